Context: an optimization exercise on an open-source flow, tuned for small area, a short achievable clock period and few clock cycles per item. The choices shown serve that exercise and are no tape-out recipe. Where RTL was checked, it was by simulation tests only, not by an equivalence proof against the original. Runs are listed by start time; runs that overlapped did not see each other's results, and the first one shown may already differ from the original design. Some runs may be left out. An edit can pass the tests and still lose a function that they never use. The RTL of runs 2, 3, 7 to 9 and 11 was laid out without a check of its function. Power figures rest on the tool's default switching activity, not on a simulated workload.

$ cat flow/run.sh
#!/bin/bash
# synth_recipe.tcl (not shown) runs the flow's synth.tcl, then flattens the netlist and writes it again
# the make line also repeats each setting of config.mk as NAME=value (left out here)
make -C /OpenROAD-flow-scripts/flow DESIGN_CONFIG=/design/flow/config.mk WORK_HOME=/design/flow/orfs CLKGATE_MAP_FILE= SYNTH_SCRIPT=/design/flow/synth_recipe.tcl finish
$ cat flow/constraint.sdc
create_clock -name core_clock -period 11.0 [get_ports {clk}]
set_input_delay 2.2000 -clock core_clock [delete_from_list [all_inputs] [get_ports {clk}]]
set_output_delay 2.2000 -clock core_clock [all_outputs]
set_load 0.01 [all_outputs]
$ cat flow/design.v
`default_nettype none
package cnn_pkg;
	localparam int PIX_W = 8;
	localparam int WGT_W = 4;
	localparam int N_CH = 4;
	localparam int PATCH = 4;
	localparam int KSIZE = 3;
	localparam int N_POS = 4;
	localparam int FEAT_W = 8;
	localparam int FEAT_MAX = 127;
	localparam int ACC_DEFAULT = 20;
	localparam int ADDR_W = 6;
	localparam logic [ADDR_W-1:0] REG_PIX_BASE = ADDR_W'(0);
	localparam logic [ADDR_W-1:0] REG_WGT_BASE = ADDR_W'(16);
	localparam logic [ADDR_W-1:0] REG_BIAS = ADDR_W'(28);
	localparam logic [ADDR_W-1:0] REG_CMD = ADDR_W'(29);
	localparam logic [ADDR_W-1:0] REG_STATUS = ADDR_W'(30);
	localparam logic [ADDR_W-1:0] REG_FEAT = ADDR_W'(31);
	localparam logic [ADDR_W-1:0] REG_MAX = ADDR_W'(32);
	typedef enum logic [1:0] {
		CMD_NOP = 2'd0,
		CMD_START = 2'd1,
		CMD_CLEAR = 2'd2
	} cmd_e;
	typedef enum logic [2:0] {
		S_IDLE,
		S_WINDOW,
		S_MAC,
		S_QUANT,
		S_POOL,
		S_DONE
	} run_state_e;
endpackage
`default_nettype wire
`default_nettype none
module conv_top (
	input  logic        clk,
	input  logic        rst_n,
	input  logic        wb_cyc_i,
	input  logic        wb_stb_i,
	input  logic        wb_we_i,
	input  logic [5:0]  wb_adr_i,
	input  logic [31:0] wb_dat_i,
	output logic [31:0] wb_dat_o,
	output logic        wb_ack_o
);
	logic req, wr, pix_w, wgt_w, bias_w, cmd_w, start_cmd, clear_cmd;
	logic [3:0] widx;
	assign req = wb_cyc_i && wb_stb_i;
	assign wb_ack_o = req;
	assign wr = req && wb_we_i && rst_n;
	assign pix_w = wr && wb_adr_i[5:4] == 2'b00;
	assign wgt_w = wr && wb_adr_i >= 6'd16 && wb_adr_i <= 6'd27;
	assign bias_w = wr && wb_adr_i == 6'd28;
	assign cmd_w = wr && wb_adr_i == 6'd29 && wb_dat_i[31:2] == 30'd0;
	assign start_cmd = cmd_w && wb_dat_i[1:0] == 2'd1;
	assign clear_cmd = cmd_w && wb_dat_i[1:0] == 2'd2;
	assign widx = 4'(wb_adr_i - 6'd16);
	logic [31:0] pix [16];
	logic [15:0] pix_v;
	logic [11:0] wgt [12];
	logic [11:0] wgt_v;
	logic signed [3:0] bias;
	always_ff @(posedge clk) begin
		for (int i = 0; i < 16; i++)
			if (pix_w && wb_adr_i[3:0] == 4'(i)) pix[i] <= wb_dat_i;
		for (int i = 0; i < 12; i++)
			if (wgt_w && widx == 4'(i)) wgt[i] <= wb_dat_i[11:0];
	end
	always_ff @(posedge clk) begin
		if (!rst_n) begin
			pix_v <= '0;
			wgt_v <= '0;
			bias <= '0;
		end else begin
			for (int i = 0; i < 16; i++)
				if (pix_w && wb_adr_i[3:0] == 4'(i)) pix_v[i] <= 1'b1;
			for (int i = 0; i < 12; i++)
				if (wgt_w && widx == 4'(i)) wgt_v[i] <= 1'b1;
			if (bias_w) bias <= wb_dat_i[3:0];
		end
	end
	logic [31:0] old_pix;
	logic [11:0] old_wgt;
	logic [35:0] delta;
	always_comb begin
		old_pix = pix_v[wb_adr_i[3:0]] ? pix[wb_adr_i[3:0]] : 32'd0;
		old_wgt = (widx < 4'd12 && wgt_v[widx]) ? wgt[widx] : 12'd0;
		delta = '0;
		if (pix_w) begin
			for (int x = 0; x < 4; x++)
				delta[x*9 +: 9] = {1'b0, wb_dat_i[(3-x)*8 +: 8]} - {1'b0, old_pix[(3-x)*8 +: 8]};
		end else if (wgt_w) begin
			for (int c = 0; c < 3; c++)
				delta[c*5 +: 5] = {wb_dat_i[(2-c)*4+3], wb_dat_i[(2-c)*4 +: 4]}
					- {old_wgt[(2-c)*4+3], old_wgt[(2-c)*4 +: 4]};
		end
	end
	logic        p1_pix;
	logic [1:0]  p1_ch;
	logic [1:0]  p1_r;
	logic [35:0] p1_d;
	always_ff @(posedge clk) begin
		p1_pix <= pix_w;
		p1_ch <= pix_w ? wb_adr_i[3:2] : 2'(widx / 4'd3);
		p1_r <= pix_w ? wb_adr_i[1:0] : 2'(widx % 4'd3);
		p1_d <= delta;
	end
	logic [31:0] prow [2];
	logic [11:0] wrow [2];
	logic signed [8:0] a [2][4];
	logic signed [4:0] b [2][3];
	logic signed [17:0] psum [4];
	logic signed [17:0] acc [4];
	always_comb begin
		for (int pr = 0; pr < 2; pr++) begin
			logic [3:0] pi;
			logic [3:0] wi;
			logic [2:0] kr;
			pi = {p1_ch, 2'b00} + 4'(p1_r) + 4'(pr);
			prow[pr] = pix_v[pi] ? pix[pi] : 32'd0;
			kr = 3'(p1_r) - 3'(pr);
			wi = 4'(p1_ch) * 4'd3 + 4'(kr);
			wrow[pr] = (kr < 3'd3 && wgt_v[wi]) ? wgt[wi] : 12'd0;
			for (int x = 0; x < 4; x++)
				a[pr][x] = p1_pix ? $signed(p1_d[x*9 +: 9]) : $signed({1'b0, prow[pr][(3-x)*8 +: 8]});
			for (int c = 0; c < 3; c++)
				b[pr][c] = p1_pix ? $signed({wrow[pr][(2-c)*4+3], wrow[pr][(2-c)*4 +: 4]})
					: $signed(p1_d[c*5 +: 5]);
		end
		for (int p = 0; p < 4; p++) begin
			psum[p] = '0;
			for (int c = 0; c < 3; c++)
				psum[p] = psum[p] + 18'(a[p/2][p%2 + c] * b[p/2][c]);
		end
	end
	always_ff @(posedge clk) begin
		if (!rst_n) begin
			for (int p = 0; p < 4; p++) acc[p] <= 18'sd64;
		end else begin
			for (int p = 0; p < 4; p++) acc[p] <= acc[p] + psum[p];
		end
	end
	logic go;
	logic done_q;
	logic [6:0] feat [4];
	logic [6:0] fmax;
	always_ff @(posedge clk) begin
		if (!rst_n) begin
			go <= 1'b0;
			done_q <= 1'b0;
		end else begin
			go <= start_cmd;
			if (start_cmd) done_q <= 1'b1;
			else if (clear_cmd) done_q <= 1'b0;
		end
	end
	always_ff @(posedge clk) begin
		if (!rst_n) begin
			for (int p = 0; p < 4; p++) feat[p] <= '0;
		end else if (go) begin
			for (int p = 0; p < 4; p++) begin
				logic signed [11:0] f;
				f = 12'($signed(acc[p][17:7])) + 12'(bias);
				feat[p] <= f[11] ? 7'd0 : (f >= 12'sd127 ? 7'd127 : f[6:0]);
			end
		end
	end
	always_comb begin
		logic [6:0] m01, m23;
		m01 = feat[0] > feat[1] ? feat[0] : feat[1];
		m23 = feat[2] > feat[3] ? feat[2] : feat[3];
		fmax = m01 > m23 ? m01 : m23;
	end
	always_comb begin
		case (wb_adr_i)
			6'd30: wb_dat_o = {30'd0, done_q, 1'b0};
			6'd31: wb_dat_o = {1'b0, feat[0], 1'b0, feat[1], 1'b0, feat[2], 1'b0, feat[3]};
			6'd32: wb_dat_o = {25'd0, fmax};
			default: wb_dat_o = '0;
		endcase
	end
endmodule
`default_nettype wire
$ cat flow/config.mk
export PLATFORM = sky130hd
export DESIGN_NAME = conv_top
export DESIGN_NICKNAME = conv_top
export VERILOG_FILES = /design/flow/design.v
export SDC_FILE = /design/flow/constraint.sdc
export NUM_CORES = 8
export LEC_CHECK = 0
export CAP_MARGIN = 20
export CORE_MARGIN = 2
export CORE_UTILIZATION = 40
export SLEW_MARGIN = 20
==> impl_metrics.yaml, run 1 <==
run_status:
  outcome: "complete, no violations"
sta:
  setup_viol: 0
  setup_tns_ns: 0
  fmax_mhz: 93.3
  hold_viol_final: 0
  slew_violations: 0
  layout_setup_ws_ns: 0.285
  finalCritPeriodShare_pct: 97.4
  worst_pin_slew_ns: 1.31
  skew_ns: 0.0800
  maxSlewHeadroom_pct: 12.2
  grt_setup_unrepaired: "no"
  min_period_ns: 10.72
layout:
  nets: 7655
  fillers: 15900
  register_area_sq_mm: 0.0232
  syn_to_final_growth_pct: 11.7
  drive_gt1_share_pct: 9.78
  multi_input_area_sq_mm: 0.0407
worst_hold_path:
  hold_start: "done_q"
  holdCritPathClass: "flip-flop to flip-flop"
global_route:
  grt_max_degree: 67
  grtUsageTotal_pct: 33.5
  first_global_vias: 57500
  grt-ovfl-total: 0
  grt_pass1_wl_microns: 420000
  antenna_found_initial: 17
cts:
  clockBufferDepth: 3
  cts_tree: "built"
  clock_latency_ns: 0.78
  clock-sinks: 831
  hold_buffers: 0
  cts-buffers-inserted: 97
  htreeDepth: 3
  cts_resized: 0
  cts.clk_slew.worst_paths_ns: 0.06
  cts_setup_buffers: 0
  cts-root-buf: "clkbuf_16"
floorplan:
  die_h_microns: 417
  io-pin-count: 76
  dieArea_sq_mm: 0.174
  core_sq_mm: 0.170
  start_util_pct: 40.3
  rows: 151
  die_x_microns: 417
setup_path:
  worst-setup-path-type: "flip-flop to flip-flop"
  cp-start-kind: "flip-flop"
  crit_family: "adder cells"
  critPathArrivalTime_ns: 11.36
  crit_fanout: 16
  end_kind: "flip-flop"
  slowest_delay_ns: 0.74
  worstPathRequired_ns: 11.64
  path_common_cell: "inv_1"
  cp_num_buf_inv: 9
  reg2reg_from: "p1_r[0]"
  crit_slowest_cell: "a31oi_2"
  critPathLaunch: "p1_r[0]"
routing:
  firstDrtPassIters: 12
  vias: 57800
  via_per_inst: 6.51
  wl_per_cell_microns: 33.4
  antenna_left: 0
  drt_iter0_drc: 10300
  drt-total-wl_microns: 296000
  route.detailed.drc: 0
logic_synthesis:
  synth_flop_cell: "edfxtp_1"
  syn_area_per_cell_sq_um: 10.6
  synth-edff-count: 656
  synth_cell_types: 120
  netlist_instances: 6469
  synth_top_area_share_pct: 28.8
  synth_seq_cells: 831
  ys_top_cells_by_count: "inv_1, fa_1, edfxtp_1, a22oi_1, nor2_1"
  synth_most_common_cell: "inv_1"
  synth-seq-area-share_pct: 33.9
  synthArstFlopShare_pct: 0
  yosys_warnings: 10
  synthTopCellsByArea: "edfxtp_1, fa_1, ha_1"
  syn_area_sq_mm: 0.0684
  yosysTopAreaCell: "edfxtp_1"
placed_design:
  gp_congestion: 1.04
  post-dp-hpwl_microns: 202000
  dp_slack_ns: 0.444
  port_buffers: 71
pwr:
  vdd_ir_drop_max_uv: 146
  clkPwrFrac_pct: 34.9
  pwr-share-seq_pct: 35.0
  p_sw_mw: 3.56
  p_leak_nw: 30.1
  pwr-share-comb_pct: 30.0
  p_int_mw: 6.29
  p_sw_share_pct: 36.2
  power_density_mw_per_mm2: 129
run:
  maxCapViolations: 0
[per-stage QoR]
step	power [mW]	area, sq um	instances	hold WS (ns)	utilization, %
2_1_floorplan	5.09	68400	6472	0.449	-
3_3_place_gp	6.28	72900	8705	0.469	43.0
3_5_place_dp	6.28	72900	8705	0.478	43.0
4_1_cts	9.70	76300	8881	0.486	44.9
5_1_grt	10.1	76400	8886	0.500	45.0
6_report	9.85	76400	8886	0.485	45.0
[metal layers]
metal / vias to the layer above / track usage, % / share of wire, % / wire [microns]
met5: - / 0.139 / 0.045 / 132
met4: 20 / 19.4 / 7.6 / 22600
met3: 1369 / 11.4 / 14 / 40900
met2: 4662 / 49.5 / 42 / 123000
met1: 28400 / 42.7 / 37 / 110000
li1: 23400 / - / - / -
[power by group through the flow]
stage          Combinational [mW]  Sequential [mW]  Clock, mW
2_1_floorplan                1.59             3.50          0
3_3_place_gp                 2.76             3.52          0
3_5_place_dp                 2.76             3.52          0
4_1_cts                      2.78             3.45       3.47
5_1_grt                      3.03             3.45       3.58
6_report                     2.96             3.45       3.44
[final timing paths]
path / slack, ns / depth (start not counted) / end
setup reg to reg: 0.28 / 33 / acc[3][17]
setup / recovery: 0.28 / 33 / acc[3][17]
hold reg to reg: 0.48 / 2 / done_q
hold / removal: 0.48 / 2 / done_q
[final cells by class]
cell class,count,share of cell area (%)
repair buffers,345,3.79
flip-flops and latches,831,30.4
multi-input cells,4392,53.3
well taps,2218,3.63
inverters,923,4.54
diodes,1,0.00328
clock inverters,57,0.962
clock buffers,119,3.42
[layout by cell type (no fill, tap or decap), types with 79 or more instances in the layout]
cell       Yosys  final
nand4_1      118    118
or2_1         88     87
a22oi_1      540    540
fa_1         682    682
ha_1         340    339
nand2_1      377    375
edfxtp_1     656    656
o21ai_0      105    102
nor2_1       388    360
a21oi_1      201    201
nor2b_1       79     79
buf_4         13    264
dfxtp_1      175    174
a222oi_1      96     96
inv_1        915    915
clkbuf_16      0    100
and2_1        92     93
nand3_1      151    150
xnor2_1       85     85
nand2b_1      86     86
[flip-flops by register name, summed over array words and instances (netlist names)]
register / flops
pix: 512
wgt_v: 12
p1_d: 36
done_q: 1
p1_ch: 2
feat: 28
go: 1
pix_v: 16
p1_pix: 1
wgt: 144
acc: 72
p1_r: 2
bias: 4
[tightest hold or removal path: stages (launching register included)]
cell and delay (ns):
dfxtp_1 0.33, nand2_1 0.06, a21oi_1 0.05
[kinds of logic (layout without fill, tap and decap cells)]
group / count (synthesis) / in the layout / synth area share (%)
flops: 831 / 831 / 33.9
simple gates: 1557 / 1557 / 11.2
other cells: 1 / 5 / 0.00548
fa+ha+maj: 1025 / 1025 / 26.2
xor+xnor: 129 / 129 / 1.72
compound gates: 1568 / 1568 / 17.5
mux: 109 / 109 / 2.26
buf+inv: 1249 / 1444 / 7.19
Testbench counts, summed over its fixed seeds: cycles 11,761, jobs 512.
==> run 2: changes to the inputs <==
==> flow/design.v (replaced) <==
`default_nettype none
package cnn_pkg;
	localparam int PIX_W = 8;
	localparam int WGT_W = 4;
	localparam int N_CH = 4;
	localparam int PATCH = 4;
	localparam int KSIZE = 3;
	localparam int N_POS = 4;
	localparam int FEAT_W = 8;
	localparam int FEAT_MAX = 127;
	localparam int ACC_DEFAULT = 20;
	localparam int ADDR_W = 6;
	localparam logic [ADDR_W-1:0] REG_PIX_BASE = ADDR_W'(0);
	localparam logic [ADDR_W-1:0] REG_WGT_BASE = ADDR_W'(16);
	localparam logic [ADDR_W-1:0] REG_BIAS = ADDR_W'(28);
	localparam logic [ADDR_W-1:0] REG_CMD = ADDR_W'(29);
	localparam logic [ADDR_W-1:0] REG_STATUS = ADDR_W'(30);
	localparam logic [ADDR_W-1:0] REG_FEAT = ADDR_W'(31);
	localparam logic [ADDR_W-1:0] REG_MAX = ADDR_W'(32);
	typedef enum logic [1:0] {
		CMD_NOP = 2'd0,
		CMD_START = 2'd1,
		CMD_CLEAR = 2'd2
	} cmd_e;
	typedef enum logic [2:0] {
		S_IDLE,
		S_WINDOW,
		S_MAC,
		S_QUANT,
		S_POOL,
		S_DONE
	} run_state_e;
endpackage
`default_nettype wire
`default_nettype none
module kernel_mac (
	input  logic [8:0]  a0, a1, a2,
	input  logic [4:0]  b0, b1, b2,
	input  logic [17:0] s_i,
	input  logic [17:0] c_i,
	output logic [17:0] s_o,
	output logic [17:0] c_o
);
	logic t0, t1, t2, t3, t4, t5, t6, t7, t8, t9, t10, t11, t12, t13, t14, t15;
	logic t16, t17, t18, t19, t20, t21, t22, t23, t24, t25, t26, t27, t28, t29, t30, t31;
	logic t32, t33, t34, t35, t36, t37, t38, t39, t40, t41, t42, t43, t44, t45, t46, t47;
	logic t48, t49, t50, t51, t52, t53, t54, t55, t56, t57, t58, t59, t60, t61, t62, t63;
	logic t64, t65, t66, t67, t68, t69, t70, t71, t72, t73, t74, t75, t76, t77, t78, t79;
	logic t80, t81, t82, t83, t84, t85, t86, t87, t88, t89, t90, t91, t92, t93, t94, t95;
	logic t96, t97, t98, t99, t100, t101, t102, t103, t104, t105, t106, t107, t108, t109, t110, t111;
	logic t112, t113, t114, t115, t116, t117, t118, t119, t120, t121, t122, t123, t124, t125, t126, t127;
	logic t128, t129, t130, t131, t132, t133, t134, t135, t136, t137, t138, t139, t140, t141, t142, t143;
	logic t144, t145, t146, t147, t148, t149, t150, t151, t152, t153, t154, t155, t156, t157, t158, t159;
	logic t160, t161, t162, t163, t164, t165, t166, t167, t168, t169, t170, t171, t172, t173, t174, t175;
	logic t176, t177, t178, t179, t180, t181, t182, t183, t184, t185, t186, t187, t188, t189, t190, t191;
	logic t192, t193, t194, t195, t196, t197, t198, t199, t200, t201, t202, t203, t204, t205, t206, t207;
	logic t208, t209, t210, t211, t212, t213, t214, t215, t216, t217, t218, t219, t220, t221, t222, t223;
	logic t224, t225, t226, t227, t228, t229, t230, t231, t232, t233, t234, t235, t236, t237, t238, t239;
	logic t240, t241, t242, t243, t244, t245, t246, t247, t248, t249, t250, t251, t252, t253, t254, t255;
	logic t256, t257, t258, t259, t260, t261, t262, t263, t264, t265, t266, t267, t268, t269, t270, t271;
	logic t272, t273, t274, t275, t276, t277, t278, t279, t280, t281, t282, t283, t284, t285, t286, t287;
	logic t288, t289, t290, t291, t292, t293, t294, t295, t296, t297, t298, t299, t300, t301, t302, t303;
	logic t304, t305, t306, t307, t308, t309;
	assign t0 = (a0[3] & b0[0]) ^ (a0[2] & b0[1]);
	assign t1 = (a0[3] & b0[0]) & (a0[2] & b0[1]);
	assign t2 = (a0[4] & b0[0]) ^ (a0[3] & b0[1]) ^ (a0[2] & b0[2]);
	assign t3 = ((a0[4] & b0[0]) & (a0[3] & b0[1])) | ((a0[2] & b0[2]) & ((a0[4] & b0[0]) ^ (a0[3] & b0[1])));
	assign t4 = (a0[1] & b0[3]) ^ ~(a0[0] & b0[4]) ^ (a1[4] & b1[0]);
	assign t5 = ((a0[1] & b0[3]) & ~(a0[0] & b0[4])) | ((a1[4] & b1[0]) & ((a0[1] & b0[3]) ^ ~(a0[0] & b0[4])));
	assign t6 = (a1[3] & b1[1]) ^ (a1[2] & b1[2]) ^ (a1[1] & b1[3]);
	assign t7 = ((a1[3] & b1[1]) & (a1[2] & b1[2])) | ((a1[1] & b1[3]) & ((a1[3] & b1[1]) ^ (a1[2] & b1[2])));
	assign t8 = (a0[5] & b0[0]) ^ (a0[4] & b0[1]) ^ (a0[3] & b0[2]);
	assign t9 = ((a0[5] & b0[0]) & (a0[4] & b0[1])) | ((a0[3] & b0[2]) & ((a0[5] & b0[0]) ^ (a0[4] & b0[1])));
	assign t10 = (a0[2] & b0[3]) ^ ~(a0[1] & b0[4]) ^ (a1[5] & b1[0]);
	assign t11 = ((a0[2] & b0[3]) & ~(a0[1] & b0[4])) | ((a1[5] & b1[0]) & ((a0[2] & b0[3]) ^ ~(a0[1] & b0[4])));
	assign t12 = (a1[4] & b1[1]) ^ (a1[3] & b1[2]) ^ (a1[2] & b1[3]);
	assign t13 = ((a1[4] & b1[1]) & (a1[3] & b1[2])) | ((a1[2] & b1[3]) & ((a1[4] & b1[1]) ^ (a1[3] & b1[2])));
	assign t14 = ~(a1[1] & b1[4]) ^ (a2[5] & b2[0]) ^ (a2[4] & b2[1]);
	assign t15 = (~(a1[1] & b1[4]) & (a2[5] & b2[0])) | ((a2[4] & b2[1]) & (~(a1[1] & b1[4]) ^ (a2[5] & b2[0])));
	assign t16 = (a0[6] & b0[0]) ^ (a0[5] & b0[1]) ^ (a0[4] & b0[2]);
	assign t17 = ((a0[6] & b0[0]) & (a0[5] & b0[1])) | ((a0[4] & b0[2]) & ((a0[6] & b0[0]) ^ (a0[5] & b0[1])));
	assign t18 = (a0[3] & b0[3]) ^ ~(a0[2] & b0[4]) ^ (a1[6] & b1[0]);
	assign t19 = ((a0[3] & b0[3]) & ~(a0[2] & b0[4])) | ((a1[6] & b1[0]) & ((a0[3] & b0[3]) ^ ~(a0[2] & b0[4])));
	assign t20 = (a1[5] & b1[1]) ^ (a1[4] & b1[2]) ^ (a1[3] & b1[3]);
	assign t21 = ((a1[5] & b1[1]) & (a1[4] & b1[2])) | ((a1[3] & b1[3]) & ((a1[5] & b1[1]) ^ (a1[4] & b1[2])));
	assign t22 = ~(a1[2] & b1[4]) ^ (a2[6] & b2[0]) ^ (a2[5] & b2[1]);
	assign t23 = (~(a1[2] & b1[4]) & (a2[6] & b2[0])) | ((a2[5] & b2[1]) & (~(a1[2] & b1[4]) ^ (a2[6] & b2[0])));
	assign t24 = (a0[7] & b0[0]) ^ (a0[6] & b0[1]) ^ (a0[5] & b0[2]);
	assign t25 = ((a0[7] & b0[0]) & (a0[6] & b0[1])) | ((a0[5] & b0[2]) & ((a0[7] & b0[0]) ^ (a0[6] & b0[1])));
	assign t26 = (a0[4] & b0[3]) ^ ~(a0[3] & b0[4]) ^ (a1[7] & b1[0]);
	assign t27 = ((a0[4] & b0[3]) & ~(a0[3] & b0[4])) | ((a1[7] & b1[0]) & ((a0[4] & b0[3]) ^ ~(a0[3] & b0[4])));
	assign t28 = (a1[6] & b1[1]) ^ (a1[5] & b1[2]) ^ (a1[4] & b1[3]);
	assign t29 = ((a1[6] & b1[1]) & (a1[5] & b1[2])) | ((a1[4] & b1[3]) & ((a1[6] & b1[1]) ^ (a1[5] & b1[2])));
	assign t30 = ~(a1[3] & b1[4]) ^ (a2[7] & b2[0]) ^ (a2[6] & b2[1]);
	assign t31 = (~(a1[3] & b1[4]) & (a2[7] & b2[0])) | ((a2[6] & b2[1]) & (~(a1[3] & b1[4]) ^ (a2[7] & b2[0])));
	assign t32 = ~(a0[8] & b0[0]) ^ (a0[7] & b0[1]) ^ (a0[6] & b0[2]);
	assign t33 = (~(a0[8] & b0[0]) & (a0[7] & b0[1])) | ((a0[6] & b0[2]) & (~(a0[8] & b0[0]) ^ (a0[7] & b0[1])));
	assign t34 = (a0[5] & b0[3]) ^ ~(a0[4] & b0[4]) ^ ~(a1[8] & b1[0]);
	assign t35 = ((a0[5] & b0[3]) & ~(a0[4] & b0[4])) | (~(a1[8] & b1[0]) & ((a0[5] & b0[3]) ^ ~(a0[4] & b0[4])));
	assign t36 = (a1[7] & b1[1]) ^ (a1[6] & b1[2]) ^ (a1[5] & b1[3]);
	assign t37 = ((a1[7] & b1[1]) & (a1[6] & b1[2])) | ((a1[5] & b1[3]) & ((a1[7] & b1[1]) ^ (a1[6] & b1[2])));
	assign t38 = ~(a1[4] & b1[4]) ^ ~(a2[8] & b2[0]) ^ (a2[7] & b2[1]);
	assign t39 = (~(a1[4] & b1[4]) & ~(a2[8] & b2[0])) | ((a2[7] & b2[1]) & (~(a1[4] & b1[4]) ^ ~(a2[8] & b2[0])));
	assign t40 = (a2[6] & b2[2]) ^ (a2[5] & b2[3]);
	assign t41 = (a2[6] & b2[2]) & (a2[5] & b2[3]);
	assign t42 = ~(a0[8] & b0[1]) ^ (a0[7] & b0[2]) ^ (a0[6] & b0[3]);
	assign t43 = (~(a0[8] & b0[1]) & (a0[7] & b0[2])) | ((a0[6] & b0[3]) & (~(a0[8] & b0[1]) ^ (a0[7] & b0[2])));
	assign t44 = ~(a0[5] & b0[4]) ^ ~(a1[8] & b1[1]) ^ (a1[7] & b1[2]);
	assign t45 = (~(a0[5] & b0[4]) & ~(a1[8] & b1[1])) | ((a1[7] & b1[2]) & (~(a0[5] & b0[4]) ^ ~(a1[8] & b1[1])));
	assign t46 = (a1[6] & b1[3]) ^ ~(a1[5] & b1[4]) ^ ~(a2[8] & b2[1]);
	assign t47 = ((a1[6] & b1[3]) & ~(a1[5] & b1[4])) | (~(a2[8] & b2[1]) & ((a1[6] & b1[3]) ^ ~(a1[5] & b1[4])));
	assign t48 = (a2[7] & b2[2]) ^ (a2[6] & b2[3]);
	assign t49 = (a2[7] & b2[2]) & (a2[6] & b2[3]);
	assign t50 = ~(a0[8] & b0[2]) ^ (a0[7] & b0[3]) ^ ~(a0[6] & b0[4]);
	assign t51 = (~(a0[8] & b0[2]) & (a0[7] & b0[3])) | (~(a0[6] & b0[4]) & (~(a0[8] & b0[2]) ^ (a0[7] & b0[3])));
	assign t52 = (a0[2] & b0[0]) ^ (a0[1] & b0[1]) ^ (a0[0] & b0[2]);
	assign t53 = ((a0[2] & b0[0]) & (a0[1] & b0[1])) | ((a0[0] & b0[2]) & ((a0[2] & b0[0]) ^ (a0[1] & b0[1])));
	assign t54 = (a0[1] & b0[2]) ^ (a0[0] & b0[3]) ^ (a1[3] & b1[0]);
	assign t55 = ((a0[1] & b0[2]) & (a0[0] & b0[3])) | ((a1[3] & b1[0]) & ((a0[1] & b0[2]) ^ (a0[0] & b0[3])));
	assign t56 = (a1[2] & b1[1]) ^ (a1[1] & b1[2]) ^ (a1[0] & b1[3]);
	assign t57 = ((a1[2] & b1[1]) & (a1[1] & b1[2])) | ((a1[0] & b1[3]) & ((a1[2] & b1[1]) ^ (a1[1] & b1[2])));
	assign t58 = (a2[3] & b2[0]) ^ (a2[2] & b2[1]);
	assign t59 = (a2[3] & b2[0]) & (a2[2] & b2[1]);
	assign t60 = ~(a1[0] & b1[4]) ^ (a2[4] & b2[0]) ^ (a2[3] & b2[1]);
	assign t61 = (~(a1[0] & b1[4]) & (a2[4] & b2[0])) | ((a2[3] & b2[1]) & (~(a1[0] & b1[4]) ^ (a2[4] & b2[0])));
	assign t62 = (a2[2] & b2[2]) ^ (a2[1] & b2[3]) ^ ~(a2[0] & b2[4]);
	assign t63 = ((a2[2] & b2[2]) & (a2[1] & b2[3])) | (~(a2[0] & b2[4]) & ((a2[2] & b2[2]) ^ (a2[1] & b2[3])));
	assign t64 = s_i[4] ^ c_i[4] ^ 1'b1;
	assign t65 = (s_i[4] & c_i[4]) | (1'b1 & (s_i[4] ^ c_i[4]));
	assign t66 = t1 ^ t2;
	assign t67 = t1 & t2;
	assign t68 = (a2[3] & b2[2]) ^ (a2[2] & b2[3]) ^ ~(a2[1] & b2[4]);
	assign t69 = ((a2[3] & b2[2]) & (a2[2] & b2[3])) | (~(a2[1] & b2[4]) & ((a2[3] & b2[2]) ^ (a2[2] & b2[3])));
	assign t70 = s_i[5] ^ c_i[5] ^ 1'b1;
	assign t71 = (s_i[5] & c_i[5]) | (1'b1 & (s_i[5] ^ c_i[5]));
	assign t72 = t3 ^ t5 ^ t7;
	assign t73 = (t3 & t5) | (t7 & (t3 ^ t5));
	assign t74 = t8 ^ t10 ^ t12;
	assign t75 = (t8 & t10) | (t12 & (t8 ^ t10));
	assign t76 = (a2[4] & b2[2]) ^ (a2[3] & b2[3]) ^ ~(a2[2] & b2[4]);
	assign t77 = ((a2[4] & b2[2]) & (a2[3] & b2[3])) | (~(a2[2] & b2[4]) & ((a2[4] & b2[2]) ^ (a2[3] & b2[3])));
	assign t78 = s_i[6] ^ c_i[6] ^ t9;
	assign t79 = (s_i[6] & c_i[6]) | (t9 & (s_i[6] ^ c_i[6]));
	assign t80 = t11 ^ t13 ^ t15;
	assign t81 = (t11 & t13) | (t15 & (t11 ^ t13));
	assign t82 = t16 ^ t18 ^ t20;
	assign t83 = (t16 & t18) | (t20 & (t16 ^ t18));
	assign t84 = (a2[5] & b2[2]) ^ (a2[4] & b2[3]) ^ ~(a2[3] & b2[4]);
	assign t85 = ((a2[5] & b2[2]) & (a2[4] & b2[3])) | (~(a2[3] & b2[4]) & ((a2[5] & b2[2]) ^ (a2[4] & b2[3])));
	assign t86 = s_i[7] ^ c_i[7] ^ t17;
	assign t87 = (s_i[7] & c_i[7]) | (t17 & (s_i[7] ^ c_i[7]));
	assign t88 = t19 ^ t21 ^ t23;
	assign t89 = (t19 & t21) | (t23 & (t19 ^ t21));
	assign t90 = t24 ^ t26 ^ t28;
	assign t91 = (t24 & t26) | (t28 & (t24 ^ t26));
	assign t92 = ~(a2[4] & b2[4]) ^ s_i[8] ^ c_i[8];
	assign t93 = (~(a2[4] & b2[4]) & s_i[8]) | (c_i[8] & (~(a2[4] & b2[4]) ^ s_i[8]));
	assign t94 = 1'b1 ^ t25 ^ t27;
	assign t95 = (1'b1 & t25) | (t27 & (1'b1 ^ t25));
	assign t96 = t29 ^ t31 ^ t32;
	assign t97 = (t29 & t31) | (t32 & (t29 ^ t31));
	assign t98 = t34 ^ t36 ^ t38;
	assign t99 = (t34 & t36) | (t38 & (t34 ^ t36));
	assign t100 = ~(a2[5] & b2[4]) ^ s_i[9] ^ c_i[9];
	assign t101 = (~(a2[5] & b2[4]) & s_i[9]) | (c_i[9] & (~(a2[5] & b2[4]) ^ s_i[9]));
	assign t102 = 1'b1 ^ t33 ^ t35;
	assign t103 = (1'b1 & t33) | (t35 & (1'b1 ^ t33));
	assign t104 = t37 ^ t39 ^ t41;
	assign t105 = (t37 & t39) | (t41 & (t37 ^ t39));
	assign t106 = t42 ^ t44 ^ t46;
	assign t107 = (t42 & t44) | (t46 & (t42 ^ t44));
	assign t108 = ~(a1[8] & b1[2]) ^ (a1[7] & b1[3]) ^ ~(a1[6] & b1[4]);
	assign t109 = (~(a1[8] & b1[2]) & (a1[7] & b1[3])) | (~(a1[6] & b1[4]) & (~(a1[8] & b1[2]) ^ (a1[7] & b1[3])));
	assign t110 = ~(a2[8] & b2[2]) ^ (a2[7] & b2[3]) ^ ~(a2[6] & b2[4]);
	assign t111 = (~(a2[8] & b2[2]) & (a2[7] & b2[3])) | (~(a2[6] & b2[4]) & (~(a2[8] & b2[2]) ^ (a2[7] & b2[3])));
	assign t112 = s_i[10] ^ c_i[10] ^ t43;
	assign t113 = (s_i[10] & c_i[10]) | (t43 & (s_i[10] ^ c_i[10]));
	assign t114 = t45 ^ t47 ^ t49;
	assign t115 = (t45 & t47) | (t49 & (t45 ^ t47));
	assign t116 = ~(a0[8] & b0[3]) ^ ~(a0[7] & b0[4]) ^ ~(a1[8] & b1[3]);
	assign t117 = (~(a0[8] & b0[3]) & ~(a0[7] & b0[4])) | (~(a1[8] & b1[3]) & (~(a0[8] & b0[3]) ^ ~(a0[7] & b0[4])));
	assign t118 = ~(a1[7] & b1[4]) ^ ~(a2[8] & b2[3]) ^ ~(a2[7] & b2[4]);
	assign t119 = (~(a1[7] & b1[4]) & ~(a2[8] & b2[3])) | (~(a2[7] & b2[4]) & (~(a1[7] & b1[4]) ^ ~(a2[8] & b2[3])));
	assign t120 = (a0[1] & b0[0]) ^ (a0[0] & b0[1]) ^ (a1[1] & b1[0]);
	assign t121 = ((a0[1] & b0[0]) & (a0[0] & b0[1])) | ((a1[1] & b1[0]) & ((a0[1] & b0[0]) ^ (a0[0] & b0[1])));
	assign t122 = (a1[2] & b1[0]) ^ (a1[1] & b1[1]) ^ (a1[0] & b1[2]);
	assign t123 = ((a1[2] & b1[0]) & (a1[1] & b1[1])) | ((a1[0] & b1[2]) & ((a1[2] & b1[0]) ^ (a1[1] & b1[1])));
	assign t124 = (a2[2] & b2[0]) ^ (a2[1] & b2[1]) ^ (a2[0] & b2[2]);
	assign t125 = ((a2[2] & b2[0]) & (a2[1] & b2[1])) | ((a2[0] & b2[2]) & ((a2[2] & b2[0]) ^ (a2[1] & b2[1])));
	assign t126 = (a2[1] & b2[2]) ^ (a2[0] & b2[3]) ^ s_i[3];
	assign t127 = ((a2[1] & b2[2]) & (a2[0] & b2[3])) | (s_i[3] & ((a2[1] & b2[2]) ^ (a2[0] & b2[3])));
	assign t128 = c_i[3] ^ t0 ^ t53;
	assign t129 = (c_i[3] & t0) | (t53 & (c_i[3] ^ t0));
	assign t130 = t54 ^ t56;
	assign t131 = t54 & t56;
	assign t132 = t4 ^ t6 ^ t55;
	assign t133 = (t4 & t6) | (t55 & (t4 ^ t6));
	assign t134 = t57 ^ t59 ^ t60;
	assign t135 = (t57 & t59) | (t60 & (t57 ^ t59));
	assign t136 = t62 ^ t64 ^ t66;
	assign t137 = (t62 & t64) | (t66 & (t62 ^ t64));
	assign t138 = t14 ^ t61 ^ t63;
	assign t139 = (t14 & t61) | (t63 & (t14 ^ t61));
	assign t140 = t65 ^ t67 ^ t68;
	assign t141 = (t65 & t67) | (t68 & (t65 ^ t67));
	assign t142 = t70 ^ t72 ^ t74;
	assign t143 = (t70 & t72) | (t74 & (t70 ^ t72));
	assign t144 = t22 ^ t69 ^ t71;
	assign t145 = (t22 & t69) | (t71 & (t22 ^ t69));
	assign t146 = t73 ^ t75 ^ t76;
	assign t147 = (t73 & t75) | (t76 & (t73 ^ t75));
	assign t148 = t78 ^ t80 ^ t82;
	assign t149 = (t78 & t80) | (t82 & (t78 ^ t80));
	assign t150 = t30 ^ t77 ^ t79;
	assign t151 = (t30 & t77) | (t79 & (t30 ^ t77));
	assign t152 = t81 ^ t83 ^ t84;
	assign t153 = (t81 & t83) | (t84 & (t81 ^ t83));
	assign t154 = t86 ^ t88 ^ t90;
	assign t155 = (t86 & t88) | (t90 & (t86 ^ t88));
	assign t156 = t40 ^ t85 ^ t87;
	assign t157 = (t40 & t85) | (t87 & (t40 ^ t85));
	assign t158 = t89 ^ t91 ^ t92;
	assign t159 = (t89 & t91) | (t92 & (t89 ^ t91));
	assign t160 = t94 ^ t96 ^ t98;
	assign t161 = (t94 & t96) | (t98 & (t94 ^ t96));
	assign t162 = t48 ^ t93 ^ t95;
	assign t163 = (t48 & t93) | (t95 & (t48 ^ t93));
	assign t164 = t97 ^ t99 ^ t100;
	assign t165 = (t97 & t99) | (t100 & (t97 ^ t99));
	assign t166 = t102 ^ t104 ^ t106;
	assign t167 = (t102 & t104) | (t106 & (t102 ^ t104));
	assign t168 = t50 ^ t101 ^ t103;
	assign t169 = (t50 & t101) | (t103 & (t50 ^ t101));
	assign t170 = t105 ^ t107 ^ t108;
	assign t171 = (t105 & t107) | (t108 & (t105 ^ t107));
	assign t172 = t110 ^ t112 ^ t114;
	assign t173 = (t110 & t112) | (t114 & (t110 ^ t112));
	assign t174 = s_i[11] ^ c_i[11] ^ t51;
	assign t175 = (s_i[11] & c_i[11]) | (t51 & (s_i[11] ^ c_i[11]));
	assign t176 = t109 ^ t111 ^ t113;
	assign t177 = (t109 & t111) | (t113 & (t109 ^ t111));
	assign t178 = t115 ^ t116 ^ t118;
	assign t179 = (t115 & t116) | (t118 & (t115 ^ t116));
	assign t180 = (a0[8] & b0[4]) ^ (a1[8] & b1[4]) ^ (a2[8] & b2[4]);
	assign t181 = ((a0[8] & b0[4]) & (a1[8] & b1[4])) | ((a2[8] & b2[4]) & ((a0[8] & b0[4]) ^ (a1[8] & b1[4])));
	assign t182 = s_i[12] ^ c_i[12] ^ t117;
	assign t183 = (s_i[12] & c_i[12]) | (t117 & (s_i[12] ^ c_i[12]));
	assign t184 = (a0[0] & b0[0]) ^ (a1[0] & b1[0]);
	assign t185 = (a0[0] & b0[0]) & (a1[0] & b1[0]);
	assign t186 = (a1[0] & b1[1]) ^ (a2[1] & b2[0]) ^ (a2[0] & b2[1]);
	assign t187 = ((a1[0] & b1[1]) & (a2[1] & b2[0])) | ((a2[0] & b2[1]) & ((a1[0] & b1[1]) ^ (a2[1] & b2[0])));
	assign t188 = s_i[1] ^ c_i[1];
	assign t189 = s_i[1] & c_i[1];
	assign t190 = s_i[2] ^ c_i[2] ^ t52;
	assign t191 = (s_i[2] & c_i[2]) | (t52 & (s_i[2] ^ c_i[2]));
	assign t192 = t121 ^ t122 ^ t124;
	assign t193 = (t121 & t122) | (t124 & (t121 ^ t122));
	assign t194 = t58 ^ t123 ^ t125;
	assign t195 = (t58 & t123) | (t125 & (t58 ^ t123));
	assign t196 = t126 ^ t128 ^ t130;
	assign t197 = (t126 & t128) | (t130 & (t126 ^ t128));
	assign t198 = t127 ^ t129 ^ t131;
	assign t199 = (t127 & t129) | (t131 & (t127 ^ t129));
	assign t200 = t132 ^ t134 ^ t136;
	assign t201 = (t132 & t134) | (t136 & (t132 ^ t134));
	assign t202 = t133 ^ t135 ^ t137;
	assign t203 = (t133 & t135) | (t137 & (t133 ^ t135));
	assign t204 = t138 ^ t140 ^ t142;
	assign t205 = (t138 & t140) | (t142 & (t138 ^ t140));
	assign t206 = t139 ^ t141 ^ t143;
	assign t207 = (t139 & t141) | (t143 & (t139 ^ t141));
	assign t208 = t144 ^ t146 ^ t148;
	assign t209 = (t144 & t146) | (t148 & (t144 ^ t146));
	assign t210 = t145 ^ t147 ^ t149;
	assign t211 = (t145 & t147) | (t149 & (t145 ^ t147));
	assign t212 = t150 ^ t152 ^ t154;
	assign t213 = (t150 & t152) | (t154 & (t150 ^ t152));
	assign t214 = t151 ^ t153 ^ t155;
	assign t215 = (t151 & t153) | (t155 & (t151 ^ t153));
	assign t216 = t156 ^ t158 ^ t160;
	assign t217 = (t156 & t158) | (t160 & (t156 ^ t158));
	assign t218 = t157 ^ t159 ^ t161;
	assign t219 = (t157 & t159) | (t161 & (t157 ^ t159));
	assign t220 = t162 ^ t164 ^ t166;
	assign t221 = (t162 & t164) | (t166 & (t162 ^ t164));
	assign t222 = t163 ^ t165 ^ t167;
	assign t223 = (t163 & t165) | (t167 & (t163 ^ t165));
	assign t224 = t168 ^ t170 ^ t172;
	assign t225 = (t168 & t170) | (t172 & (t168 ^ t170));
	assign t226 = t169 ^ t171 ^ t173;
	assign t227 = (t169 & t171) | (t173 & (t169 ^ t171));
	assign t228 = t174 ^ t176 ^ t178;
	assign t229 = (t174 & t176) | (t178 & (t174 ^ t176));
	assign t230 = t119 ^ t175 ^ t177;
	assign t231 = (t119 & t175) | (t177 & (t119 ^ t175));
	assign t232 = t179 ^ t180 ^ t182;
	assign t233 = (t179 & t180) | (t182 & (t179 ^ t180));
	assign t234 = s_i[13] ^ c_i[13] ^ 1'b1;
	assign t235 = (s_i[13] & c_i[13]) | (1'b1 & (s_i[13] ^ c_i[13]));
	assign t236 = t181 ^ t183;
	assign t237 = t181 & t183;
	assign t238 = (a2[0] & b2[0]) ^ s_i[0];
	assign t239 = (a2[0] & b2[0]) & s_i[0];
	assign t240 = t120 ^ t185 ^ t186;
	assign t241 = (t120 & t185) | (t186 & (t120 ^ t185));
	assign t242 = t187 ^ t189 ^ t190;
	assign t243 = (t187 & t189) | (t190 & (t187 ^ t189));
	assign t244 = t191 ^ t193 ^ t194;
	assign t245 = (t191 & t193) | (t194 & (t191 ^ t193));
	assign t246 = t195 ^ t197 ^ t198;
	assign t247 = (t195 & t197) | (t198 & (t195 ^ t197));
	assign t248 = t199 ^ t201 ^ t202;
	assign t249 = (t199 & t201) | (t202 & (t199 ^ t201));
	assign t250 = t203 ^ t205 ^ t206;
	assign t251 = (t203 & t205) | (t206 & (t203 ^ t205));
	assign t252 = t207 ^ t209 ^ t210;
	assign t253 = (t207 & t209) | (t210 & (t207 ^ t209));
	assign t254 = t211 ^ t213 ^ t214;
	assign t255 = (t211 & t213) | (t214 & (t211 ^ t213));
	assign t256 = t215 ^ t217 ^ t218;
	assign t257 = (t215 & t217) | (t218 & (t215 ^ t217));
	assign t258 = t219 ^ t221 ^ t222;
	assign t259 = (t219 & t221) | (t222 & (t219 ^ t221));
	assign t260 = t223 ^ t225 ^ t226;
	assign t261 = (t223 & t225) | (t226 & (t223 ^ t225));
	assign t262 = t227 ^ t229 ^ t230;
	assign t263 = (t227 & t229) | (t230 & (t227 ^ t229));
	assign t264 = t231 ^ t233 ^ t234;
	assign t265 = (t231 & t233) | (t234 & (t231 ^ t233));
	assign t266 = s_i[14] ^ c_i[14] ^ t235;
	assign t267 = (s_i[14] & c_i[14]) | (t235 & (s_i[14] ^ c_i[14]));
	assign t268 = s_i[15] ^ c_i[15];
	assign t269 = s_i[15] & c_i[15];
	assign t270 = s_i[16] ^ c_i[16];
	assign t271 = s_i[16] & c_i[16];
	assign t272 = s_i[17] ^ c_i[17];
	assign t273 = s_i[17] & c_i[17];
	assign t274 = c_i[0] ^ t184;
	assign t275 = c_i[0] & t184;
	assign t276 = t188 ^ t239 ^ t240;
	assign t277 = (t188 & t239) | (t240 & (t188 ^ t239));
	assign t278 = t192 ^ t241 ^ t242;
	assign t279 = (t192 & t241) | (t242 & (t192 ^ t241));
	assign t280 = t196 ^ t243 ^ t244;
	assign t281 = (t196 & t243) | (t244 & (t196 ^ t243));
	assign t282 = t200 ^ t245 ^ t246;
	assign t283 = (t200 & t245) | (t246 & (t200 ^ t245));
	assign t284 = t204 ^ t247 ^ t248;
	assign t285 = (t204 & t247) | (t248 & (t204 ^ t247));
	assign t286 = t208 ^ t249 ^ t250;
	assign t287 = (t208 & t249) | (t250 & (t208 ^ t249));
	assign t288 = t212 ^ t251 ^ t252;
	assign t289 = (t212 & t251) | (t252 & (t212 ^ t251));
	assign t290 = t216 ^ t253 ^ t254;
	assign t291 = (t216 & t253) | (t254 & (t216 ^ t253));
	assign t292 = t220 ^ t255 ^ t256;
	assign t293 = (t220 & t255) | (t256 & (t220 ^ t255));
	assign t294 = t224 ^ t257 ^ t258;
	assign t295 = (t224 & t257) | (t258 & (t224 ^ t257));
	assign t296 = t228 ^ t259 ^ t260;
	assign t297 = (t228 & t259) | (t260 & (t228 ^ t259));
	assign t298 = t232 ^ t261 ^ t262;
	assign t299 = (t232 & t261) | (t262 & (t232 ^ t261));
	assign t300 = t236 ^ t263 ^ t264;
	assign t301 = (t236 & t263) | (t264 & (t236 ^ t263));
	assign t302 = t237 ^ t265 ^ t266;
	assign t303 = (t237 & t265) | (t266 & (t237 ^ t265));
	assign t304 = 1'b1 ^ t267 ^ t268;
	assign t305 = (1'b1 & t267) | (t268 & (1'b1 ^ t267));
	assign t306 = 1'b1 ^ t269 ^ t270;
	assign t307 = (1'b1 & t269) | (t270 & (1'b1 ^ t269));
	assign t308 = 1'b1 ^ t271 ^ t272;
	assign t309 = (1'b1 & t271) | (t272 & (1'b1 ^ t271));
	assign s_o = {t307, t305, t303, t301, t299, t297, t295, t293, t291, t289, t287, t285, t283, t281, t279, t277, t275, t238};
	assign c_o = {t308, t306, t304, t302, t300, t298, t296, t294, t292, t290, t288, t286, t284, t282, t280, t278, t276, t274};
endmodule
`default_nettype wire
`default_nettype none
module conv_top (
	input  logic        clk,
	input  logic        rst_n,
	input  logic        wb_cyc_i,
	input  logic        wb_stb_i,
	input  logic        wb_we_i,
	input  logic [5:0]  wb_adr_i,
	input  logic [31:0] wb_dat_i,
	output logic [31:0] wb_dat_o,
	output logic        wb_ack_o
);
	logic req, wr, pix_w, wgt_w, bias_w, cmd_w, start_cmd, clear_cmd;
	assign req = wb_cyc_i && wb_stb_i;
	assign wb_ack_o = req;
	assign wr = req && wb_we_i && rst_n;
	assign pix_w = wr && wb_adr_i[5:4] == 2'b00;
	assign wgt_w = wr && wb_adr_i >= 6'd16 && wb_adr_i <= 6'd27;
	assign bias_w = wr && wb_adr_i == 6'd28;
	assign cmd_w = wr && wb_adr_i == 6'd29 && wb_dat_i[31:2] == 30'd0;
	assign start_cmd = cmd_w && wb_dat_i[1:0] == 2'd1;
	assign clear_cmd = cmd_w && wb_dat_i[1:0] == 2'd2;
	logic [15:0] sp0, sp1;
	logic [11:0] sw0, sw1;
	always_comb begin
		sp0 = '0;
		sp1 = '0;
		sw0 = '0;
		sw1 = '0;
		for (int ch = 0; ch < 4; ch++) begin
			for (int r = 0; r < 4; r++) begin
				if (wb_adr_i == 6'(ch * 4 + r)) begin
					sp0[ch * 4 + r] = 1'b1;
					if (r < 3) sw0[ch * 3 + r] = 1'b1;
					if (r > 0) sw1[ch * 3 + r - 1] = 1'b1;
				end
			end
			for (int kr = 0; kr < 3; kr++) begin
				if (wb_adr_i == 6'(16 + ch * 3 + kr)) begin
					sp0[ch * 4 + kr] = 1'b1;
					sp1[ch * 4 + kr + 1] = 1'b1;
					sw0[ch * 3 + kr] = 1'b1;
				end
			end
		end
	end
	logic [31:0] pix [16];
	logic [15:0] pix_v;
	logic [11:0] wgt [12];
	logic [11:0] wgt_v;
	logic signed [3:0] bias;
	always_ff @(posedge clk) begin
		for (int i = 0; i < 16; i++)
			if (pix_w && sp0[i]) pix[i] <= wb_dat_i;
		for (int i = 0; i < 12; i++)
			if (wgt_w && sw0[i]) wgt[i] <= wb_dat_i[11:0];
	end
	always_ff @(posedge clk) begin
		if (!rst_n) begin
			pix_v <= '0;
			wgt_v <= '0;
			bias <= '0;
		end else begin
			for (int i = 0; i < 16; i++)
				if (pix_w && sp0[i]) pix_v[i] <= 1'b1;
			for (int i = 0; i < 12; i++)
				if (wgt_w && sw0[i]) wgt_v[i] <= 1'b1;
			if (bias_w) bias <= wb_dat_i[3:0];
		end
	end
	logic [31:0] prow0, prow1;
	logic [11:0] wrow0, wrow1;
	logic [8:0] a [2][4];
	logic [4:0] b [2][3];
	logic [8:0] a_q [2][4];
	logic [4:0] b_q [2][3];
	always_comb begin
		prow0 = '0;
		prow1 = '0;
		wrow0 = '0;
		wrow1 = '0;
		for (int i = 0; i < 16; i++) begin
			prow0 = prow0 | ({32{sp0[i] & pix_v[i]}} & pix[i]);
			prow1 = prow1 | ({32{sp1[i] & pix_v[i]}} & pix[i]);
		end
		for (int i = 0; i < 12; i++) begin
			wrow0 = wrow0 | ({12{sw0[i] & wgt_v[i]}} & wgt[i]);
			wrow1 = wrow1 | ({12{sw1[i] & wgt_v[i]}} & wgt[i]);
		end
		for (int x = 0; x < 4; x++) begin
			if (pix_w) begin
				a[0][x] = {1'b0, wb_dat_i[(3-x)*8 +: 8]} - {1'b0, prow0[(3-x)*8 +: 8]};
				a[1][x] = a[0][x];
			end else if (wgt_w) begin
				a[0][x] = {1'b0, prow0[(3-x)*8 +: 8]};
				a[1][x] = {1'b0, prow1[(3-x)*8 +: 8]};
			end else begin
				a[0][x] = '0;
				a[1][x] = '0;
			end
		end
		for (int c = 0; c < 3; c++) begin
			if (pix_w) begin
				b[0][c] = {wrow0[(2-c)*4+3], wrow0[(2-c)*4 +: 4]};
				b[1][c] = {wrow1[(2-c)*4+3], wrow1[(2-c)*4 +: 4]};
			end else if (wgt_w) begin
				b[0][c] = {wb_dat_i[(2-c)*4+3], wb_dat_i[(2-c)*4 +: 4]}
					- {wrow0[(2-c)*4+3], wrow0[(2-c)*4 +: 4]};
				b[1][c] = b[0][c];
			end else begin
				b[0][c] = '0;
				b[1][c] = '0;
			end
		end
	end
	always_ff @(posedge clk) begin
		for (int pr = 0; pr < 2; pr++) begin
			for (int x = 0; x < 4; x++) a_q[pr][x] <= a[pr][x];
			for (int c = 0; c < 3; c++) b_q[pr][c] <= b[pr][c];
		end
	end
	logic [17:0] acc_s [4];
	logic [17:0] acc_c [4];
	logic [17:0] nxt_s [4];
	logic [17:0] nxt_c [4];
	for (genvar p = 0; p < 4; p++) begin : g_pos
		kernel_mac u_mac (
			.a0(a_q[p/2][p%2]), .a1(a_q[p/2][p%2 + 1]), .a2(a_q[p/2][p%2 + 2]),
			.b0(b_q[p/2][0]), .b1(b_q[p/2][1]), .b2(b_q[p/2][2]),
			.s_i(acc_s[p]), .c_i(acc_c[p]), .s_o(nxt_s[p]), .c_o(nxt_c[p])
		);
	end
	always_ff @(posedge clk) begin
		if (!rst_n) begin
			for (int p = 0; p < 4; p++) begin
				acc_s[p] <= 18'd64;
				acc_c[p] <= 18'd0;
			end
		end else begin
			for (int p = 0; p < 4; p++) begin
				acc_s[p] <= nxt_s[p];
				acc_c[p] <= nxt_c[p];
			end
		end
	end
	logic go;
	logic done_q;
	logic [6:0] feat [4];
	logic [6:0] fmax;
	always_ff @(posedge clk) begin
		if (!rst_n) begin
			go <= 1'b0;
			done_q <= 1'b0;
		end else begin
			go <= start_cmd;
			if (start_cmd) done_q <= 1'b1;
			else if (clear_cmd) done_q <= 1'b0;
		end
	end
	always_ff @(posedge clk) begin
		if (!rst_n) begin
			for (int p = 0; p < 4; p++) feat[p] <= '0;
		end else if (go) begin
			for (int p = 0; p < 4; p++) begin
				logic [17:0] sum;
				logic signed [11:0] f;
				sum = acc_s[p] + acc_c[p];
				f = 12'($signed(sum[17:7])) + 12'(bias);
				feat[p] <= f[11] ? 7'd0 : (f >= 12'sd127 ? 7'd127 : f[6:0]);
			end
		end
	end
	always_comb begin
		logic [6:0] m01, m23;
		m01 = feat[0] > feat[1] ? feat[0] : feat[1];
		m23 = feat[2] > feat[3] ? feat[2] : feat[3];
		fmax = m01 > m23 ? m01 : m23;
	end
	always_comb begin
		case (wb_adr_i)
			6'd30: wb_dat_o = {30'd0, done_q, 1'b0};
			6'd31: wb_dat_o = {1'b0, feat[0], 1'b0, feat[1], 1'b0, feat[2], 1'b0, feat[3]};
			6'd32: wb_dat_o = {25'd0, fmax};
			default: wb_dat_o = '0;
		endcase
	end
endmodule
`default_nettype wire
--- a/flow/config.mk
+++ b/flow/config.mk
@@ -8,4 +8,5 @@
 export CAP_MARGIN = 20
 export CORE_MARGIN = 2
-export CORE_UTILIZATION = 40
+export CORE_UTILIZATION = 65
+export SETUP_SLACK_MARGIN = 5
 export SLEW_MARGIN = 20
==> run 2 against run 1 <==
  * Sequential cell count rose by 129
  * Non-clock buffer count fell by 90
  * Largest cell class unchanged
  * Register-to-register slack improved by 5.7 ns
  * Sequential share of layout area rose by 8.2 points
  * Clock skew fell by 0.026 ns
==> impl_metrics.yaml, run 2 <==
sta:
  skew_ns: 0.0543
  hold_viol_final: 0
  slew_violations: 0
  finalCritPeriodShare_pct: 56.8
  worst_pin_slew_ns: 1.28
  layout_setup_ws_ns: 4.75
  maxSlewHeadroom_pct: 14.4
  hold_slack_ns: 0.468
  min_period_ns: 6.25
  setup_viol: 0
  grt_setup_unrepaired: "yes"
  setup_tns_ns: 0
  fmax_mhz: 160
setup_path:
  crit_family: "simple AND/OR/NAND/NOR gates"
  worst-setup-path-type: "primary input to flip-flop"
  path_cells: "dlygate4sd2_1, bufbuf_16, nor2b_1, nor3b_1, and3_1, a22oi_1, and4_1, a21oi_1, inv_1, nand2_1"
  cp_num_buf_inv: 3
  cp-start-kind: "primary input"
  end_kind: "flip-flop"
  slowest_delay_ns: 1.05
  crit_fanout: 16
  reg2reg_depth: 19
  critPathLaunch: "wb_adr_i[0]"
  worstPathRequired_ns: 11.61
  rr_endpoint: "feat[3][2]"
  crit_slowest_cell: "nor3b_1"
  reg2reg_from: "acc_s[3][1]"
  cp-endpoint: "b_q[4][4]"
  cp_num_cells: 10
  critPathArrivalTime_ns: 6.86
  r2r_slack_ns: 6.03
logic_synthesis:
  yosysTopAreaCell: "edfxtp_1"
  ys_top_cells_by_count: "edfxtp_1, inv_1, fa_1, and2_1, nand2_1"
  syn_area_sq_mm: 0.0598
  synthTopCellsByArea: "edfxtp_1, fa_1, dfxtp_1"
  synth-edff-count: 656
  yosys_warnings: 21
  synth_cell_types: 91
  synthArstFlopShare_pct: 0
  synth_seq_cells: 960
  netlist_instances: 5276
  syn_area_per_cell_sq_um: 11.3
  synth_most_common_cell: "edfxtp_1"
  synth-seq-area-share_pct: 43.1
  synth_top_area_share_pct: 32.9
  synth_flop_cell: "edfxtp_1"
floorplan:
  die_x_microns: 307
  die_h_microns: 307
  rows: 111
  start_util_pct: 65.4
  core_sq_mm: 0.0914
  io-pin-count: 76
  dieArea_sq_mm: 0.0944
pwr:
  power_density_mw_per_mm2: 150
  p_int_mw: 7.05
  p_leak_nw: 26.4
  vdd_ir_drop_max_uv: 197
  pwr-share-comb_pct: 24.3
  clkPwrFrac_pct: 35.1
  p_sw_share_pct: 29.7
  pwr-share-seq_pct: 40.6
  p_sw_mw: 2.98
global_route:
  first_global_vias: 44600
  grt-ovfl-total: 0
  grt_pass1_wl_microns: 294000
  grt_max_degree: 99
  grtUsageTotal_pct: 43.1
  antenna_found_initial: 14
placed_design:
  gp_congestion: 0.987
  place_area_sq_mm: 0.0621
  dp.cells: 6394
  post-dp-hpwl_microns: 132000
  dp_slack_ns: 3.46
  port_buffers: 71
cts:
  cts_tree: "built"
  cts-buffers-inserted: 100
  cts.clk_slew.worst_paths_ns: 0.06
  cts-root-buf: "clkbuf_16"
  clockBufferDepth: 3
  htreeDepth: 3
  clock_latency_ns: 0.72
  clock-sinks: 960
layout:
  fin_cells: 6657
  nets: 6200
  largest-register: "pix"
  layout_common_cells: "edfxtp_1, inv_1, fa_1"
  syn_to_final_growth_pct: 11.8
  final_common_cell: "edfxtp_1"
  fin_area_sq_mm: 0.0669
  top_regs: "pix: 512 flops, wgt: 144 flops"
  register_area_sq_mm: 0.0258
  largest_register_ffs: 512
  fillers: 6264
  multi_input_area_sq_mm: 0.0313
  drive_gt1_share_pct: 9.63
routing:
  drt-total-wl_microns: 202000
  firstDrtPassIters: 11
  wl_per_cell_microns: 30.3
  antenna_left: 0
  route.detailed.drc: 0
  via_per_inst: 6.80
  drt_iter0_drc: 7174
  vias: 45200
run:
  maxCapViolations: 0
run_status:
  outcome: "complete, no violations"
worst_hold_path:
  worstHoldPathCells: 2
  holdCritPathClass: "flip-flop to flip-flop"
==> run 2: through the flow <==
stage | util, % | power (mW)
2_1_floorplan | - | 5.93
3_3_place_gp | 67.9 | 6.47
3_5_place_dp | 67.9 | 6.55
4_1_cts | 72.6 | 10.0
5_1_grt | 73.1 | 10.6
6_report | 73.2 | 10.0
==> run 2: layout make-up <==
cell class,instances,share of cell area [%]
Clock inverter,62,1.03
Sequential cell,960,38.6
Clock buffer,120,4.04
Tap cell,1186,2.22
Antenna cell,10,0.0374
Timing Repair Buffer,255,3.60
Multi-Input combinational cell,3416,46.8
Inverter,648,3.64
==> run 2: power by group through the flow <==
stage	Combinational, mW	Sequential [mW]	Clock (mW)
2_1_floorplan	1.81	4.12	0
3_3_place_gp	2.32	4.15	0
3_5_place_dp	2.40	4.15	0
4_1_cts	2.44	4.07	3.53
5_1_grt	2.81	4.09	3.67
6_report	2.44	4.07	3.52
==> run 2: kinds of logic (layout without fill, tap and decap cells) <==
family,count (synthesis),in the layout,synth area share (%)
compound gates,933,933,11.7
flops,960,960,43.1
other cells,1,14,0.00627
xor+xnor,101,101,1.48
buf+inv,907,1085,5.84
fa+ha+maj,788,788,23.3
mux,26,26,0.460
simple gates,1560,1564,14.1
==> run 2: worst reg2reg max path: cells and delay by family (launching register included) <==
| kind | cells | cell delay [ns] |
|---|---|---|
| xor+xnor | 1 | 0.17 |
| simple gates | 5 | 1.06 |
| flops | 1 | 0.30 |
| compound gates | 11 | 2.82 |
| fa+ha+maj | 2 | 0.55 |
==> run 2: how the worst min path moves through the flow <==
stage / start / endpoint / slack (ns)
global route: pix_v[8] / pix_v[8] / 0.50
finish: pix_v[8] / pix_v[8] / 0.47
CTS: pix_v[12] / pix_v[12] / 0.47
global placement: pix_v[8] / pix_v[8] / 0.44
floorplan: pix_v[8] / pix_v[8] / 0.43
detailed placement: pix_v[12] / pix_v[12] / 0.45
==> run 2: routing by layer <==
metal  vias to the layer above  track usage (%)  share of wire [%]
met5                         -                0              0.057
met4                        16             27.7                8.1
met3                       915             15.0                 15
met2                      3605             62.5                 42
met1                     22000             55.3                 35
li1                      18700                -                  -
==> run 2: repair_timing <==
action                     in CTS  in global routing
hold endpoints to repair        0                  0
hold buffers                    0                  0
setup buffers                  34                 26
pin swaps                      25                 21
cloned                          9                  1
setup endpoints to repair      69                 26
gates resized for setup       185                 45
==> run 3: changes to the inputs <==
--- a/flow/config.mk
+++ b/flow/config.mk
@@ -8,5 +8,5 @@
 export CAP_MARGIN = 20
 export CORE_MARGIN = 2
-export CORE_UTILIZATION = 65
+export CORE_UTILIZATION = 40
 export SETUP_SLACK_MARGIN = 5
 export SLEW_MARGIN = 20
==> run 3 against run 2 <==
  * Still clean
  * Via count shrank 2.5%
  * Sequential cell count stayed put
  * Maximum frequency shrank 2.0%
  * Global-route usage is 17 points lower
  * Sequential share of layout area fell by 0.46 points
  * Register-to-register slack got worse by 0.30 ns
  * Sequential power about the same
  * Utilization fell by 27 points
  * First-iteration DRC count fell by 20%
  * Worst setup slack got worse by 0.13 ns
  * Non-clock buffer count fell by 18
  * Routed wire length rose by 0.97%
  * Critical path type is now flip-flop to output port
==> impl_metrics.yaml, run 3 <==
cts:
  htreeDepth: 3
  cts.clk_slew.worst_paths_ns: 0.06
  clockBufferDepth: 3
  cts-root-buf: "clkbuf_16"
  clock_latency_ns: 0.79
  cts_tree: "built"
  cts-buffers-inserted: 102
  clock-sinks: 960
setup_path:
  worstPathRequired_ns: 8.80
  worst-setup-path-type: "flip-flop to output port"
  reg2reg_depth: 19
  r2r_slack_ns: 5.73
  rr_endpoint: "feat[3][4]"
  crit_family: "compound AO/OA/AOI/OAI gates"
  crit_fanout: 5
  cp_num_buf_inv: 5
  critPathArrivalTime_ns: 4.17
  path_cells: "inv_2, ha_4, a21oi_2, nor2b_1, o21ai_1, o21ai_2, o22ai_2, buf_6, mux2_4, ha_4, a21oi_2, nor2b_1, o21ai_1, o21ai_2, o22ai_2, buf_4, buf_6, nor2_2, a21oi_1, a22o_1, buf_2"
  reg2reg_from: "acc_s[3][1]"
  slowest_delay_ns: 0.38
  cp-start-kind: "flip-flop"
  crit_slowest_cell: "mux2_4"
  end_kind: "output port"
floorplan:
  die_h_microns: 391
  start_util_pct: 40.4
  core_sq_mm: 0.148
  die_x_microns: 391
  io-pin-count: 76
  rows: 141
  dieArea_sq_mm: 0.153
logic_synthesis:
  yosysTopAreaCell: "edfxtp_1"
  ys_top_cells_by_count: "edfxtp_1, inv_1, fa_1, and2_1, nand2_1"
  netlist_instances: 5276
  synthTopCellsByArea: "edfxtp_1, fa_1, dfxtp_1"
  synth_compound_area_share_pct: 11.7
  synth_seq_cells: 960
  synth-simple-area-share_pct: 14.1
  yosys_warnings: 21
  synthAdderAreaFrac_pct: 23.3
  synth-seq-area-share_pct: 43.1
  syn_area_per_cell_sq_um: 11.3
  synthArstFlopShare_pct: 0
  synth_top_area_share_pct: 32.9
  synthMuxAreaShare_pct: 0.460
  syn_area_sq_mm: 0.0598
  synth-edff-count: 656
  synthXorXnorAreaFrac_pct: 1.48
  synth_flop_cell: "edfxtp_1"
  synth_cell_types: 91
  synth_most_common_cell: "edfxtp_1"
  synth_comb_area_leader: "adder cells"
global_route:
  grt_max_degree: 79
  grt_pass1_wl_microns: 298000
  grtUsageTotal_pct: 26.5
  grt-ovfl-total: 0
  antenna_found_initial: 15
  first_global_vias: 44800
layout:
  final_common_cell: "edfxtp_1"
  multi_input_area_sq_mm: 0.0312
  largest-register: "pix"
  syn_to_final_growth_pct: 13.2
  register_area_sq_mm: 0.0258
  fillers: 13400
  fin_cells: 7384
  top_regs: "pix: 512 flops, wgt: 144 flops"
  final_util_pct: 45.7
  largest_register_ffs: 512
  nets: 6182
  drive_gt1_share_pct: 9.67
  layout_common_cells: "edfxtp_1, inv_1, fa_1"
pwr:
  power_density_mw_per_mm2: 151
  vdd_ir_drop_max_uv: 161
  p_leak_nw: 26.3
routing:
  drt-total-wl_microns: 204000
  wl_per_cell_microns: 27.6
  antenna_left: 0
  vias: 44100
  route.detailed.drc: 0
  firstDrtPassIters: 9
  drt_iter0_drc: 5753
  via_per_inst: 5.97
sta:
  setup_viol: 0
  hold_viol_final: 0
  setup_tns_ns: 0
  maxSlewHeadroom_pct: 24.4
  skew_ns: 0.0688
  min_period_ns: 6.37
  worst_pin_slew_ns: 1.12
  slew_violations: 0
  fmax_mhz: 157
  finalCritPeriodShare_pct: 57.9
  grt_setup_unrepaired: "yes"
worst_hold_path:
  hold_path_end: "pix_v[4]"
  worstHoldPathCells: 2
  hold_start: "pix_v[4]"
  holdCritPathClass: "flip-flop to flip-flop"
placed_design:
  port_buffers: 71
  gp_congestion: 0.952
  post-dp-hpwl_microns: 135000
  dp.cells: 7133
run:
  maxCapViolations: 0
run_status:
  outcome: "complete, no violations"
run 3: cell types whose count changed in the layout (fill, tap and decap cells not counted), moves of 5 or more:
cell	previous run	this run
inv_6	0	5
buf_4	152	135
buf_6	10	17
dfxtp_2	7	12
buf_12	14	8
diode_2	10	4
dlygate4sd2_1	25	19
clkbuf_1	11	16
run 3: area by class of cell:
cell class / instances / share of cell area (%)
tap: 1930 / 3.57
multi-input combinational: 3414 / 46.1
antenna: 4 / 0.0148
sequential: 960 / 38.2
inverter: 648 / 3.59
timing repair buffer: 237 / 3.25
clock inverter: 63 / 1.15
clock buffer: 128 / 4.10
run 3: power breakdown:
| group | switching (mW) | internal [mW] | leakage, nW |
|---|---|---|---|
| Combinational | 1.38 | 1.06 | 16.2 |
| Clock | 1.57 | 2.11 | 1.72 |
| Sequential | 0.0824 | 3.99 | 8.38 |
run 3: per-stage QoR:
| stage | power, mW | hold WS (ns) | setup slack, ns | area [sq um] |
|---|---|---|---|---|
| after global routing | 10.8 | 0.505 | 4.49 | 67700 |
| after global placement | 6.51 | 0.446 | 3.35 | 62900 |
| after detailed placement | 6.58 | 0.455 | 3.18 | 63000 |
| after floorplan | 5.93 | 0.430 | 5.01 | 59800 |
| final | 10.2 | 0.462 | 4.63 | 67700 |
| after CTS | 10.3 | 0.470 | 4.71 | 67400 |
run 3: worst max path at each step:
stage / startpoint / end / slack [ns] / depth (start not counted)
final: feat[1][4] / wb_dat_o[5] / 4.63 / 21
after global routing: feat[1][4] / wb_dat_o[5] / 4.49 / 24
after CTS: feat[1][4] / wb_dat_o[5] / 4.71 / 22
after detailed placement: wb_adr_i[3] / a_q[5][7] / 3.18 / 19
after global placement: wb_adr_i[3] / a_q[1][7] / 3.35 / 19
after floorplan: wb_adr_i[2] / a_q[5][8] / 5.01 / 19
run 3: per-layer routing:
metal	global-route usage, %	up-vias	wire, microns
met2	41.7	2755	91700
met4	13.3	6	11400
li1	-	18600	-
met5	0.128	-	42
met1	34.4	22000	78300
met3	6.07	670	22100
run 3: cell families (layout without fill, tap and decap cells):
| family | Yosys count | count (layout) |
|---|---|---|
| buffers and inverters | 907 | 1076 |
| DFF | 960 | 960 |
| other | 1 | 8 |
| adders and majority gates | 788 | 788 |
| muxes | 26 | 26 |
| AOI/OAI and AO/OA | 933 | 933 |
| xor gates and xnor gates | 101 | 101 |
| and+or+nand+nor | 1560 | 1562 |
run 3: worst min-delay path: stages (launching register included):
cell and delay, ns:
dfxtp_1 0.32, nor2_1 0.04, nor2_1 0.07
run 3: repair_timing:
action / 4_1_cts / 5_1_grt
cloned: 9 / 0
setup buffers: 39 / 8
pin swaps: 22 / 21
hold buffers: 0 / 0
endpoints found under the setup margin: 71 / 33
resized for setup: 185 / 45
==> run 4: changes to the inputs <==
--- a/flow/design.v
+++ b/flow/design.v
@@ -388,8 +388,12 @@
 	output logic        wb_ack_o
 );
+	logic go, go2;
+	logic done_q;
 	logic req, wr, pix_w, wgt_w, bias_w, cmd_w, start_cmd, clear_cmd;
+	logic max_wait;
 	assign req = wb_cyc_i && wb_stb_i;
-	assign wb_ack_o = req;
+	assign wb_ack_o = req && !(max_wait && wb_adr_i == 6'd32);
 	assign wr = req && wb_we_i && rst_n;
+	assign max_wait = go || go2;
 	assign pix_w = wr && wb_adr_i[5:4] == 2'b00;
 	assign wgt_w = wr && wb_adr_i >= 6'd16 && wb_adr_i <= 6'd27;
@@ -429,7 +433,7 @@
 	always_ff @(posedge clk) begin
 		for (int i = 0; i < 16; i++)
-			if (pix_w && sp0[i]) pix[i] <= wb_dat_i;
+			if (wr && wb_adr_i == 6'(i)) pix[i] <= wb_dat_i;
 		for (int i = 0; i < 12; i++)
-			if (wgt_w && sw0[i]) wgt[i] <= wb_dat_i[11:0];
+			if (wr && wb_adr_i == 6'(16 + i)) wgt[i] <= wb_dat_i[11:0];
 	end
 	always_ff @(posedge clk) begin
@@ -440,7 +444,7 @@
 		end else begin
 			for (int i = 0; i < 16; i++)
-				if (pix_w && sp0[i]) pix_v[i] <= 1'b1;
+				if (wr && wb_adr_i == 6'(i)) pix_v[i] <= 1'b1;
 			for (int i = 0; i < 12; i++)
-				if (wgt_w && sw0[i]) wgt_v[i] <= 1'b1;
+				if (wr && wb_adr_i == 6'(16 + i)) wgt_v[i] <= 1'b1;
 			if (bias_w) bias <= wb_dat_i[3:0];
 		end
@@ -448,8 +452,7 @@
 	logic [31:0] prow0, prow1;
 	logic [11:0] wrow0, wrow1;
-	logic [8:0] a [2][4];
-	logic [4:0] b [2][3];
-	logic [8:0] a_q [2][4];
-	logic [4:0] b_q [2][3];
+	logic        q_pix, q_wgt;
+	logic [31:0] x0_q, x1_q;
+	logic [11:0] y0_q, y1_q;
 	always_comb begin
 		prow0 = '0;
@@ -465,23 +468,39 @@
 			wrow1 = wrow1 | ({12{sw1[i] & wgt_v[i]}} & wgt[i]);
 		end
+	end
+	always_ff @(posedge clk) begin
+		if (!rst_n) begin
+			q_pix <= 1'b0;
+			q_wgt <= 1'b0;
+		end else begin
+			q_pix <= pix_w;
+			q_wgt <= wgt_w;
+		end
+	end
+	always_ff @(posedge clk) begin
+		x0_q <= pix_w ? wb_dat_i : prow0;
+		x1_q <= pix_w ? prow0 : prow1;
+		y0_q <= pix_w ? wrow0 : wb_dat_i[11:0];
+		y1_q <= pix_w ? wrow1 : wrow0;
+	end
+	logic [8:0] a [2][4];
+	logic [4:0] b [2][3];
+	always_comb begin
 		for (int x = 0; x < 4; x++) begin
-			if (pix_w) begin
-				a[0][x] = {1'b0, wb_dat_i[(3-x)*8 +: 8]} - {1'b0, prow0[(3-x)*8 +: 8]};
+			if (q_pix) begin
+				a[0][x] = {1'b0, x0_q[(3-x)*8 +: 8]} - {1'b0, x1_q[(3-x)*8 +: 8]};
 				a[1][x] = a[0][x];
-			end else if (wgt_w) begin
-				a[0][x] = {1'b0, prow0[(3-x)*8 +: 8]};
-				a[1][x] = {1'b0, prow1[(3-x)*8 +: 8]};
 			end else begin
-				a[0][x] = '0;
-				a[1][x] = '0;
+				a[0][x] = {1'b0, x0_q[(3-x)*8 +: 8]};
+				a[1][x] = {1'b0, x1_q[(3-x)*8 +: 8]};
 			end
 		end
 		for (int c = 0; c < 3; c++) begin
-			if (pix_w) begin
-				b[0][c] = {wrow0[(2-c)*4+3], wrow0[(2-c)*4 +: 4]};
-				b[1][c] = {wrow1[(2-c)*4+3], wrow1[(2-c)*4 +: 4]};
-			end else if (wgt_w) begin
-				b[0][c] = {wb_dat_i[(2-c)*4+3], wb_dat_i[(2-c)*4 +: 4]}
-					- {wrow0[(2-c)*4+3], wrow0[(2-c)*4 +: 4]};
+			if (q_pix) begin
+				b[0][c] = {y0_q[(2-c)*4+3], y0_q[(2-c)*4 +: 4]};
+				b[1][c] = {y1_q[(2-c)*4+3], y1_q[(2-c)*4 +: 4]};
+			end else if (q_wgt) begin
+				b[0][c] = {y0_q[(2-c)*4+3], y0_q[(2-c)*4 +: 4]}
+					- {y1_q[(2-c)*4+3], y1_q[(2-c)*4 +: 4]};
 				b[1][c] = b[0][c];
 			end else begin
@@ -491,10 +510,4 @@
 		end
 	end
-	always_ff @(posedge clk) begin
-		for (int pr = 0; pr < 2; pr++) begin
-			for (int x = 0; x < 4; x++) a_q[pr][x] <= a[pr][x];
-			for (int c = 0; c < 3; c++) b_q[pr][c] <= b[pr][c];
-		end
-	end
 	logic [17:0] acc_s [4];
 	logic [17:0] acc_c [4];
@@ -503,6 +516,6 @@
 	for (genvar p = 0; p < 4; p++) begin : g_pos
 		kernel_mac u_mac (
-			.a0(a_q[p/2][p%2]), .a1(a_q[p/2][p%2 + 1]), .a2(a_q[p/2][p%2 + 2]),
-			.b0(b_q[p/2][0]), .b1(b_q[p/2][1]), .b2(b_q[p/2][2]),
+			.a0(a[p/2][p%2]), .a1(a[p/2][p%2 + 1]), .a2(a[p/2][p%2 + 2]),
+			.b0(b[p/2][0]), .b1(b[p/2][1]), .b2(b[p/2][2]),
 			.s_i(acc_s[p]), .c_i(acc_c[p]), .s_o(nxt_s[p]), .c_o(nxt_c[p])
 		);
@@ -521,6 +534,4 @@
 		end
 	end
-	logic go;
-	logic done_q;
 	logic [6:0] feat [4];
 	logic [6:0] fmax;
@@ -535,24 +546,37 @@
 		end
 	end
+	logic [6:0] fc [4];
+	logic [6:0] fm;
+	always_comb begin
+		logic ge [4][4];
+		for (int p = 0; p < 4; p++) begin
+			logic [17:0] sum;
+			logic [10:0] f;
+			sum = acc_s[p] + acc_c[p] + {{7{bias[3]}}, bias, 7'd0};
+			f = sum[17:7];
+			fc[p] = f[10] ? 7'd0 : (f[9:7] != 3'd0 ? 7'd127 : f[6:0]);
+		end
+		for (int i = 0; i < 4; i++)
+			for (int j = 0; j < 4; j++)
+				ge[i][j] = feat[i] >= feat[j];
+		if (ge[0][1] && ge[0][2] && ge[0][3]) fm = feat[0];
+		else if (ge[1][2] && ge[1][3]) fm = feat[1];
+		else if (ge[2][3]) fm = feat[2];
+		else fm = feat[3];
+	end
 	always_ff @(posedge clk) begin
 		if (!rst_n) begin
 			for (int p = 0; p < 4; p++) feat[p] <= '0;
-		end else if (go) begin
-			for (int p = 0; p < 4; p++) begin
-				logic [17:0] sum;
-				logic signed [11:0] f;
-				sum = acc_s[p] + acc_c[p];
-				f = 12'($signed(sum[17:7])) + 12'(bias);
-				feat[p] <= f[11] ? 7'd0 : (f >= 12'sd127 ? 7'd127 : f[6:0]);
+			fmax <= '0;
+			go2 <= 1'b0;
+		end else begin
+			if (go) begin
+				for (int p = 0; p < 4; p++) feat[p] <= fc[p];
 			end
+			if (go2) fmax <= fm;
+			go2 <= go;
 		end
 	end
 	always_comb begin
-		logic [6:0] m01, m23;
-		m01 = feat[0] > feat[1] ? feat[0] : feat[1];
-		m23 = feat[2] > feat[3] ? feat[2] : feat[3];
-		fmax = m01 > m23 ? m01 : m23;
-	end
-	always_comb begin
 		case (wb_adr_i)
 			6'd30: wb_dat_o = {30'd0, done_q, 1'b0};
--- a/flow/config.mk
+++ b/flow/config.mk
@@ -8,5 +8,5 @@
 export CAP_MARGIN = 20
 export CORE_MARGIN = 2
-export CORE_UTILIZATION = 40
+export CORE_UTILIZATION = 65
 export SETUP_SLACK_MARGIN = 5
 export SLEW_MARGIN = 20
==> run 4 against run 3 <==
  * Sequential power is 1% higher
  * Non-clock buffer count stayed put
  * Worst setup slack improved by 0.38 ns
  * Total power down 4.2%
  * Via count is 1.3% lower
  * Area after synthesis hardly changed
  * Clock power is 5.4% lower
  * Critical path depth decreased by 15
  * First-iteration DRC count is 0.52% higher
  * Die area shrank 38%
  * Largest cell class unchanged
  * Highest routed layer unchanged
==> impl_metrics.yaml, run 4 <==
placed_design:
  port_buffers: 71
  gp_congestion: 0.977
  post-dp-hpwl_microns: 120000
  dp_slack_ns: 3.25
  dp.cells: 6351
layout:
  top_regs: "pix: 512 flops, wgt: 144 flops"
  largest-register: "pix"
  syn_to_final_growth_pct: 10.6
  drive_gt1_share_pct: 10.7
  nets: 6173
  layout_common_cells: "inv_1, edfxtp_1, fa_1"
  largest_register_ffs: 512
  final_common_cell: "inv_1"
  fin_cells: 6574
logic_synthesis:
  synth_flop_cell: "edfxtp_1"
  synth_seq_cells: 960
  syn_area_sq_mm: 0.0598
  netlist_instances: 5209
  yosysTopAreaCell: "edfxtp_1"
  yosys_warnings: 21
  synthTopCellsByArea: "edfxtp_1, fa_1, dfxtp_1"
  syn_area_per_cell_sq_um: 11.5
  synth_cell_types: 91
  ys_top_cells_by_count: "inv_1, edfxtp_1, fa_1, nor2_1, a22oi_1"
  synth_most_common_cell: "inv_1"
  synthArstFlopShare_pct: 0
  synth-edff-count: 656
  synth_top_area_share_pct: 32.9
  synth-seq-area-share_pct: 43.1
routing:
  firstDrtPassIters: 10
  antenna_left: 0
  drt-total-wl_microns: 186000
  route.detailed.drc: 0
  via_per_inst: 6.62
  wl_per_cell_microns: 28.3
  vias: 43500
  drt_iter0_drc: 5783
cts:
  cts_tree: "built"
  clock_latency_ns: 0.72
  cts-buffers-inserted: 100
  cts-root-buf: "clkbuf_16"
  clockBufferDepth: 3
  cts.clk_slew.worst_paths_ns: 0.06
  htreeDepth: 3
  clock-sinks: 960
  hold_buffers: 0
global_route:
  grt_max_degree: 99
  grt-ovfl-total: 0
  antenna_found_initial: 10
  first_global_vias: 43800
  grtUsageTotal_pct: 39.5
  grt_pass1_wl_microns: 274000
sta:
  worst_pin_slew_ns: 1.25
  layout_setup_ws_ns: 5.01
  skew_ns: 0.0327
  setup_viol: 0
  fmax_mhz: 167
  grt_setup_unrepaired: "yes"
  min_period_ns: 5.99
  slew_violations: 0
  setup_tns_ns: 0
  finalCritPeriodShare_pct: 54.4
  hold_viol_final: 0
  maxSlewHeadroom_pct: 16.5
setup_path:
  worstPathRequired_ns: 8.80
  crit_fanout: 23
  worst-setup-path-type: "primary input to output port"
  end_kind: "output port"
  cp-start-kind: "primary input"
  critPathArrivalTime_ns: 3.79
floorplan:
  rows: 111
  core_sq_mm: 0.0914
  die_h_microns: 307
  die_x_microns: 307
  io-pin-count: 76
  dieArea_sq_mm: 0.0944
  start_util_pct: 65.4
run:
  maxCapViolations: 0
pwr:
  vdd_ir_drop_max_uv: 167
  power_density_mw_per_mm2: 148
  p_leak_nw: 25.4
  total_power_mw: 9.76
run_status:
  outcome: "complete, no violations"
worst_hold_path:
  holdCritPathClass: "flip-flop to flip-flop"
==> run 4: cell types whose count changed in the layout (fill, tap and decap cells not counted), moves of 51 or more <==
cell      before  now
a21oi_1       89  151
a221oi_1      31  106
a222oi_1     109   44
a22oi_1      263  359
and2_1       516  147
nand2_1      367  208
nand3_1       92   26
nor2_1       195  438
or2_2          8   84
xnor2_1       78   27
==> run 4: area by class of cell <==
class / instances / area [sq um]
fill: 6595 / 25200
inverter: 667 / 2500
tap: 1186 / 1480
sequential: 960 / 25800
clock buffer: 128 / 2740
antenna: 3 / 7.51
clock inverter: 57 / 658
multi-input combinational: 3336 / 30900
timing repair buffer: 237 / 2090
==> run 4: worst max-delay path, cell delays in order <==
cell and delay, ns:
clkbuf_4 0.23, nor2b_4 0.19, nand3_1 0.12, buf_6 0.20, nor3_1 0.25, clkdlybuf4s50_1 0.57
==> run 4: worst paths after layout <==
kind                    start           end  slack (ns)  depth (start not counted)
setup reg to reg     x1_q[17]  acc_c[1][10]        5.19                         20
hold reg to reg      pix_v[8]      pix_v[8]        0.45                          1
hold / removal       pix_v[8]      pix_v[8]        0.45                          1
setup / recovery  wb_adr_i[5]  wb_dat_o[24]        5.01                          6
==> run 4: power by group <==
| part | switching (mW) | internal [mW] | leakage [nW] |
|---|---|---|---|
| clock | 1.48 | 2.01 | 1.65 |
| sequential | 0.114 | 4.01 | 8.38 |
| combinational | 1.21 | 0.944 | 15.4 |
| total | 2.81 | 6.95 | 25.4 |
==> run 4: metal layers <==
| metal | track usage [%] | up-vias | wire length (microns) |
|---|---|---|---|
| li1 | - | 18500 | - |
| met1 | 50.1 | 21400 | 66800 |
| met2 | 63.4 | 2969 | 85700 |
| met3 | 10.3 | 670 | 22900 |
| met4 | 19.6 | 10 | 10700 |
| met5 | 0 | - | 68 |
==> run 4: cells by family (layout without fill, tap and decap cells) <==
group                      count (synthesis)  count (layout)  synth area share, %
xor gates and xnor gates                  48              48                0.703
muxes                                     63              64                 1.15
AOI/OAI and AO/OA                       1084            1086                 13.5
DFF                                      960             960                 43.1
buffers and inverters                    919            1089                 6.08
adders and majority gates                828             828                 24.6
other                                      1               7              0.00627
and+or+nand+nor                         1306            1306                 10.9
==> run 4: metrics by stage <==
| stage | utilization, % | instance area (sq um) | hold slack, ns |
|---|---|---|---|
| 2_1_floorplan | - | 59800 | 0.418 |
| 3_3_place_gp | 68.0 | 62100 | 0.427 |
| 3_5_place_dp | 68.0 | 62200 | 0.434 |
| 4_1_cts | 71.9 | 65700 | 0.451 |
| 5_1_grt | 72.4 | 66200 | 0.470 |
| 6_report | 72.4 | 66200 | 0.452 |
==> run 4: timing repair <==
| action | in CTS | in global routing |
|---|---|---|
| setup buffers | 6 | 23 |
| gates resized for setup | 61 | 55 |
| gates cloned | 1 | 4 |
| setup endpoints to repair | 65 | 80 |
| pin swaps | 3 | 14 |
Testbench counts for the RTL of run 4, summed over its fixed seeds: cycles 11,761, jobs 512.
==> run 5: changes to the inputs <==
==> flow/flow/run.sh (new file) <==
#!/bin/bash
set -euo pipefail
MARGIN=6.5
sed "s/SETUP_SLACK_MARGIN=[0-9.]*/SETUP_SLACK_MARGIN=$MARGIN/" standard.sh > standard_margin.sh
grep -q "SETUP_SLACK_MARGIN=$MARGIN" standard_margin.sh
bash standard_margin.sh > standard.log 2>&1
==> flow/standard.sh (new file) <==
#!/bin/bash
# synth_recipe.tcl (not shown) runs the flow's synth.tcl, then flattens the netlist and writes it again
# the make line also repeats each setting of config.mk as NAME=value (left out here)
make -C /OpenROAD-flow-scripts/flow DESIGN_CONFIG=/design/flow/config.mk WORK_HOME=/design/flow/orfs CLKGATE_MAP_FILE= SYNTH_SCRIPT=/design/flow/synth_recipe.tcl "${@:-finish}"
removed: flow/run.sh
==> run 5 against run 4 <==
  * Register-to-register slack better by 0.25 ns
  * Die area unchanged
  * Total power up 3.9%
  * Final area up 6.5%
==> impl_metrics.yaml, run 5 <==
sta:
  slew_violations: 0
  fmax_mhz: 178
  finalCritPeriodShare_pct: 51.1
  hold_viol_final: 0
  grt_setup_unrepaired: "yes"
  min_period_ns: 5.63
  skew_ns: 0.0509
  worst_pin_slew_ns: 1.19
  setup_tns_ns: 0
  maxSlewHeadroom_pct: 20.5
  hold_slack_ns: 0.446
  setup_viol: 0
logic_synthesis:
  synthArstFlopShare_pct: 0
  netlist_instances: 5209
  synth-edff-count: 656
  synth-seq-area-share_pct: 43.1
  synthTopCellsByArea: "edfxtp_1, fa_1, dfxtp_1"
  yosys_warnings: 21
  yosysTopAreaCell: "edfxtp_1"
  syn_area_sq_mm: 0.0598
  synth_most_common_cell: "inv_1"
  ys_top_cells_by_count: "inv_1, edfxtp_1, fa_1, nor2_1, a22oi_1"
  synth_seq_cells: 960
  synth_flop_cell: "edfxtp_1"
  synth_cell_types: 91
  synth_top_area_share_pct: 32.9
  syn_area_per_cell_sq_um: 11.5
worst_hold_path:
  holdCritPathClass: "flip-flop to flip-flop"
  worstHoldPathCells: 1
  hold_start: "pix_v[4]"
  hold_path_end: "pix_v[4]"
setup_path:
  critPathArrivalTime_ns: 3.43
  rr_endpoint: "acc_c[3][8]"
  cp-start-kind: "primary input"
  reg2reg_from: "x0_q[16]"
  worst-setup-path-type: "primary input to output port"
  crit_fanout: 8
  end_kind: "output port"
  r2r_slack_ns: 5.44
  reg2reg_depth: 23
  worstPathRequired_ns: 8.80
global_route:
  grt_pass1_wl_microns: 291000
  antenna_found_initial: 14
  grt_max_degree: 111
  first_global_vias: 46200
  grtUsageTotal_pct: 42.1
  grt-ovfl-total: 0
cts:
  hold_buffers: 0
  cts.clk_slew.worst_paths_ns: 0.06
  cts-buffers-inserted: 101
  cts_tree: "built"
  clockBufferDepth: 3
  cts-root-buf: "clkbuf_16"
  htreeDepth: 3
  clock_latency_ns: 0.72
  clock-sinks: 960
routing:
  antenna_left: 0
  route.detailed.drc: 0
  vias: 45500
  drt-total-wl_microns: 199000
  firstDrtPassIters: 12
  drt_iter0_drc: 6276
  via_per_inst: 6.74
  wl_per_cell_microns: 29.4
layout:
  fin_cells: 6749
  fin_area_sq_mm: 0.0704
  drive_gt1_share_pct: 25.4
  largest-register: "pix"
  top_regs: "pix: 512 flops, wgt: 144 flops"
  fillers: 5719
  layout_common_cells: "edfxtp_1, inv_1, nor2_1"
  final_common_cell: "edfxtp_1"
  largest_register_ffs: 512
  nets: 6343
  syn_to_final_growth_pct: 17.8
floorplan:
  die_h_microns: 307
  start_util_pct: 65.4
  io-pin-count: 76
  rows: 111
  die_x_microns: 307
  core_sq_mm: 0.0914
  dieArea_sq_mm: 0.0944
pwr:
  power_density_mw_per_mm2: 144
  vdd_ir_drop_max_uv: 174
  p_leak_nw: 26.6
  total_power_mw: 10.1
placed_design:
  place_area_sq_mm: 0.0631
  gp_congestion: 0.951
  post-dp-hpwl_microns: 118000
  port_buffers: 71
  dp.cells: 6328
run_status:
  outcome: "complete, no violations"
run:
  maxCapViolations: 0
-- run 5: logic make-up after synthesis --
| family | synth area share [%] |
|---|---|
| other | 0.00627 |
| buffers and inverters | 6.08 |
| flip-flops | 43.1 |
| AND/OR/NAND/NOR | 10.9 |
| AO/OA/AOI/OAI | 13.5 |
| adder cells (fa/ha/maj) | 24.6 |
| XOR/XNOR | 0.703 |
| multiplexers | 1.15 |
-- run 5: worst max path at each step --
| stage | from | end | slack, ns | cells past startpoint |
|---|---|---|---|---|
| CTS | wb_adr_i[0] | wb_ack_o | 5.43 | 9 |
| global route | x0_q[8] | acc_c[1][8] | 5.28 | 24 |
| detailed placement | wb_adr_i[5] | wb_dat_o[6] | 3.47 | 6 |
| finish | wb_adr_i[0] | wb_ack_o | 5.37 | 9 |
| global placement | wb_adr_i[5] | wb_dat_o[5] | 3.56 | 6 |
| floorplan | wb_adr_i[2] | wb_ack_o | 5.65 | 6 |
-- run 5: where the power goes --
group / switching, mW / total, mW / internal [mW]
registers: 0.113 / 4.12 / 4.00
logic: 1.36 / 2.51 / 1.15
clock network: 1.50 / 3.52 / 2.02
-- run 5: repair_timing --
item	CTS	global route
setup endpoints to repair	459	242
pin swaps	220	138
cloned	15	1
gates resized for setup	574	179
setup buffers	178	33
-- run 5: per-layer routing --
layer	global-route usage, %	vias up	part of all wire [%]	wire, microns
li1	-	18800	-	-
met1	51.4	22200	34	68400
met2	66.7	3408	46	90600
met3	11.5	981	12	24800
met4	26.7	14	7.5	14800
met5	0	-	0.042	84
-- run 5: worst max-delay path, cell delays in order --
cell,delay [ns]
buf_6,0.10
buf_12,0.13
nor2_4,0.13
nand2_4,0.08
nor3b_4,0.24
buf_12,0.18
o21ai_4,0.06
and3_4,0.17
buf_6,0.11
-- run 5: layout make-up --
type | instances | area, sq um | share of cell area, %
inverters | 667 | 2510 | 3.56
diodes | 7 | 17.5 | 0.0249
flip-flops and latches | 960 | 25800 | 36.7
clock buffers | 124 | 2670 | 3.78
repair buffers | 396 | 3860 | 5.48
clock inverters | 63 | 734 | 1.04
multi-input cells | 3346 | 33300 | 47.3
well taps | 1186 | 1480 | 2.11
-- run 5: per-stage QoR --
stage               util, %  worst slack, ns
finish                 77.1             5.37
CTS                    76.1             5.43
detailed placement     69.1             3.47
global route           77.1             5.28
global placement       69.1             3.56
floorplan                 -             5.65
==> run 6: changes to the inputs <==
==> flow/run.sh (new file) <==
#!/bin/bash
# synth_recipe.tcl (not shown) runs the flow's synth.tcl, then flattens the netlist and writes it again
# the make line also repeats each setting of config.mk as NAME=value (left out here)
make -C /OpenROAD-flow-scripts/flow DESIGN_CONFIG=/design/flow/config.mk WORK_HOME=/design/flow/orfs CLKGATE_MAP_FILE= SYNTH_SCRIPT=/design/flow/synth_recipe.tcl finish
--- a/flow/config.mk
+++ b/flow/config.mk
@@ -9,4 +9,5 @@
 export CORE_MARGIN = 2
 export CORE_UTILIZATION = 65
+export CTS_BUF_LIST = sky130_fd_sc_hd__clkbuf_4 sky130_fd_sc_hd__clkbuf_8
 export SETUP_SLACK_MARGIN = 5
 export SLEW_MARGIN = 20
removed: flow/flow/run.sh
removed: flow/standard.sh
==> run 6 against run 5 <==
  * Via count shrank 3.2%
  * Area after synthesis did not move
  * Sequential cell count did not move
  * Global-route usage down 2.4 points
  * Total power shrank 5.4%
  * Non-clock buffer count decreased by 162
  * Combinational power decreased by 14%
  * Largest cell class unchanged
==> impl_metrics.yaml, run 6 <==
sta:
  grt_setup_unrepaired: "yes"
  setup_viol: 0
  fmax_mhz: 167
  skew_ns: 0.0517
  min_period_ns: 5.98
  finalCritPeriodShare_pct: 54.3
  slew_violations: 0
  maxSlewHeadroom_pct: 16.6
  hold_viol_final: 0
  setup_tns_ns: 0
  worst_pin_slew_ns: 1.25
  layout_setup_ws_ns: 5.02
logic_synthesis:
  synthTopCellsByArea: "edfxtp_1, fa_1, dfxtp_1"
  synthArstFlopShare_pct: 0
  yosysTopAreaCell: "edfxtp_1"
  ys_top_cells_by_count: "inv_1, edfxtp_1, fa_1, nor2_1, a22oi_1"
  synth-seq-area-share_pct: 43.1
  synth_flop_cell: "edfxtp_1"
  syn_area_per_cell_sq_um: 11.5
  yosys_warnings: 21
  synth-edff-count: 656
  synth_top_area_share_pct: 32.9
  synth_cell_types: 91
  syn_area_sq_mm: 0.0598
  netlist_instances: 5209
  synth_most_common_cell: "inv_1"
  synth_seq_cells: 960
placed_design:
  place_area_sq_mm: 0.0622
  post-dp-hpwl_microns: 120000
  dp_slack_ns: 3.25
  gp_congestion: 0.977
  port_buffers: 71
cts:
  clock_latency_ns: 0.88
  htreeDepth: 4
  clockBufferDepth: 3
  cts-buffers-inserted: 158
  cts_tree: "built"
  cts-root-buf: "clkbuf_8"
  clock-sinks: 960
  cts.clk_slew.worst_paths_ns: 0.06
layout:
  syn_to_final_growth_pct: 10.5
  fin_area_sq_mm: 0.0661
  largest-register: "pix"
  nets: 6228
  drive_gt1_share_pct: 12.5
  largest_register_ffs: 512
  layout_common_cells: "inv_1, edfxtp_1, fa_1"
  final_common_cell: "inv_1"
  top_regs: "pix: 512 flops, wgt: 144 flops"
floorplan:
  die_h_microns: 307
  rows: 111
  start_util_pct: 65.4
  core_sq_mm: 0.0914
  io-pin-count: 76
  die_x_microns: 307
  dieArea_sq_mm: 0.0944
setup_path:
  slowest_delay_ns: 0.57
  r2r_slack_ns: 5.14
  crit_fanout: 23
  reg2reg_depth: 16
  rr_endpoint: "acc_c[1][6]"
  critPathArrivalTime_ns: 3.78
  crit_family: "buffers and inverters"
  cp_num_buf_inv: 3
  crit_slowest_cell: "clkdlybuf4s50_1"
  cp-start-kind: "primary input"
  worst-setup-path-type: "primary input to output port"
  reg2reg_from: "y0_q[7]"
  cp_num_cells: 6
  critPathLaunch: "wb_adr_i[5]"
  end_kind: "output port"
  cp-endpoint: "wb_dat_o[24]"
  worstPathRequired_ns: 8.80
  path_cells: "clkbuf_4, nor2b_4, nand3_1, buf_6, nor3_1, clkdlybuf4s50_1"
routing:
  firstDrtPassIters: 10
  vias: 44000
  antenna_left: 0
  route.detailed.drc: 0
  drt-total-wl_microns: 187000
  via_per_inst: 6.59
  wl_per_cell_microns: 28.0
  drt_iter0_drc: 5919
global_route:
  grtUsageTotal_pct: 39.7
  grt-ovfl-total: 0
  grt_pass1_wl_microns: 275000
  first_global_vias: 44300
  antenna_found_initial: 17
  grt_max_degree: 99
worst_hold_path:
  holdCritPathClass: "flip-flop to flip-flop"
  hold_start: "pix_v[13]"
run:
  maxCapViolations: 0
pwr:
  p_leak_nw: 25.6
  power_density_mw_per_mm2: 145
  vdd_ir_drop_max_uv: 178
run_status:
  outcome: "complete, no violations"
==> run 6: area by class of cell <==
| class | count | area (sq um) |
|---|---|---|
| clock buffers | 225 | 2780 |
| well taps | 1186 | 1480 |
| fillers | 6662 | 25300 |
| clock inverters | 63 | 552 |
| inverters | 667 | 2500 |
| repair buffers | 234 | 2080 |
| flip-flops and latches | 960 | 25800 |
| multi-input cells | 3336 | 30900 |
| diodes | 8 | 20.0 |
==> run 6: worst min-delay path by stage <==
stage / cells after the start / endpoint / slack [ns]
after global placement: 1 / pix_v[12] / 0.43
after detailed placement: 1 / pix_v[12] / 0.43
final: 1 / pix_v[13] / 0.45
after floorplan: 1 / pix_v[4] / 0.42
after CTS: 1 / pix_v[12] / 0.45
after global routing: 1 / pix_v[8] / 0.47
==> run 6: worst reg2reg max path: stages, from the launching register on <==
cell and delay [ns]:
dfxtp_1 0.70, ha_1 0.38, nor3_1 0.41, nor3_4 0.17, a21oi_4 0.54, nor2_1 0.16, fa_1 0.56, inv_1 0.05
fa_1 0.57, inv_1 0.07, fa_1 0.41, inv_1 0.09, fa_1 0.42, fa_1 0.55, inv_1 0.06, fa_1 0.45
and2_1 0.16
==> run 6: report_power, final <==
group	leakage (nW)	total, mW	switching (mW)	internal (mW)
Sequential	8.38	4.12	0.112	4.01
Combinational	15.5	2.15	1.21	0.941
Clock	1.76	3.33	1.50	1.83
==> run 6: logic make-up (layout without fill, tap and decap cells) <==
group	Yosys count	after routing	share of synthesized area (%)
other cells	1	12	0.00627
mux	63	64	1.15
simple gates	1306	1306	10.9
compound gates	1084	1086	13.5
fa+ha+maj	828	828	24.6
xor+xnor	48	48	0.703
buf+inv	919	1189	6.08
flops	960	960	43.1
==> run 6: layer usage <==
metal	wire [microns]	global-route usage (%)	vias up	part of all wire, %
li1	-	-	18600	-
met1	66400	50.1	21600	36
met2	85900	62.9	3136	46
met3	23300	10.6	720	12
met4	11000	21.6	10	5.9
met5	71	0	-	0.038
==> run 6: through the flow <==
stage               utilization [%]  std cells  hold WS, ns  power (mW)
global placement               68.0       6350        0.427        6.25
detailed placement             68.0       6351        0.434        6.34
CTS                            71.8       6646        0.453        9.63
global route                   72.3       6677        0.473        10.1
finish                         72.3       6679        0.455        9.59
floorplan                         -       5212        0.418        5.78
==> run 6: what timing repair did <==
item,CTS,global route
cloned,1,4
setup buffers,6,20
endpoints found under the setup margin,63,75
resized for setup,61,56
pin swaps,3,7
hold buffers,0,0
==> run 7: changes to the inputs <==
--- a/flow/design.v
+++ b/flow/design.v
@@ -488,11 +488,10 @@
 	always_comb begin
 		for (int x = 0; x < 4; x++) begin
-			if (q_pix) begin
-				a[0][x] = {1'b0, x0_q[(3-x)*8 +: 8]} - {1'b0, x1_q[(3-x)*8 +: 8]};
-				a[1][x] = a[0][x];
-			end else begin
-				a[0][x] = {1'b0, x0_q[(3-x)*8 +: 8]};
-				a[1][x] = {1'b0, x1_q[(3-x)*8 +: 8]};
-			end
+			logic [7:0] m0, s1, m1;
+			m0 = q_pix ? x1_q[(3-x)*8 +: 8] : 8'd0;
+			s1 = q_pix ? x0_q[(3-x)*8 +: 8] : x1_q[(3-x)*8 +: 8];
+			m1 = q_pix ? x1_q[(3-x)*8 +: 8] : 8'd0;
+			a[0][x] = {1'b0, x0_q[(3-x)*8 +: 8]} - {1'b0, m0};
+			a[1][x] = {1'b0, s1} - {1'b0, m1};
 		end
 		for (int c = 0; c < 3; c++) begin
@@ -518,18 +517,21 @@
 			.a0(a[p/2][p%2]), .a1(a[p/2][p%2 + 1]), .a2(a[p/2][p%2 + 2]),
 			.b0(b[p/2][0]), .b1(b[p/2][1]), .b2(b[p/2][2]),
-			.s_i(acc_s[p]), .c_i(acc_c[p]), .s_o(nxt_s[p]), .c_o(nxt_c[p])
+			.s_i(fb_s[p]), .c_i(fb_c[p]), .s_o(nxt_s[p]), .c_o(nxt_c[p])
 		);
 	end
+	logic rst_q;
+	logic [17:0] fb_s [4];
+	logic [17:0] fb_c [4];
+	always_ff @(posedge clk) rst_q <= !rst_n;
+	always_comb begin
+		for (int p = 0; p < 4; p++) begin
+			fb_s[p] = rst_q ? 18'd64 : acc_s[p];
+			fb_c[p] = rst_q ? 18'd0 : acc_c[p];
+		end
+	end
 	always_ff @(posedge clk) begin
-		if (!rst_n) begin
-			for (int p = 0; p < 4; p++) begin
-				acc_s[p] <= 18'd64;
-				acc_c[p] <= 18'd0;
-			end
-		end else begin
-			for (int p = 0; p < 4; p++) begin
-				acc_s[p] <= nxt_s[p];
-				acc_c[p] <= nxt_c[p];
-			end
+		for (int p = 0; p < 4; p++) begin
+			acc_s[p] <= nxt_s[p];
+			acc_c[p] <= nxt_c[p];
 		end
 	end
--- a/flow/config.mk
+++ b/flow/config.mk
@@ -9,5 +9,7 @@
 export CORE_MARGIN = 2
 export CORE_UTILIZATION = 65
-export CTS_BUF_LIST = sky130_fd_sc_hd__clkbuf_4 sky130_fd_sc_hd__clkbuf_8
+export CTS_BUF_LIST = sky130_fd_sc_hd__clkbuf_8
+export CTS_CLUSTER_DIAMETER = 50
+export CTS_CLUSTER_SIZE = 22
 export SETUP_SLACK_MARGIN = 5
 export SLEW_MARGIN = 20
==> run 7 against run 6 <==
  * Register-to-register slack got worse by 0.02 ns
  * Sequential power increased by 1%
  * Synthesized cell count increased by 0.65%
  * Non-clock buffer count increased by 5
  * Critical path type unchanged
==> impl_metrics.yaml, run 7 <==
logic_synthesis:
  synthArstFlopShare_pct: 0
  syn_area_sq_mm: 0.0606
  syn_area_per_cell_sq_um: 11.6
  yosysTopAreaCell: "edfxtp_1"
  synthXorXnorAreaFrac_pct: 1.26
  synthMuxAreaShare_pct: 1.57
  synth_seq_cells: 961
  synth_top_area_share_pct: 32.5
  yosys_warnings: 25
  synth_most_common_cell: "edfxtp_1"
  ys_top_cells_by_count: "edfxtp_1, inv_1, fa_1, nor2_1, nand2_1"
  synth_comb_area_leader: "adder cells"
  synth_compound_area_share_pct: 12.6
  netlist_instances: 5243
  synth-edff-count: 656
  synth_cell_types: 89
  synthAdderAreaFrac_pct: 25.1
  synthTopCellsByArea: "edfxtp_1, fa_1, dfxtp_1"
  synth_flop_cell: "edfxtp_1"
  synth-seq-area-share_pct: 42.6
  synth-simple-area-share_pct: 11.5
sta:
  layout_setup_ws_ns: 5.03
  slew_violations: 0
  grt_setup_unrepaired: "yes"
  maxSlewHeadroom_pct: 20.3
  worst_pin_slew_ns: 1.19
  min_period_ns: 5.97
  finalCritPeriodShare_pct: 54.2
  skew_ns: 0.0729
  setup_tns_ns: 0
  fmax_mhz: 168
  setup_viol: 0
  hold_viol_final: 0
placed_design:
  dp.cells: 6432
  port_buffers: 71
  place_area_sq_mm: 0.0630
  gp_congestion: 1.01
  dp_slack_ns: 2.68
  post-dp-hpwl_microns: 127000
cts:
  clockBufferDepth: 3
  cts.clk_slew.worst_paths_ns: 0.10
  clock-sinks: 961
  hold_buffers: 0
  cts-buffers-inserted: 98
  cts-root-buf: "clkbuf_8"
  htreeDepth: 3
  clock_latency_ns: 0.82
  cts_tree: "built"
layout:
  layout_common_cells: "edfxtp_1, inv_1, fa_1"
  top_regs: "pix: 512 flops, wgt: 144 flops"
  syn_to_final_growth_pct: 9.67
  fin_cells: 6678
  drive_gt1_share_pct: 11.4
  fillers: 6521
  largest-register: "pix"
  largest_register_ffs: 512
  nets: 6252
  fin_area_sq_mm: 0.0665
  final_common_cell: "edfxtp_1"
pwr:
  total_power_mw: 9.26
  vdd_ir_drop_max_uv: 160
  p_leak_nw: 25.8
  power_density_mw_per_mm2: 139
global_route:
  grt-ovfl-total: 0
  grt_pass1_wl_microns: 284000
  antenna_found_initial: 11
  grt_max_degree: 81
  grtUsageTotal_pct: 40.8
  first_global_vias: 44700
setup_path:
  end_kind: "output port"
  critPathArrivalTime_ns: 3.77
  worst-setup-path-type: "primary input to output port"
  worstPathRequired_ns: 8.80
  reg2reg_from: "q_pix"
  rr_endpoint: "acc_c[1][8]"
  cp-endpoint: "wb_dat_o[27]"
  crit_fanout: 18
  r2r_slack_ns: 5.12
  critPathLaunch: "wb_adr_i[4]"
  cp-start-kind: "primary input"
  reg2reg_depth: 19
run_status:
  outcome: "complete, no violations"
worst_hold_path:
  holdCritPathClass: "flip-flop to flip-flop"
routing:
  drt_iter0_drc: 6849
  drt-total-wl_microns: 193000
  firstDrtPassIters: 10
  wl_per_cell_microns: 28.9
  antenna_left: 0
  via_per_inst: 6.66
  vias: 44500
  route.detailed.drc: 0
floorplan:
  dieArea_sq_mm: 0.0957
  rows: 111
  start_util_pct: 65.8
  die_h_microns: 309
  core_sq_mm: 0.0921
  die_x_microns: 309
  io-pin-count: 76
run:
  maxCapViolations: 0
run 7: power breakdown:
group          switching [mW]  total, mW  internal, mW
Combinational            1.43       2.46          1.03
Clock                    1.54       2.62          1.08
Sequential              0.131       4.18          4.05
Total                    3.10       9.26          6.16
run 7: timing repair:
action | in CTS | in global routing
gates cloned | 4 | 1
setup buffers | 32 | 17
setup endpoints to repair | 105 | 77
pin swaps | 10 | 18
hold endpoints to repair | 0 | 0
gates resized for setup | 103 | 84
run 7: per-layer routing:
metal / wire (microns) / vias up / share of wire [%] / global-route usage [%]
met5: 13 / - / 0.0067 / 0
li1: - / 18700 / - / -
met1: 68600 / 21600 / 35 / 51.6
met4: 13000 / 2 / 6.7 / 22.1
met3: 24700 / 782 / 13 / 11.1
met2: 86900 / 3322 / 45 / 64.4
run 7: metrics by stage:
stage | utilization, % | hold slack [ns]
final | 72.2 | 0.454
after global routing | 72.2 | 0.472
after CTS | 71.6 | 0.456
after detailed placement | 68.4 | 0.433
after global placement | 68.4 | 0.427
after floorplan | - | 0.418
run 7: how the worst min path moves through the flow:
| stage | endpoint | from | depth (start not counted) |
|---|---|---|---|
| after global placement | pix_v[12] | pix_v[12] | 1 |
| after global routing | pix_v[15] | pix_v[15] | 1 |
| final | pix_v[8] | pix_v[8] | 1 |
| after CTS | pix_v[8] | pix_v[8] | 1 |
| after floorplan | pix_v[8] | pix_v[8] | 1 |
| after detailed placement | pix_v[8] | pix_v[8] | 1 |
run 7: final cells by class:
class	instances	area, sq um	area share, %
antenna	5	12.5	0.0188
clock buffer	100	1380	2.07
clock inverter	86	970	1.46
inverter	590	2210	3.33
multi-input combinational	3454	32300	48.6
sequential	961	25800	38.8
tap	1243	1560	2.34
timing repair buffer	239	2210	3.32
run 7: kinds of logic after synthesis:
| kind of cell | count (synthesis) |
|---|---|
| mux | 87 |
| compound gates | 992 |
| flops | 961 |
| fa+ha+maj | 865 |
| buf+inv | 831 |
| simple gates | 1419 |
| xor+xnor | 87 |
| other cells | 1 |
run 7: critical path, stage by stage:
cell,delay [ns]
buf_4,0.24
nor2b_4,0.24
and3_4,0.34
and3_1,0.19
clkdlybuf4s50_1,0.54
==> run 8: changes to the inputs <==
==> flow/flow/run.sh (new file) <==
#!/bin/bash
# The standard layout (standard.sh) with one step added after the standard
# synthesis: flow/fa_polarity.py re-polarises the full adders of the synthesized
# netlist to drop the inverters between them (same function, same registers).
# SETUP_SLACK_MARGIN below sets how far below the clock period ORFS's setup repair
# aims; the clock period and constraints are the standard flow's.
set -euo pipefail
MARGIN=5
sed "s/SETUP_SLACK_MARGIN=[0-9.]*/SETUP_SLACK_MARGIN=$MARGIN/" standard.sh > standard_margin.sh
grep -q "SETUP_SLACK_MARGIN=$MARGIN" standard_margin.sh
R=$(pwd)/orfs/results/sky130hd/conv_top/base
bash standard_margin.sh synth > synth.log 2>&1
cp "$R/1_2_yosys.v" yosys_standard.v
python3 flow/fa_polarity.py yosys_standard.v "$R/1_2_yosys.v" > fa_polarity.log 2>&1
touch "$R/1_2_yosys.v"
bash standard_margin.sh do-1_synth > synth_odb.log 2>&1
bash standard_margin.sh > layout.log 2>&1
==> flow/flow/fa_polarity.py (new file) <==
#!/usr/bin/env python3
"""Re-polarise the full adders of a flat sky130 netlist to drop inverters.

A full adder is self-dual: FA(~a, ~b, ~c) = (~cout, ~sum). Yosys's adder
extraction picks each adder's polarity on its own, so chains of adders are often
joined through inverters. This picks a polarity per full adder (flipping one
complements all its pins) that needs as few inverters as possible, then rewires
the netlist: every signal is taken from its driver, through one shared inverter
where the polarity differs. Registers, ports and all other cells are untouched
except for which net feeds their inputs. The function is unchanged.

usage: fa_polarity.py IN.v OUT.v
"""
import re, sys, random, collections

OUT_PINS = {"X", "Y", "Q", "Q_N", "SUM", "COUT", "HI", "LO"}
INV_RE = re.compile(r"^sky130_fd_sc_hd__inv_\d+$")
FA_RE = re.compile(r"^sky130_fd_sc_hd__fa_\d+$")

src = open(sys.argv[1]).read()
m = re.search(r"\bmodule\s+(\S+)\s*\((.*?)\);(.*)\bendmodule", src, re.S)
head_end = m.start(3)
body = m.group(3)

# statements of the body
stmts = [s.strip() for s in re.split(r";\s*\n", body) if s.strip()]
decls = []   # input/output/wire declarations, kept as is
cells = []   # [type, name, [(pin, net)], ]
other = []
cell_re = re.compile(r"^(\S+)\s+(\S+)\s*\((.*)\)$", re.S)
pin_re = re.compile(r"\.(\w+)\s*\(\s*(.*?)\s*\)\s*(?:,|$)", re.S)
ports_out = set()
ports_in = set()
for s in stmts:
    s2 = s.rstrip(";").strip()
    w = s2.split()[0]
    if w in ("input", "output", "wire", "inout"):
        decls.append(s2)
        toks = s2.replace(",", " ").split()
        names = [t for t in toks[1:] if not t.startswith("[")]
        rng = re.search(r"\[(\d+):(\d+)\]", s2)
        for n in names:
            if w == "wire":
                continue
            if rng:
                hi, lo = int(rng.group(1)), int(rng.group(2))
                bits = [f"{n}[{i}]" for i in range(min(hi, lo), max(hi, lo) + 1)]
            else:
                bits = [n]
            (ports_out if w == "output" else ports_in).update(bits)
        continue
    if w == "assign":
        other.append(s2)
        continue
    mm = cell_re.match(s2)
    if not mm:
        other.append(s2)
        continue
    pins = [(p, n.strip()) for p, n in pin_re.findall(mm.group(3))]
    cells.append([mm.group(1), mm.group(2), pins])

if any(o.startswith("assign") for o in other):
    # nets joined by assigns would need aliasing; leave such netlists alone
    open(sys.argv[2], "w").write(src)
    print("assign statements present: netlist left unchanged")
    sys.exit(0)

def norm(n):
    return n.replace(" ", "")

def is_const(n):
    return "'" in n

driver = {}
for ci, (t, name, pins) in enumerate(cells):
    for p, n in pins:
        if p in OUT_PINS and not is_const(n):
            driver[norm(n)] = (ci, p)

# inverters that may be removed: output not a port
inv_cells = set()
for ci, (t, name, pins) in enumerate(cells):
    if INV_RE.match(t):
        d = dict(pins)
        if norm(d["Y"]) not in ports_out:
            inv_cells.add(ci)

def root(n):
    n = norm(n)
    par = 0
    seen = 0
    while n in driver and driver[n][0] in inv_cells and seen < 100:
        ci = driver[n][0]
        n = norm(dict(cells[ci][2])["A"])
        par ^= 1
        seen += 1
    return n, par

fa_cells = [ci for ci, c in enumerate(cells) if FA_RE.match(c[0])]
fa_index = {ci: k for k, ci in enumerate(fa_cells)}

# loads: (cell index or None for port, pin, root net, parity)
loads = collections.defaultdict(list)   # root -> list of (ci, pin, par)
for ci, (t, name, pins) in enumerate(cells):
    if ci in inv_cells:
        continue
    for p, n in pins:
        if p in OUT_PINS or is_const(n):
            continue
        r, par = root(n)
        loads[r].append((ci, p, par))
for pn in ports_out:
    if pn in driver and driver[pn][0] in inv_cells:
        pass  # not possible: such inverters are kept
# roots driven by a kept inverter whose output is a port: those are ordinary cells

flip = [0] * len(fa_cells)

def provided(r):
    d = driver.get(r)
    if d and d[0] in fa_index:
        return flip[fa_index[d[0]]]
    return 0

def need(ci, p, par):
    if ci in fa_index and p in ("A", "B", "CIN"):
        return par ^ flip[fa_index[ci]]
    return par

def root_cost(r):
    q = provided(r)
    for ci, p, par in loads[r]:
        if need(ci, p, par) != q:
            return 1
    return 0

# roots touched by each fa
fa_roots = []
for ci in fa_cells:
    rs = set()
    for p, n in cells[ci][2]:
        if is_const(n):
            continue
        if p in OUT_PINS:
            rs.add(norm(n))
        else:
            rs.add(root(n)[0])
    fa_roots.append(rs)

def total():
    return sum(root_cost(r) for r in loads)

best = total()
print("inverters before:", len(inv_cells), "needed with current polarity:", best)
improved = True
it = 0
while improved and it < 50:
    improved = False
    it += 1
    order = list(range(len(fa_cells)))
    random.Random(it).shuffle(order)
    for k in order:
        before = sum(root_cost(r) for r in fa_roots[k])
        flip[k] ^= 1
        after = sum(root_cost(r) for r in fa_roots[k])
        if after < before:
            improved = True
        else:
            flip[k] ^= 1
# simulated annealing on top of the greedy result
import math
rng = random.Random(12345)
cur = total()
bestflip = flip[:]
bestcost = cur
T = 1.0
steps = 400000
for st in range(steps):
    T = 1.0 * (1 - st / steps) + 0.02
    k = rng.randrange(len(fa_cells))
    before = sum(root_cost(r) for r in fa_roots[k])
    flip[k] ^= 1
    after = sum(root_cost(r) for r in fa_roots[k])
    d = after - before
    if d <= 0 or rng.random() < math.exp(-d / T):
        cur += d
        if cur < bestcost:
            bestcost = cur
            bestflip = flip[:]
    else:
        flip[k] ^= 1
flip[:] = bestflip
final = total()
print("inverters needed after polarity choice:", final, "flipped:", sum(flip))

# rewrite
newinv = {}
uid = 0
def inv_net(r):
    global uid
    if r not in newinv:
        uid += 1
        newinv[r] = (f"_fapol_inv_{uid}_", f"_fapol_n_{uid}_")
    return newinv[r][1]

def fmt(n):
    return n if (n.startswith("\\") is False) else n + " "

netname = {}
for ci, (t, name, pins) in enumerate(cells):
    for p, n in pins:
        netname.setdefault(norm(n), n)

for r in loads:
    q = provided(r)
    for ci, p, par in loads[r]:
        want = need(ci, p, par)
        pins = cells[ci][2]
        for k, (pp, n) in enumerate(pins):
            if pp == p:
                if want == q:
                    pins[k] = (pp, netname.get(r, r))
                else:
                    pins[k] = (pp, inv_net(r))

out = [src[:head_end]]
for d in decls:
    out.append("  " + d + " ;\n")
for r, (iname, nnet) in newinv.items():
    out.append(f"  wire {nnet};\n")
for ci, (t, name, pins) in enumerate(cells):
    if ci in inv_cells:
        continue
    conn = ",\n".join(f"    .{p}({n if not n.startswith(chr(92)) else n.rstrip() + ' '})" for p, n in pins)
    out.append(f"  {t} {name} (\n{conn}\n  );\n")
for r, (iname, nnet) in newinv.items():
    rn = netname.get(r, r)
    if rn.startswith("\\"):
        rn = rn.rstrip() + " "
    out.append(f"  sky130_fd_sc_hd__inv_1 {iname} (\n    .A({rn}),\n    .Y({nnet})\n  );\n")
out.append("endmodule\n")
open(sys.argv[2], "w").write("".join(out))
print("inverters written:", len(newinv), "kept port inverters:",
      sum(1 for ci, c in enumerate(cells) if INV_RE.match(c[0]) and ci not in inv_cells))
==> flow/standard.sh (new file) <==
#!/bin/bash
# synth_recipe.tcl (not shown) runs the flow's synth.tcl, then flattens the netlist and writes it again
# the make line also repeats each setting of config.mk as NAME=value (left out here)
make -C /OpenROAD-flow-scripts/flow DESIGN_CONFIG=/design/flow/config.mk WORK_HOME=/design/flow/orfs CLKGATE_MAP_FILE= SYNTH_SCRIPT=/design/flow/synth_recipe.tcl "${@:-finish}"
removed: flow/run.sh
==> run 8 against run 7 <==
  * Final area decreased by 1.5%
  * Combinational power decreased by 2%
  * Cell count decreased by 4.5%
  * Global-route usage increased by 0.49 points
  * Sequential share of layout area increased by 0.59 points
  * First-iteration DRC count decreased by 0.32%
  * Via count decreased by 1.2%
  * Critical endpoint is now wb_ack_o
  * Largest power group unchanged
==> impl_metrics.yaml, run 8 <==
placed_design:
  post-dp-hpwl_microns: 127000
  gp_congestion: 1.00
  port_buffers: 71
  dp_slack_ns: 3.47
layout:
  largest-register: "pix"
  final_util_pct: 71.6
  nets: 6015
  drive_gt1_share_pct: 11.9
  top_regs: "pix: 512 flops, wgt: 144 flops"
  layout_common_cells: "edfxtp_1, fa_1, nor2_1"
  syn_to_final_growth_pct: 9.64
  final_common_cell: "edfxtp_1"
  largest_register_ffs: 512
  fillers: 6516
sta:
  min_period_ns: 6.00
  grt_setup_unrepaired: "yes"
  skew_ns: 0.0885
  hold_viol_final: 0
  setup_tns_ns: 0
  slew_violations: 0
  setup_viol: 0
  finalCritPeriodShare_pct: 54.6
  layout_setup_ws_ns: 5.00
  maxSlewHeadroom_pct: 24.6
  worst_pin_slew_ns: 1.13
  fmax_mhz: 167
  hold_slack_ns: 0.461
logic_synthesis:
  syn_area_sq_mm: 0.0597
  yosys_warnings: 25
  syn_area_per_cell_sq_um: 11.9
  netlist_instances: 5006
cts:
  cts.clk_slew.worst_paths_ns: 0.09
  htreeDepth: 3
  cts-buffers-inserted: 97
  clock_latency_ns: 0.85
  clockBufferDepth: 3
  cts_tree: "built"
  clock-sinks: 961
  cts-root-buf: "clkbuf_8"
setup_path:
  slowest_delay_ns: 0.28
  crit_fanout: 15
  path_cells: "buf_2, buf_12, nor2_4, nand2_4, nor3b_2, buf_4, o21ai_2, and3_1, dlygate4sd2_1"
  cp-start-kind: "primary input"
  end_kind: "output port"
  reg2reg_depth: 18
  worst-setup-path-type: "primary input to output port"
  worstPathRequired_ns: 8.80
  critPathArrivalTime_ns: 3.80
  cp_num_cells: 9
  crit_slowest_cell: "dlygate4sd2_1"
  cp_num_buf_inv: 4
  crit_family: "buffers and inverters"
floorplan:
  start_util_pct: 65.3
  rows: 111
  dieArea_sq_mm: 0.0943
  core_sq_mm: 0.0914
  io-pin-count: 76
  die_x_microns: 307
  die_h_microns: 307
routing:
  route.detailed.drc: 0
  drt_iter0_drc: 6827
  vias: 43900
  wl_per_cell_microns: 30.3
  firstDrtPassIters: 10
  drt-total-wl_microns: 193000
  via_per_inst: 6.89
  antenna_left: 0
pwr:
  vdd_ir_drop_max_uv: 171
  p_leak_nw: 25.5
  power_density_mw_per_mm2: 141
run_status:
  outcome: "complete, no violations"
global_route:
  first_global_vias: 44200
  grt_pass1_wl_microns: 283000
  grtUsageTotal_pct: 41.3
  grt-ovfl-total: 0
  antenna_found_initial: 11
  grt_max_degree: 83
worst_hold_path:
  worstHoldPathCells: 2
  holdCritPathClass: "flip-flop to flip-flop"
run:
  maxCapViolations: 0
-- run 8: final cells by class --
| class | count | area (sq um) | share of cell area [%] |
|---|---|---|---|
| Inverter | 353 | 1330 | 2.02 |
| Multi-Input combinational cell | 3455 | 32300 | 49.4 |
| Clock buffer | 97 | 1340 | 2.04 |
| Tap cell | 1186 | 1480 | 2.27 |
| Timing Repair Buffer | 239 | 2200 | 3.36 |
| Sequential cell | 961 | 25800 | 39.4 |
| Clock inverter | 83 | 941 | 1.44 |
| Antenna cell | 4 | 10.0 | 0.0153 |
-- run 8: worst paths after layout --
path                            slack, ns     endpoint   startpoint
worst max-delay path                 5.00     wb_ack_o  wb_adr_i[0]
worst min-delay path                 0.46      bias[0]      bias[0]
worst max register to register       5.14  acc_c[1][9]        q_pix
worst min register to register       0.46      bias[0]      bias[0]
-- run 8: through the flow --
stage,instance area [sq um],total power [mW],cells
after CTS,64900,9.23,6353
after global routing,65500,9.75,6376
final,65500,9.22,6378
after global placement,62000,6.55,6143
after floorplan,59800,6.00,5009
after detailed placement,62000,6.65,6143
-- run 8: power breakdown --
group	switching (mW)	internal, mW
registers	0.143	4.05
logic	1.37	1.06
clock network	1.52	1.09
-- run 8: per-layer routing --
metal  track usage (%)  part of all wire [%]  vias to the layer above
met1              53.1                    35                    21400
met3              11.7                    13                      806
met5             0.724                 0.072                        -
met2              63.8                    45                     3443
li1                  -                     -                    18200
met4              22.3                   6.5                       12
-- run 8: worst register-to-register path: stages (launching register included) --
cell,delay (ns)
dfxtp_4,0.39
buf_12,0.14
buf_16,0.19
nand2_1,0.13
ha_1,0.29
a21o_1,0.16
a21o_1,0.20
a21o_1,0.20
a21o_4,0.24
a2111oi_4,0.35
nor3_4,0.11
or2_1,0.24
fa_1,0.54
inv_1,0.06
fa_1,0.51
fa_1,0.47
fa_1,0.51
fa_1,0.51
fa_1,0.48
-- run 8: timing repair --
item                                    4_1_cts  5_1_grt
cloned                                        3        3
setup buffers                                27       17
hold buffers                                  0        0
pin swaps                                     9       31
endpoints found under the setup margin       97       64
gates resized for setup                     112       94
==> run 9: changes to the inputs <==
--- a/flow/flow/run.sh
+++ b/flow/flow/run.sh
@@ -6,5 +6,5 @@
 # aims; the clock period and constraints are the standard flow's.
 set -euo pipefail
-MARGIN=5
+MARGIN=6.5
 sed "s/SETUP_SLACK_MARGIN=[0-9.]*/SETUP_SLACK_MARGIN=$MARGIN/" standard.sh > standard_margin.sh
 grep -q "SETUP_SLACK_MARGIN=$MARGIN" standard_margin.sh
==> run 9 against run 8 <==
  * Worst hold slack better by 0.0070 ns
  * Synthesized cell count unchanged
  * Count of clock-buffer cells in the layout is 6 higher
  * Final area grew 5.8%
  * Worst setup slack improved by 0.21 ns
  * Sequential cell count unchanged
  * Total power rose by 3.1%
  * Combinational power rose by 9.9%
  * Clock skew shrank 0.012 ns
==> impl_metrics.yaml, run 9 <==
global_route:
  grt.met3_usage_pct: 11.1
  antenna_found_initial: 13
  grt_max_degree: 78
  grt_pass1_wl_microns: 293000
  busiest_layer: "met2"
  grtUsageTotal_pct: 42.8
  grt-ovfl-total: 0
  use_met2_pct: 67.1
  first_global_vias: 45800
  use_met1_pct: 53.3
logic_synthesis:
  syn_area_sq_mm: 0.0597
  syn_area_per_cell_sq_um: 11.9
  yosys_warnings: 25
  netlist_instances: 5006
sta:
  grt_setup_unrepaired: "yes"
  min_period_ns: 5.79
  finalCritPeriodShare_pct: 52.7
  fmax_mhz: 173
  setup_tns_ns: 0
  skew_ns: 0.0769
  hold_viol_final: 0
  worst_pin_slew_ns: 1.17
  setup_viol: 0
  maxSlewHeadroom_pct: 21.6
  slew_violations: 0
routing:
  route.detailed.drc: 0
  drt-total-wl_microns: 202000
  antenna_left: 0
  firstDrtPassIters: 10
  via_per_inst: 6.88
  drt_iter0_drc: 6753
  vias: 44900
  wl_per_cell_microns: 30.9
cts:
  cts_tree: "built"
  clockBufferDepth: 3
  clock_latency_ns: 0.87
  htreeDepth: 3
  cts.clk_slew.worst_paths_ns: 0.12
  hold_buffers: 0
  clock-sinks: 961
  cts-root-buf: "clkbuf_8"
  cts-buffers-inserted: 99
setup_path:
  path_cells: "buf_16, buf_8, mux2i_4, inv_1, ha_1, nor2b_4, o21ai_4, a21boi_4, o21ai_2, a21oi_2, o21ai_2, nor3b_4, buf_4, nor3_4, fa_1, fa_1, fa_2, fa_1, fa_1, fa_2"
  slowest_delay_ns: 0.58
  worst-setup-path-type: "flip-flop to flip-flop"
  critPathLaunch: "q_pix"
  rr_endpoint: "acc_c[2][8]"
  crit_family: "adder cells"
  cp-endpoint: "acc_c[2][8]"
  crit_fanout: 5
  crit_slowest_cell: "fa_1"
  worstPathRequired_ns: 11.69
  cp_num_buf_inv: 4
  r2r_slack_ns: 5.21
  path_common_cell: "fa_1"
  end_kind: "flip-flop"
  cp-start-kind: "flip-flop"
  reg2reg_from: "q_pix"
  reg2reg_depth: 20
  cp_num_cells: 20
  critPathArrivalTime_ns: 6.48
floorplan:
  die_x_microns: 307
  start_util_pct: 65.3
  dieArea_sq_mm: 0.0943
  io-pin-count: 76
  core_sq_mm: 0.0914
  die_h_microns: 307
  rows: 111
pwr:
  p_leak_nw: 26.9
  vdd_ir_drop_max_uv: 177
  power_density_mw_per_mm2: 137
  total_power_mw: 9.51
layout:
  fin_cells: 6533
  fin_area_sq_mm: 0.0693
  final_common_cell: "edfxtp_1"
  syn_to_final_growth_pct: 16.0
  largest_register_ffs: 512
  top_regs: "pix: 512 flops, wgt: 144 flops"
  largest-register: "pix"
  nets: 6162
  layout_common_cells: "edfxtp_1, nor2_1, fa_1"
  drive_gt1_share_pct: 23.4
placed_design:
  dp.cells: 6137
  post-dp-hpwl_microns: 128000
  gp_congestion: 0.975
  place_area_sq_mm: 0.0631
  port_buffers: 71
run:
  maxCapViolations: 0
worst_hold_path:
  holdCritPathClass: "flip-flop to flip-flop"
run_status:
  outcome: "complete, no violations"
-- run 9: power breakdown --
group	total (mW)	internal [mW]	leakage (nW)	switching [mW]
Clock	2.67	1.11	1.19	1.55
Combinational	2.66	1.15	17.3	1.51
Sequential	4.19	4.05	8.39	0.139
-- run 9: final cells by class --
class | instances | area [sq um]
sequential | 961 | 25800
fill | 5981 | 22100
clock buffer | 103 | 1420
timing repair buffer | 385 | 3700
multi-input combinational | 3454 | 34500
tap | 1186 | 1480
inverter | 353 | 1330
clock inverter | 84 | 947
antenna | 7 | 17.5
-- run 9: metrics by stage --
stage | hold slack [ns] | util (%) | worst slack, ns
floorplan | 0.418 | - | 5.46
global placement | 0.427 | 69.0 | 3.77
detailed placement | 0.437 | 69.0 | 3.69
CTS | 0.460 | 74.8 | 5.34
global route | 0.477 | 75.8 | 5.04
finish | 0.468 | 75.8 | 5.21
-- run 9: how the worst min path moves through the flow --
| stage | cells after the start | slack, ns | to | start |
|---|---|---|---|---|
| finish | 2 | 0.47 | bias[0] | bias[0] |
| global route | 1 | 0.48 | pix_v[8] | pix_v[8] |
| CTS | 1 | 0.46 | pix_v[8] | pix_v[8] |
| detailed placement | 1 | 0.44 | pix_v[8] | pix_v[8] |
| global placement | 1 | 0.43 | pix_v[8] | pix_v[8] |
| floorplan | 1 | 0.42 | pix_v[8] | pix_v[8] |
-- run 9: worst reg2reg max path, delay by kind of cell, from the launching register on --
family	cells	cell delay, ns
AOI/OAI and AO/OA	5	0.72
adders and majority gates	7	3.21
buffers and inverters	4	0.53
DFF	1	0.46
muxes	1	0.22
and+or+nand+nor	3	0.52
-- run 9: metal layers --
layer  routed length [microns]  vias to the layer above
met5                        12                        -
met4                     15900                        2
met3                     26100                      992
met2                     90700                     3480
met1                     69300                    21900
li1                          -                    18500
-- run 9: repair_timing --
action	CTS	global route
setup buffers	151	42
endpoints found under the setup margin	292	162
cloned	9	0
pin swaps	174	123
gates resized for setup	536	140
==> run 10: changes to the inputs <==
--- a/flow/design.v
+++ b/flow/design.v
@@ -488,10 +488,11 @@
 	always_comb begin
 		for (int x = 0; x < 4; x++) begin
-			logic [7:0] m0, s1, m1;
-			m0 = q_pix ? x1_q[(3-x)*8 +: 8] : 8'd0;
-			s1 = q_pix ? x0_q[(3-x)*8 +: 8] : x1_q[(3-x)*8 +: 8];
-			m1 = q_pix ? x1_q[(3-x)*8 +: 8] : 8'd0;
-			a[0][x] = {1'b0, x0_q[(3-x)*8 +: 8]} - {1'b0, m0};
-			a[1][x] = {1'b0, s1} - {1'b0, m1};
+			if (q_pix) begin
+				a[0][x] = {1'b0, x0_q[(3-x)*8 +: 8]} - {1'b0, x1_q[(3-x)*8 +: 8]};
+				a[1][x] = a[0][x];
+			end else begin
+				a[0][x] = {1'b0, x0_q[(3-x)*8 +: 8]};
+				a[1][x] = {1'b0, x1_q[(3-x)*8 +: 8]};
+			end
 		end
 		for (int c = 0; c < 3; c++) begin
@@ -517,21 +518,18 @@
 			.a0(a[p/2][p%2]), .a1(a[p/2][p%2 + 1]), .a2(a[p/2][p%2 + 2]),
 			.b0(b[p/2][0]), .b1(b[p/2][1]), .b2(b[p/2][2]),
-			.s_i(fb_s[p]), .c_i(fb_c[p]), .s_o(nxt_s[p]), .c_o(nxt_c[p])
+			.s_i(acc_s[p]), .c_i(acc_c[p]), .s_o(nxt_s[p]), .c_o(nxt_c[p])
 		);
 	end
-	logic rst_q;
-	logic [17:0] fb_s [4];
-	logic [17:0] fb_c [4];
-	always_ff @(posedge clk) rst_q <= !rst_n;
-	always_comb begin
-		for (int p = 0; p < 4; p++) begin
-			fb_s[p] = rst_q ? 18'd64 : acc_s[p];
-			fb_c[p] = rst_q ? 18'd0 : acc_c[p];
-		end
-	end
 	always_ff @(posedge clk) begin
-		for (int p = 0; p < 4; p++) begin
-			acc_s[p] <= nxt_s[p];
-			acc_c[p] <= nxt_c[p];
+		if (!rst_n) begin
+			for (int p = 0; p < 4; p++) begin
+				acc_s[p] <= 18'd64;
+				acc_c[p] <= 18'd0;
+			end
+		end else begin
+			for (int p = 0; p < 4; p++) begin
+				acc_s[p] <= nxt_s[p];
+				acc_c[p] <= nxt_c[p];
+			end
 		end
 	end
==> flow/run.sh (new file) <==
#!/bin/bash
# synth_recipe.tcl (not shown) runs the flow's synth.tcl, then flattens the netlist and writes it again
# the make line also repeats each setting of config.mk as NAME=value (left out here)
make -C /OpenROAD-flow-scripts/flow DESIGN_CONFIG=/design/flow/config.mk WORK_HOME=/design/flow/orfs CLKGATE_MAP_FILE= SYNTH_SCRIPT=/design/flow/synth_recipe.tcl finish
--- a/flow/config.mk
+++ b/flow/config.mk
@@ -11,5 +11,5 @@
 export CTS_BUF_LIST = sky130_fd_sc_hd__clkbuf_8
 export CTS_CLUSTER_DIAMETER = 50
-export CTS_CLUSTER_SIZE = 22
+export CTS_CLUSTER_SIZE = 25
 export SETUP_SLACK_MARGIN = 5
 export SLEW_MARGIN = 20
removed: flow/flow/run.sh
removed: flow/flow/fa_polarity.py
removed: flow/standard.sh
==> run 10 against run 9 <==
  * Sequential share of layout area grew 2.4 points
  * Non-clock buffer count shrank 150
  * First-iteration DRC count shrank 11%
  * Final area shrank 6.2%
  * Worst hold slack lost 0.0060 ns
  * Utilization shrank 4.7 points
==> impl_metrics.yaml, run 10 <==
run_status:
  outcome: "complete, no violations"
logic_synthesis:
  yosysTopAreaCell: "edfxtp_1"
  synth-seq-area-share_pct: 43.1
  synthArstFlopShare_pct: 0
  netlist_instances: 5209
  synth-edff-count: 656
  synth_top_area_share_pct: 32.9
  yosys_warnings: 21
  synth_seq_cells: 960
  synth_flop_cell: "edfxtp_1"
  synth_cell_types: 91
  synth_most_common_cell: "inv_1"
  syn_area_per_cell_sq_um: 11.5
  synthTopCellsByArea: "edfxtp_1, fa_1, dfxtp_1"
  syn_area_sq_mm: 0.0598
  ys_top_cells_by_count: "inv_1, edfxtp_1, fa_1, nor2_1, a22oi_1"
placed_design:
  gp_congestion: 0.977
  post-dp-hpwl_microns: 120000
  port_buffers: 71
cts:
  clock_latency_ns: 0.85
  clock-sinks: 960
  cts.clk_slew.worst_paths_ns: 0.09
  cts-root-buf: "clkbuf_8"
  hold_buffers: 0
  cts_tree: "built"
  htreeDepth: 3
  clockBufferDepth: 3
  cts-buffers-inserted: 97
pwr:
  vdd_ir_drop_max_uv: 135
  p_leak_nw: 25.0
  power_density_mw_per_mm2: 135
sta:
  hold_viol_final: 0
  maxSlewHeadroom_pct: 18.5
  fmax_mhz: 167
  min_period_ns: 5.99
  grt_setup_unrepaired: "yes"
  skew_ns: 0.0858
  slew_violations: 0
  worst_pin_slew_ns: 1.22
  setup_tns_ns: 0
  setup_viol: 0
  finalCritPeriodShare_pct: 54.5
routing:
  route.detailed.drc: 0
  drt-total-wl_microns: 186000
  drt_iter0_drc: 6024
  vias: 43500
  antenna_left: 0
  firstDrtPassIters: 9
  wl_per_cell_microns: 28.3
  via_per_inst: 6.63
floorplan:
  rows: 111
  die_h_microns: 307
  die_x_microns: 307
  core_sq_mm: 0.0914
  io-pin-count: 76
  dieArea_sq_mm: 0.0944
  start_util_pct: 65.4
layout:
  register_area_sq_mm: 0.0258
  nets: 6169
  top_regs: "pix: 512 flops, wgt: 144 flops"
  drive_gt1_share_pct: 11.0
  largest_register_ffs: 512
  layout_common_cells: "inv_1, edfxtp_1, fa_1"
  syn_to_final_growth_pct: 8.66
  fillers: 6751
  multi_input_area_sq_mm: 0.0309
  final_common_cell: "inv_1"
  largest-register: "pix"
  final_util_pct: 71.1
setup_path:
  worstPathRequired_ns: 8.80
  crit_fanout: 23
  worst-setup-path-type: "primary input to output port"
  end_kind: "output port"
  cp-start-kind: "primary input"
  critPathArrivalTime_ns: 3.79
global_route:
  grt_pass1_wl_microns: 273000
  grtUsageTotal_pct: 39.4
  grt_max_degree: 99
  antenna_found_initial: 15
  first_global_vias: 43600
  grt-ovfl-total: 0
worst_hold_path:
  holdCritPathClass: "flip-flop to flip-flop"
run:
  maxCapViolations: 0
[run 10: changes by cell type in the layout (fill, tap and decap cells not counted), sizes merged, moves of 74 or more]
cell	delta
and2	+129
inv	+306
nand2b	-106
buf	-176
a22oi	+111
nand2	-103
a21oi	+74
[run 10: final timing paths]
| path | from | to | slack (ns) | depth (start not counted) |
|---|---|---|---|---|
| min | pix_v[12] | pix_v[12] | 0.46 | 1 |
| max | wb_adr_i[5] | wb_dat_o[24] | 5.01 | 6 |
| max reg2reg | y0_q[7] | acc_c[3][10] | 5.11 | 16 |
| min reg2reg | pix_v[12] | pix_v[12] | 0.46 | 1 |
[run 10: metal layers]
metal | part of all wire (%) | vias to the layer above | global-route usage [%] | wire (microns)
met5 | 0.025 | - | 0 | 47
met4 | 5.7 | 6 | 20.4 | 10600
met3 | 12 | 659 | 9.35 | 22400
met2 | 46 | 3016 | 63.0 | 86000
met1 | 36 | 21400 | 50.4 | 66600
li1 | - | 18400 | - | -
[run 10: kinds of logic after synthesis]
family	Yosys count	synth area share [%]
AND/OR/NAND/NOR	1306	10.9
AO/OA/AOI/OAI	1084	13.5
flip-flops	960	43.1
buffers and inverters	919	6.08
adder cells (fa/ha/maj)	828	24.6
multiplexers	63	1.15
XOR/XNOR	48	0.703
other	1	0.00627
[run 10: final cells by class]
type,count,area share (%)
timing repair buffer,235,3.21
multi-input combinational,3337,47.6
clock inverter,78,1.29
tap,1186,2.28
sequential,960,39.7
antenna,5,0.0193
clock buffer,99,2.10
inverter,667,3.85
[run 10: timing repair]
action / in CTS / in global routing
setup buffers: 11 / 17
cloned: 2 / 4
hold endpoints to repair: 0 / 0
resized for setup: 65 / 59
setup endpoints to repair: 65 / 79
pin swaps: 4 / 6
[run 10: per-stage QoR]
step | hold WS (ns) | power (mW) | cells | cell area [sq um] | setup slack (ns)
floorplan | 0.418 | 5.78 | 5212 | 59800 | 4.54
global placement | 0.427 | 6.25 | 6350 | 62100 | 3.36
detailed placement | 0.434 | 6.34 | 6351 | 62200 | 3.25
CTS | 0.461 | 8.82 | 6541 | 64600 | 4.96
global route | 0.480 | 9.32 | 6566 | 65000 | 4.92
finish | 0.462 | 8.79 | 6567 | 65000 | 5.01
[run 10: critical path, stage by stage]
cell             delay [ns]
clkbuf_4               0.23
nor2b_4                0.19
nand3_1                0.12
buf_6                  0.20
nor3_1                 0.24
clkdlybuf4s50_1        0.57
[run 10: where the power goes]
group / switching [mW] / internal [mW] / leakage, nW / total (mW)
clock: 1.50 / 1.02 / 1.11 / 2.53
combinational: 1.21 / 0.943 / 15.5 / 2.15
sequential: 0.113 / 4.00 / 8.38 / 4.11
Testbench counts for the RTL of run 10, summed over its fixed seeds: cycles 11,761, jobs 512.
==> run 11: changes to the inputs <==
--- a/flow/design.v
+++ b/flow/design.v
@@ -518,18 +518,21 @@
 			.a0(a[p/2][p%2]), .a1(a[p/2][p%2 + 1]), .a2(a[p/2][p%2 + 2]),
 			.b0(b[p/2][0]), .b1(b[p/2][1]), .b2(b[p/2][2]),
-			.s_i(acc_s[p]), .c_i(acc_c[p]), .s_o(nxt_s[p]), .c_o(nxt_c[p])
+			.s_i(fb_s[p]), .c_i(fb_c[p]), .s_o(nxt_s[p]), .c_o(nxt_c[p])
 		);
 	end
+	logic rst_q;
+	logic [17:0] fb_s [4];
+	logic [17:0] fb_c [4];
+	always_ff @(posedge clk) rst_q <= !rst_n;
+	always_comb begin
+		for (int p = 0; p < 4; p++) begin
+			fb_s[p] = rst_q ? 18'd64 : acc_s[p];
+			fb_c[p] = rst_q ? 18'd0 : acc_c[p];
+		end
+	end
 	always_ff @(posedge clk) begin
-		if (!rst_n) begin
-			for (int p = 0; p < 4; p++) begin
-				acc_s[p] <= 18'd64;
-				acc_c[p] <= 18'd0;
-			end
-		end else begin
-			for (int p = 0; p < 4; p++) begin
-				acc_s[p] <= nxt_s[p];
-				acc_c[p] <= nxt_c[p];
-			end
+		for (int p = 0; p < 4; p++) begin
+			acc_s[p] <= nxt_s[p];
+			acc_c[p] <= nxt_c[p];
 		end
 	end
@@ -551,8 +554,22 @@
 		logic ge [4][4];
 		for (int p = 0; p < 4; p++) begin
-			logic [17:0] sum;
-			logic [10:0] f;
-			sum = acc_s[p] + acc_c[p] + {{7{bias[3]}}, bias, 7'd0};
-			f = sum[17:7];
+			logic [7:0] k;
+			logic [10:0] be, u, v, f;
+			logic [11:0] cy;
+			k[0] = 1'b0;
+			for (int i = 0; i < 7; i++)
+				k[i+1] = (acc_s[p][i] & acc_c[p][i]) | ((acc_s[p][i] | acc_c[p][i]) & k[i]);
+			be = {{7{bias[3]}}, bias};
+			for (int i = 0; i < 11; i++) begin
+				u[i] = acc_s[p][7+i] ^ acc_c[p][7+i] ^ be[i];
+				v[i] = (acc_s[p][7+i] & acc_c[p][7+i]) | (be[i] & (acc_s[p][7+i] ^ acc_c[p][7+i]));
+			end
+			cy[0] = k[7];
+			for (int i = 0; i < 11; i++) begin
+				logic vi;
+				vi = (i == 0) ? 1'b0 : v[i-1];
+				f[i] = u[i] ^ vi ^ cy[i];
+				cy[i+1] = (u[i] & vi) | (cy[i] & (u[i] ^ vi));
+			end
 			fc[p] = f[10] ? 7'd0 : (f[9:7] != 3'd0 ? 7'd127 : f[6:0]);
 		end
==> flow/flow/run.sh (new file) <==
#!/bin/bash
# The standard layout (standard.sh) with two changes:
#  - after the standard synthesis, flow/fa_polarity.py re-polarises the full adders
#    of the synthesized netlist to drop the inverters between them (same function,
#    same registers, same cells otherwise);
#  - the port buffers that ORFS puts on every input and output are BUF cells of
#    drive 4 instead of ORFS's default pick.
# MARGIN is ORFS's SETUP_SLACK_MARGIN (how far below the clock period the setup
# repair aims); the clock period and constraints are the standard flow's.
set -euo pipefail
MARGIN=5
PORTBUF=sky130_fd_sc_hd__buf_4
sed -e "s/SETUP_SLACK_MARGIN=[0-9.]*/SETUP_SLACK_MARGIN=$MARGIN/" \
    -e "s/ \"\${@:-finish}\"/ BUFFER_PORTS_ARGS=\"-buffer_cell $PORTBUF\" \"\${@:-finish}\"/" \
    standard.sh > standard_mod.sh
grep -q "SETUP_SLACK_MARGIN=$MARGIN" standard_mod.sh
grep -q "BUFFER_PORTS_ARGS" standard_mod.sh
R=$(pwd)/orfs/results/sky130hd/conv_top/base
bash standard_mod.sh synth > synth.log 2>&1
cp "$R/1_2_yosys.v" yosys_standard.v
python3 flow/fa_polarity.py yosys_standard.v "$R/1_2_yosys.v" > fa_polarity.log 2>&1
touch "$R/1_2_yosys.v"
bash standard_mod.sh do-1_synth > synth_odb.log 2>&1
bash standard_mod.sh > layout.log 2>&1
==> flow/flow/fa_polarity.py: back to that of run 8 <==
==> flow/standard.sh (new file) <==
#!/bin/bash
# synth_recipe.tcl (not shown) runs the flow's synth.tcl, then flattens the netlist and writes it again
# the make line also repeats each setting of config.mk as NAME=value (left out here)
make -C /OpenROAD-flow-scripts/flow DESIGN_CONFIG=/design/flow/config.mk WORK_HOME=/design/flow/orfs CLKGATE_MAP_FILE= SYNTH_SCRIPT=/design/flow/synth_recipe.tcl "${@:-finish}"
--- a/flow/config.mk
+++ b/flow/config.mk
@@ -11,5 +11,5 @@
 export CTS_BUF_LIST = sky130_fd_sc_hd__clkbuf_8
 export CTS_CLUSTER_DIAMETER = 50
-export CTS_CLUSTER_SIZE = 25
+export CTS_CLUSTER_SIZE = 18
 export SETUP_SLACK_MARGIN = 5
 export SLEW_MARGIN = 20
removed: flow/run.sh
==> run 11 against run 10 <==
  * Critical path type is now flip-flop to flip-flop
  * Still clean
  * Total power rose by 3.4%
  * Highest routed layer unchanged
  * Worst hold slack improved by 0.011 ns
  * Maximum frequency shrank 5.8%
  * Area after synthesis down 3.4%
  * Clock power increased by 4%
==> impl_metrics.yaml, run 11 <==
run_status:
  outcome: "complete, no violations"
pwr:
  p_leak_nw: 22.3
  vdd_ir_drop_max_uv: 366
  power_density_mw_per_mm2: 145
  p_sw_share_pct: 31.5
  p_int_mw: 6.23
  pwr-share-seq_pct: 46.0
  p_sw_mw: 2.86
  pwr-share-comb_pct: 25.0
  clkPwrFrac_pct: 29.0
layout:
  layout_common_cells: "edfxtp_1, fa_1, inv_1"
  top_regs: "pix: 512 flops, wgt: 144 flops"
  largest-register: "pix"
  final_common_cell: "edfxtp_1"
  drive_gt1_share_pct: 12.7
  nets: 5633
  final_util_pct: 70.9
  largest_register_ffs: 512
  syn_to_final_growth_pct: 8.29
sta:
  skew_ns: 0.0728
  fmax_mhz: 157
  grt_setup_unrepaired: "yes"
  hold_viol_final: 0
  worst_pin_slew_ns: 1.26
  setup_viol: 0
  hold_slack_ns: 0.472
  maxSlewHeadroom_pct: 16.2
  finalCritPeriodShare_pct: 57.8
  min_period_ns: 6.36
  setup_tns_ns: 0
  slew_violations: 0
setup_path:
  crit_fanout: 7
  worst-setup-path-type: "flip-flop to flip-flop"
  crit_slowest_cell: "fa_2"
  cp-endpoint: "feat[0][5]"
  reg2reg_depth: 22
  cp-start-kind: "flip-flop"
  rr_endpoint: "feat[0][5]"
  slowest_delay_ns: 0.37
  critPathLaunch: "acc_s[0][1]"
  r2r_slack_ns: 4.64
  reg2reg_from: "acc_s[0][1]"
  critPathArrivalTime_ns: 7.07
  worstPathRequired_ns: 11.71
  path_common_cell: "fa_2"
  path_cells: "o211ai_1, a31oi_1, maj3_2, maj3_2, maj3_2, maj3_2, ha_2, fa_2, fa_2, fa_2, fa_2, fa_2, fa_2, fa_2, fa_2, fa_2, xnor2_2, xnor2_2, xor2_2, buf_6, o211ai_1, a21oi_1"
  end_kind: "flip-flop"
cts:
  clock_latency_ns: 0.83
  cts.clk_slew.worst_paths_ns: 0.10
  cts-root-buf: "clkbuf_8"
  clock-sinks: 961
  htreeDepth: 3
  cts-buffers-inserted: 98
  hold_buffers: 0
  cts_tree: "built"
  clockBufferDepth: 3
global_route:
  grt_max_degree: 96
  antenna_found_initial: 13
  first_global_vias: 42200
  grt_pass1_wl_microns: 275000
  grtUsageTotal_pct: 42.0
  grt-ovfl-total: 0
floorplan:
  core_sq_mm: 0.0882
  io-pin-count: 76
  dieArea_sq_mm: 0.0912
  start_util_pct: 65.4
  die_h_microns: 302
  rows: 109
  die_x_microns: 302
routing:
  antenna_left: 0
  drt-total-wl_microns: 190000
  via_per_inst: 6.92
  wl_per_cell_microns: 31.3
  route.detailed.drc: 0
  vias: 41900
  firstDrtPassIters: 14
  drt_iter0_drc: 6472
logic_synthesis:
  yosys_warnings: 25
  syn_area_per_cell_sq_um: 12.1
  netlist_instances: 4758
  syn_area_sq_mm: 0.0577
placed_design:
  post-dp-hpwl_microns: 122000
  port_buffers: 71
  gp_congestion: 1.01
worst_hold_path:
  holdCritPathClass: "flip-flop to flip-flop"
run:
  maxCapViolations: 0
run 11: cell count changes in the layout (fill, tap and decap cells not counted), sizes merged, moves of 89 or more:
cell    previous run  this run
inv              703       407
a22oi            359       195
nand2            212       362
nand2b            52       141
nor2             463       342
and2             149        43
run 11: repair_timing:
| item | CTS | global route |
|---|---|---|
| gates resized for setup | 28 | 19 |
| cloned | 0 | 1 |
| setup endpoints to repair | 111 | 76 |
| pin swaps | 21 | 3 |
| setup buffers | 10 | 6 |
run 11: area by class of cell:
type | instances | area (sq um)
multi-input combinational | 3178 | 30000
sequential | 961 | 25800
fill | 6323 | 25700
timing repair buffer | 204 | 1610
tap | 1165 | 1460
clock buffer | 100 | 1380
inverter | 362 | 1360
clock inverter | 85 | 937
antenna | 4 | 10.0
run 11: worst min path at each step:
stage | slack [ns] | end | cells past startpoint | startpoint
CTS | 0.47 | pix_v[4] | 1 | pix_v[4]
global placement | 0.44 | pix_v[4] | 1 | pix_v[4]
global route | 0.48 | pix_v[8] | 1 | pix_v[8]
detailed placement | 0.45 | pix_v[4] | 1 | pix_v[4]
finish | 0.47 | pix_v[8] | 1 | pix_v[8]
floorplan | 0.43 | pix_v[4] | 1 | pix_v[4]
run 11: critical path: cells and delay by family (launching register included):
| family | cells | cell delay, ns |
|---|---|---|
| compound gates | 4 | 0.59 |
| buf+inv | 1 | 0.14 |
| fa+ha+maj | 14 | 4.69 |
| xor+xnor | 3 | 0.49 |
| flops | 1 | 0.34 |
run 11: routing by layer:
metal / GRT usage, % / up-vias / part of all wire, %
met5: 0 / - / 0.044
met4: 23.4 / 12 / 6.6
met3: 11.7 / 754 / 13
met2: 64.5 / 3202 / 45
met1: 54.3 / 20700 / 35
li1: - / 17200 / -
run 11: per-stage QoR:
step | instances | worst slack [ns] | power [mW] | instance area [sq um]
floorplan | 4761 | 4.92 | 5.80 | 57900
CTS | 6048 | 4.63 | 9.11 | 62400
global route | 6059 | 4.40 | 9.60 | 62500
finish | 6059 | 4.64 | 9.09 | 62500
global placement | 5853 | 3.84 | 6.33 | 59800
detailed placement | 5853 | 3.67 | 6.40 | 59800
run 11: power groups by stage:
stage	Combinational, mW	Clock, mW	Sequential (mW)
3_5_place_dp	2.14	0	4.26
6_report	2.27	2.64	4.18
5_1_grt	2.61	2.79	4.20
4_1_cts	2.28	2.65	4.18
2_1_floorplan	1.58	0	4.22
3_3_place_gp	2.08	0	4.26
==> run 12: changes to the inputs <==
--- a/flow/design.v
+++ b/flow/design.v
@@ -554,22 +554,8 @@
 		logic ge [4][4];
 		for (int p = 0; p < 4; p++) begin
-			logic [7:0] k;
-			logic [10:0] be, u, v, f;
-			logic [11:0] cy;
-			k[0] = 1'b0;
-			for (int i = 0; i < 7; i++)
-				k[i+1] = (acc_s[p][i] & acc_c[p][i]) | ((acc_s[p][i] | acc_c[p][i]) & k[i]);
-			be = {{7{bias[3]}}, bias};
-			for (int i = 0; i < 11; i++) begin
-				u[i] = acc_s[p][7+i] ^ acc_c[p][7+i] ^ be[i];
-				v[i] = (acc_s[p][7+i] & acc_c[p][7+i]) | (be[i] & (acc_s[p][7+i] ^ acc_c[p][7+i]));
-			end
-			cy[0] = k[7];
-			for (int i = 0; i < 11; i++) begin
-				logic vi;
-				vi = (i == 0) ? 1'b0 : v[i-1];
-				f[i] = u[i] ^ vi ^ cy[i];
-				cy[i+1] = (u[i] & vi) | (cy[i] & (u[i] ^ vi));
-			end
+			logic [17:0] sum;
+			logic [10:0] f;
+			sum = acc_s[p] + acc_c[p] + {{7{bias[3]}}, bias, 7'd0};
+			f = sum[17:7];
 			fc[p] = f[10] ? 7'd0 : (f[9:7] != 3'd0 ? 7'd127 : f[6:0]);
 		end
==> flow/run.sh (new file) <==
#!/bin/bash
# synth_recipe.tcl (not shown) runs the flow's synth.tcl, then flattens the netlist and writes it again
# the make line also repeats each setting of config.mk as NAME=value (left out here)
make -C /OpenROAD-flow-scripts/flow DESIGN_CONFIG=/design/flow/config.mk WORK_HOME=/design/flow/orfs CLKGATE_MAP_FILE= SYNTH_SCRIPT=/design/flow/synth_recipe.tcl finish
removed: flow/flow/run.sh
removed: flow/flow/fa_polarity.py
removed: flow/standard.sh
==> run 12 against run 11 <==
  * Still clean
  * Critical path type is now primary input to output port
  * Largest cell class unchanged
  * Cell count is 6.2% higher
  * Non-clock buffer count up 20
  * Maximum frequency increased by 6.9%
  * Clock power rose by 2%
  * Area after synthesis grew 3.2%
==> impl_metrics.yaml, run 12 <==
floorplan:
  die_h_microns: 307
  die_x_microns: 307
  core_sq_mm: 0.0912
  start_util_pct: 65.3
  io-pin-count: 76
  dieArea_sq_mm: 0.0941
  rows: 111
global_route:
  grt-ovfl-total: 0
  grt_max_degree: 92
  use_met2_pct: 62.1
  busiest_layer: "met2"
  grt_pass1_wl_microns: 281000
  grt.met3_usage_pct: 10.5
  first_global_vias: 43600
  grtUsageTotal_pct: 41.1
  antenna_found_initial: 10
  use_met1_pct: 53.8
layout:
  syn_to_final_growth_pct: 8.68
  final_common_cell: "edfxtp_1"
  nets: 6034
  drive_gt1_share_pct: 11.8
  layout_common_cells: "edfxtp_1, inv_1, fa_1"
  largest_register_ffs: 512
  final_util_pct: 70.9
  fillers: 6609
  largest-register: "pix"
  top_regs: "pix: 512 flops, wgt: 144 flops"
cts:
  clock_latency_ns: 0.87
  cts_tree: "built"
  cts.clk_slew.worst_paths_ns: 0.10
  cts-buffers-inserted: 98
  htreeDepth: 3
  hold_buffers: 0
  clockBufferDepth: 3
  clock-sinks: 961
  cts-root-buf: "clkbuf_8"
worst_hold_path:
  hold_path_end: "pix_v[8]"
  hold_start: "pix_v[8]"
  holdCritPathClass: "flip-flop to flip-flop"
  worstHoldPathCells: 1
placed_design:
  post-dp-hpwl_microns: 123000
  dp_slack_ns: 2.61
  gp_congestion: 0.986
  port_buffers: 71
logic_synthesis:
  yosys_warnings: 25
  netlist_instances: 5091
  syn_area_sq_mm: 0.0596
  ys_top_cells_by_count: "edfxtp_1, inv_1, fa_1, nor2_1, dfxtp_1"
  synth_flop_cell: "edfxtp_1"
  synthTopCellsByArea: "edfxtp_1, fa_1, dfxtp_1"
  synthMuxAreaShare_pct: 1.25
  synth_comb_area_leader: "adder cells"
  synth-simple-area-share_pct: 11.5
  synth_compound_area_share_pct: 12.7
  synthAdderAreaFrac_pct: 24.8
  synth_most_common_cell: "edfxtp_1"
  synthXorXnorAreaFrac_pct: 0.660
  synth-seq-area-share_pct: 43.3
  yosysTopAreaCell: "edfxtp_1"
  synth_cell_types: 85
  synth_seq_cells: 961
  synthArstFlopShare_pct: 0
  syn_area_per_cell_sq_um: 11.7
  synth_top_area_share_pct: 33.1
  synth-edff-count: 656
routing:
  wl_per_cell_microns: 29.8
  via_per_inst: 6.83
  drt-total-wl_microns: 192000
  firstDrtPassIters: 10
  antenna_left: 0
  route.detailed.drc: 0
  vias: 44000
  drt_iter0_drc: 7000
sta:
  hold_slack_ns: 0.455
  worst_pin_slew_ns: 1.25
  grt_setup_unrepaired: "no"
  finalCritPeriodShare_pct: 54.1
  setup_viol: 0
  hold_viol_final: 0
  maxSlewHeadroom_pct: 16.3
  min_period_ns: 5.95
  layout_setup_ws_ns: 5.05
  fmax_mhz: 168
  skew_ns: 0.0868
  slew_violations: 0
  setup_tns_ns: 0
setup_path:
  r2r_slack_ns: 5.13
  reg2reg_from: "x1_q[25]"
  critPathArrivalTime_ns: 3.75
  cp-start-kind: "primary input"
  crit_fanout: 14
  worst-setup-path-type: "primary input to output port"
  reg2reg_depth: 17
  rr_endpoint: "acc_c[0][8]"
  worstPathRequired_ns: 8.80
  end_kind: "output port"
pwr:
  p_leak_nw: 24.6
  vdd_ir_drop_max_uv: 143
  power_density_mw_per_mm2: 145
run:
  maxCapViolations: 0
run_status:
  outcome: "complete, no violations"
-- run 12: changes by cell type in the layout (fill, tap and decap cells not counted), sizes merged, moves of 40 or more --
cell	change
buf	-40
inv	+254
nor4	+56
a222oi	+65
a22o	-48
nand2	-257
nand2b	-43
nor2	+124
or2	+95
ha	+83
-- run 12: what timing repair did --
action                                  in CTS  in global routing
endpoints found under the hold margin        0                  0
endpoints found under the setup margin      94                 69
pin swaps                                    5                  5
resized for setup                          108                 24
cloned                                       1                  0
setup buffers                                9                  2
-- run 12: kinds of logic after synthesis --
group / after synthesis
AND/OR/NAND/NOR: 1319
AO/OA/AOI/OAI: 982
adder cells (fa/ha/maj): 832
other: 1
flip-flops: 961
multiplexers: 69
buffers and inverters: 883
XOR/XNOR: 44
-- run 12: worst max path at each step --
stage	start	to	slack, ns	cells after the start
CTS	wb_adr_i[0]	wb_ack_o	4.92	6
floorplan	wb_adr_i[1]	wb_ack_o	5.12	6
global placement	wb_adr_i[0]	wb_ack_o	2.66	6
detailed placement	wb_adr_i[0]	wb_ack_o	2.61	6
finish	wb_adr_i[5]	wb_dat_o[28]	5.05	8
global route	x0_q[24]	acc_c[0][10]	5.00	18
-- run 12: layer usage --
layer,wire length (microns),part of all wire (%)
met2,84700,44
met1,67800,35
met5,84,0.044
met3,25500,13
met4,13900,7.2
-- run 12: stage by stage --
step	total power, mW	cells	instance area (sq um)
3_3_place_gp	6.71	6233	62100
6_report	9.42	6436	64700
2_1_floorplan	6.04	5094	59600
3_5_place_dp	6.79	6233	62100
5_1_grt	9.91	6432	64700
4_1_cts	9.42	6428	64600
-- run 12: layout make-up --
class / count / area, sq um / area share (%)
Sequential cell: 961 / 25800 / 39.9
Timing Repair Buffer: 224 / 1870 / 2.89
Antenna cell: 6 / 15.0 / 0.0232
Inverter: 624 / 2350 / 3.63
Multi-Input combinational cell: 3250 / 30800 / 47.6
Clock buffer: 102 / 1400 / 2.17
Clock inverter: 83 / 955 / 1.47
Tap cell: 1186 / 1480 / 2.29
-- run 12: report_power, final --
part	internal, mW	switching (mW)
Clock	1.21	1.47
Combinational	1.05	1.51
Sequential	4.05	0.130
-- run 12: worst max-delay path, stage by stage --
cell and delay, ns:
clkdlybuf4s15_2 0.27, buf_12 0.20, nand2b_4 0.17, buf_12 0.17
nor3_4 0.15, buf_4 0.17, and2_1 0.14, clkdlybuf4s15_1 0.26
Testbench counts for the RTL of run 12, summed over its fixed seeds: cycles 11,761, jobs 512.
==> run 13: changes to the inputs <==
==> flow/flow/run.sh (new file) <==
#!/bin/bash
# The standard layout (standard.sh) with two changes:
#  - after the standard synthesis, flow/fa_polarity.py re-polarises the full adders
#    of the synthesized netlist to drop the inverters between them (same function,
#    same registers, same cells otherwise);
#  - the port buffers that ORFS puts on every input and output are BUF cells of
#    drive 4 instead of ORFS's default pick.
# MARGIN is ORFS's SETUP_SLACK_MARGIN (how far below the clock period the setup
# repair aims); the clock period and constraints are the standard flow's.
set -euo pipefail
MARGIN=5.5
PORTBUF=sky130_fd_sc_hd__buf_4
sed -e "s/SETUP_SLACK_MARGIN=[0-9.]*/SETUP_SLACK_MARGIN=$MARGIN/" \
    -e "s/ \"\${@:-finish}\"/ BUFFER_PORTS_ARGS=\"-buffer_cell $PORTBUF\" \"\${@:-finish}\"/" \
    standard.sh > standard_mod.sh
grep -q "SETUP_SLACK_MARGIN=$MARGIN" standard_mod.sh
grep -q "BUFFER_PORTS_ARGS" standard_mod.sh
R=$(pwd)/orfs/results/sky130hd/conv_top/base
bash standard_mod.sh synth > synth.log 2>&1
cp "$R/1_2_yosys.v" yosys_standard.v
python3 flow/fa_polarity.py yosys_standard.v "$R/1_2_yosys.v" > fa_polarity.log 2>&1
touch "$R/1_2_yosys.v"
bash standard_mod.sh do-1_synth > synth_odb.log 2>&1
bash standard_mod.sh > layout.log 2>&1
==> flow/flow/fa_polarity.py: back to that of run 8 <==
==> flow/standard.sh (new file) <==
#!/bin/bash
# synth_recipe.tcl (not shown) runs the flow's synth.tcl, then flattens the netlist and writes it again
# the make line also repeats each setting of config.mk as NAME=value (left out here)
make -C /OpenROAD-flow-scripts/flow DESIGN_CONFIG=/design/flow/config.mk WORK_HOME=/design/flow/orfs CLKGATE_MAP_FILE= SYNTH_SCRIPT=/design/flow/synth_recipe.tcl "${@:-finish}"
removed: flow/run.sh
==> run 13 against run 12 <==
  * Register-to-register slack gained 0.28 ns
  * Global-route usage up 0.093 points
  * Via count decreased by 1.4%
  * Final area is 1.3% higher
  * Maximum frequency grew 1.8%
  * Critical path depth shrank 2
  * First-iteration DRC count decreased by 7.5%
  * Still clean
  * Cell count is 3.0% lower
==> impl_metrics.yaml, run 13 <==
sta:
  finalCritPeriodShare_pct: 53.1
  grt_setup_unrepaired: "yes"
  hold_viol_final: 0
  slew_violations: 0
  min_period_ns: 5.84
  skew_ns: 0.0922
  maxSlewHeadroom_pct: 18.5
  worst_pin_slew_ns: 1.22
  setup_tns_ns: 0
  fmax_mhz: 171
  setup_viol: 0
floorplan:
  die_h_microns: 304
  io-pin-count: 76
  rows: 110
  start_util_pct: 65.4
  core_sq_mm: 0.0897
  dieArea_sq_mm: 0.0927
  die_x_microns: 304
logic_synthesis:
  yosys_warnings: 25
  syn_area_per_cell_sq_um: 12.1
  netlist_instances: 4848
  syn_area_sq_mm: 0.0587
run:
  maxCapViolations: 0
global_route:
  grtUsageTotal_pct: 41.2
  grt_pass1_wl_microns: 279000
  antenna_found_initial: 11
  first_global_vias: 43800
  grt-ovfl-total: 0
  grt_max_degree: 84
setup_path:
  slowest_delay_ns: 0.56
  crit_slowest_cell: "or4_4"
  worst-setup-path-type: "primary input to output port"
  end_kind: "output port"
  crit_family: "simple AND/OR/NAND/NOR gates"
  cp-start-kind: "primary input"
  path_cells: "buf_12, or4_4, nor3b_4, o21ai_4, and3_4, buf_6"
  cp_num_buf_inv: 2
  crit_fanout: 2
  worstPathRequired_ns: 8.80
  critPathArrivalTime_ns: 3.64
cts:
  cts.clk_slew.worst_paths_ns: 0.09
  clock_latency_ns: 0.90
  clockBufferDepth: 3
  htreeDepth: 3
  cts-root-buf: "clkbuf_8"
  cts_tree: "built"
  cts-buffers-inserted: 104
  clock-sinks: 961
pwr:
  power_density_mw_per_mm2: 147
  vdd_ir_drop_max_uv: 161
  p_leak_nw: 24.7
routing:
  antenna_left: 0
  via_per_inst: 6.95
  drt-total-wl_microns: 193000
  vias: 43400
  drt_iter0_drc: 6476
  wl_per_cell_microns: 31.0
  route.detailed.drc: 0
  firstDrtPassIters: 10
layout:
  fillers: 6219
  syn_to_final_growth_pct: 11.8
  largest_register_ffs: 512
  final_common_cell: "edfxtp_1"
  fin_area_sq_mm: 0.0656
  layout_common_cells: "edfxtp_1, fa_1, nor2_1"
  nets: 5845
  drive_gt1_share_pct: 18.3
  top_regs: "pix: 512 flops, wgt: 144 flops"
  fin_cells: 6245
  largest-register: "pix"
placed_design:
  gp_congestion: 0.959
  port_buffers: 71
  post-dp-hpwl_microns: 120000
  dp.cells: 5954
  place_area_sq_mm: 0.0609
worst_hold_path:
  holdCritPathClass: "flip-flop to flip-flop"
run_status:
  outcome: "complete, no violations"
-- run 13: cell types whose count changed in the layout (fill, tap and decap cells not counted), moves of 34 or more --
cell	previous run	this run
buf_4	147	224
fa_2	0	81
inv_1	628	376
fa_1	579	498
clkdlybuf4s50_1	34	0
-- run 13: worst paths after layout --
check	to	slack (ns)	start	depth (start not counted)
hold / removal	pix_v[12]	0.46	pix_v[12]	1
hold reg to reg	pix_v[12]	0.46	pix_v[12]	1
setup reg to reg	acc_c[3][10]	5.41	x0_q[16]	22
setup / recovery	wb_ack_o	5.16	wb_adr_i[0]	6
-- run 13: report_power, final --
part           total [mW]  internal, mW  switching, mW
logic                2.55          1.12           1.43
clock network        2.89          1.35           1.54
registers            4.18          4.05          0.140
-- run 13: per-stage QoR --
stage | utilization [%] | hold WS, ns | total power, mW | worst slack, ns
floorplan | - | 0.418 | 6.06 | 5.29
detailed placement | 67.9 | 0.434 | 6.71 | 4.46
global placement | 67.9 | 0.426 | 6.63 | 4.47
global route | 73.1 | 0.466 | 10.1 | 5.12
CTS | 72.0 | 0.457 | 9.59 | 5.18
finish | 73.1 | 0.456 | 9.62 | 5.16
-- run 13: layout make-up --
cell class / instances / area (sq um) / area share [%]
Multi-Input combinational cell: 3253 / 31800 / 48.5
Clock inverter: 86 / 1160 / 1.77
Inverter: 381 / 1440 / 2.20
Tap cell: 1176 / 1470 / 2.24
Clock buffer: 108 / 1490 / 2.27
Antenna cell: 11 / 27.5 / 0.0420
Sequential cell: 961 / 25800 / 39.4
Timing Repair Buffer: 269 / 2350 / 3.59
-- run 13: repair_timing --
| item | 4_1_cts | 5_1_grt |
|---|---|---|
| gates cloned | 5 | 4 |
| resized for setup | 132 | 165 |
| hold buffers | 0 | 0 |
| setup buffers | 34 | 43 |
| pin swaps | 37 | 124 |
| endpoints found under the setup margin | 108 | 80 |
-- run 13: metal layers --
layer,up-vias,global-route usage (%),wire (microns)
li1,18000,-,-
met1,21300,51.5,67500
met2,3248,64.9,87500
met3,862,10.5,24000
met4,4,25.2,14400
met5,-,0,22
==> run 14: changes to the inputs <==
--- a/flow/flow/run.sh
+++ b/flow/flow/run.sh
@@ -9,5 +9,5 @@
 # repair aims); the clock period and constraints are the standard flow's.
 set -euo pipefail
-MARGIN=5.5
+MARGIN=6
 PORTBUF=sky130_fd_sc_hd__buf_4
 sed -e "s/SETUP_SLACK_MARGIN=[0-9.]*/SETUP_SLACK_MARGIN=$MARGIN/" \
==> run 14 against run 13 <==
  * Worst setup slack improved by 0.044 ns
  * Sequential cell count unchanged
  * Still clean
  * Sequential power about the same
  * Critical path depth unchanged
  * Routed wire length increased by 4.7%
  * Critical endpoint is now wb_dat_o[0]
  * Largest power group unchanged
  * Utilization increased by 3.0 points
  * Maximum frequency increased by 0.75%
  * Clock power decreased by 3%
  * Count of clock-buffer cells in the layout increased by 1
==> impl_metrics.yaml, run 14 <==
run_status:
  outcome: "complete, no violations"
sta:
  slew_violations: 0
  skew_ns: 0.0800
  setup_viol: 0
  min_period_ns: 5.80
  hold_viol_final: 0
  maxSlewHeadroom_pct: 13.4
  layout_setup_ws_ns: 5.20
  worst_pin_slew_ns: 1.30
  setup_tns_ns: 0
  grt_setup_unrepaired: "yes"
  finalCritPeriodShare_pct: 52.7
  hold_slack_ns: 0.457
  fmax_mhz: 172
placed_design:
  gp_congestion: 0.964
  port_buffers: 71
  dp_slack_ns: 4.54
  post-dp-hpwl_microns: 121000
global_route:
  first_global_vias: 45100
  antenna_found_initial: 13
  grt_max_degree: 74
  grt-ovfl-total: 0
  grtUsageTotal_pct: 42.9
  grt_pass1_wl_microns: 290000
routing:
  vias: 44700
  firstDrtPassIters: 10
  route.detailed.drc: 0
  drt-total-wl_microns: 202000
  drt_iter0_drc: 7526
  antenna_left: 0
  via_per_inst: 7.02
  wl_per_cell_microns: 31.8
layout:
  fillers: 5575
  register_area_sq_mm: 0.0258
  drive_gt1_share_pct: 25.6
  layout_common_cells: "edfxtp_1, nor2_1, fa_1"
  final_common_cell: "edfxtp_1"
  nets: 5974
  largest-register: "pix"
  top_regs: "pix: 512 flops, wgt: 144 flops"
  largest_register_ffs: 512
  multi_input_area_sq_mm: 0.0330
  syn_to_final_growth_pct: 16.4
cts:
  clock-sinks: 961
  clockBufferDepth: 3
  hold_buffers: 0
  cts.clk_slew.worst_paths_ns: 0.09
  cts-root-buf: "clkbuf_8"
  htreeDepth: 3
  clock_latency_ns: 0.86
  cts_tree: "built"
  cts-buffers-inserted: 103
floorplan:
  core_sq_mm: 0.0897
  die_x_microns: 304
  rows: 110
  dieArea_sq_mm: 0.0927
  start_util_pct: 65.4
  io-pin-count: 76
  die_h_microns: 304
logic_synthesis:
  netlist_instances: 4848
  syn_area_per_cell_sq_um: 12.1
  yosys_warnings: 25
  syn_area_sq_mm: 0.0587
setup_path:
  end_kind: "output port"
  path_common_cell: "buf_6"
  cp_num_buf_inv: 3
  slowest_delay_ns: 0.56
  critPathArrivalTime_ns: 3.60
  crit_slowest_cell: "or4_4"
  worstPathRequired_ns: 8.80
  crit_family: "simple AND/OR/NAND/NOR gates"
  worst-setup-path-type: "primary input to output port"
  cp-start-kind: "primary input"
  crit_fanout: 7
  path_cells: "buf_16, or4_4, nor3b_4, buf_6, a22o_1, buf_6"
pwr:
  power_density_mw_per_mm2: 142
  p_leak_nw: 25.6
  vdd_ir_drop_max_uv: 156
  total_power_mw: 9.68
run:
  maxCapViolations: 0
worst_hold_path:
  holdCritPathClass: "flip-flop to flip-flop"
[run 14: cell types whose count changed in the layout (fill, tap and decap cells not counted), sizes merged, moves of 2 or more]
cell	delta
a21oi	+2
bufbuf	+2
buf	+123
clkinvlp	+3
clkbuf	+2
bufinv	-4
diode	-5
[run 14: worst paths after layout]
check                    from     endpoint  slack [ns]  cells after the start
hold reg to reg      pix_v[8]     pix_v[8]        0.46                      1
hold / removal       pix_v[8]     pix_v[8]        0.46                      1
setup / recovery  wb_adr_i[0]  wb_dat_o[0]        5.20                      6
setup reg to reg      x0_q[8]  acc_c[1][7]        5.45                     21
[run 14: layer usage]
metal	vias up	wire, microns	track usage (%)
li1	18200	-	-
met1	21900	68600	53.7
met2	3602	91300	66.6
met3	982	27700	12.6
met4	8	14800	25.8
met5	-	56	0
[run 14: cell type report]
| cell class | count | area share [%] |
|---|---|---|
| multi-input cells | 3257 | 48.3 |
| flip-flops and latches | 961 | 37.9 |
| repair buffers | 395 | 5.79 |
| clock buffers | 109 | 2.20 |
| well taps | 1176 | 2.16 |
| inverters | 381 | 2.15 |
| clock inverters | 84 | 1.48 |
| diodes | 6 | 0.0220 |
[run 14: stage by stage]
stage | utilization (%) | std cells | cell area (sq um)
global route | 76.1 | 6367 | 68300
global placement | 68.4 | 5946 | 61300
finish | 76.1 | 6369 | 68300
CTS | 74.6 | 6291 | 66900
floorplan | - | 4851 | 59400
detailed placement | 68.4 | 5947 | 61400
[run 14: where the power goes]
part           internal [mW]  switching [mW]
registers               4.05           0.152
clock network           1.26            1.53
logic                   1.20            1.49
total                   6.51            3.17
[run 14: timing repair]
action / 4_1_cts / 5_1_grt
resized for setup: 419 / 197
setup endpoints to repair: 134 / 106
hold endpoints to repair: 0 / 0
cloned: 13 / 4
setup buffers: 138 / 68
pin swaps: 177 / 179
==> run 15: changes to the inputs <==
--- a/flow/flow/run.sh
+++ b/flow/flow/run.sh
@@ -9,5 +9,5 @@
 # repair aims); the clock period and constraints are the standard flow's.
 set -euo pipefail
-MARGIN=6
+MARGIN=4.5
 PORTBUF=sky130_fd_sc_hd__buf_4
 sed -e "s/SETUP_SLACK_MARGIN=[0-9.]*/SETUP_SLACK_MARGIN=$MARGIN/" \
==> run 15 against run 14 <==
  * Cell count decreased by 3.2%
  * Highest routed layer is now met4
  * Still clean
  * Sequential share of layout area grew 2.8 points
  * Non-clock buffer count is 211 lower
==> impl_metrics.yaml, run 15 <==
floorplan:
  dieArea_sq_mm: 0.0927
  die_x_microns: 304
  rows: 110
  io-pin-count: 76
  core_sq_mm: 0.0897
  die_h_microns: 304
  start_util_pct: 65.4
cts:
  cts-root-buf: "clkbuf_8"
  clock_latency_ns: 0.88
  hold_buffers: 0
  cts.clk_slew.worst_paths_ns: 0.09
  cts_tree: "built"
  htreeDepth: 3
  cts-buffers-inserted: 106
  clockBufferDepth: 3
  clock-sinks: 961
logic_synthesis:
  yosys_warnings: 25
  netlist_instances: 4848
  syn_area_sq_mm: 0.0587
  syn_area_per_cell_sq_um: 12.1
pwr:
  p_leak_nw: 24.0
  pwr-share-comb_pct: 26.0
  total_power_mw: 9.44
  p_sw_share_pct: 32.1
  p_int_mw: 6.42
  p_sw_mw: 3.03
  vdd_ir_drop_max_uv: 168
  pwr-share-seq_pct: 44.3
  power_density_mw_per_mm2: 149
  clkPwrFrac_pct: 29.7
routing:
  via_per_inst: 6.95
  vias: 42800
  antenna_left: 0
  drt-total-wl_microns: 187000
  wl_per_cell_microns: 30.4
  wl_met2_microns: 85400
  wl_met1_microns: 65900
  wl_met3_microns: 24600
  highest_layer: "met4"
  drt_iter0_drc: 7181
  firstDrtPassIters: 9
  route.detailed.drc: 0
layout:
  fillers: 6497
  final_util_pct: 70.6
  largest-register: "pix"
  register_area_sq_mm: 0.0258
  fin_cells: 6163
  nets: 5759
  layout_common_cells: "edfxtp_1, fa_1, nor2_1"
  syn_to_final_growth_pct: 8.09
  final_common_cell: "edfxtp_1"
  drive_gt1_share_pct: 13.0
  largest_register_ffs: 512
  top_regs: "pix: 512 flops, wgt: 144 flops"
  fin_area_sq_mm: 0.0634
  multi_input_area_sq_mm: 0.0307
worst_hold_path:
  holdCritPathClass: "flip-flop to flip-flop"
sta:
  skew_ns: 0.0938
  slew_violations: 0
  min_period_ns: 6.34
  fmax_mhz: 158
  worst_pin_slew_ns: 1.28
  setup_viol: 0
  layout_setup_ws_ns: 4.66
  maxSlewHeadroom_pct: 14.5
  grt_setup_unrepaired: "no"
  hold_viol_final: 0
  finalCritPeriodShare_pct: 57.6
  hold_slack_ns: 0.456
  setup_tns_ns: 0
global_route:
  grt-ovfl-total: 0
  first_global_vias: 43200
  grt_pass1_wl_microns: 276000
  antenna_found_initial: 11
  grtUsageTotal_pct: 40.6
  grt_max_degree: 84
placed_design:
  dp.cells: 5951
  dp_slack_ns: 4.19
  port_buffers: 71
  gp_congestion: 0.986
  post-dp-hpwl_microns: 120000
  place_area_sq_mm: 0.0608
setup_path:
  cp-start-kind: "primary input"
  r2r_slack_ns: 4.87
  critPathArrivalTime_ns: 4.14
  crit_fanout: 22
  worstPathRequired_ns: 8.80
  worst-setup-path-type: "primary input to output port"
  end_kind: "output port"
run:
  maxCapViolations: 0
run_status:
  outcome: "complete, no violations"
run 15: worst max-delay path, stage by stage:
cell and delay, ns:
buf_4 0.21, nand2_1 0.70, nor3_4 0.66, nand2_1 0.11, nand3_1 0.09, buf_4 0.15
run 15: cell type report:
type                       count  share of cell area (%)
antenna                       11                  0.0434
multi-input combinational   3250                    48.5
sequential                   961                    40.7
timing repair buffer         184                    2.18
clock buffer                 107                    2.32
tap                         1176                    2.32
inverter                     381                    2.26
clock inverter                93                    1.67
run 15: path summary, 6_finish.rpt:
path                    start      endpoint  cells after the start
setup / recovery  wb_adr_i[0]   wb_dat_o[1]                      6
hold / removal      pix_v[12]     pix_v[12]                      1
setup reg to reg        q_pix  acc_c[0][10]                     14
hold reg to reg     pix_v[12]     pix_v[12]                      1
run 15: layer usage:
metal | vias to the layer above | global-route usage (%)
met4 | 0 | 21.9
li1 | 17800 | -
met3 | 740 | 11.6
met2 | 3164 | 63.0
met5 | - | 0
met1 | 21100 | 52.0
run 15: what timing repair did:
action                                  CTS  global route
pin swaps                                 1             0
endpoints found under the setup margin    8            13
gates resized for setup                   1             1
setup buffers                             1             0
run 15: power by group through the flow:
stage	sequential (mW)	combinational (mW)	clock [mW]
3_3_place_gp	4.26	2.35	0
3_5_place_dp	4.27	2.43	0
4_1_cts	4.18	2.45	2.83
6_report	4.19	2.45	2.80
5_1_grt	4.21	2.80	2.96
2_1_floorplan	4.22	1.83	0
==> run 16: changes to the inputs <==
--- a/flow/flow/run.sh
+++ b/flow/flow/run.sh
@@ -9,5 +9,5 @@
 # repair aims); the clock period and constraints are the standard flow's.
 set -euo pipefail
-MARGIN=4.5
+MARGIN=5
 PORTBUF=sky130_fd_sc_hd__buf_4
 sed -e "s/SETUP_SLACK_MARGIN=[0-9.]*/SETUP_SLACK_MARGIN=$MARGIN/" \
--- a/flow/config.mk
+++ b/flow/config.mk
@@ -8,5 +8,5 @@
 export CAP_MARGIN = 20
 export CORE_MARGIN = 2
-export CORE_UTILIZATION = 65
+export CORE_UTILIZATION = 75
 export CTS_BUF_LIST = sky130_fd_sc_hd__clkbuf_8
 export CTS_CLUSTER_DIAMETER = 50
==> run 16 against run 15 <==
  * Combinational power rose by 3%
  * Critical path depth fell by 1
  * Final area fell by 0.30%
  * Highest routed layer is now met5
  * Via count up 3.1%
  * Global-route usage is 5.4 points higher
  * Still clean on timing, DRC and antenna
  * Synthesized cell count did not move
  * Critical endpoint unchanged
  * Worst setup slack improved by 0.35 ns
  * Routed wire length decreased by 1.7%
  * Non-clock buffer count rose by 10
  * First-iteration DRC count grew 6.4%
  * Critical path type unchanged
  * Largest cell class unchanged
  * Cell count decreased by 2.5%
  * Total power decreased by 0.73%
==> impl_metrics.yaml, run 16 <==
routing:
  antenna_left: 0
  drt-total-wl_microns: 184000
  via_per_inst: 7.35
  vias: 44200
  wl_per_cell_microns: 30.6
  drt_iter0_drc: 7642
  route.detailed.drc: 0
  firstDrtPassIters: 13
cts:
  clock-sinks: 961
  htreeDepth: 3
  clock_latency_ns: 0.83
  hold_buffers: 0
  cts-root-buf: "clkbuf_8"
  cts-buffers-inserted: 96
  cts_tree: "built"
  cts.clk_slew.worst_paths_ns: 0.08
  clockBufferDepth: 3
layout:
  syn_to_final_growth_pct: 7.76
  final_util_pct: 81.6
  layout_common_cells: "edfxtp_1, fa_1, nor2_1"
  largest_register_ffs: 512
  top_regs: "pix: 512 flops, wgt: 144 flops"
  nets: 5759
  final_common_cell: "edfxtp_1"
  drive_gt1_share_pct: 12.5
  fin_area_sq_mm: 0.0632
  fin_cells: 6009
  largest-register: "pix"
setup_path:
  worstPathRequired_ns: 8.80
  crit_slowest_cell: "nor2b_1"
  end_kind: "output port"
  cp-start-kind: "primary input"
  critPathArrivalTime_ns: 3.79
  worst-setup-path-type: "primary input to output port"
  path_cells: "buf_4, nor2b_1, nand4_1, nand3_1, buf_4"
  crit_fanout: 21
  slowest_delay_ns: 0.50
  reg2reg_depth: 18
  path_common_cell: "buf_4"
  r2r_slack_ns: 5.10
pwr:
  total_power_mw: 9.38
  pwr-share-seq_pct: 44.6
  pwr-share-comb_pct: 26.9
  vdd_ir_drop_max_uv: 142
  p_sw_mw: 3.02
  p_leak_nw: 24.0
  p_sw_share_pct: 32.2
  p_int_mw: 6.36
  power_density_mw_per_mm2: 148
  clkPwrFrac_pct: 28.5
run:
  maxCapViolations: 0
sta:
  fmax_mhz: 167
  hold_viol_final: 0
  skew_ns: 0.0858
  hold_slack_ns: 0.450
  setup_viol: 0
  min_period_ns: 5.99
  grt_setup_unrepaired: "yes"
  worst_pin_slew_ns: 1.21
  finalCritPeriodShare_pct: 54.5
  setup_tns_ns: 0
  maxSlewHeadroom_pct: 19.3
  layout_setup_ws_ns: 5.01
  slew_violations: 0
global_route:
  grt_pass1_wl_microns: 274000
  grt-ovfl-total: 0
  grt_max_degree: 83
  antenna_found_initial: 16
  first_global_vias: 45300
  grtUsageTotal_pct: 46.1
logic_synthesis:
  netlist_instances: 4848
  yosys_warnings: 25
  syn_area_per_cell_sq_um: 12.1
  syn_area_sq_mm: 0.0587
floorplan:
  dieArea_sq_mm: 0.0805
  core_sq_mm: 0.0775
  die_x_microns: 284
  die_h_microns: 284
  start_util_pct: 75.7
  io-pin-count: 76
  rows: 102
placed_design:
  gp_congestion: 0.993
  post-dp-hpwl_microns: 118000
  place_area_sq_mm: 0.0606
  port_buffers: 71
  dp.cells: 5821
  dp_slack_ns: 3.98
worst_hold_path:
  holdCritPathClass: "flip-flop to flip-flop"
  worstHoldPathCells: 1
run_status:
  outcome: "complete, no violations"
## run 16: final cells by class
cell class              count  area, sq um
fillers                  4464        14300
repair buffers            194         1480
flip-flops and latches    961        25800
clock buffers             101         1390
multi-input cells        3250        30800
clock inverters            75          963
well taps                1040         1300
inverters                 381         1430
diodes                      7         17.5
## run 16: critical path: cells and delay by family
family	cells	cell delay, ns
buf+inv	2	0.36
simple gates	3	1.22
## run 16: per-layer routing
layer	routed length (microns)	vias up	global-route usage, %	part of all wire (%)
li1	-	17800	-	-
met1	59200	21200	57.2	32
met2	81600	4082	70.0	44
met3	28500	1093	15.3	15
met4	14700	12	29.6	8.0
met5	80	-	0	0.043
## run 16: power groups by stage
stage	sequential, mW	combinational (mW)	clock [mW]
2_1_floorplan	4.22	1.83	0
3_3_place_gp	4.26	2.32	0
3_5_place_dp	4.27	2.45	0
4_1_cts	4.18	2.48	2.67
5_1_grt	4.20	2.85	2.80
6_report	4.19	2.52	2.67
## run 16: what timing repair did
item                       CTS  global route
pin swaps                    2             2
setup buffers                2             2
gates resized for setup     10            17
setup endpoints to repair   28            54
## run 16: path summary, 6_finish.rpt
| kind | startpoint | to |
|---|---|---|
| min reg2reg | pix_v[8] | pix_v[8] |
| min | pix_v[8] | pix_v[8] |
| max | wb_adr_i[1] | wb_dat_o[1] |
| max reg2reg | x1_q[18] | acc_c[3][10] |
==> run 17: changes to the inputs <==
--- a/flow/config.mk
+++ b/flow/config.mk
@@ -8,5 +8,5 @@
 export CAP_MARGIN = 20
 export CORE_MARGIN = 2
-export CORE_UTILIZATION = 75
+export CORE_UTILIZATION = 65
 export CTS_BUF_LIST = sky130_fd_sc_hd__clkbuf_8
 export CTS_CLUSTER_DIAMETER = 50
==> run 17 against run 16 <==
  * Still clean
  * Non-clock buffer count down 5
  * Clock skew grew 0.0031 ns
  * Die area rose by 15%
  * Routed wire length grew 1.9%
==> impl_metrics.yaml, run 17 <==
global_route:
  antenna_found_initial: 12
  grtUsageTotal_pct: 40.6
  grt.met3_usage_pct: 11.5
  grt_pass1_wl_microns: 276000
  first_global_vias: 43200
  use_met2_pct: 63.1
  busiest_layer: "met2"
  grt_max_degree: 84
  use_met1_pct: 52.1
  grt-ovfl-total: 0
setup_path:
  critPathArrivalTime_ns: 3.74
  slowest_delay_ns: 0.61
  cp_num_buf_inv: 2
  crit_family: "simple AND/OR/NAND/NOR gates"
  worst-setup-path-type: "primary input to output port"
  worstPathRequired_ns: 8.80
  path_cells: "buf_4, or4_4, nor3b_4, o21ai_0, and3_4, buf_4"
  end_kind: "output port"
  crit_fanout: 22
  cp-start-kind: "primary input"
  crit_slowest_cell: "or4_4"
  path_common_cell: "buf_4"
sta:
  fmax_mhz: 168
  min_period_ns: 5.94
  setup_viol: 0
  grt_setup_unrepaired: "yes"
  maxSlewHeadroom_pct: 15.5
  finalCritPeriodShare_pct: 54.0
  skew_ns: 0.0889
  slew_violations: 0
  hold_viol_final: 0
  setup_tns_ns: 0
  worst_pin_slew_ns: 1.27
cts:
  cts-buffers-inserted: 106
  clockBufferDepth: 3
  clock_latency_ns: 0.88
  cts-root-buf: "clkbuf_8"
  clock-sinks: 961
  cts.clk_slew.worst_paths_ns: 0.09
  htreeDepth: 3
  cts_tree: "built"
  hold_buffers: 0
placed_design:
  dp.cells: 5951
  port_buffers: 71
  gp_congestion: 0.986
  place_area_sq_mm: 0.0608
  post-dp-hpwl_microns: 120000
logic_synthesis:
  yosys_warnings: 25
  syn_area_sq_mm: 0.0587
  syn_area_per_cell_sq_um: 12.1
  netlist_instances: 4848
routing:
  vias: 42900
  via_per_inst: 6.95
  drt_iter0_drc: 6871
  firstDrtPassIters: 10
  antenna_left: 0
  wl_per_cell_microns: 30.4
  drt-total-wl_microns: 188000
  route.detailed.drc: 0
run:
  maxCapViolations: 0
layout:
  fillers: 6482
  fin_cells: 6166
  final_common_cell: "edfxtp_1"
  largest-register: "pix"
  drive_gt1_share_pct: 13.4
  layout_common_cells: "edfxtp_1, fa_1, nor2_1"
  syn_to_final_growth_pct: 8.33
  nets: 5764
  largest_register_ffs: 512
  top_regs: "pix: 512 flops, wgt: 144 flops"
  fin_area_sq_mm: 0.0635
floorplan:
  die_x_microns: 304
  io-pin-count: 76
  die_h_microns: 304
  dieArea_sq_mm: 0.0927
  rows: 110
  start_util_pct: 65.4
  core_sq_mm: 0.0897
pwr:
  vdd_ir_drop_max_uv: 168
  p_leak_nw: 24.0
  power_density_mw_per_mm2: 149
worst_hold_path:
  holdCritPathClass: "flip-flop to flip-flop"
run_status:
  outcome: "complete, no violations"
[run 17: stage by stage]
stage / power [mW] / utilization, % / hold WS [ns] / worst slack [ns]
after floorplan: 6.05 / - / 0.418 / 5.12
after global placement: 6.61 / 67.7 / 0.427 / 4.25
after detailed placement: 6.70 / 67.7 / 0.437 / 4.19
after CTS: 9.47 / 70.6 / 0.457 / 5.00
after global routing: 9.97 / 70.8 / 0.467 / 4.98
final: 9.46 / 70.8 / 0.454 / 5.06
[run 17: layout make-up]
cell class	instances	area, sq um	area share (%)
antenna	9	22.5	0.0354
sequential	961	25800	40.6
tap	1176	1470	2.32
multi-input combinational	3250	30800	48.5
timing repair buffer	189	1430	2.24
inverter	381	1430	2.25
clock buffer	107	1470	2.32
clock inverter	93	1060	1.67
[run 17: worst paths after layout]
kind / cells past startpoint / end / slack, ns / startpoint
worst min-delay path: 1 / pix_v[12] / 0.45 / pix_v[12]
worst min register to register: 1 / pix_v[12] / 0.45 / pix_v[12]
worst max-delay path: 6 / wb_ack_o / 5.06 / wb_adr_i[0]
worst max register to register: 16 / acc_c[1][7] / 5.15 / x1_q[1]
[run 17: power by group]
part	internal [mW]	total [mW]	leakage, nW	switching (mW)
clock network	1.30	2.81	1.28	1.51
registers	4.05	4.19	8.39	0.142
logic	1.07	2.46	14.3	1.39
[run 17: per-layer routing]
layer  up-vias  part of all wire [%]
met5         -                0.0096
met3       794                    13
met4         2                   6.3
li1      17800                     -
met1     21100                    35
met2      3160                    45
[run 17: repair_timing]
item	4_1_cts	5_1_grt
pin swaps	2	2
setup endpoints to repair	20	57
setup buffers	1	5
resized for setup	8	18
==> run 18: changes to the inputs <==
--- a/flow/config.mk
+++ b/flow/config.mk
@@ -9,7 +9,7 @@
 export CORE_MARGIN = 2
 export CORE_UTILIZATION = 65
-export CTS_BUF_LIST = sky130_fd_sc_hd__clkbuf_8
-export CTS_CLUSTER_DIAMETER = 50
-export CTS_CLUSTER_SIZE = 18
+export CTS_BUF_LIST = sky130_fd_sc_hd__clkbuf_4
+export CTS_CLUSTER_DIAMETER = 40
+export CTS_CLUSTER_SIZE = 10
 export SETUP_SLACK_MARGIN = 5
 export SLEW_MARGIN = 20
==> run 18 against run 17 <==
  * Combinational power barely moved
  * Non-clock buffer count is 1 higher
  * Maximum frequency decreased by 1.1%
  * Via count up 0.69%
  * Total power is 4.6% lower
  * Critical path depth decreased by 1
  * Highest routed layer unchanged
  * Largest cell class unchanged
  * Largest power group unchanged
  * Still clean
  * Worst hold slack better by 0.0034 ns
==> impl_metrics.yaml, run 18 <==
sta:
  hold_slack_ns: 0.458
  grt_setup_unrepaired: "yes"
  finalCritPeriodShare_pct: 54.6
  slew_violations: 0
  worst_pin_slew_ns: 1.32
  layout_setup_ws_ns: 4.99
  setup_tns_ns: 0
  maxSlewHeadroom_pct: 12.1
  min_period_ns: 6.01
  skew_ns: 0.0865
  setup_viol: 0
  hold_viol_final: 0
  fmax_mhz: 166
routing:
  drt_iter0_drc: 7038
  firstDrtPassIters: 7
  route.detailed.drc: 0
  antenna_left: 0
  via_per_inst: 6.93
  vias: 43100
  drt-total-wl_microns: 188000
  wl_per_cell_microns: 30.2
cts:
  clock-sinks: 961
  cts-root-buf: "clkbuf_4"
  cts.clk_slew.worst_paths_ns: 0.10
  cts-buffers-inserted: 144
  clock_latency_ns: 1.18
  clockBufferDepth: 3
  htreeDepth: 4
  hold_buffers: 0
  cts_tree: "built"
floorplan:
  dieArea_sq_mm: 0.0927
  io-pin-count: 76
  die_h_microns: 304
  start_util_pct: 65.4
  core_sq_mm: 0.0897
  die_x_microns: 304
  rows: 110
global_route:
  grt-ovfl-total: 0
  grt_pass1_wl_microns: 276000
  grt_max_degree: 84
  first_global_vias: 43400
  antenna_found_initial: 13
  grtUsageTotal_pct: 40.7
layout:
  final_common_cell: "edfxtp_1"
  fin_cells: 6225
  largest-register: "pix"
  layout_common_cells: "edfxtp_1, fa_1, nor2_1"
  top_regs: "pix: 512 flops, wgt: 144 flops"
  largest_register_ffs: 512
  fin_area_sq_mm: 0.0630
  nets: 5803
  fillers: 6580
  syn_to_final_growth_pct: 7.45
  drive_gt1_share_pct: 14.2
setup_path:
  worstPathRequired_ns: 8.80
  end_kind: "output port"
  worst-setup-path-type: "primary input to output port"
  critPathArrivalTime_ns: 3.81
  cp-start-kind: "primary input"
  crit_fanout: 21
placed_design:
  port_buffers: 71
  gp_congestion: 0.986
  post-dp-hpwl_microns: 120000
  dp_slack_ns: 4.19
  place_area_sq_mm: 0.0608
  dp.cells: 5951
run:
  maxCapViolations: 0
logic_synthesis:
  syn_area_per_cell_sq_um: 12.1
  yosys_warnings: 25
  netlist_instances: 4848
  syn_area_sq_mm: 0.0587
run_status:
  outcome: "complete, no violations"
pwr:
  vdd_ir_drop_max_uv: 113
  power_density_mw_per_mm2: 143
  p_leak_nw: 23.9
worst_hold_path:
  holdCritPathClass: "flip-flop to flip-flop"
## run 18: cell count changes in the layout (fill, tap and decap cells not counted), moves of 8 or more
| cell | delta |
|---|---|
| clkbuf_4 | +186 |
| clkbuf_8 | -107 |
| inv_6 | -15 |
| clkinv_1 | +12 |
| inv_1 | -8 |
## run 18: repair_timing
item / in CTS / in global routing
pin swaps: 2 / 2
gates resized for setup: 7 / 18
setup buffers: 1 / 5
setup endpoints to repair: 19 / 65
cloned: 0 / 0
## run 18: report_power, final
group	switching (mW)	internal (mW)
logic	1.39	1.06
clock network	1.37	1.01
registers	0.142	4.05
total	2.90	6.12
## run 18: worst paths after layout
path	startpoint	end	slack [ns]	depth (start not counted)
max	wb_adr_i[1]	wb_dat_o[1]	4.99	5
min	pix_v[12]	pix_v[12]	0.46	1
max reg2reg	x0_q[24]	acc_c[2][7]	5.20	16
min reg2reg	pix_v[12]	pix_v[12]	0.46	1
## run 18: layer usage
| metal | wire length [microns] | global-route usage [%] |
|---|---|---|
| met2 | 85400 | 63.2 |
| met5 | 63 | 0 |
| met1 | 66600 | 52.0 |
| met3 | 24600 | 11.7 |
| met4 | 11600 | 22.2 |
## run 18: per-stage QoR
stage	total power, mW	util (%)
after floorplan	6.05	-
after global placement	6.61	67.7
after global routing	9.55	70.2
final	9.02	70.2
after detailed placement	6.70	67.7
after CTS	9.03	70.0
## run 18: cell type report
cell class	instances	area, sq um	share of cell area, %
antenna	14	35.0	0.0556
clock buffer	186	1400	2.22
clock inverter	67	588	0.933
inverter	381	1430	2.27
multi-input combinational	3250	30800	48.9
sequential	961	25800	41.0
tap	1176	1470	2.33
timing repair buffer	190	1440	2.28
## run 18: critical path: stages
cell	delay, ns
buf_4	0.21
nor2b_1	0.52
nand4_1	0.49
nand3_1	0.24
buf_4	0.14
==> run 19: changes to the inputs <==
--- a/flow/design.v
+++ b/flow/design.v
@@ -452,7 +452,6 @@
 	logic [31:0] prow0, prow1;
 	logic [11:0] wrow0, wrow1;
-	logic        q_pix, q_wgt;
-	logic [31:0] x0_q, x1_q;
-	logic [11:0] y0_q, y1_q;
+	logic [31:0] x0_q, x1_q, x2_q;
+	logic [11:0] y0_q, y1_q, y2_q;
 	always_comb begin
 		prow0 = '0;
@@ -471,16 +470,17 @@
 	always_ff @(posedge clk) begin
 		if (!rst_n) begin
-			q_pix <= 1'b0;
-			q_wgt <= 1'b0;
+			y0_q <= '0;
+			y1_q <= '0;
+			y2_q <= '0;
 		end else begin
-			q_pix <= pix_w;
-			q_wgt <= wgt_w;
+			y0_q <= pix_w ? wrow0 : (wgt_w ? wb_dat_i[11:0] : 12'd0);
+			y1_q <= wgt_w ? wrow0 : 12'd0;
+			y2_q <= pix_w ? wrow1 : (wgt_w ? wb_dat_i[11:0] : 12'd0);
 		end
 	end
 	always_ff @(posedge clk) begin
 		x0_q <= pix_w ? wb_dat_i : prow0;
-		x1_q <= pix_w ? prow0 : prow1;
-		y0_q <= pix_w ? wrow0 : wb_dat_i[11:0];
-		y1_q <= pix_w ? wrow1 : wrow0;
+		x1_q <= pix_w ? prow0 : 32'd0;
+		x2_q <= pix_w ? wb_dat_i : prow1;
 	end
 	logic [8:0] a [2][4];
@@ -488,24 +488,10 @@
 	always_comb begin
 		for (int x = 0; x < 4; x++) begin
-			if (q_pix) begin
-				a[0][x] = {1'b0, x0_q[(3-x)*8 +: 8]} - {1'b0, x1_q[(3-x)*8 +: 8]};
-				a[1][x] = a[0][x];
-			end else begin
-				a[0][x] = {1'b0, x0_q[(3-x)*8 +: 8]};
-				a[1][x] = {1'b0, x1_q[(3-x)*8 +: 8]};
-			end
+			a[0][x] = {1'b0, x0_q[(3-x)*8 +: 8]} - {1'b0, x1_q[(3-x)*8 +: 8]};
+			a[1][x] = {1'b0, x2_q[(3-x)*8 +: 8]} - {1'b0, x1_q[(3-x)*8 +: 8]};
 		end
 		for (int c = 0; c < 3; c++) begin
-			if (q_pix) begin
-				b[0][c] = {y0_q[(2-c)*4+3], y0_q[(2-c)*4 +: 4]};
-				b[1][c] = {y1_q[(2-c)*4+3], y1_q[(2-c)*4 +: 4]};
-			end else if (q_wgt) begin
-				b[0][c] = {y0_q[(2-c)*4+3], y0_q[(2-c)*4 +: 4]}
-					- {y1_q[(2-c)*4+3], y1_q[(2-c)*4 +: 4]};
-				b[1][c] = b[0][c];
-			end else begin
-				b[0][c] = '0;
-				b[1][c] = '0;
-			end
+			b[0][c] = {y0_q[(2-c)*4+3], y0_q[(2-c)*4 +: 4]} - {y1_q[(2-c)*4+3], y1_q[(2-c)*4 +: 4]};
+			b[1][c] = {y2_q[(2-c)*4+3], y2_q[(2-c)*4 +: 4]} - {y1_q[(2-c)*4+3], y1_q[(2-c)*4 +: 4]};
 		end
 	end
--- a/flow/config.mk
+++ b/flow/config.mk
@@ -9,7 +9,7 @@
 export CORE_MARGIN = 2
 export CORE_UTILIZATION = 65
-export CTS_BUF_LIST = sky130_fd_sc_hd__clkbuf_4
-export CTS_CLUSTER_DIAMETER = 40
-export CTS_CLUSTER_SIZE = 10
+export CTS_BUF_LIST = sky130_fd_sc_hd__clkbuf_8
+export CTS_CLUSTER_DIAMETER = 50
+export CTS_CLUSTER_SIZE = 18
 export SETUP_SLACK_MARGIN = 5
 export SLEW_MARGIN = 20
==> run 19 against run 18 <==
  * Still clean
  * Critical path depth increased by 1
  * Register-to-register slack got worse by 0.07 ns
  * Count of clock-buffer cells in the layout decreased by 82
  * Critical path type unchanged
  * Highest routed layer unchanged
==> impl_metrics.yaml, run 19 <==
setup_path:
  crit_fanout: 28
  worstPathRequired_ns: 8.80
  cp-start-kind: "primary input"
  end_kind: "output port"
  reg2reg_from: "y1_q[4]"
  critPathArrivalTime_ns: 3.73
  worst-setup-path-type: "primary input to output port"
  critPathLaunch: "wb_adr_i[2]"
global_route:
  grt-ovfl-total: 0
  grtUsageTotal_pct: 41.1
  grt_max_degree: 90
  antenna_found_initial: 10
  grt_pass1_wl_microns: 280000
  first_global_vias: 43300
layout:
  top_regs: "pix: 512 flops, wgt: 144 flops"
  syn_to_final_growth_pct: 7.53
  largest_register_ffs: 512
  final_common_cell: "edfxtp_1"
  fin_area_sq_mm: 0.0647
  multi_input_area_sq_mm: 0.0315
  register_area_sq_mm: 0.0267
  drive_gt1_share_pct: 10.1
  largest-register: "pix"
  layout_common_cells: "edfxtp_1, fa_1, inv_1"
  nets: 5980
  fillers: 6627
sta:
  slew_violations: 0
  setup_viol: 0
  skew_ns: 0.0787
  finalCritPeriodShare_pct: 53.9
  hold_viol_final: 0
  setup_tns_ns: 0
  maxSlewHeadroom_pct: 20.1
  grt_setup_unrepaired: "no"
  fmax_mhz: 169
  min_period_ns: 5.93
  worst_pin_slew_ns: 1.17
routing:
  antenna_left: 0
  wl_per_cell_microns: 30.5
  drt-total-wl_microns: 193000
  route.detailed.drc: 0
  via_per_inst: 6.79
  firstDrtPassIters: 10
  drt_iter0_drc: 6661
  vias: 43000
pwr:
  pwr-share-comb_pct: 27.0
  power_density_mw_per_mm2: 147
  p_sw_share_pct: 33.2
  vdd_ir_drop_max_uv: 134
  p_sw_mw: 3.16
  clkPwrFrac_pct: 27.6
  p_int_mw: 6.37
  p_leak_nw: 24.4
  pwr-share-seq_pct: 45.4
worst_hold_path:
  hold_start: "pix_v[8]"
  holdCritPathClass: "flip-flop to flip-flop"
placed_design:
  place_area_sq_mm: 0.0621
  post-dp-hpwl_microns: 126000
  port_buffers: 71
  gp_congestion: 0.988
logic_synthesis:
  syn_area_sq_mm: 0.0601
  yosys_warnings: 25
  netlist_instances: 5006
  syn_area_per_cell_sq_um: 12.0
floorplan:
  dieArea_sq_mm: 0.0950
  rows: 111
  die_h_microns: 308
  die_x_microns: 308
  io-pin-count: 76
  start_util_pct: 65.6
  core_sq_mm: 0.0917
cts:
  cts_tree: "built"
  cts.clk_slew.worst_paths_ns: 0.10
  htreeDepth: 3
  hold_buffers: 0
  clock-sinks: 1003
  clock_latency_ns: 0.84
  clockBufferDepth: 3
  cts-root-buf: "clkbuf_8"
  cts-buffers-inserted: 101
run:
  maxCapViolations: 0
run_status:
  outcome: "complete, no violations"
[run 19: cell count changes in the layout (fill, tap and decap cells not counted), moves of 39 or more]
cell / change
nand2_1: +249
clkbuf_4: -186
clkbuf_8: +104
or2_2: -92
nor2_1: -50
ha_1: +47
dfxtp_1: +42
nor3_1: +42
nor4_1: -40
o21ai_0: +40
nand3_1: -39
[run 19: layer usage]
layer	vias up	share of wire, %	GRT usage [%]
li1	18000	-	-
met1	21000	36	52.4
met2	3230	45	62.9
met3	754	13	11.9
met4	6	6.7	23.9
met5	-	0.022	0
[run 19: power by group through the flow]
stage          Sequential, mW  Combinational [mW]  Clock, mW
2_1_floorplan            4.37                1.86          0
3_3_place_gp             4.41                2.51          0
3_5_place_dp             4.41                2.57          0
4_1_cts                  4.33                2.59       2.65
5_1_grt                  4.35                2.90       2.78
6_report                 4.33                2.58       2.63
[run 19: worst paths after layout]
check	end	slack [ns]	depth (start not counted)
setup reg to reg	acc_c[2][9]	5.13	12
hold / removal	pix_v[8]	0.47	1
hold reg to reg	pix_v[8]	0.47	1
setup / recovery	wb_dat_o[4]	5.07	6
[run 19: through the flow]
| step | power, mW | hold slack (ns) | setup slack [ns] | instances | utilization [%] |
|---|---|---|---|---|---|
| floorplan | 6.23 | 0.430 | 5.00 | 5009 | - |
| finish | 9.53 | 0.472 | 5.07 | 6327 | 70.5 |
| global placement | 6.92 | 0.442 | 4.27 | 6123 | 67.8 |
| CTS | 9.56 | 0.474 | 5.00 | 6314 | 70.4 |
| detailed placement | 6.98 | 0.451 | 4.13 | 6124 | 67.8 |
| global route | 10.0 | 0.506 | 4.98 | 6325 | 70.5 |
[run 19: critical path, stage by stage]
cell and delay, ns:
buf_4 0.18, nand2_2 0.50, nor3_4 0.34, buf_4 0.20, a22o_1 0.16, buf_4 0.12
[run 19: layout make-up]
| cell class | count | share of cell area, % |
|---|---|---|
| tap | 1186 | 2.29 |
| sequential | 1003 | 41.2 |
| multi-input combinational | 3379 | 48.7 |
| inverter | 393 | 2.29 |
| clock inverter | 83 | 1.30 |
| antenna | 6 | 0.0232 |
| clock buffer | 104 | 2.21 |
| timing repair buffer | 173 | 2.01 |
[run 19: what timing repair did]
action / CTS / global route
resized for setup: 19 / 33
hold endpoints to repair: 0 / 0
endpoints found under the setup margin: 81 / 52
pin swaps: 2 / 6
setup buffers: 3 / 7
Testbench counts for the RTL of run 19, summed over its fixed seeds: cycles 11,761, jobs 512.
==> run 20: changes to the inputs <==
--- a/flow/flow/run.sh
+++ b/flow/flow/run.sh
@@ -9,5 +9,5 @@
 # repair aims); the clock period and constraints are the standard flow's.
 set -euo pipefail
-MARGIN=5
+MARGIN=6
 PORTBUF=sky130_fd_sc_hd__buf_4
 sed -e "s/SETUP_SLACK_MARGIN=[0-9.]*/SETUP_SLACK_MARGIN=$MARGIN/" \
==> run 20 against run 19 <==
  * Total power up 2.8%
  * Sequential share of layout area down 2.5 points
  * Combinational power up 7%
  * First-iteration DRC count up 3.8%
  * Critical path type unchanged
  * Largest power group unchanged
  * Highest routed layer unchanged
==> impl_metrics.yaml, run 20 <==
run_status:
  outcome: "complete, no violations"
floorplan:
  dieArea_sq_mm: 0.0950
  die_h_microns: 308
  start_util_pct: 65.6
  io-pin-count: 76
  rows: 111
  core_sq_mm: 0.0917
  die_x_microns: 308
routing:
  antenna_left: 0
  via_per_inst: 6.81
  vias: 44500
  wl_per_cell_microns: 30.6
  route.detailed.drc: 0
  drt_iter0_drc: 6917
  drt-total-wl_microns: 200000
  firstDrtPassIters: 10
cts:
  clockBufferDepth: 3
  htreeDepth: 3
  cts-root-buf: "clkbuf_8"
  cts.clk_slew.worst_paths_ns: 0.08
  cts-buffers-inserted: 103
  cts_tree: "built"
  clock_latency_ns: 0.84
  clock-sinks: 1003
global_route:
  grt-ovfl-total: 0
  grtUsageTotal_pct: 42.3
  grt_pass1_wl_microns: 288000
  antenna_found_initial: 6
  first_global_vias: 44700
  grt_max_degree: 72
worst_hold_path:
  holdCritPathClass: "flip-flop to flip-flop"
logic_synthesis:
  syn_area_sq_mm: 0.0601
  syn_area_per_cell_sq_um: 12.0
  yosys_warnings: 25
  netlist_instances: 5006
pwr:
  p_sw_share_pct: 33.1
  vdd_ir_drop_max_uv: 137
  p_int_mw: 6.56
  pwr-share-comb_pct: 28.1
  p_leak_nw: 26.1
  total_power_mw: 9.80
  power_density_mw_per_mm2: 142
  p_sw_mw: 3.24
  clkPwrFrac_pct: 27.8
  pwr-share-seq_pct: 44.1
setup_path:
  critPathArrivalTime_ns: 3.26
  cp-endpoint: "wb_ack_o"
  rr_endpoint: "acc_c[1][10]"
  path_common_cell: "buf_6"
  cp_num_cells: 8
  crit_slowest_cell: "nor3b_4"
  slowest_delay_ns: 0.22
  critPathLaunch: "wb_adr_i[2]"
  end_kind: "output port"
  reg2reg_from: "x1_q[17]"
  reg2reg_depth: 17
  crit_fanout: 2
  crit_family: "simple AND/OR/NAND/NOR gates"
  r2r_slack_ns: 5.74
  worst-setup-path-type: "primary input to output port"
  cp-start-kind: "primary input"
  cp_num_buf_inv: 3
  path_cells: "buf_12, nor2_4, nand2_4, nor3b_4, buf_6, o21ai_2, and3_1, buf_6"
  worstPathRequired_ns: 8.80
layout:
  syn_to_final_growth_pct: 14.7
  nets: 6180
  register_area_sq_mm: 0.0267
  top_regs: "pix: 512 flops, wgt: 144 flops"
  final_util_pct: 75.3
  layout_common_cells: "edfxtp_1, fa_1, nor2_1"
  largest-register: "pix"
  drive_gt1_share_pct: 21.4
  final_common_cell: "edfxtp_1"
  multi_input_area_sq_mm: 0.0334
  largest_register_ffs: 512
  fillers: 5981
sta:
  maxSlewHeadroom_pct: 17.5
  slew_violations: 0
  setup_viol: 0
  finalCritPeriodShare_pct: 49.6
  skew_ns: 0.0553
  min_period_ns: 5.46
  hold_viol_final: 0
  worst_pin_slew_ns: 1.23
  layout_setup_ws_ns: 5.54
  fmax_mhz: 183
  grt_setup_unrepaired: "yes"
  setup_tns_ns: 0
placed_design:
  post-dp-hpwl_microns: 126000
  dp_slack_ns: 4.79
  port_buffers: 71
  gp_congestion: 0.981
run:
  maxCapViolations: 0
## run 20: repair_timing
item | 4_1_cts | 5_1_grt
hold buffers | 0 | 0
setup buffers | 148 | 57
pin swaps | 188 | 192
setup endpoints to repair | 108 | 109
gates resized for setup | 336 | 195
cloned | 8 | 0
## run 20: worst min path at each step
| stage | startpoint | end | slack [ns] | cells past startpoint |
|---|---|---|---|---|
| floorplan | pix_v[12] | pix_v[12] | 0.43 | 2 |
| global placement | pix_v[8] | pix_v[8] | 0.44 | 1 |
| detailed placement | pix_v[8] | pix_v[8] | 0.45 | 1 |
| CTS | pix_v[8] | pix_v[8] | 0.47 | 1 |
| global route | pix_v[8] | pix_v[8] | 0.48 | 1 |
| finish | pix_v[8] | pix_v[8] | 0.47 | 1 |
## run 20: routing by layer
metal | global-route usage, % | share of wire, % | up-vias
li1 | - | - | 18400
met1 | 54.2 | 35 | 21700
met2 | 64.8 | 44 | 3441
met3 | 11.4 | 13 | 875
met4 | 25.4 | 7.4 | 4
met5 | 0 | 0.013 | -
## run 20: per-stage QoR
step	hold WS [ns]	instances	cell area [sq um]
5_1_grt	0.478	6528	69000
2_1_floorplan	0.430	5009	60900
3_3_place_gp	0.438	6119	62600
4_1_cts	0.470	6468	67900
6_report	0.471	6530	69000
3_5_place_dp	0.450	6119	62600
## run 20: power groups by stage
| stage | sequential [mW] | combinational (mW) | clock, mW |
|---|---|---|---|
| 2_1_floorplan | 4.37 | 1.88 | 0 |
| 6_report | 4.32 | 2.75 | 2.73 |
| 5_1_grt | 4.34 | 3.10 | 2.88 |
| 3_3_place_gp | 4.40 | 2.54 | 0 |
| 4_1_cts | 4.32 | 2.70 | 2.74 |
| 3_5_place_dp | 4.41 | 2.60 | 0 |
## run 20: layout make-up
cell class	instances	share of cell area [%]
Tap cell	1186	2.15
Antenna cell	5	0.0181
Multi-Input combinational cell	3382	48.4
Clock buffer	105	2.09
Clock inverter	88	1.40
Sequential cell	1003	38.7
Timing Repair Buffer	368	5.04
Inverter	393	2.18
==> run 21: changes to the inputs <==
--- a/flow/flow/run.sh
+++ b/flow/flow/run.sh
@@ -9,5 +9,5 @@
 # repair aims); the clock period and constraints are the standard flow's.
 set -euo pipefail
-MARGIN=6
+MARGIN=5.5
 PORTBUF=sky130_fd_sc_hd__buf_4
 sed -e "s/SETUP_SLACK_MARGIN=[0-9.]*/SETUP_SLACK_MARGIN=$MARGIN/" \
==> run 21 against run 20 <==
  * Still clean on timing, DRC and antenna
  * Routed wire length is 1.1% lower
  * Utilization fell by 3.1 points
  * Total power decreased by 2.7%
  * Worst hold slack better by 0.017 ns
  * Maximum frequency shrank 1.3%
  * Worst setup slack got worse by 0.073 ns
  * Global-route usage is 0.65 points lower
  * Highest routed layer unchanged
==> impl_metrics.yaml, run 21 <==
setup_path:
  worstPathRequired_ns: 11.70
  worst-setup-path-type: "flip-flop to flip-flop"
  reg2reg_depth: 14
  r2r_slack_ns: 5.47
  crit_fanout: 10
  cp-start-kind: "flip-flop"
  end_kind: "flip-flop"
  reg2reg_from: "y2_q[8]"
  rr_endpoint: "acc_c[2][10]"
  critPathArrivalTime_ns: 6.23
sta:
  grt_setup_unrepaired: "yes"
  finalCritPeriodShare_pct: 50.3
  setup_tns_ns: 0
  fmax_mhz: 181
  hold_slack_ns: 0.487
  setup_viol: 0
  maxSlewHeadroom_pct: 19.2
  hold_viol_final: 0
  min_period_ns: 5.53
  slew_violations: 0
  skew_ns: 0.0733
  layout_setup_ws_ns: 5.47
  worst_pin_slew_ns: 1.21
layout:
  largest_register_ffs: 512
  final_util_pct: 72.2
  fillers: 6467
  nets: 6057
  top_regs: "pix: 512 flops, wgt: 144 flops"
  layout_common_cells: "edfxtp_1, fa_1, nor2_1"
  final_common_cell: "edfxtp_1"
  largest-register: "pix"
  drive_gt1_share_pct: 13.7
  syn_to_final_growth_pct: 10.0
routing:
  firstDrtPassIters: 10
  via_per_inst: 6.84
  vias: 43800
  wl_per_cell_microns: 30.9
  antenna_left: 0
  route.detailed.drc: 0
  drt_iter0_drc: 7029
  drt-total-wl_microns: 198000
cts:
  htreeDepth: 3
  hold_buffers: 0
  cts-buffers-inserted: 99
  cts-root-buf: "clkbuf_8"
  cts_tree: "built"
  clock_latency_ns: 0.85
  clockBufferDepth: 3
  clock-sinks: 1003
  cts.clk_slew.worst_paths_ns: 0.09
floorplan:
  start_util_pct: 65.6
  die_x_microns: 308
  dieArea_sq_mm: 0.0950
  io-pin-count: 76
  die_h_microns: 308
  rows: 111
  core_sq_mm: 0.0917
run:
  maxCapViolations: 0
placed_design:
  gp_congestion: 1.02
  port_buffers: 71
  post-dp-hpwl_microns: 127000
  dp_slack_ns: 4.60
worst_hold_path:
  worstHoldPathCells: 1
  hold_path_end: "pix_v[7]"
  hold_start: "pix_v[7]"
  holdCritPathClass: "flip-flop to flip-flop"
logic_synthesis:
  syn_area_per_cell_sq_um: 12.0
  yosys_warnings: 25
  netlist_instances: 5006
  syn_area_sq_mm: 0.0601
global_route:
  grt-ovfl-total: 0
  grt_pass1_wl_microns: 284000
  grt_max_degree: 79
  first_global_vias: 43700
  grtUsageTotal_pct: 41.6
  antenna_found_initial: 8
pwr:
  power_density_mw_per_mm2: 144
  p_leak_nw: 24.9
  vdd_ir_drop_max_uv: 153
run_status:
  outcome: "complete, no violations"
## run 21: stage by stage
step                instance area, sq um  power, mW  std cells
finish                             66100       9.53       6398
detailed placement                 62300       6.94       6131
CTS                                65300       9.54       6350
global placement                   62200       6.87       6130
global route                       66100       10.1       6397
floorplan                          60300       6.23       5009
## run 21: worst max path at each step
stage / startpoint / end / slack [ns] / depth (start not counted)
floorplan: wb_adr_i[4] / pix[9][0] / 5.23 / 5
global placement: wb_adr_i[3] / wb_ack_o / 4.74 / 7
detailed placement: wb_adr_i[3] / wb_ack_o / 4.60 / 7
CTS: wb_adr_i[5] / wb_dat_o[4] / 5.50 / 8
global route: x1_q[18] / acc_c[0][9] / 5.38 / 18
finish: y2_q[8] / acc_c[2][10] / 5.47 / 14
## run 21: area by class of cell
class | count | area (sq um) | area share [%]
clock inverters | 78 | 827 | 1.25
inverters | 393 | 1490 | 2.26
multi-input cells | 3380 | 32000 | 48.4
flip-flops and latches | 1003 | 26700 | 40.3
well taps | 1186 | 1480 | 2.24
diodes | 3 | 7.51 | 0.0113
repair buffers | 251 | 2210 | 3.34
clock buffers | 104 | 1430 | 2.16
## run 21: layer usage
layer / track usage, % / vias to the layer above / share of wire [%]
met5: 0 / - / 0.023
met4: 24.4 / 8 / 7.2
met3: 11.7 / 862 / 14
met2: 62.9 / 3451 / 44
met1: 54.2 / 21300 / 35
li1: - / 18200 / -
## run 21: report_power, final
group	switching (mW)	internal, mW	total (mW)
Clock	1.51	1.11	2.62
Sequential	0.131	4.19	4.32
Combinational	1.50	1.09	2.59
Total	3.14	6.39	9.53
## run 21: what timing repair did
item                       in CTS  in global routing
setup buffers                  34                 40
gates resized for setup       133                117
setup endpoints to repair     104                 72
pin swaps                      26                 63
cloned                          3                  5
## run 21: worst max-delay path: stages, from the launching register on
cell        delay, ns
dfxtp_1          0.32
inv_1            0.11
ha_1             0.16
inv_1            0.06
fa_1             0.84
clkinvlp_4       0.41
or2_2            0.39
fa_1             0.48
inv_1            0.05
fa_1             0.47
fa_1             0.46
fa_1             0.54
fa_1             0.52
fa_1             0.55
inv_1            0.04
==> run 22: changes to the inputs <==
--- a/flow/config.mk
+++ b/flow/config.mk
@@ -6,4 +6,5 @@
 export NUM_CORES = 8
 export LEC_CHECK = 0
+export ABC_AREA = 1
 export CAP_MARGIN = 20
 export CORE_MARGIN = 2
==> run 22 against run 21 <==
  * Total power is 6.1% higher
  * Sequential share of layout area is 1.2 points lower
  * Worst hold slack worse by 0.017 ns
  * Cell count is 26% higher
  * Via count is 12% higher
  * Critical path type is now primary input to output port
  * Largest cell class unchanged
==> impl_metrics.yaml, run 22 <==
run_status:
  outcome: "complete, no violations"
routing:
  wl_met2_microns: 89400
  wl_per_cell_microns: 25.2
  highest_layer: "met5"
  antenna_left: 0
  drt-total-wl_microns: 202000
  firstDrtPassIters: 7
  via_per_inst: 6.09
  wl_met3_microns: 27300
  wl_met1_microns: 72200
  vias: 48900
  drt_iter0_drc: 6619
  route.detailed.drc: 0
sta:
  maxSlewHeadroom_pct: 17.2
  finalCritPeriodShare_pct: 49.9
  worst_pin_slew_ns: 1.23
  setup_tns_ns: 0
  hold_slack_ns: 0.471
  grt_setup_unrepaired: "yes"
  setup_viol: 0
  min_period_ns: 5.49
  skew_ns: 0.0854
  hold_viol_final: 0
  fmax_mhz: 182
  slew_violations: 0
setup_path:
  reg2reg_from: "y2_q[4]"
  critPathArrivalTime_ns: 3.29
  worstPathRequired_ns: 8.80
  end_kind: "output port"
  cp-start-kind: "primary input"
  reg2reg_depth: 14
  worst-setup-path-type: "primary input to output port"
  r2r_slack_ns: 5.62
  rr_endpoint: "acc_c[2][9]"
  crit_fanout: 28
placed_design:
  dp.cells: 7808
  post-dp-hpwl_microns: 139000
  gp_congestion: 0.994
  port_buffers: 71
logic_synthesis:
  syn_area_per_cell_sq_um: 9.63
  yosys_warnings: 25
  netlist_instances: 6559
  syn_area_sq_mm: 0.0632
layout:
  layout_common_cells: "nand2_1, inv_1, nor2_1"
  final_common_cell: "nand2_1"
  drive_gt1_share_pct: 8.99
  fin_cells: 8033
  top_regs: "pix: 512 flops, wgt: 144 flops"
  syn_to_final_growth_pct: 8.01
  largest_register_ffs: 512
  nets: 7594
  largest-register: "pix"
cts:
  clock_latency_ns: 0.87
  clock-sinks: 1003
  cts-root-buf: "clkbuf_8"
  htreeDepth: 3
  cts.clk_slew.worst_paths_ns: 0.10
  clockBufferDepth: 3
  cts_tree: "built"
  cts-buffers-inserted: 102
  hold_buffers: 0
pwr:
  vdd_ir_drop_max_uv: 134
  total_power_mw: 10.1
  p_leak_nw: 28.4
  power_density_mw_per_mm2: 148
floorplan:
  rows: 114
  die_h_microns: 316
  start_util_pct: 65.5
  io-pin-count: 76
  core_sq_mm: 0.0964
  die_x_microns: 316
  dieArea_sq_mm: 0.0997
worst_hold_path:
  holdCritPathClass: "flip-flop to flip-flop"
  hold_start: "feat[3][2]"
  hold_path_end: "feat[3][2]"
  worstHoldPathCells: 2
global_route:
  first_global_vias: 47800
  grtUsageTotal_pct: 40.8
  grt_pass1_wl_microns: 296000
  grt_max_degree: 69
  grt-ovfl-total: 0
  antenna_found_initial: 10
run:
  maxCapViolations: 0
-- run 22: cell types whose count changed in the layout (fill, tap and decap cells not counted), sizes merged, moves of 101 or more --
| cell | delta |
|---|---|
| nand2 | +1076 |
| inv | +612 |
| nor2 | +371 |
| a22oi | -200 |
| o22ai | +170 |
| a21oi | +145 |
| nand2b | -136 |
| nand3 | +127 |
| a222oi | -118 |
| nor2b | -101 |
-- run 22: routing by layer --
metal  track usage [%]  vias up
met3              12.1      833
met5                 0        -
met1              52.1    23100
met4              22.1       12
li1                  -    21500
met2              63.3     3434
-- run 22: final cells by class --
cell class              instances  area [sq um]
multi-input cells            4381         32400
fillers                      7389         28200
flip-flops and latches       1003         26600
inverters                    1004          3810
well taps                    1276          1600
clock buffers                 106          1460
repair buffers                173          1350
clock inverters                87           983
diodes                          3          7.51
-- run 22: stage by stage --
stage               area (sq um)  util (%)  worst slack [ns]
floorplan                  63200         -              5.27
global placement           65100      67.6              4.82
detailed placement         65200      67.6              4.81
CTS                        67800      70.3              5.50
global route               68200      70.7              5.45
finish                     68200      70.7              5.51
-- run 22: worst max-delay path by stage --
stage	startpoint	end	slack [ns]	cells after the start
6_report	wb_adr_i[2]	wb_dat_o[1]	5.51	7
5_1_grt	x0_q[24]	acc_c[0][9]	5.45	16
3_3_place_gp	wb_adr_i[3]	wb_dat_o[6]	4.82	5
3_5_place_dp	wb_adr_i[3]	wb_dat_o[6]	4.81	5
2_1_floorplan	wb_adr_i[5]	pix[8][0]	5.27	6
4_1_cts	x0_q[8]	acc_c[0][10]	5.50	17
-- run 22: timing repair --
action	in CTS	in global routing
endpoints found under the setup margin	65	66
setup buffers	8	19
gates cloned	0	1
gates resized for setup	24	68
pin swaps	3	24
-- run 22: critical path, stage by stage --
cell      delay [ns]
buf_4           0.15
nand2_4         0.11
nor2_4          0.13
nand2_1         0.08
buf_6           0.19
o221ai_1        0.23
buf_4           0.16
-- run 22: power breakdown --
part	internal (mW)	total (mW)	switching, mW
sequential	4.20	4.34	0.141
combinational	1.17	3.01	1.84
clock	1.18	2.77	1.59
total	6.54	10.1	3.57
==> run 23: changes to the inputs <==
==> flow/design.v (replaced) <==
`default_nettype none
package cnn_pkg;
	localparam int PIX_W = 8;
	localparam int WGT_W = 4;
	localparam int N_CH = 4;
	localparam int PATCH = 4;
	localparam int KSIZE = 3;
	localparam int N_POS = 4;
	localparam int FEAT_W = 8;
	localparam int FEAT_MAX = 127;
	localparam int ACC_DEFAULT = 20;
	localparam int ADDR_W = 6;
	localparam logic [ADDR_W-1:0] REG_PIX_BASE = ADDR_W'(0);
	localparam logic [ADDR_W-1:0] REG_WGT_BASE = ADDR_W'(16);
	localparam logic [ADDR_W-1:0] REG_BIAS = ADDR_W'(28);
	localparam logic [ADDR_W-1:0] REG_CMD = ADDR_W'(29);
	localparam logic [ADDR_W-1:0] REG_STATUS = ADDR_W'(30);
	localparam logic [ADDR_W-1:0] REG_FEAT = ADDR_W'(31);
	localparam logic [ADDR_W-1:0] REG_MAX = ADDR_W'(32);
	typedef enum logic [1:0] {
		CMD_NOP = 2'd0,
		CMD_START = 2'd1,
		CMD_CLEAR = 2'd2
	} cmd_e;
	typedef enum logic [2:0] {
		S_IDLE,
		S_WINDOW,
		S_MAC,
		S_QUANT,
		S_POOL,
		S_DONE
	} run_state_e;
endpackage
`default_nettype wire
`default_nettype none
module kernel_mac (
	input  logic [8:0]  a0, a1, a2,
	input  logic [4:0]  b0, b1, b2,
	input  logic [17:0] s_i,
	input  logic [17:0] c_i,
	output logic [17:0] s_o,
	output logic [17:0] c_o
);
	logic t0, t1, t2, t3, t4, t5, t6, t7, t8, t9, t10, t11, t12, t13, t14, t15;
	logic t16, t17, t18, t19, t20, t21, t22, t23, t24, t25, t26, t27, t28, t29, t30, t31;
	logic t32, t33, t34, t35, t36, t37, t38, t39, t40, t41, t42, t43, t44, t45, t46, t47;
	logic t48, t49, t50, t51, t52, t53, t54, t55, t56, t57, t58, t59, t60, t61, t62, t63;
	logic t64, t65, t66, t67, t68, t69, t70, t71, t72, t73, t74, t75, t76, t77, t78, t79;
	logic t80, t81, t82, t83, t84, t85, t86, t87, t88, t89, t90, t91, t92, t93, t94, t95;
	logic t96, t97, t98, t99, t100, t101, t102, t103, t104, t105, t106, t107, t108, t109, t110, t111;
	logic t112, t113, t114, t115, t116, t117, t118, t119, t120, t121, t122, t123, t124, t125, t126, t127;
	logic t128, t129, t130, t131, t132, t133, t134, t135, t136, t137, t138, t139, t140, t141, t142, t143;
	logic t144, t145, t146, t147, t148, t149, t150, t151, t152, t153, t154, t155, t156, t157, t158, t159;
	logic t160, t161, t162, t163, t164, t165, t166, t167, t168, t169, t170, t171, t172, t173, t174, t175;
	logic t176, t177, t178, t179, t180, t181, t182, t183, t184, t185, t186, t187, t188, t189, t190, t191;
	logic t192, t193, t194, t195, t196, t197, t198, t199, t200, t201, t202, t203, t204, t205, t206, t207;
	logic t208, t209, t210, t211, t212, t213, t214, t215, t216, t217, t218, t219, t220, t221, t222, t223;
	logic t224, t225, t226, t227, t228, t229, t230, t231, t232, t233, t234, t235, t236, t237, t238, t239;
	logic t240, t241, t242, t243, t244, t245, t246, t247, t248, t249, t250, t251, t252, t253, t254, t255;
	logic t256, t257, t258, t259, t260, t261, t262, t263, t264, t265, t266, t267, t268, t269, t270, t271;
	logic t272, t273, t274, t275, t276, t277, t278, t279, t280, t281, t282, t283, t284, t285, t286, t287;
	logic t288, t289, t290, t291, t292, t293, t294, t295, t296, t297, t298, t299, t300, t301;
	assign t0 = c_i[0] ^ s_i[0] ^ (a0[0] & b0[0]);
	assign t1 = (c_i[0] & s_i[0]) | ((a0[0] & b0[0]) & (c_i[0] ^ s_i[0]));
	assign t2 = (a1[0] & b1[0]) ^ (a2[0] & b2[0]);
	assign t3 = (a1[0] & b1[0]) & (a2[0] & b2[0]);
	assign t4 = c_i[1] ^ s_i[1] ^ (a0[0] & b0[1]);
	assign t5 = (c_i[1] & s_i[1]) | ((a0[0] & b0[1]) & (c_i[1] ^ s_i[1]));
	assign t6 = (a1[0] & b1[1]) ^ (a2[0] & b2[1]) ^ (a0[1] & b0[0]);
	assign t7 = ((a1[0] & b1[1]) & (a2[0] & b2[1])) | ((a0[1] & b0[0]) & ((a1[0] & b1[1]) ^ (a2[0] & b2[1])));
	assign t8 = (a1[1] & b1[0]) ^ (a2[1] & b2[0]) ^ t3;
	assign t9 = ((a1[1] & b1[0]) & (a2[1] & b2[0])) | (t3 & ((a1[1] & b1[0]) ^ (a2[1] & b2[0])));
	assign t10 = t1 ^ t4 ^ t6;
	assign t11 = (t1 & t4) | (t6 & (t1 ^ t4));
	assign t12 = c_i[2] ^ s_i[2] ^ (a0[0] & b0[2]);
	assign t13 = (c_i[2] & s_i[2]) | ((a0[0] & b0[2]) & (c_i[2] ^ s_i[2]));
	assign t14 = (a1[0] & b1[2]) ^ (a2[0] & b2[2]) ^ (a0[1] & b0[1]);
	assign t15 = ((a1[0] & b1[2]) & (a2[0] & b2[2])) | ((a0[1] & b0[1]) & ((a1[0] & b1[2]) ^ (a2[0] & b2[2])));
	assign t16 = (a1[1] & b1[1]) ^ (a2[1] & b2[1]) ^ (a0[2] & b0[0]);
	assign t17 = ((a1[1] & b1[1]) & (a2[1] & b2[1])) | ((a0[2] & b0[0]) & ((a1[1] & b1[1]) ^ (a2[1] & b2[1])));
	assign t18 = (a1[2] & b1[0]) ^ (a2[2] & b2[0]) ^ t5;
	assign t19 = ((a1[2] & b1[0]) & (a2[2] & b2[0])) | (t5 & ((a1[2] & b1[0]) ^ (a2[2] & b2[0])));
	assign t20 = t12 ^ t7 ^ t14;
	assign t21 = (t12 & t7) | (t14 & (t12 ^ t7));
	assign t22 = t9 ^ t16 ^ t18;
	assign t23 = (t9 & t16) | (t18 & (t9 ^ t16));
	assign t24 = t11 ^ t20;
	assign t25 = t11 & t20;
	assign t26 = c_i[3] ^ s_i[3] ^ (a0[0] & b0[3]);
	assign t27 = (c_i[3] & s_i[3]) | ((a0[0] & b0[3]) & (c_i[3] ^ s_i[3]));
	assign t28 = (a1[0] & b1[3]) ^ (a2[0] & b2[3]) ^ (a0[1] & b0[2]);
	assign t29 = ((a1[0] & b1[3]) & (a2[0] & b2[3])) | ((a0[1] & b0[2]) & ((a1[0] & b1[3]) ^ (a2[0] & b2[3])));
	assign t30 = (a1[1] & b1[2]) ^ (a2[1] & b2[2]) ^ (a0[2] & b0[1]);
	assign t31 = ((a1[1] & b1[2]) & (a2[1] & b2[2])) | ((a0[2] & b0[1]) & ((a1[1] & b1[2]) ^ (a2[1] & b2[2])));
	assign t32 = (a1[2] & b1[1]) ^ (a2[2] & b2[1]) ^ (a0[3] & b0[0]);
	assign t33 = ((a1[2] & b1[1]) & (a2[2] & b2[1])) | ((a0[3] & b0[0]) & ((a1[2] & b1[1]) ^ (a2[2] & b2[1])));
	assign t34 = (a1[3] & b1[0]) ^ (a2[3] & b2[0]) ^ t13;
	assign t35 = ((a1[3] & b1[0]) & (a2[3] & b2[0])) | (t13 & ((a1[3] & b1[0]) ^ (a2[3] & b2[0])));
	assign t36 = t26 ^ t15 ^ t28;
	assign t37 = (t26 & t15) | (t28 & (t26 ^ t15));
	assign t38 = t17 ^ t30 ^ t32;
	assign t39 = (t17 & t30) | (t32 & (t17 ^ t30));
	assign t40 = t19 ^ t34 ^ t21;
	assign t41 = (t19 & t34) | (t21 & (t19 ^ t34));
	assign t42 = t36 ^ t38 ^ t25;
	assign t43 = (t36 & t38) | (t25 & (t36 ^ t38));
	assign t44 = t23 ^ t40;
	assign t45 = t23 & t40;
	assign t46 = 1'b1 ^ c_i[4] ^ s_i[4];
	assign t47 = (1'b1 & c_i[4]) | (s_i[4] & (1'b1 ^ c_i[4]));
	assign t48 = t46 ^ ~(a0[0] & b0[4]) ^ ~(a1[0] & b1[4]);
	assign t49 = (t46 & ~(a0[0] & b0[4])) | (~(a1[0] & b1[4]) & (t46 ^ ~(a0[0] & b0[4])));
	assign t50 = ~(a2[0] & b2[4]) ^ (a0[1] & b0[3]) ^ (a1[1] & b1[3]);
	assign t51 = (~(a2[0] & b2[4]) & (a0[1] & b0[3])) | ((a1[1] & b1[3]) & (~(a2[0] & b2[4]) ^ (a0[1] & b0[3])));
	assign t52 = (a2[1] & b2[3]) ^ (a0[2] & b0[2]) ^ (a1[2] & b1[2]);
	assign t53 = ((a2[1] & b2[3]) & (a0[2] & b0[2])) | ((a1[2] & b1[2]) & ((a2[1] & b2[3]) ^ (a0[2] & b0[2])));
	assign t54 = (a2[2] & b2[2]) ^ (a0[3] & b0[1]) ^ (a1[3] & b1[1]);
	assign t55 = ((a2[2] & b2[2]) & (a0[3] & b0[1])) | ((a1[3] & b1[1]) & ((a2[2] & b2[2]) ^ (a0[3] & b0[1])));
	assign t56 = (a2[3] & b2[1]) ^ t27 ^ (a0[4] & b0[0]);
	assign t57 = ((a2[3] & b2[1]) & t27) | ((a0[4] & b0[0]) & ((a2[3] & b2[1]) ^ t27));
	assign t58 = (a1[4] & b1[0]) ^ (a2[4] & b2[0]) ^ t48;
	assign t59 = ((a1[4] & b1[0]) & (a2[4] & b2[0])) | (t48 & ((a1[4] & b1[0]) ^ (a2[4] & b2[0])));
	assign t60 = t29 ^ t50 ^ t31;
	assign t61 = (t29 & t50) | (t31 & (t29 ^ t50));
	assign t62 = t52 ^ t33 ^ t54;
	assign t63 = (t52 & t33) | (t54 & (t52 ^ t33));
	assign t64 = t35 ^ t56 ^ t58;
	assign t65 = (t35 & t56) | (t58 & (t35 ^ t56));
	assign t66 = t37 ^ t60 ^ t39;
	assign t67 = (t37 & t60) | (t39 & (t37 ^ t60));
	assign t68 = t62 ^ t64 ^ t41;
	assign t69 = (t62 & t64) | (t41 & (t62 ^ t64));
	assign t70 = t66 ^ t45 ^ t43;
	assign t71 = (t66 & t45) | (t43 & (t66 ^ t45));
	assign t72 = 1'b1 ^ c_i[5] ^ s_i[5];
	assign t73 = (1'b1 & c_i[5]) | (s_i[5] & (1'b1 ^ c_i[5]));
	assign t74 = t47 ^ t72 ^ ~(a0[1] & b0[4]);
	assign t75 = (t47 & t72) | (~(a0[1] & b0[4]) & (t47 ^ t72));
	assign t76 = ~(a1[1] & b1[4]) ^ ~(a2[1] & b2[4]) ^ (a0[2] & b0[3]);
	assign t77 = (~(a1[1] & b1[4]) & ~(a2[1] & b2[4])) | ((a0[2] & b0[3]) & (~(a1[1] & b1[4]) ^ ~(a2[1] & b2[4])));
	assign t78 = (a1[2] & b1[3]) ^ (a2[2] & b2[3]) ^ (a0[3] & b0[2]);
	assign t79 = ((a1[2] & b1[3]) & (a2[2] & b2[3])) | ((a0[3] & b0[2]) & ((a1[2] & b1[3]) ^ (a2[2] & b2[3])));
	assign t80 = (a1[3] & b1[2]) ^ (a2[3] & b2[2]) ^ t49;
	assign t81 = ((a1[3] & b1[2]) & (a2[3] & b2[2])) | (t49 & ((a1[3] & b1[2]) ^ (a2[3] & b2[2])));
	assign t82 = (a0[4] & b0[1]) ^ (a1[4] & b1[1]) ^ (a2[4] & b2[1]);
	assign t83 = ((a0[4] & b0[1]) & (a1[4] & b1[1])) | ((a2[4] & b2[1]) & ((a0[4] & b0[1]) ^ (a1[4] & b1[1])));
	assign t84 = t51 ^ (a0[5] & b0[0]) ^ (a1[5] & b1[0]);
	assign t85 = (t51 & (a0[5] & b0[0])) | ((a1[5] & b1[0]) & (t51 ^ (a0[5] & b0[0])));
	assign t86 = (a2[5] & b2[0]) ^ t74 ^ t53;
	assign t87 = ((a2[5] & b2[0]) & t74) | (t53 & ((a2[5] & b2[0]) ^ t74));
	assign t88 = t76 ^ t55 ^ t78;
	assign t89 = (t76 & t55) | (t78 & (t76 ^ t55));
	assign t90 = t57 ^ t59 ^ t80;
	assign t91 = (t57 & t59) | (t80 & (t57 ^ t59));
	assign t92 = t82 ^ t84 ^ t61;
	assign t93 = (t82 & t84) | (t61 & (t82 ^ t84));
	assign t94 = t86 ^ t63 ^ t88;
	assign t95 = (t86 & t63) | (t88 & (t86 ^ t63));
	assign t96 = t90 ^ t65 ^ t92;
	assign t97 = (t90 & t65) | (t92 & (t90 ^ t65));
	assign t98 = t67 ^ t94 ^ t69;
	assign t99 = (t67 & t94) | (t69 & (t67 ^ t94));
	assign t100 = t96 ^ t71;
	assign t101 = t96 & t71;
	assign t102 = c_i[6] ^ s_i[6] ^ t73;
	assign t103 = (c_i[6] & s_i[6]) | (t73 & (c_i[6] ^ s_i[6]));
	assign t104 = t102 ^ ~(a0[2] & b0[4]) ^ ~(a1[2] & b1[4]);
	assign t105 = (t102 & ~(a0[2] & b0[4])) | (~(a1[2] & b1[4]) & (t102 ^ ~(a0[2] & b0[4])));
	assign t106 = ~(a2[2] & b2[4]) ^ (a0[3] & b0[3]) ^ (a1[3] & b1[3]);
	assign t107 = (~(a2[2] & b2[4]) & (a0[3] & b0[3])) | ((a1[3] & b1[3]) & (~(a2[2] & b2[4]) ^ (a0[3] & b0[3])));
	assign t108 = (a2[3] & b2[3]) ^ (a0[4] & b0[2]) ^ (a1[4] & b1[2]);
	assign t109 = ((a2[3] & b2[3]) & (a0[4] & b0[2])) | ((a1[4] & b1[2]) & ((a2[3] & b2[3]) ^ (a0[4] & b0[2])));
	assign t110 = (a2[4] & b2[2]) ^ t75 ^ (a0[5] & b0[1]);
	assign t111 = ((a2[4] & b2[2]) & t75) | ((a0[5] & b0[1]) & ((a2[4] & b2[2]) ^ t75));
	assign t112 = (a1[5] & b1[1]) ^ (a2[5] & b2[1]) ^ t77;
	assign t113 = ((a1[5] & b1[1]) & (a2[5] & b2[1])) | (t77 & ((a1[5] & b1[1]) ^ (a2[5] & b2[1])));
	assign t114 = (a0[6] & b0[0]) ^ (a1[6] & b1[0]) ^ (a2[6] & b2[0]);
	assign t115 = ((a0[6] & b0[0]) & (a1[6] & b1[0])) | ((a2[6] & b2[0]) & ((a0[6] & b0[0]) ^ (a1[6] & b1[0])));
	assign t116 = t104 ^ t79 ^ t106;
	assign t117 = (t104 & t79) | (t106 & (t104 ^ t79));
	assign t118 = t81 ^ t83 ^ t108;
	assign t119 = (t81 & t83) | (t108 & (t81 ^ t83));
	assign t120 = t85 ^ t110 ^ t87;
	assign t121 = (t85 & t110) | (t87 & (t85 ^ t110));
	assign t122 = t112 ^ t114 ^ t89;
	assign t123 = (t112 & t114) | (t89 & (t112 ^ t114));
	assign t124 = t116 ^ t91 ^ t118;
	assign t125 = (t116 & t91) | (t118 & (t116 ^ t91));
	assign t126 = t93 ^ t120 ^ t122;
	assign t127 = (t93 & t120) | (t122 & (t93 ^ t120));
	assign t128 = t95 ^ t124 ^ t97;
	assign t129 = (t95 & t124) | (t97 & (t95 ^ t124));
	assign t130 = t126 ^ t99 ^ t101;
	assign t131 = (t126 & t99) | (t101 & (t126 ^ t99));
	assign t132 = c_i[7] ^ s_i[7] ^ t103;
	assign t133 = (c_i[7] & s_i[7]) | (t103 & (c_i[7] ^ s_i[7]));
	assign t134 = t132 ^ ~(a0[3] & b0[4]) ^ ~(a1[3] & b1[4]);
	assign t135 = (t132 & ~(a0[3] & b0[4])) | (~(a1[3] & b1[4]) & (t132 ^ ~(a0[3] & b0[4])));
	assign t136 = ~(a2[3] & b2[4]) ^ (a0[4] & b0[3]) ^ (a1[4] & b1[3]);
	assign t137 = (~(a2[3] & b2[4]) & (a0[4] & b0[3])) | ((a1[4] & b1[3]) & (~(a2[3] & b2[4]) ^ (a0[4] & b0[3])));
	assign t138 = (a2[4] & b2[3]) ^ (a0[5] & b0[2]) ^ (a1[5] & b1[2]);
	assign t139 = ((a2[4] & b2[3]) & (a0[5] & b0[2])) | ((a1[5] & b1[2]) & ((a2[4] & b2[3]) ^ (a0[5] & b0[2])));
	assign t140 = (a2[5] & b2[2]) ^ t105 ^ (a0[6] & b0[1]);
	assign t141 = ((a2[5] & b2[2]) & t105) | ((a0[6] & b0[1]) & ((a2[5] & b2[2]) ^ t105));
	assign t142 = (a1[6] & b1[1]) ^ (a2[6] & b2[1]) ^ t107;
	assign t143 = ((a1[6] & b1[1]) & (a2[6] & b2[1])) | (t107 & ((a1[6] & b1[1]) ^ (a2[6] & b2[1])));
	assign t144 = (a0[7] & b0[0]) ^ (a1[7] & b1[0]) ^ (a2[7] & b2[0]);
	assign t145 = ((a0[7] & b0[0]) & (a1[7] & b1[0])) | ((a2[7] & b2[0]) & ((a0[7] & b0[0]) ^ (a1[7] & b1[0])));
	assign t146 = t134 ^ t109 ^ t136;
	assign t147 = (t134 & t109) | (t136 & (t134 ^ t109));
	assign t148 = t111 ^ t138 ^ t113;
	assign t149 = (t111 & t138) | (t113 & (t111 ^ t138));
	assign t150 = t115 ^ t140 ^ t117;
	assign t151 = (t115 & t140) | (t117 & (t115 ^ t140));
	assign t152 = t142 ^ t144 ^ t119;
	assign t153 = (t142 & t144) | (t119 & (t142 ^ t144));
	assign t154 = t146 ^ t121 ^ t148;
	assign t155 = (t146 & t121) | (t148 & (t146 ^ t121));
	assign t156 = t123 ^ t150 ^ t125;
	assign t157 = (t123 & t150) | (t125 & (t123 ^ t150));
	assign t158 = t152 ^ t154 ^ t127;
	assign t159 = (t152 & t154) | (t127 & (t152 ^ t154));
	assign t160 = t156 ^ t129 ^ t158;
	assign t161 = (t156 & t129) | (t158 & (t156 ^ t129));
	assign t162 = 1'b1 ^ c_i[8] ^ s_i[8];
	assign t163 = (1'b1 & c_i[8]) | (s_i[8] & (1'b1 ^ c_i[8]));
	assign t164 = t162 ^ t133 ^ ~(a0[4] & b0[4]);
	assign t165 = (t162 & t133) | (~(a0[4] & b0[4]) & (t162 ^ t133));
	assign t166 = ~(a1[4] & b1[4]) ^ ~(a2[4] & b2[4]) ^ (a0[5] & b0[3]);
	assign t167 = (~(a1[4] & b1[4]) & ~(a2[4] & b2[4])) | ((a0[5] & b0[3]) & (~(a1[4] & b1[4]) ^ ~(a2[4] & b2[4])));
	assign t168 = (a1[5] & b1[3]) ^ (a2[5] & b2[3]) ^ (a0[6] & b0[2]);
	assign t169 = ((a1[5] & b1[3]) & (a2[5] & b2[3])) | ((a0[6] & b0[2]) & ((a1[5] & b1[3]) ^ (a2[5] & b2[3])));
	assign t170 = (a1[6] & b1[2]) ^ (a2[6] & b2[2]) ^ t135;
	assign t171 = ((a1[6] & b1[2]) & (a2[6] & b2[2])) | (t135 & ((a1[6] & b1[2]) ^ (a2[6] & b2[2])));
	assign t172 = (a0[7] & b0[1]) ^ (a1[7] & b1[1]) ^ (a2[7] & b2[1]);
	assign t173 = ((a0[7] & b0[1]) & (a1[7] & b1[1])) | ((a2[7] & b2[1]) & ((a0[7] & b0[1]) ^ (a1[7] & b1[1])));
	assign t174 = t137 ^ ~(a0[8] & b0[0]) ^ ~(a1[8] & b1[0]);
	assign t175 = (t137 & ~(a0[8] & b0[0])) | (~(a1[8] & b1[0]) & (t137 ^ ~(a0[8] & b0[0])));
	assign t176 = ~(a2[8] & b2[0]) ^ t164 ^ t139;
	assign t177 = (~(a2[8] & b2[0]) & t164) | (t139 & (~(a2[8] & b2[0]) ^ t164));
	assign t178 = t166 ^ t141 ^ t168;
	assign t179 = (t166 & t141) | (t168 & (t166 ^ t141));
	assign t180 = t143 ^ t145 ^ t170;
	assign t181 = (t143 & t145) | (t170 & (t143 ^ t145));
	assign t182 = t172 ^ t147 ^ t174;
	assign t183 = (t172 & t147) | (t174 & (t172 ^ t147));
	assign t184 = t176 ^ t149 ^ t178;
	assign t185 = (t176 & t149) | (t178 & (t176 ^ t149));
	assign t186 = t151 ^ t180 ^ t153;
	assign t187 = (t151 & t180) | (t153 & (t151 ^ t180));
	assign t188 = t182 ^ t155 ^ t184;
	assign t189 = (t182 & t155) | (t184 & (t182 ^ t155));
	assign t190 = t157 ^ t186 ^ t159;
	assign t191 = (t157 & t186) | (t159 & (t157 ^ t186));
	assign t192 = t188 ^ t161;
	assign t193 = t188 & t161;
	assign t194 = 1'b1 ^ c_i[9] ^ s_i[9];
	assign t195 = (1'b1 & c_i[9]) | (s_i[9] & (1'b1 ^ c_i[9]));
	assign t196 = t163 ^ t194 ^ ~(a0[5] & b0[4]);
	assign t197 = (t163 & t194) | (~(a0[5] & b0[4]) & (t163 ^ t194));
	assign t198 = ~(a1[5] & b1[4]) ^ ~(a2[5] & b2[4]) ^ (a0[6] & b0[3]);
	assign t199 = (~(a1[5] & b1[4]) & ~(a2[5] & b2[4])) | ((a0[6] & b0[3]) & (~(a1[5] & b1[4]) ^ ~(a2[5] & b2[4])));
	assign t200 = (a1[6] & b1[3]) ^ (a2[6] & b2[3]) ^ (a0[7] & b0[2]);
	assign t201 = ((a1[6] & b1[3]) & (a2[6] & b2[3])) | ((a0[7] & b0[2]) & ((a1[6] & b1[3]) ^ (a2[6] & b2[3])));
	assign t202 = (a1[7] & b1[2]) ^ (a2[7] & b2[2]) ^ t165;
	assign t203 = ((a1[7] & b1[2]) & (a2[7] & b2[2])) | (t165 & ((a1[7] & b1[2]) ^ (a2[7] & b2[2])));
	assign t204 = ~(a0[8] & b0[1]) ^ ~(a1[8] & b1[1]) ^ ~(a2[8] & b2[1]);
	assign t205 = (~(a0[8] & b0[1]) & ~(a1[8] & b1[1])) | (~(a2[8] & b2[1]) & (~(a0[8] & b0[1]) ^ ~(a1[8] & b1[1])));
	assign t206 = t167 ^ t196 ^ t169;
	assign t207 = (t167 & t196) | (t169 & (t167 ^ t196));
	assign t208 = t198 ^ t171 ^ t173;
	assign t209 = (t198 & t171) | (t173 & (t198 ^ t171));
	assign t210 = t200 ^ t175 ^ t202;
	assign t211 = (t200 & t175) | (t202 & (t200 ^ t175));
	assign t212 = t204 ^ t177 ^ t179;
	assign t213 = (t204 & t177) | (t179 & (t204 ^ t177));
	assign t214 = t206 ^ t181 ^ t208;
	assign t215 = (t206 & t181) | (t208 & (t206 ^ t181));
	assign t216 = t183 ^ t210 ^ t185;
	assign t217 = (t183 & t210) | (t185 & (t183 ^ t210));
	assign t218 = t212 ^ t214 ^ t187;
	assign t219 = (t212 & t214) | (t187 & (t212 ^ t214));
	assign t220 = t189 ^ t216 ^ t218;
	assign t221 = (t189 & t216) | (t218 & (t189 ^ t216));
	assign t222 = t191 ^ t220;
	assign t223 = t191 & t220;
	assign t224 = c_i[10] ^ s_i[10] ^ t195;
	assign t225 = (c_i[10] & s_i[10]) | (t195 & (c_i[10] ^ s_i[10]));
	assign t226 = t224 ^ ~(a0[6] & b0[4]) ^ ~(a1[6] & b1[4]);
	assign t227 = (t224 & ~(a0[6] & b0[4])) | (~(a1[6] & b1[4]) & (t224 ^ ~(a0[6] & b0[4])));
	assign t228 = ~(a2[6] & b2[4]) ^ (a0[7] & b0[3]) ^ (a1[7] & b1[3]);
	assign t229 = (~(a2[6] & b2[4]) & (a0[7] & b0[3])) | ((a1[7] & b1[3]) & (~(a2[6] & b2[4]) ^ (a0[7] & b0[3])));
	assign t230 = (a2[7] & b2[3]) ^ ~(a0[8] & b0[2]) ^ ~(a1[8] & b1[2]);
	assign t231 = ((a2[7] & b2[3]) & ~(a0[8] & b0[2])) | (~(a1[8] & b1[2]) & ((a2[7] & b2[3]) ^ ~(a0[8] & b0[2])));
	assign t232 = ~(a2[8] & b2[2]) ^ t197 ^ t199;
	assign t233 = (~(a2[8] & b2[2]) & t197) | (t199 & (~(a2[8] & b2[2]) ^ t197));
	assign t234 = t226 ^ t201 ^ t228;
	assign t235 = (t226 & t201) | (t228 & (t226 ^ t201));
	assign t236 = t203 ^ t205 ^ t230;
	assign t237 = (t203 & t205) | (t230 & (t203 ^ t205));
	assign t238 = t207 ^ t232 ^ t209;
	assign t239 = (t207 & t232) | (t209 & (t207 ^ t232));
	assign t240 = t234 ^ t211 ^ t236;
	assign t241 = (t234 & t211) | (t236 & (t234 ^ t211));
	assign t242 = t213 ^ t215 ^ t238;
	assign t243 = (t213 & t215) | (t238 & (t213 ^ t215));
	assign t244 = t240 ^ t217 ^ t242;
	assign t245 = (t240 & t217) | (t242 & (t240 ^ t217));
	assign t246 = t219 ^ t244 ^ t221;
	assign t247 = (t219 & t244) | (t221 & (t219 ^ t244));
	assign t248 = c_i[11] ^ s_i[11] ^ t225;
	assign t249 = (c_i[11] & s_i[11]) | (t225 & (c_i[11] ^ s_i[11]));
	assign t250 = t248 ^ ~(a0[7] & b0[4]) ^ ~(a1[7] & b1[4]);
	assign t251 = (t248 & ~(a0[7] & b0[4])) | (~(a1[7] & b1[4]) & (t248 ^ ~(a0[7] & b0[4])));
	assign t252 = ~(a2[7] & b2[4]) ^ ~(a0[8] & b0[3]) ^ ~(a1[8] & b1[3]);
	assign t253 = (~(a2[7] & b2[4]) & ~(a0[8] & b0[3])) | (~(a1[8] & b1[3]) & (~(a2[7] & b2[4]) ^ ~(a0[8] & b0[3])));
	assign t254 = ~(a2[8] & b2[3]) ^ t227 ^ t229;
	assign t255 = (~(a2[8] & b2[3]) & t227) | (t229 & (~(a2[8] & b2[3]) ^ t227));
	assign t256 = t250 ^ t231 ^ t252;
	assign t257 = (t250 & t231) | (t252 & (t250 ^ t231));
	assign t258 = t233 ^ t235 ^ t254;
	assign t259 = (t233 & t235) | (t254 & (t233 ^ t235));
	assign t260 = t237 ^ t256 ^ t239;
	assign t261 = (t237 & t256) | (t239 & (t237 ^ t256));
	assign t262 = t258 ^ t241 ^ t243;
	assign t263 = (t258 & t241) | (t243 & (t258 ^ t241));
	assign t264 = t260 ^ t245 ^ t262;
	assign t265 = (t260 & t245) | (t262 & (t260 ^ t245));
	assign t266 = c_i[12] ^ s_i[12] ^ t249;
	assign t267 = (c_i[12] & s_i[12]) | (t249 & (c_i[12] ^ s_i[12]));
	assign t268 = t266 ^ (a0[8] & b0[4]) ^ (a1[8] & b1[4]);
	assign t269 = (t266 & (a0[8] & b0[4])) | ((a1[8] & b1[4]) & (t266 ^ (a0[8] & b0[4])));
	assign t270 = (a2[8] & b2[4]) ^ t251 ^ t253;
	assign t271 = ((a2[8] & b2[4]) & t251) | (t253 & ((a2[8] & b2[4]) ^ t251));
	assign t272 = t268 ^ t255 ^ t257;
	assign t273 = (t268 & t255) | (t257 & (t268 ^ t255));
	assign t274 = t270 ^ t259 ^ t272;
	assign t275 = (t270 & t259) | (t272 & (t270 ^ t259));
	assign t276 = t261 ^ t274 ^ t263;
	assign t277 = (t261 & t274) | (t263 & (t261 ^ t274));
	assign t278 = 1'b1 ^ c_i[13] ^ s_i[13];
	assign t279 = (1'b1 & c_i[13]) | (s_i[13] & (1'b1 ^ c_i[13]));
	assign t280 = t278 ^ t267 ^ t269;
	assign t281 = (t278 & t267) | (t269 & (t278 ^ t267));
	assign t282 = t271 ^ t280 ^ t273;
	assign t283 = (t271 & t280) | (t273 & (t271 ^ t280));
	assign t284 = t275 ^ t282;
	assign t285 = t275 & t282;
	assign t286 = c_i[14] ^ s_i[14] ^ t279;
	assign t287 = (c_i[14] & s_i[14]) | (t279 & (c_i[14] ^ s_i[14]));
	assign t288 = t286 ^ t281 ^ t283;
	assign t289 = (t286 & t281) | (t283 & (t286 ^ t281));
	assign t290 = 1'b1 ^ c_i[15] ^ s_i[15];
	assign t291 = (1'b1 & c_i[15]) | (s_i[15] & (1'b1 ^ c_i[15]));
	assign t292 = t290 ^ t287;
	assign t293 = t290 & t287;
	assign t294 = 1'b1 ^ c_i[16] ^ s_i[16];
	assign t295 = (1'b1 & c_i[16]) | (s_i[16] & (1'b1 ^ c_i[16]));
	assign t296 = t291 ^ t294;
	assign t297 = t291 & t294;
	assign t298 = 1'b1 ^ c_i[17] ^ s_i[17];
	assign t299 = (1'b1 & c_i[17]) | (s_i[17] & (1'b1 ^ c_i[17]));
	assign t300 = t295 ^ t298;
	assign t301 = t295 & t298;
	assign s_o = {t297, t296, t292, t285, t284, t265, t264, t223, t193, t190, t131, t128, t98, t68, t44, t24, t8, t2};
	assign c_o = {t300, t293, t289, t288, t277, t276, t247, t246, t222, t192, t160, t130, t100, t70, t42, t22, t10, t0};
endmodule
`default_nettype wire
`default_nettype none
module conv_top (
	input  logic        clk,
	input  logic        rst_n,
	input  logic        wb_cyc_i,
	input  logic        wb_stb_i,
	input  logic        wb_we_i,
	input  logic [5:0]  wb_adr_i,
	input  logic [31:0] wb_dat_i,
	output logic [31:0] wb_dat_o,
	output logic        wb_ack_o
);
	logic go, go2;
	logic done_q;
	logic req, wr, pix_w, wgt_w, bias_w, cmd_w, start_cmd, clear_cmd;
	logic max_wait;
	assign req = wb_cyc_i && wb_stb_i;
	assign wb_ack_o = req && !(max_wait && wb_adr_i == 6'd32);
	assign wr = req && wb_we_i && rst_n;
	assign max_wait = go || go2;
	assign pix_w = wr && wb_adr_i[5:4] == 2'b00;
	assign wgt_w = wr && wb_adr_i >= 6'd16 && wb_adr_i <= 6'd27;
	assign bias_w = wr && wb_adr_i == 6'd28;
	assign cmd_w = wr && wb_adr_i == 6'd29 && wb_dat_i[31:2] == 30'd0;
	assign start_cmd = cmd_w && wb_dat_i[1:0] == 2'd1;
	assign clear_cmd = cmd_w && wb_dat_i[1:0] == 2'd2;
	logic [15:0] sp0, sp1;
	logic [11:0] sw0, sw1;
	always_comb begin
		sp0 = '0;
		sp1 = '0;
		sw0 = '0;
		sw1 = '0;
		for (int ch = 0; ch < 4; ch++) begin
			for (int r = 0; r < 4; r++) begin
				if (wb_adr_i == 6'(ch * 4 + r)) begin
					sp0[ch * 4 + r] = 1'b1;
					if (r < 3) sw0[ch * 3 + r] = 1'b1;
					if (r > 0) sw1[ch * 3 + r - 1] = 1'b1;
				end
			end
			for (int kr = 0; kr < 3; kr++) begin
				if (wb_adr_i == 6'(16 + ch * 3 + kr)) begin
					sp0[ch * 4 + kr] = 1'b1;
					sp1[ch * 4 + kr + 1] = 1'b1;
					sw0[ch * 3 + kr] = 1'b1;
				end
			end
		end
	end
	logic [31:0] pix [16];
	logic [15:0] pix_v;
	logic [11:0] wgt [12];
	logic [11:0] wgt_v;
	logic signed [3:0] bias;
	always_ff @(posedge clk) begin
		for (int i = 0; i < 16; i++)
			if (wr && wb_adr_i == 6'(i)) pix[i] <= wb_dat_i;
		for (int i = 0; i < 12; i++)
			if (wr && wb_adr_i == 6'(16 + i)) wgt[i] <= wb_dat_i[11:0];
	end
	always_ff @(posedge clk) begin
		if (!rst_n) begin
			pix_v <= '0;
			wgt_v <= '0;
			bias <= '0;
		end else begin
			for (int i = 0; i < 16; i++)
				if (wr && wb_adr_i == 6'(i)) pix_v[i] <= 1'b1;
			for (int i = 0; i < 12; i++)
				if (wr && wb_adr_i == 6'(16 + i)) wgt_v[i] <= 1'b1;
			if (bias_w) bias <= wb_dat_i[3:0];
		end
	end
	logic [31:0] prow0, prow1;
	logic [11:0] wrow0, wrow1;
	logic [31:0] x0_q, x1_q, x2_q;
	logic [11:0] y0_q, y1_q, y2_q;
	always_comb begin
		prow0 = '0;
		prow1 = '0;
		wrow0 = '0;
		wrow1 = '0;
		for (int i = 0; i < 16; i++) begin
			prow0 = prow0 | ({32{sp0[i] & pix_v[i]}} & pix[i]);
			prow1 = prow1 | ({32{sp1[i] & pix_v[i]}} & pix[i]);
		end
		for (int i = 0; i < 12; i++) begin
			wrow0 = wrow0 | ({12{sw0[i] & wgt_v[i]}} & wgt[i]);
			wrow1 = wrow1 | ({12{sw1[i] & wgt_v[i]}} & wgt[i]);
		end
	end
	always_ff @(posedge clk) begin
		if (!rst_n) begin
			y0_q <= '0;
			y1_q <= '0;
			y2_q <= '0;
		end else begin
			y0_q <= pix_w ? wrow0 : (wgt_w ? wb_dat_i[11:0] : 12'd0);
			y1_q <= wgt_w ? wrow0 : 12'd0;
			y2_q <= pix_w ? wrow1 : (wgt_w ? wb_dat_i[11:0] : 12'd0);
		end
	end
	always_ff @(posedge clk) begin
		x0_q <= pix_w ? wb_dat_i : prow0;
		x1_q <= pix_w ? prow0 : 32'd0;
		x2_q <= pix_w ? wb_dat_i : prow1;
	end
	logic [8:0] a [2][4];
	logic [4:0] b [2][3];
	always_comb begin
		for (int x = 0; x < 4; x++) begin
			a[0][x] = {1'b0, x0_q[(3-x)*8 +: 8]} - {1'b0, x1_q[(3-x)*8 +: 8]};
			a[1][x] = {1'b0, x2_q[(3-x)*8 +: 8]} - {1'b0, x1_q[(3-x)*8 +: 8]};
		end
		for (int c = 0; c < 3; c++) begin
			b[0][c] = {y0_q[(2-c)*4+3], y0_q[(2-c)*4 +: 4]} - {y1_q[(2-c)*4+3], y1_q[(2-c)*4 +: 4]};
			b[1][c] = {y2_q[(2-c)*4+3], y2_q[(2-c)*4 +: 4]} - {y1_q[(2-c)*4+3], y1_q[(2-c)*4 +: 4]};
		end
	end
	logic [17:0] acc_s [4];
	logic [17:0] acc_c [4];
	logic [17:0] nxt_s [4];
	logic [17:0] nxt_c [4];
	for (genvar p = 0; p < 4; p++) begin : g_pos
		kernel_mac u_mac (
			.a0(a[p/2][p%2]), .a1(a[p/2][p%2 + 1]), .a2(a[p/2][p%2 + 2]),
			.b0(b[p/2][0]), .b1(b[p/2][1]), .b2(b[p/2][2]),
			.s_i(fb_s[p]), .c_i(fb_c[p]), .s_o(nxt_s[p]), .c_o(nxt_c[p])
		);
	end
	logic rst_q;
	logic [17:0] fb_s [4];
	logic [17:0] fb_c [4];
	always_ff @(posedge clk) rst_q <= !rst_n;
	always_comb begin
		for (int p = 0; p < 4; p++) begin
			fb_s[p] = rst_q ? 18'd64 : acc_s[p];
			fb_c[p] = rst_q ? 18'd0 : acc_c[p];
		end
	end
	always_ff @(posedge clk) begin
		for (int p = 0; p < 4; p++) begin
			acc_s[p] <= nxt_s[p];
			acc_c[p] <= nxt_c[p];
		end
	end
	logic [6:0] feat [4];
	logic [6:0] fmax;
	always_ff @(posedge clk) begin
		if (!rst_n) begin
			go <= 1'b0;
			done_q <= 1'b0;
		end else begin
			go <= start_cmd;
			if (start_cmd) done_q <= 1'b1;
			else if (clear_cmd) done_q <= 1'b0;
		end
	end
	logic [6:0] fc [4];
	logic [6:0] fm;
	always_comb begin
		logic ge [4][4];
		for (int p = 0; p < 4; p++) begin
			logic [17:0] sum;
			logic [10:0] f;
			sum = acc_s[p] + acc_c[p] + {{7{bias[3]}}, bias, 7'd0};
			f = sum[17:7];
			fc[p] = f[10] ? 7'd0 : (f[9:7] != 3'd0 ? 7'd127 : f[6:0]);
		end
		for (int i = 0; i < 4; i++)
			for (int j = 0; j < 4; j++)
				ge[i][j] = feat[i] >= feat[j];
		if (ge[0][1] && ge[0][2] && ge[0][3]) fm = feat[0];
		else if (ge[1][2] && ge[1][3]) fm = feat[1];
		else if (ge[2][3]) fm = feat[2];
		else fm = feat[3];
	end
	always_ff @(posedge clk) begin
		if (!rst_n) begin
			for (int p = 0; p < 4; p++) feat[p] <= '0;
			fmax <= '0;
			go2 <= 1'b0;
		end else begin
			if (go) begin
				for (int p = 0; p < 4; p++) feat[p] <= fc[p];
			end
			if (go2) fmax <= fm;
			go2 <= go;
		end
	end
	always_comb begin
		case (wb_adr_i)
			6'd30: wb_dat_o = {30'd0, done_q, 1'b0};
			6'd31: wb_dat_o = {1'b0, feat[0], 1'b0, feat[1], 1'b0, feat[2], 1'b0, feat[3]};
			6'd32: wb_dat_o = {25'd0, fmax};
			default: wb_dat_o = '0;
		endcase
	end
endmodule
`default_nettype wire
--- a/flow/flow/run.sh
+++ b/flow/flow/run.sh
@@ -9,5 +9,5 @@
 # repair aims); the clock period and constraints are the standard flow's.
 set -euo pipefail
-MARGIN=5.5
+MARGIN=6
 PORTBUF=sky130_fd_sc_hd__buf_4
 sed -e "s/SETUP_SLACK_MARGIN=[0-9.]*/SETUP_SLACK_MARGIN=$MARGIN/" \
--- a/flow/config.mk
+++ b/flow/config.mk
@@ -6,5 +6,4 @@
 export NUM_CORES = 8
 export LEC_CHECK = 0
-export ABC_AREA = 1
 export CAP_MARGIN = 20
 export CORE_MARGIN = 2
==> run 23 against run 22 <==
  * Still clean
  * Sequential share of layout area decreased by 0.39 points
  * Register-to-register slack improved by 0.35 ns
  * Critical path type unchanged
  * Synthesized cell count decreased by 23%
  * Count of clock-buffer cells in the layout decreased by 6
==> impl_metrics.yaml, run 23 <==
global_route:
  first_global_vias: 45200
  grt_max_degree: 60
  grtUsageTotal_pct: 42.7
  antenna_found_initial: 9
  grt_pass1_wl_microns: 292000
  grt-ovfl-total: 0
setup_path:
  r2r_slack_ns: 5.97
  critPathArrivalTime_ns: 3.37
  cp-start-kind: "primary input"
  reg2reg_depth: 15
  path_cells: "buf_12, nor2_4, nand2_4, nor3b_4, buf_6, a22o_1, buf_6"
  end_kind: "output port"
  crit_fanout: 6
  worstPathRequired_ns: 8.80
  slowest_delay_ns: 0.30
  worst-setup-path-type: "primary input to output port"
  crit_slowest_cell: "nor3b_4"
  path_common_cell: "buf_6"
  cp_num_buf_inv: 3
  reg2reg_from: "y0_q[4]"
  rr_endpoint: "acc_c[1][10]"
  crit_family: "simple AND/OR/NAND/NOR gates"
worst_hold_path:
  hold_start: "pix_v[4]"
  worstHoldPathCells: 1
  hold_path_end: "pix_v[4]"
  holdCritPathClass: "flip-flop to flip-flop"
sta:
  min_period_ns: 5.57
  setup_tns_ns: 0
  grt_setup_unrepaired: "yes"
  slew_violations: 0
  layout_setup_ws_ns: 5.43
  skew_ns: 0.0759
  hold_viol_final: 0
  setup_viol: 0
  finalCritPeriodShare_pct: 50.6
  fmax_mhz: 180
  worst_pin_slew_ns: 1.18
  hold_slack_ns: 0.476
  maxSlewHeadroom_pct: 21.1
placed_design:
  gp_congestion: 1.06
  dp.cells: 6236
  dp_slack_ns: 4.84
  post-dp-hpwl_microns: 128000
  port_buffers: 71
layout:
  largest_register_ffs: 512
  final_common_cell: "edfxtp_1"
  layout_common_cells: "edfxtp_1, fa_1, inv_1"
  top_regs: "pix: 512 flops, wgt: 144 flops"
  syn_to_final_growth_pct: 14.2
  largest-register: "pix"
  nets: 6190
  fillers: 6173
  drive_gt1_share_pct: 20.7
  fin_cells: 6615
  final_util_pct: 75.0
routing:
  wl_per_cell_microns: 31.0
  route.detailed.drc: 0
  antenna_left: 0
  firstDrtPassIters: 10
  drt_iter0_drc: 7503
  vias: 45100
  drt-total-wl_microns: 205000
  via_per_inst: 6.81
floorplan:
  die_h_microns: 309
  io-pin-count: 76
  rows: 111
  core_sq_mm: 0.0919
  die_x_microns: 309
  dieArea_sq_mm: 0.0954
  start_util_pct: 65.7
cts:
  cts-buffers-inserted: 98
  cts.clk_slew.worst_paths_ns: 0.10
  clockBufferDepth: 3
  htreeDepth: 3
  clock-sinks: 1003
  hold_buffers: 0
  cts_tree: "built"
  clock_latency_ns: 0.84
  cts-root-buf: "clkbuf_8"
logic_synthesis:
  syn_area_per_cell_sq_um: 11.9
  syn_area_sq_mm: 0.0604
  netlist_instances: 5058
  yosys_warnings: 25
run:
  maxCapViolations: 0
pwr:
  p_leak_nw: 26.5
  power_density_mw_per_mm2: 151
  vdd_ir_drop_max_uv: 157
run_status:
  outcome: "complete, no violations"
-- run 23: worst register-to-register path, delay by kind of cell (launching register included) --
kind	cells	cell delay, ns
AND/OR/NAND/NOR	1	0.11
AO/OA/AOI/OAI	1	0.27
multiplexers	1	0.25
buffers and inverters	3	0.27
adder cells (fa/ha/maj)	9	3.70
flip-flops	1	0.31
-- run 23: layout make-up --
cell class | count | area, sq um | share of cell area (%)
clock buffer | 100 | 1380 | 2.00
antenna | 4 | 10.0 | 0.0145
multi-input combinational | 3398 | 33500 | 48.6
timing repair buffer | 364 | 3330 | 4.83
clock inverter | 85 | 956 | 1.39
tap | 1243 | 1560 | 2.26
inverter | 418 | 1570 | 2.28
sequential | 1003 | 26700 | 38.7
-- run 23: through the flow --
stage / area [sq um] / power [mW]
CTS: 67600 / 10.3
global placement: 62900 / 7.43
detailed placement: 62900 / 7.56
finish: 69000 / 10.4
floorplan: 60800 / 6.68
global route: 69000 / 11.0
-- run 23: report_power, final --
| part | total [mW] | switching (mW) | leakage, nW | internal [mW] |
|---|---|---|---|---|
| Sequential | 4.36 | 0.140 | 8.73 | 4.22 |
| Clock | 2.67 | 1.53 | 1.19 | 1.14 |
| Combinational | 3.39 | 1.86 | 16.6 | 1.52 |
-- run 23: worst max path at each step --
stage / startpoint / endpoint / slack, ns / cells after the start
2_1_floorplan: rst_n / pix[13][0] / 5.11 / 6
3_3_place_gp: wb_adr_i[0] / wb_ack_o / 4.87 / 7
3_5_place_dp: wb_adr_i[1] / wb_ack_o / 4.84 / 7
4_1_cts: wb_adr_i[2] / wb_dat_o[3] / 5.50 / 7
5_1_grt: wb_adr_i[2] / wb_dat_o[3] / 5.38 / 7
6_report: wb_adr_i[2] / wb_dat_o[3] / 5.43 / 7
-- run 23: timing repair --
action                                  in CTS  in global routing
gates cloned                                 7                  2
setup buffers                              117                 63
resized for setup                          304                255
endpoints found under the setup margin      95                 76
pin swaps                                  125                161
-- run 23: per-layer routing --
layer	wire [microns]	track usage (%)	vias to the layer above
met5	44	0	-
met4	15100	24.3	6
met3	29700	13.5	1029
met2	90800	65.9	3752
met1	69100	53.6	21800
li1	-	-	18500
Testbench counts for the RTL of run 23, summed over its fixed seeds: cycles 11,761, jobs 512.
==> run 24: changes to the inputs <==
--- a/flow/flow/run.sh
+++ b/flow/flow/run.sh
@@ -9,5 +9,5 @@
 # repair aims); the clock period and constraints are the standard flow's.
 set -euo pipefail
-MARGIN=6
+MARGIN=5.5
 PORTBUF=sky130_fd_sc_hd__buf_4
 sed -e "s/SETUP_SLACK_MARGIN=[0-9.]*/SETUP_SLACK_MARGIN=$MARGIN/" \
==> run 24 against run 23 <==
  * Still clean on timing, DRC and antenna
  * Cell count fell by 2.4%
  * Routed wire length fell by 3.5%
  * Total power fell by 2.2%
  * Register-to-register slack got worse by 0.36 ns
  * Die area did not move
  * Via count fell by 3.0%
  * Worst setup slack improved by 0.040 ns
  * Sequential share of layout area rose by 1.8 points
==> impl_metrics.yaml, run 24 <==
pwr:
  pwr-share-comb_pct: 31.0
  power_density_mw_per_mm2: 155
  clkPwrFrac_pct: 26.2
  p_sw_share_pct: 33.4
  vdd_ir_drop_max_uv: 130
  pwr-share-seq_pct: 42.8
  p_sw_mw: 3.40
  p_leak_nw: 25.5
  p_int_mw: 6.79
setup_path:
  slowest_delay_ns: 0.23
  crit_slowest_cell: "nor3b_4"
  worstPathRequired_ns: 8.80
  cp_num_buf_inv: 3
  end_kind: "output port"
  crit_fanout: 13
  reg2reg_from: "x2_q[8]"
  r2r_slack_ns: 5.61
  cp-start-kind: "primary input"
  critPathArrivalTime_ns: 3.33
  path_cells: "buf_16, nor2_4, nand2_4, nor3b_4, buf_12, o21ai_2, and3_4, buf_6"
  crit_family: "simple AND/OR/NAND/NOR gates"
  reg2reg_depth: 13
  rr_endpoint: "acc_c[2][10]"
  worst-setup-path-type: "primary input to output port"
sta:
  finalCritPeriodShare_pct: 50.2
  setup_viol: 0
  maxSlewHeadroom_pct: 20.1
  slew_violations: 0
  skew_ns: 0.0505
  worst_pin_slew_ns: 1.20
  grt_setup_unrepaired: "yes"
  fmax_mhz: 181
  min_period_ns: 5.53
  hold_slack_ns: 0.475
  hold_viol_final: 0
  setup_tns_ns: 0
layout:
  fillers: 6573
  nets: 6041
  fin_cells: 6456
  largest-register: "pix"
  syn_to_final_growth_pct: 9.09
  drive_gt1_share_pct: 11.9
  largest_register_ffs: 512
  top_regs: "pix: 512 flops, wgt: 144 flops"
  final_common_cell: "edfxtp_1"
  layout_common_cells: "edfxtp_1, fa_1, inv_1"
routing:
  vias: 43700
  antenna_left: 0
  drt_iter0_drc: 6887
  wl_per_cell_microns: 30.6
  via_per_inst: 6.77
  firstDrtPassIters: 10
  route.detailed.drc: 0
  drt-total-wl_microns: 198000
floorplan:
  start_util_pct: 65.7
  dieArea_sq_mm: 0.0954
  core_sq_mm: 0.0919
  die_h_microns: 309
  io-pin-count: 76
  rows: 111
  die_x_microns: 309
cts:
  clock-sinks: 1003
  clockBufferDepth: 3
  cts_tree: "built"
  cts-root-buf: "clkbuf_8"
  clock_latency_ns: 0.80
  hold_buffers: 0
  cts-buffers-inserted: 95
  cts.clk_slew.worst_paths_ns: 0.09
  htreeDepth: 3
placed_design:
  port_buffers: 71
  dp.cells: 6237
  post-dp-hpwl_microns: 128000
  gp_congestion: 1.04
logic_synthesis:
  netlist_instances: 5058
  syn_area_sq_mm: 0.0604
  syn_area_per_cell_sq_um: 11.9
  yosys_warnings: 25
global_route:
  grt-ovfl-total: 0
  antenna_found_initial: 10
  use_met1_pct: 53.0
  busiest_layer: "met2"
  grt_max_degree: 65
  grt.met3_usage_pct: 11.9
  grtUsageTotal_pct: 41.6
  use_met2_pct: 64.8
  grt_pass1_wl_microns: 285000
  first_global_vias: 44000
worst_hold_path:
  holdCritPathClass: "flip-flop to flip-flop"
  hold_path_end: "pix_v[4]"
  worstHoldPathCells: 1
  hold_start: "pix_v[4]"
run:
  maxCapViolations: 0
run_status:
  outcome: "complete, no violations"
[run 24: power groups by stage]
| stage | Sequential (mW) | Clock (mW) | Combinational (mW) |
|---|---|---|---|
| after detailed placement | 4.45 | 0 | 3.08 |
| final | 4.36 | 2.67 | 3.16 |
| after CTS | 4.36 | 2.69 | 3.14 |
| after global routing | 4.38 | 2.82 | 3.58 |
| after global placement | 4.44 | 0 | 2.97 |
| after floorplan | 4.40 | 0 | 2.27 |
[run 24: how the worst max path moves through the flow]
stage	depth (start not counted)	start	endpoint	slack (ns)
2_1_floorplan	6	rst_n	pix[4][0]	4.21
3_3_place_gp	5	wb_adr_i[1]	wb_dat_o[0]	4.77
3_5_place_dp	5	wb_adr_i[1]	wb_dat_o[30]	4.71
4_1_cts	8	wb_adr_i[2]	wb_ack_o	5.50
5_1_grt	15	x1_q[26]	acc_c[2][10]	5.45
6_report	8	wb_adr_i[1]	wb_ack_o	5.47
[run 24: through the flow]
| step | power [mW] | utilization, % | setup slack (ns) | area (sq um) |
|---|---|---|---|---|
| floorplan | 6.67 | - | 4.21 | 60600 |
| global placement | 7.41 | 68.2 | 4.77 | 62700 |
| detailed placement | 7.53 | 68.2 | 4.71 | 62700 |
| CTS | 10.2 | 71.2 | 5.50 | 65400 |
| global route | 10.8 | 71.7 | 5.45 | 65900 |
| finish | 10.2 | 71.7 | 5.47 | 65900 |
[run 24: routing by layer]
metal,share of wire (%),vias to the layer above
met1,35,21200
met3,14,861
met4,6.4,14
li1,-,18200
met5,0.046,-
met2,45,3433
[run 24: cell type report]
type / count / area [sq um] / share of cell area, %
Antenna cell: 3 / 7.51 / 0.0114
Clock buffer: 96 / 1320 / 2.00
Clock inverter: 77 / 968 / 1.47
Inverter: 418 / 1570 / 2.38
Multi-Input combinational cell: 3396 / 32000 / 48.5
Sequential cell: 1003 / 26700 / 40.4
Tap cell: 1243 / 1560 / 2.36
Timing Repair Buffer: 220 / 1850 / 2.81
[run 24: repair_timing]
item	in CTS	in global routing
setup endpoints to repair	68	52
pin swaps	11	23
gates resized for setup	73	82
cloned	0	2
setup buffers	23	18
==> run 25: changes to the inputs <==
--- a/flow/flow/run.sh
+++ b/flow/flow/run.sh
@@ -9,5 +9,5 @@
 # repair aims); the clock period and constraints are the standard flow's.
 set -euo pipefail
-MARGIN=5.5
+MARGIN=5.75
 PORTBUF=sky130_fd_sc_hd__buf_4
 sed -e "s/SETUP_SLACK_MARGIN=[0-9.]*/SETUP_SLACK_MARGIN=$MARGIN/" \
==> run 25 against run 24 <==
  * Count of clock-buffer cells in the layout is 4 higher
  * Global-route usage increased by 0.76 points
  * Via count is 1.4% higher
  * Die area unchanged
  * Utilization rose by 1.4 points
  * Cell count increased by 1.0%
==> impl_metrics.yaml, run 25 <==
run_status:
  outcome: "complete, no violations"
sta:
  maxSlewHeadroom_pct: 17.9
  min_period_ns: 5.53
  hold_slack_ns: 0.462
  skew_ns: 0.0691
  fmax_mhz: 181
  grt_setup_unrepaired: "yes"
  worst_pin_slew_ns: 1.23
  slew_violations: 0
  setup_tns_ns: 0
  finalCritPeriodShare_pct: 50.2
  hold_viol_final: 0
  setup_viol: 0
setup_path:
  worst-setup-path-type: "primary input to output port"
  reg2reg_from: "y1_q[8]"
  worstPathRequired_ns: 8.80
  rr_endpoint: "acc_c[3][10]"
  cp-start-kind: "primary input"
  crit_fanout: 6
  critPathArrivalTime_ns: 3.33
  end_kind: "output port"
  reg2reg_depth: 14
  r2r_slack_ns: 5.84
  cp-endpoint: "wb_dat_o[4]"
  critPathLaunch: "wb_adr_i[5]"
global_route:
  antenna_found_initial: 10
  grt.met3_usage_pct: 12.8
  first_global_vias: 44700
  grtUsageTotal_pct: 42.4
  grt_pass1_wl_microns: 290000
  busiest_layer: "met2"
  use_met1_pct: 53.6
  use_met2_pct: 65.1
  grt-ovfl-total: 0
  grt_max_degree: 69
placed_design:
  post-dp-hpwl_microns: 129000
  gp_congestion: 1.03
  place_area_sq_mm: 0.0628
  port_buffers: 71
floorplan:
  core_sq_mm: 0.0919
  io-pin-count: 76
  die_x_microns: 309
  rows: 111
  start_util_pct: 65.7
  dieArea_sq_mm: 0.0954
  die_h_microns: 309
layout:
  top_regs: "pix: 512 flops, wgt: 144 flops"
  fillers: 6417
  syn_to_final_growth_pct: 11.2
  largest-register: "pix"
  nets: 6096
  largest_register_ffs: 512
  drive_gt1_share_pct: 15.1
  layout_common_cells: "edfxtp_1, fa_1, inv_1"
  final_common_cell: "edfxtp_1"
  fin_area_sq_mm: 0.0672
routing:
  wl_per_cell_microns: 30.8
  drt-total-wl_microns: 201000
  vias: 44300
  route.detailed.drc: 0
  drt_iter0_drc: 7385
  firstDrtPassIters: 15
  via_per_inst: 6.80
  antenna_left: 0
pwr:
  vdd_ir_drop_max_uv: 178
  total_power_mw: 10.3
  p_leak_nw: 26.0
  power_density_mw_per_mm2: 153
logic_synthesis:
  syn_area_sq_mm: 0.0604
  netlist_instances: 5058
  syn_area_per_cell_sq_um: 11.9
  yosys_warnings: 25
cts:
  htreeDepth: 3
  clockBufferDepth: 3
  cts-buffers-inserted: 98
  clock-sinks: 1003
  cts-root-buf: "clkbuf_8"
  clock_latency_ns: 0.84
  cts.clk_slew.worst_paths_ns: 0.08
  cts_tree: "built"
worst_hold_path:
  holdCritPathClass: "flip-flop to flip-flop"
run:
  maxCapViolations: 0
## run 25: where the power goes
part | switching (mW) | total, mW | internal [mW]
logic | 1.78 | 3.21 | 1.42
clock network | 1.55 | 2.70 | 1.15
registers | 0.139 | 4.36 | 4.22
## run 25: worst min path at each step
stage / from / endpoint / slack (ns) / depth (start not counted)
2_1_floorplan: pix_v[12] / pix_v[12] / 0.43 / 2
3_3_place_gp: pix_v[8] / pix_v[8] / 0.44 / 1
6_report: feat[0][0] / feat[0][0] / 0.46 / 2
4_1_cts: feat[0][0] / feat[0][0] / 0.47 / 2
5_1_grt: pix_v[0] / pix_v[0] / 0.49 / 1
3_5_place_dp: pix_v[0] / pix_v[0] / 0.45 / 1
## run 25: layout make-up
class,instances,area [sq um],share of cell area (%)
inverter,418,1570,2.34
clock inverter,85,1010,1.50
antenna,5,12.5,0.0186
clock buffer,100,1380,2.05
sequential,1003,26700,39.7
tap,1243,1560,2.32
multi-input combinational,3397,32500,48.4
timing repair buffer,271,2440,3.63
## run 25: layer usage
metal  vias up  wire length (microns)  part of all wire [%]
met5         -                    192                 0.096
met4        10                  14500                   7.2
met3       948                  28100                    14
met2      3473                  89200                    44
met1     21600                  69000                    34
li1      18300                      -                     -
## run 25: metrics by stage
stage	setup slack (ns)	cells	utilization, %
floorplan	5.11	5061	-
global placement	4.85	6237	68.3
detailed placement	4.81	6237	68.3
CTS	5.55	6482	72.2
global route	5.44	6519	73.0
finish	5.47	6522	73.1
## run 25: worst max-delay path: stages
cell and delay (ns):
buf_16 0.11, nand2b_4 0.24, nor3_4 0.28, buf_4 0.21
a22o_1 0.17, buf_6 0.10
## run 25: timing repair
item,4_1_cts,5_1_grt
endpoints found under the setup margin,84,78
gates resized for setup,180,139
pin swaps,44,67
hold buffers,0,0
endpoints found under the hold margin,0,0
cloned,4,2
setup buffers,56,33

==> afterwards: timing with drivers on the ports <==
In the flow no input, the clock included, has a driving cell. The finished layouts below were timed again as built, in two steps.
Step 1, drivers: a clkbuf_16 drives clk and a buf_2 each remaining input, both assumed.
Step 2 moves the port delays by t, midway between the first and last clock arrival at a register: inputs arrive t later, outputs are due t later. That takes back most of the time a late clock gives input paths.
Slacks: ideal / step 1 / step 2; pairs: ideal / step 1.
run	t, ns	setup WS [ns]	worst slew at a driven data input, ns	cell pins on the clock port's net
run 1	0.826	0.285 / 0.285 / 0.285	0.16	1
run 2	0.769	4.755 / 4.724 / 4.019	0.12	1
run 3	0.833	4.628 / 4.546 / 4.393	0.07	1
run 4	0.782	5.012 / 4.937 / 4.937	0.16	1
run 5	0.770	5.374 / 5.302 / 5.302	0.12	1
run 6	0.922	5.024 / 4.953 / 4.953	0.16	1
run 7	0.851	5.033 / 4.957 / 4.865	0.10	1
run 8	0.877	4.996 / 4.972 / 4.972	0.09	1
run 9	0.913	5.208 / 5.208 / 5.208	0.09	1
run 10	0.881	5.010 / 4.938 / 4.938	0.16	1
run 11	0.864	4.642 / 4.642 / 4.642	0.12	1
run 12	0.885	5.050 / 4.917 / 4.917	0.13	1
run 13	0.931	5.155 / 5.065 / 5.065	0.14	1
run 14	0.901	5.199 / 5.105 / 5.105	0.20	1
run 15	0.899	4.662 / 4.600 / 4.600	0.13	1
run 16	0.857	5.008 / 4.968 / 4.968	0.09	1
run 17	0.908	5.058 / 4.932 / 4.932	0.13	1
run 18	1.212	4.991 / 4.924 / 4.924	0.14	1
run 19	0.873	5.066 / 5.005 / 5.005	0.13	1
run 20	0.885	5.544 / 5.432 / 5.144	0.18	1
run 21	0.885	5.472 / 5.311 / 5.102	0.23	1
run 22	0.902	5.509 / 5.468 / 4.912	0.11	1
run 23	0.877	5.434 / 5.343 / 5.217	0.21	1
run 24	0.843	5.475 / 5.332 / 5.332	0.23	1
run 25	0.880	5.473 / 5.295 / 5.295	0.21	1
After both steps every run listed still meets setup and hold. The setup slack of run 2, which loses most, moves by -0.031 ns with the drivers and by -0.736 ns with both steps.
